Background: an optimization exercise with open tools, aiming at small area. Do not read the settings as production practice. Where RTL was checked, it was by simulation tests only, not by an equivalence proof against the original. Order is by start time. A run may have started before the one above it ended, and the first run may already hold edits. Some runs may be left out. An edit can pass the tests and still lose a function that they never use. For runs 5 to 7 and 12 to 14, only the layout was checked, not whether the RTL still works. Power and IR drop assume default switching activity.

==> flow/config.mk <==
export PLATFORM = sky130hd
export DESIGN_NAME = vehicle_safety_interlock_unit
export DESIGN_NICKNAME = vehicle_safety_interlock_unit
export VERILOG_FILES = /design/flow/design.v
export SDC_FILE = /design/flow/constraint.sdc
export NUM_CORES = 4
export LEC_CHECK = 0
export CAP_MARGIN = 20
export CORE_MARGIN = 2
export CORE_UTILIZATION = 40
export PLACE_DENSITY = 0.6
export SLEW_MARGIN = 20
==> flow/constraint.sdc <==
create_clock -name core_clock -period 7.0 [get_ports {clk}]
set_input_delay 1.4000 -clock core_clock [delete_from_list [all_inputs] [get_ports {clk}]]
set_output_delay 1.4000 -clock core_clock [all_outputs]
set_load 0.01 [all_outputs]
==> flow/design.v <==
package vsi_pkg;
    typedef enum logic [2:0] {
        KIND_TICK      = 3'd0,
        KIND_NAV_BEAT  = 3'd1,
        KIND_NAV_EXIT  = 3'd2,
        KIND_NAV_CMD   = 3'd3,
        KIND_SENSOR    = 3'd4
    } kind_t;
    typedef enum logic [2:0] {
        REFUSE_OK        = 3'd0,
        REFUSE_OVERSPEED = 3'd1,
        REFUSE_OVERSTEER = 3'd2,
        REFUSE_SENSOR    = 3'd3,
        REFUSE_RECOVERY  = 3'd4,
        REFUSE_LOCKED    = 3'd5
    } refusal_t;
    typedef enum logic [2:0] {
        MODE_NORMAL    = 3'd0,
        MODE_NO_SENSOR = 3'd1,
        MODE_RECOVERY  = 3'd2,
        MODE_SHAKING   = 3'd3,
        MODE_LOCKED    = 3'd4
    } mode_t;
    typedef enum logic [2:0] {
        REG_SPEED_LIMIT    = 3'd0,
        REG_STEERING_LIMIT = 3'd1,
        REG_MIN_DISTANCE   = 3'd2,
        REG_SILENCE_LIMIT  = 3'd3,
        REG_CHECK_PERIOD   = 3'd4,
        REG_REST_LIMIT     = 3'd5,
        REG_HOLD           = 3'd6
    } reg_index_t;
    localparam int NOTICE_SLOW   = 0;
    localparam int NOTICE_RESUME = 1;
    localparam int NOTICE_STOP   = 2;
    localparam int NOTICE_LOCK   = 3;
    localparam logic [14:0] SPEED_LIMIT_RST    = 15'd512;
    localparam logic [14:0] STEERING_LIMIT_RST = 15'd6400;
    localparam logic [15:0] MIN_DISTANCE_RST   = 16'd160;
    localparam logic [15:0] SILENCE_LIMIT_RST  = 16'd500;
    localparam logic [15:0] CHECK_PERIOD_RST   = 16'd200;
    localparam logic [15:0] REST_LIMIT_RST     = 16'd5000;
    localparam logic [15:0] HOLD_RST           = 16'd3000;
    localparam logic [15:0] SAT16 = 16'hFFFF;
    localparam logic [31:0] SAT32 = 32'hFFFF_FFFF;
    localparam int IN_DATA_W  = 56;
    localparam int OUT_DATA_W = 80;
endpackage
module vehicle_safety_interlock_unit (
    input  logic        clk,
    input  logic        rst_n,
    input  logic        s_tvalid,
    output logic        s_tready,
    input  logic [vsi_pkg::IN_DATA_W-1:0]  s_tdata,
    input  logic [2:0]  s_tuser,
    output logic        m_tvalid,
    input  logic        m_tready,
    output logic [vsi_pkg::OUT_DATA_W-1:0] m_tdata,
    input  logic        cfg_valid,
    output logic        cfg_ready,
    input  logic [2:0]  cfg_addr,
    input  logic [15:0] cfg_data
);
    logic [14:0] speed_limit_reg;
    logic [14:0] steering_limit_reg;
    logic [15:0] min_distance_reg;
    logic [15:0] silence_limit_reg;
    logic [15:0] check_period_reg;
    logic [15:0] rest_limit_reg;
    logic [15:0] hold_ms_reg;
    logic        nav_contact_reg,   nav_contact_next;
    logic        sensor_seen_reg,   sensor_seen_next;
    logic        recovering_reg,    recovering_next;
    logic        shake_wait_reg,    shake_wait_next;
    logic        lock_flag_reg,     lock_flag_next;
    logic        snap_imu_reg,      snap_imu_next;
    logic        snap_ranger_reg,   snap_ranger_next;
    logic [15:0] snap_dist_reg,     snap_dist_next;
    logic [15:0] nav_quiet_reg,     nav_quiet_next;
    logic [15:0] sensor_quiet_reg,  sensor_quiet_next;
    logic [15:0] check_phase_reg,   check_phase_next;
    logic [15:0] rest_left_reg,     rest_left_next;
    logic [15:0] hold_left_reg,     hold_left_next;
    logic [31:0] approve_count_reg, approve_count_next;
    logic [31:0] reject_count_reg,  reject_count_next;
    logic        in_valid_reg;
    logic [2:0]  in_kind_reg;
    logic [15:0] in_speed_reg;
    logic [15:0] in_steering_reg;
    logic        in_imu_reg;
    logic        in_ranger_reg;
    logic [15:0] in_distance_reg;
    logic        in_shaking_reg;
    logic                            out_valid_reg;
    logic [vsi_pkg::OUT_DATA_W-1:0]  out_data_reg, out_data_next;
    logic advance;
    assign advance   = in_valid_reg && (!out_valid_reg || m_tready);
    assign s_tready  = !in_valid_reg || advance;
    assign m_tvalid  = out_valid_reg;
    assign m_tdata   = out_data_reg;
    assign cfg_ready = 1'b1;
    always_ff @(posedge clk or negedge rst_n)
    begin
        if (!rst_n)
        begin
            speed_limit_reg    <= vsi_pkg::SPEED_LIMIT_RST;
            steering_limit_reg <= vsi_pkg::STEERING_LIMIT_RST;
            min_distance_reg   <= vsi_pkg::MIN_DISTANCE_RST;
            silence_limit_reg  <= vsi_pkg::SILENCE_LIMIT_RST;
            check_period_reg   <= vsi_pkg::CHECK_PERIOD_RST;
            rest_limit_reg     <= vsi_pkg::REST_LIMIT_RST;
            hold_ms_reg        <= vsi_pkg::HOLD_RST;
        end
        else if (cfg_valid && cfg_ready)
        begin
            case (cfg_addr)
                vsi_pkg::REG_SPEED_LIMIT:    speed_limit_reg    <= cfg_data[14:0];
                vsi_pkg::REG_STEERING_LIMIT: steering_limit_reg <= cfg_data[14:0];
                vsi_pkg::REG_MIN_DISTANCE:   min_distance_reg   <= cfg_data;
                vsi_pkg::REG_SILENCE_LIMIT:  silence_limit_reg  <= cfg_data;
                vsi_pkg::REG_CHECK_PERIOD:   check_period_reg   <= cfg_data;
                vsi_pkg::REG_REST_LIMIT:     rest_limit_reg     <= cfg_data;
                vsi_pkg::REG_HOLD:           hold_ms_reg        <= cfg_data;
                default: ;
            endcase
        end
    end
    always_ff @(posedge clk or negedge rst_n)
    begin
        if (!rst_n)
        begin
            in_valid_reg <= 1'b0;
        end
        else if (s_tready)
        begin
            in_valid_reg <= s_tvalid;
        end
    end
    always_ff @(posedge clk)
    begin
        if (s_tvalid && s_tready)
        begin
            in_kind_reg     <= s_tuser;
            in_speed_reg    <= s_tdata[15:0];
            in_steering_reg <= s_tdata[31:16];
            in_imu_reg      <= s_tdata[32];
            in_ranger_reg   <= s_tdata[33];
            in_distance_reg <= s_tdata[49:34];
            in_shaking_reg  <= s_tdata[50];
        end
    end
    always_comb
    begin
        logic [15:0]        rest_dec;
        logic [15:0]        hold_dec;
        logic               alive;
        logic               approved;
        logic [3:0]         notice;
        vsi_pkg::refusal_t  refusal;
        vsi_pkg::mode_t     mode;
        logic signed [16:0] steer_s;
        logic signed [16:0] lim_s;
        nav_contact_next   = nav_contact_reg;
        sensor_seen_next   = sensor_seen_reg;
        recovering_next    = recovering_reg;
        shake_wait_next    = shake_wait_reg;
        lock_flag_next     = lock_flag_reg;
        snap_imu_next      = snap_imu_reg;
        snap_ranger_next   = snap_ranger_reg;
        snap_dist_next     = snap_dist_reg;
        nav_quiet_next     = nav_quiet_reg;
        sensor_quiet_next  = sensor_quiet_reg;
        check_phase_next   = check_phase_reg;
        rest_left_next     = rest_left_reg;
        hold_left_next     = hold_left_reg;
        approve_count_next = approve_count_reg;
        reject_count_next  = reject_count_reg;
        rest_dec = rest_left_reg - 16'd1;
        hold_dec = hold_left_reg - 16'd1;
        alive    = 1'b0;
        approved = 1'b0;
        notice   = 4'd0;
        refusal  = vsi_pkg::REFUSE_OK;
        steer_s  = {in_steering_reg[15], in_steering_reg};
        lim_s    = {2'b00, steering_limit_reg};
        case (in_kind_reg)
            vsi_pkg::KIND_TICK:
            begin
                nav_quiet_next    = (nav_quiet_reg == vsi_pkg::SAT16) ? vsi_pkg::SAT16
                                    : nav_quiet_reg + 16'd1;
                sensor_quiet_next = (sensor_quiet_reg == vsi_pkg::SAT16) ? vsi_pkg::SAT16
                                    : sensor_quiet_reg + 16'd1;
                check_phase_next  = (check_phase_reg == vsi_pkg::SAT16) ? vsi_pkg::SAT16
                                    : check_phase_reg + 16'd1;
                if (rest_left_reg != 16'd0)
                begin
                    rest_left_next = rest_dec;
                    if (rest_dec == 16'd0 && shake_wait_reg)
                    begin
                        shake_wait_next = 1'b0;
                        lock_flag_next  = 1'b1;
                        notice[vsi_pkg::NOTICE_LOCK] = 1'b1;
                    end
                end
                if (hold_left_reg != 16'd0)
                begin
                    hold_left_next = hold_dec;
                    if (hold_dec == 16'd0)
                    begin
                        recovering_next = 1'b0;
                    end
                end
                if (check_phase_next >= check_period_reg)
                begin
                    check_phase_next = 16'd0;
                    alive            = 1'b1;
                    if (shake_wait_next || lock_flag_next || !sensor_seen_reg)
                    begin
                        hold_left_next = hold_ms_reg;
                    end
                    if (nav_contact_reg && nav_quiet_next > silence_limit_reg)
                    begin
                        recovering_next  = 1'b1;
                        hold_left_next   = hold_ms_reg;
                        nav_contact_next = 1'b0;
                    end
                    if (sensor_seen_reg && sensor_quiet_next > silence_limit_reg)
                    begin
                        recovering_next  = 1'b1;
                        hold_left_next   = hold_ms_reg;
                        sensor_seen_next = 1'b0;
                        notice[vsi_pkg::NOTICE_STOP] = 1'b1;
                    end
                end
            end
            vsi_pkg::KIND_NAV_BEAT:
            begin
                nav_quiet_next   = 16'd0;
                nav_contact_next = 1'b1;
            end
            vsi_pkg::KIND_NAV_EXIT:
            begin
                nav_contact_next = 1'b0;
            end
            vsi_pkg::KIND_NAV_CMD:
            begin
                if (lock_flag_reg)
                    refusal = vsi_pkg::REFUSE_LOCKED;
                else if (recovering_reg)
                    refusal = vsi_pkg::REFUSE_RECOVERY;
                else if ($signed(in_speed_reg) > $signed({1'b0, speed_limit_reg}))
                    refusal = vsi_pkg::REFUSE_OVERSPEED;
                else if (steer_s > lim_s || steer_s < -lim_s)
                    refusal = vsi_pkg::REFUSE_OVERSTEER;
                else if (!sensor_seen_reg || !snap_imu_reg || !snap_ranger_reg ||
                         snap_dist_reg <= min_distance_reg)
                    refusal = vsi_pkg::REFUSE_SENSOR;
                else
                    refusal = vsi_pkg::REFUSE_OK;
                nav_quiet_next   = 16'd0;
                nav_contact_next = 1'b1;
                if (refusal == vsi_pkg::REFUSE_OK)
                begin
                    approved = 1'b1;
                    if (approve_count_reg != vsi_pkg::SAT32)
                        approve_count_next = approve_count_reg + 32'd1;
                end
                else
                begin
                    if (reject_count_reg != vsi_pkg::SAT32)
                        reject_count_next = reject_count_reg + 32'd1;
                    if (refusal == vsi_pkg::REFUSE_OVERSPEED ||
                        refusal == vsi_pkg::REFUSE_OVERSTEER ||
                        refusal == vsi_pkg::REFUSE_SENSOR)
                    begin
                        recovering_next = 1'b1;
                        hold_left_next  = hold_ms_reg;
                    end
                end
            end
            vsi_pkg::KIND_SENSOR:
            begin
                snap_imu_next     = in_imu_reg;
                snap_ranger_next  = in_ranger_reg;
                snap_dist_next    = in_distance_reg;
                sensor_seen_next  = 1'b1;
                sensor_quiet_next = 16'd0;
                if (in_shaking_reg && !shake_wait_reg && !lock_flag_reg)
                begin
                    shake_wait_next = 1'b1;
                    rest_left_next  = rest_limit_reg;
                    notice[vsi_pkg::NOTICE_SLOW] = 1'b1;
                end
                else if (!in_shaking_reg && shake_wait_reg)
                begin
                    shake_wait_next = 1'b0;
                    rest_left_next  = 16'd0;
                    notice[vsi_pkg::NOTICE_RESUME] = 1'b1;
                end
            end
            default: ;
        endcase
        if (lock_flag_next)
            mode = vsi_pkg::MODE_LOCKED;
        else if (shake_wait_next)
            mode = vsi_pkg::MODE_SHAKING;
        else if (recovering_next)
            mode = vsi_pkg::MODE_RECOVERY;
        else if (!sensor_seen_next)
            mode = vsi_pkg::MODE_NO_SENSOR;
        else
            mode = vsi_pkg::MODE_NORMAL;
        out_data_next = {3'd0, reject_count_next, approve_count_next, mode,
                         (hold_left_next != 16'd0), alive, notice, refusal, approved};
    end
    always_ff @(posedge clk or negedge rst_n)
    begin
        if (!rst_n)
        begin
            nav_contact_reg   <= 1'b0;
            sensor_seen_reg   <= 1'b0;
            recovering_reg    <= 1'b0;
            shake_wait_reg    <= 1'b0;
            lock_flag_reg     <= 1'b0;
            snap_imu_reg      <= 1'b0;
            snap_ranger_reg   <= 1'b0;
            snap_dist_reg     <= 16'd0;
            nav_quiet_reg     <= 16'd0;
            sensor_quiet_reg  <= 16'd0;
            check_phase_reg   <= 16'd0;
            rest_left_reg     <= 16'd0;
            hold_left_reg     <= 16'd0;
            approve_count_reg <= 32'd0;
            reject_count_reg  <= 32'd0;
        end
        else if (advance)
        begin
            nav_contact_reg   <= nav_contact_next;
            sensor_seen_reg   <= sensor_seen_next;
            recovering_reg    <= recovering_next;
            shake_wait_reg    <= shake_wait_next;
            lock_flag_reg     <= lock_flag_next;
            snap_imu_reg      <= snap_imu_next;
            snap_ranger_reg   <= snap_ranger_next;
            snap_dist_reg     <= snap_dist_next;
            nav_quiet_reg     <= nav_quiet_next;
            sensor_quiet_reg  <= sensor_quiet_next;
            check_phase_reg   <= check_phase_next;
            rest_left_reg     <= rest_left_next;
            hold_left_reg     <= hold_left_next;
            approve_count_reg <= approve_count_next;
            reject_count_reg  <= reject_count_next;
        end
    end
    always_ff @(posedge clk or negedge rst_n)
    begin
        if (!rst_n)
        begin
            out_valid_reg <= 1'b0;
        end
        else if (advance)
        begin
            out_valid_reg <= 1'b1;
        end
        else if (m_tready)
        begin
            out_valid_reg <= 1'b0;
        end
    end
    always_ff @(posedge clk)
    begin
        if (advance)
        begin
            out_data_reg <= out_data_next;
        end
    end
endmodule
==> flow/run.sh <==
#!/bin/bash
# synth_recipe.tcl (not shown) runs the flow's synth.tcl, then flattens the netlist and writes it again
# the make line also repeats each setting of config.mk as NAME=value (left out here)
make -C /OpenROAD-flow-scripts/flow DESIGN_CONFIG=/design/flow/config.mk WORK_HOME=/design/flow/orfs CLKGATE_MAP_FILE= SYNTH_SCRIPT=/design/flow/synth_recipe.tcl finish
==> impl_metrics.toml, run 1 <==
[min_path]
holdPathEnd = "snap_dist_reg[1]"
whs_path_depth = 1
min_from = "in_distance_reg[1]"
hold_path.class = "flip-flop to flip-flop"

[sta]
drv_slew = 0
fin_crit_sh_pct = 82.4
worst_pin_slew_ns = 1.05
layout_min_cycle_time_ns = 5.77
rsz0062_at_grt = "no"
hold_viol_final = 0
clock.fmax_mhz = 173
finClkSkew_ns = 0.0255
fin_tns_setup_ns = 0
finalSetupViolCount = 0
relSlewSlack_pct = 29.6
worst_slack_ns = 1.23

[synthesis]
syn_area_mm2 = 0.0210
yosys_register_bits = 410
synth.distinct_cells = 79
synth_top_cell_by_area = "dfrtp_1"
yosys.area.top_type_share_pct = 30.0
synth_edf_count = 131
synth_area_leaders = "dfrtp_1 30%, edfxtp_1 19%, ha_1 7.2%"
synthFlopType = "dfrtp_1"
syn_avg_cell_area_um2 = 10.7
synth_cells = 1959
seq_area_frac_synth_pct = 52.1
async_flop_share_pct = 68.0
synth_warnings = 1

[floorplanning]
io_pins = 166
initial_utilization_pct = 40.3
rows = 84
core_mm2 = 0.0522
fp.dieH_um = 233
fp.dieW_um = 233
die_area_mm2 = 0.0544

[route]
drc_errors = 0
post_drt_wl_per_cell_um = 17.5
wl_um = 49400
drtPass1Iterations = 5
drtAntennaViolNets = 0
drt_iter0_markers = 919
vias = 15000
routed_via_density = 5.29

[cells_and_area]
num-nets-final = 2311
layout_common_cells = "252 x dfrtp_1, 231 x nand2_1, 155 x clkdlybuf4s50_1, 131 x edfxtp_1, 122 x o21ai_0"
area_delta_synth_final_pct = 19.0
ff_latch_area_mm2 = 0.0109
largest_register_ffs = 77
diodes = 0
mostFrequentLayoutCell = "dfrtp_1"
multi_input_area_mm2 = 0.00946
final_area_mm2 = 0.0250
fin_cells = 2833
drive_above_1_share_pct = 10.3
fill_cells = 4763

[critical_path]
path_max_fanout = 13
cp.required_ns = 7.33
path_cells = "ha_1 -> and3_1 -> and3_1 -> and3_1 -> nand3_1 -> or3_1 -> and2_1 -> ha_1 -> nor2b_1 -> o21ai_0 -> a41oi_1 -> o41ai_1 -> o32ai_1 -> nand2_1 -> nor2_1 -> a221o_1 -> or4b_1 -> or4_1"
worst_path_most_repeated_cell = "and3_1"
timing.rr.end = "m_tdata[9]"
reg2reg_slack_ns = 1.23
reg2reg_depth = 18
worstSetupEndpointType = "flip-flop"
startpoint_type = "flip-flop"
arrival_ns = 6.10
regToRegStartpoint = "check_phase_reg[0]"
startpoint = "check_phase_reg[0]"
slowest_stage = "or3_1"
slowest_delay_ns = 0.60
path_delay_family = "simple AND/OR/NAND/NOR gates"
crit_type = "flip-flop to flip-flop"
crit_buf_inv = 0

[place]
place_ws_ns = 1.38
dp_cells = 2745
dpl-instance-area_mm2 = 0.0233
gp_congestion = 0.860
place_hpwl_um = 34400
io_buffers = 156

[clock_tree]
clk_pin_slew_ns = 0.06
cts_resized = 0
h-tree-depth = 2
clock_path_buffers = 3
cts_hold_buf = 0
clock-sinks = 410
cts_setup_buffers = 0
numCtsBuffers = 47
cts-root-buf = "clkbuf_16"
cts_tree = "done"
clk_latency_ns = 0.60

[global_route]
grt_pass1_vias = 14700
grt-ovfl-total = 0
track_usage_pct = 18.5
antenna_found_initial = 0
grt_pass1_wl_um = 79400
grt_max_degree = 192

[power_and_ir_drop]
p_total_uw = 7000
leakagePower_uw = 0.0109
ir_drop_uv = 214
p_per_area_mw_per_mm2 = 280

[run_status]
outcome = "complete, no violations"

[run]
drv_cap = 0
cell type report:
type,instances,share of cell area [%]
Tap cell,688,3.44
Sequential cell,410,43.8
Timing Repair Buffer,169,6.78
Inverter,102,1.54
Clock buffer,55,4.82
Multi-Input combinational cell,1377,37.8
Clock inverter,32,1.86
layer usage:
| metal | vias up | share of wire [%] | GRT usage, % |
|---|---|---|---|
| li1 | 7281 | - | - |
| met1 | 7257 | 45 | 24.8 |
| met2 | 367 | 46 | 30.0 |
| met3 | 74 | 5.7 | 3.77 |
| met4 | 0 | 2.8 | 5.99 |
| met5 | - | 0 | 0 |
cell usage after synthesis, types with 7 or more instances:
library cell  instances
nor3b_1               8
nand3b_1              7
o21ai_0             122
nor3_1               56
or3_1                10
nand3_1              54
nor2_1              109
nand2_1             232
nor4_1               16
a211oi_1              9
and2_1               16
a31oi_1               8
nand2b_1             18
mux2_2               76
a21oi_1              56
o31ai_1               8
nor2b_1              10
clkbuf_1             65
o21a_1                9
nand4_1              40
xor2_1               74
a21o_1               24
dfstp_2              27
dfrtp_1             252
edfxtp_1            131
and3_1               58
xnor2_1             102
ha_1                121
inv_1               102
a22oi_1              12
a22o_1               36
kinds of logic after synthesis:
logic type | count (synthesis) | share of synthesized area, %
simple gates | 659 | 15.3
flops | 410 | 52.1
compound gates | 340 | 10.7
xor+xnor | 176 | 7.33
buf+inv | 174 | 3.18
fa+ha+maj | 121 | 7.20
mux | 77 | 4.12
other cells | 2 | 0.0357
worst max-delay path by stage:
stage	depth (start not counted)	slack [ns]	endpoint
final	18	1.23	m_tdata[9]
after global routing	18	0.78	m_tdata[9]
after CTS	18	1.31	m_tdata[9]
after detailed placement	18	1.38	m_tdata[9]
after global placement	18	1.36	m_tdata[9]
after floorplan	6	2.07	hold_left_reg[2]
report_power, final:
part	leakage (µW)	switching, µW	internal (µW)
clock	0.000807	1040	1610
sequential	0.00483	220	2810
combinational	0.00527	727	588
total	0.0109	1980	5020
stage by stage:
stage	util, %	hold slack (ns)
2_1_floorplan	-	0.455
3_3_place_gp	44.6	0.461
3_5_place_dp	44.7	0.464
4_1_cts	47.8	0.479
5_1_grt	47.9	0.492
6_report	47.9	0.476
==> run 2: changes to the inputs <==
==> flow/design.v (replaced) <==
package vsi_pkg;
    typedef enum logic [2:0] {
        KIND_TICK      = 3'd0,
        KIND_NAV_BEAT  = 3'd1,
        KIND_NAV_EXIT  = 3'd2,
        KIND_NAV_CMD   = 3'd3,
        KIND_SENSOR    = 3'd4
    } kind_t;
    typedef enum logic [2:0] {
        REFUSE_OK        = 3'd0,
        REFUSE_OVERSPEED = 3'd1,
        REFUSE_OVERSTEER = 3'd2,
        REFUSE_SENSOR    = 3'd3,
        REFUSE_RECOVERY  = 3'd4,
        REFUSE_LOCKED    = 3'd5
    } refusal_t;
    typedef enum logic [2:0] {
        MODE_NORMAL    = 3'd0,
        MODE_NO_SENSOR = 3'd1,
        MODE_RECOVERY  = 3'd2,
        MODE_SHAKING   = 3'd3,
        MODE_LOCKED    = 3'd4
    } mode_t;
    typedef enum logic [2:0] {
        REG_SPEED_LIMIT    = 3'd0,
        REG_STEERING_LIMIT = 3'd1,
        REG_MIN_DISTANCE   = 3'd2,
        REG_SILENCE_LIMIT  = 3'd3,
        REG_CHECK_PERIOD   = 3'd4,
        REG_REST_LIMIT     = 3'd5,
        REG_HOLD           = 3'd6
    } reg_index_t;
    localparam int NOTICE_SLOW   = 0;
    localparam int NOTICE_RESUME = 1;
    localparam int NOTICE_STOP   = 2;
    localparam int NOTICE_LOCK   = 3;
    localparam logic [14:0] SPEED_LIMIT_RST    = 15'd512;
    localparam logic [14:0] STEERING_LIMIT_RST = 15'd6400;
    localparam logic [15:0] MIN_DISTANCE_RST   = 16'd160;
    localparam logic [15:0] SILENCE_LIMIT_RST  = 16'd500;
    localparam logic [15:0] CHECK_PERIOD_RST   = 16'd200;
    localparam logic [15:0] REST_LIMIT_RST     = 16'd5000;
    localparam logic [15:0] HOLD_RST           = 16'd3000;
    localparam logic [15:0] SAT16 = 16'hFFFF;
    localparam logic [31:0] SAT32 = 32'hFFFF_FFFF;
    localparam int IN_DATA_W  = 56;
    localparam int OUT_DATA_W = 80;
endpackage
module vehicle_safety_interlock_unit (
    input  logic        clk,
    input  logic        rst_n,
    input  logic        s_tvalid,
    output logic        s_tready,
    input  logic [55:0] s_tdata,
    input  logic [2:0]  s_tuser,
    output logic        m_tvalid,
    input  logic        m_tready,
    output logic [79:0] m_tdata,
    input  logic        cfg_valid,
    output logic        cfg_ready,
    input  logic [2:0]  cfg_addr,
    input  logic [15:0] cfg_data
);
    function automatic logic gt16(input logic [15:0] a, input logic [15:0] b);
        logic g;
        g = 1'b0;
        for (int i = 0; i < 16; i++)
            g = (a[i] & ~b[i]) | (~(a[i] ^ b[i]) & g);
        gt16 = g;
    endfunction
    function automatic logic ge16(input logic [15:0] a, input logic [15:0] b);
        logic g;
        g = 1'b1;
        for (int i = 0; i < 16; i++)
            g = (a[i] & ~b[i]) | (~(a[i] ^ b[i]) & g);
        ge16 = g;
    endfunction
    function automatic logic [15:0] inc16(input logic [15:0] a, input logic cin);
        logic [15:0] s;
        logic        c;
        c = cin;
        for (int i = 0; i < 16; i++) begin
            s[i] = a[i] ^ c;
            c    = a[i] & c;
        end
        inc16 = s;
    endfunction
    function automatic logic [15:0] dec16(input logic [15:0] a, input logic bin);
        logic [15:0] s;
        logic        c;
        c = bin;
        for (int i = 0; i < 16; i++) begin
            s[i] = a[i] ^ c;
            c    = ~a[i] & c;
        end
        dec16 = s;
    endfunction
    function automatic logic [31:0] inc32(input logic [31:0] a, input logic cin);
        logic [31:0] s;
        logic        c;
        c = cin;
        for (int i = 0; i < 32; i++) begin
            s[i] = a[i] ^ c;
            c    = a[i] & c;
        end
        inc32 = s;
    endfunction
    logic [14:0] speed_limit_reg;
    logic [14:0] steering_limit_reg;
    logic [15:0] min_distance_reg;
    logic [15:0] silence_limit_reg;
    logic [15:0] check_period_reg;
    logic [15:0] rest_limit_reg;
    logic [15:0] hold_ms_reg;
    always_ff @(posedge clk or negedge rst_n)
    begin
        if (!rst_n)
        begin
            speed_limit_reg    <= 15'd512;
            steering_limit_reg <= 15'd6400;
            min_distance_reg   <= 16'd160;
            silence_limit_reg  <= 16'd500;
            check_period_reg   <= 16'd200;
            rest_limit_reg     <= 16'd5000;
            hold_ms_reg        <= 16'd3000;
        end
        else if (cfg_valid)
        begin
            case (cfg_addr)
                3'd0: speed_limit_reg    <= cfg_data[14:0];
                3'd1: steering_limit_reg <= cfg_data[14:0];
                3'd2: min_distance_reg   <= cfg_data;
                3'd3: silence_limit_reg  <= cfg_data;
                3'd4: check_period_reg   <= cfg_data;
                3'd5: rest_limit_reg     <= cfg_data;
                3'd6: hold_ms_reg        <= cfg_data;
                default: ;
            endcase
        end
    end
    logic        in_valid_reg;
    logic [2:0]  in_kind_reg;
    logic [31:0] in_pay_reg;
    logic        out_valid_reg;
    logic        advance;
    assign advance   = in_valid_reg && (!out_valid_reg || m_tready);
    assign s_tready  = !in_valid_reg || advance;
    assign cfg_ready = 1'b1;
    always_ff @(posedge clk or negedge rst_n)
    begin
        if (!rst_n)
            in_valid_reg <= 1'b0;
        else if (s_tready)
            in_valid_reg <= s_tvalid;
    end
    always_ff @(posedge clk)
    begin
        if (s_tready)
        begin
            in_kind_reg <= s_tuser;
            if (s_tuser == 3'd4)
                in_pay_reg <= {14'd0, s_tdata[50], s_tdata[32] & s_tdata[33], s_tdata[49:34]};
            else
                in_pay_reg <= s_tdata[31:0];
        end
    end
    logic        nav_contact_reg;
    logic        sensor_seen_reg;
    logic        recovering_reg;
    logic        shake_wait_reg;
    logic        lock_flag_reg;
    logic        snap_ok_reg;       
    logic [15:0] snap_dist_reg;     
    logic [15:0] nav_quiet_reg;     
    logic [15:0] sensor_quiet_reg;  
    logic [15:0] check_phase_reg;
    logic [15:0] rest_left_reg;     
    logic [15:0] hold_left_reg;
    logic [31:0] approve_count_reg;
    logic [31:0] reject_count_reg;
    logic        approved_reg;
    logic [2:0]  refusal_reg;
    logic [3:0]  notice_reg;
    logic        alive_reg;
    logic k_tick, k_beat, k_exit, k_cmd, k_sensor;
    assign k_tick   = advance && (in_kind_reg == 3'd0);
    assign k_beat   = advance && (in_kind_reg == 3'd1);
    assign k_exit   = advance && (in_kind_reg == 3'd2);
    assign k_cmd    = advance && (in_kind_reg == 3'd3);
    assign k_sensor = advance && (in_kind_reg == 3'd4);
    logic [15:0] in_speed, in_steer, in_dist;
    logic        in_ok, in_shake;
    assign in_speed = in_pay_reg[15:0];
    assign in_steer = in_pay_reg[31:16];
    assign in_dist  = in_pay_reg[15:0];
    assign in_ok    = in_pay_reg[16];
    assign in_shake = in_pay_reg[17];
    logic        nav_sat, sensor_sat;
    logic [15:0] nav_quiet_inc, sensor_quiet_inc, check_phase_inc;
    logic        rest_nz, hold_nz, rest_one, hold_one;
    logic [15:0] rest_left_dec, hold_left_dec;
    logic        check_due, nav_trip, sensor_trip;
    assign nav_sat          = &nav_quiet_reg;
    assign sensor_sat       = &sensor_quiet_reg;
    assign nav_quiet_inc    = inc16(nav_quiet_reg, ~nav_sat);
    assign sensor_quiet_inc = inc16(sensor_quiet_reg, ~sensor_sat);
    assign check_phase_inc  = inc16(check_phase_reg, 1'b1);
    assign rest_nz          = |rest_left_reg;
    assign hold_nz          = |hold_left_reg;
    assign rest_one         = (rest_left_reg == 16'd1);
    assign hold_one         = (hold_left_reg == 16'd1);
    assign rest_left_dec    = dec16(rest_left_reg, k_tick & rest_nz);
    assign hold_left_dec    = dec16(hold_left_reg, k_tick & hold_nz);
    assign check_due        = ge16(check_phase_inc, check_period_reg);
    assign nav_trip         = nav_contact_reg && gt16(nav_quiet_inc, silence_limit_reg);
    assign sensor_trip      = sensor_seen_reg && gt16(sensor_quiet_inc, silence_limit_reg);
    logic        over_speed, over_steer, sensor_bad;
    logic [14:0] steer_mag;
    logic [2:0]  refusal;
    assign over_speed = !in_speed[15] && gt16({1'b0, in_speed[14:0]}, {1'b0, speed_limit_reg});
    assign steer_mag  = in_steer[14:0] ^ {15{in_steer[15]}};
    assign over_steer = gt16({steer_mag, in_steer[15]}, {steering_limit_reg, 1'b0});
    assign sensor_bad = !sensor_seen_reg || !snap_ok_reg || !gt16(snap_dist_reg, min_distance_reg);
    always_comb
    begin
        if (lock_flag_reg)       refusal = 3'd5;
        else if (recovering_reg) refusal = 3'd4;
        else if (over_speed)     refusal = 3'd1;
        else if (over_steer)     refusal = 3'd2;
        else if (sensor_bad)     refusal = 3'd3;
        else                     refusal = 3'd0;
    end
    logic cmd_ok, cmd_hold;
    assign cmd_ok   = (refusal == 3'd0);
    assign cmd_hold = !lock_flag_reg && !recovering_reg && !cmd_ok;
    logic lock_now, shake_start, shake_end;
    assign lock_now    = k_tick && shake_wait_reg && rest_one;
    assign shake_start = k_sensor && in_shake && !shake_wait_reg && !lock_flag_reg;
    assign shake_end   = k_sensor && !in_shake && shake_wait_reg;
    logic alive_now, hold_load;
    assign alive_now = k_tick && check_due;
    assign hold_load = (alive_now && (shake_wait_reg || lock_flag_reg || !sensor_seen_reg ||
                                      nav_trip || sensor_trip))
                     || (k_cmd && cmd_hold);
    always_ff @(posedge clk or negedge rst_n)
    begin
        if (!rst_n)
        begin
            nav_contact_reg <= 1'b0;
            sensor_seen_reg <= 1'b0;
            recovering_reg  <= 1'b0;
            shake_wait_reg  <= 1'b0;
            lock_flag_reg   <= 1'b0;
            check_phase_reg <= 16'd0;
            hold_left_reg   <= 16'd0;
            approve_count_reg <= 32'd0;
            reject_count_reg  <= 32'd0;
        end
        else
        begin
            if (k_beat || k_cmd)
                nav_contact_reg <= 1'b1;
            else if (k_exit || (alive_now && nav_trip))
                nav_contact_reg <= 1'b0;
            if (k_sensor)
                sensor_seen_reg <= 1'b1;
            else if (alive_now && sensor_trip)
                sensor_seen_reg <= 1'b0;
            if ((alive_now && (nav_trip || sensor_trip)) || (k_cmd && cmd_hold))
                recovering_reg <= 1'b1;
            else if (k_tick && hold_one)
                recovering_reg <= 1'b0;
            if (shake_start)
                shake_wait_reg <= 1'b1;
            else if (shake_end || lock_now)
                shake_wait_reg <= 1'b0;
            if (lock_now)
                lock_flag_reg <= 1'b1;
            if (alive_now)
                check_phase_reg <= 16'd0;
            else if (k_tick)
                check_phase_reg <= check_phase_inc;
            if (hold_load)
                hold_left_reg <= hold_ms_reg;
            else
                hold_left_reg <= hold_left_dec;
            approve_count_reg <= inc32(approve_count_reg, k_cmd && cmd_ok && !(&approve_count_reg));
            reject_count_reg  <= inc32(reject_count_reg, k_cmd && !cmd_ok && !(&reject_count_reg));
        end
    end
    always_ff @(posedge clk)
    begin
        if (k_sensor)
        begin
            snap_ok_reg   <= in_ok;
            snap_dist_reg <= in_dist;
        end
        if (k_beat || k_cmd)
            nav_quiet_reg <= 16'd0;
        else if (k_tick)
            nav_quiet_reg <= nav_quiet_inc;
        if (k_sensor)
            sensor_quiet_reg <= 16'd0;
        else if (k_tick)
            sensor_quiet_reg <= sensor_quiet_inc;
        if (shake_start)
            rest_left_reg <= rest_limit_reg;
        else
            rest_left_reg <= rest_left_dec;
    end
    always_ff @(posedge clk or negedge rst_n)
    begin
        if (!rst_n)
            out_valid_reg <= 1'b0;
        else if (advance)
            out_valid_reg <= 1'b1;
        else if (m_tready)
            out_valid_reg <= 1'b0;
    end
    always_ff @(posedge clk)
    begin
        if (advance)
        begin
            approved_reg <= k_cmd && cmd_ok;
            refusal_reg  <= k_cmd ? refusal : 3'd0;
            notice_reg   <= {lock_now, alive_now && sensor_trip, shake_end,
                             shake_start};
            alive_reg    <= alive_now;
        end
    end
    logic [2:0] mode;
    always_comb
    begin
        if (lock_flag_reg)        mode = 3'd4;
        else if (shake_wait_reg)  mode = 3'd3;
        else if (recovering_reg)  mode = 3'd2;
        else if (!sensor_seen_reg) mode = 3'd1;
        else                      mode = 3'd0;
    end
    assign m_tvalid = out_valid_reg;
    assign m_tdata  = {3'd0, reject_count_reg, approve_count_reg, mode, hold_nz, alive_reg,
                       notice_reg, refusal_reg, approved_reg};
endmodule
==> impl_metrics.toml, run 2 <==
[power_and_ir_drop]
p_total_uw = 5180
seq_power_share_pct = 45.9
p_int_uw = 3790
leakagePower_uw = 0.00895
p_per_area_mw_per_mm2 = 260
power_frac_comb_pct = 17.5
swShare_pct = 26.8
ir_drop_uv = 156
clkPwrFrac_pct = 36.6
switchingPower_uw = 1380

[critical_path]
startpoint_type = "flip-flop"
slowest_delay_ns = 0.41
slowest_stage = "edfxtp_1"
crit_type = "flip-flop to flip-flop"
regToRegStartpoint = "in_pay_reg[31]"
arrival_ns = 7.62
worst_path_most_repeated_cell = "ha_4"
path_max_fanout = 15
worstSetupEndpointType = "flip-flop"
startpoint = "in_pay_reg[31]"
cp.required_ns = 7.42

[cells_and_area]
num-nets-final = 1835
mostFrequentLayoutCell = "dfrtp_1"
drive_above_1_share_pct = 18.4
area_delta_synth_final_pct = 28.4
diodes = 0
layout_common_cells = "186 x dfrtp_1, 160 x ha_1, 155 x clkdlybuf4s50_1, 135 x inv_1, 133 x nand2_1"

[global_route]
grt-ovfl-total = 0
antenna_found_initial = 0
track_usage_pct = 17.8
grt_pass1_wl_um = 56400
grt_pass1_vias = 10400
grt_max_degree = 83

[place]
io_buffers = 156
gp_congestion = 0.826
place_hpwl_um = 25100

[synthesis]
yosys.area.top_type_share_pct = 30.0
synth.distinct_cells = 57
seq_area_frac_synth_pct = 52.6
synth_area_leaders = "dfrtp_1 30%, ha_1 18%, edfxtp_1 12%"
synthFlopType = "dfrtp_1"
synth_cells = 1340
synth_warnings = 1
syn_area_mm2 = 0.0155
synth_edf_count = 61
synth_common_cells = "224 x ha_1, 186 x dfrtp_1, 136 x nand2_1, 135 x inv_1, 96 x o21ai_0"
syn_avg_cell_area_um2 = 11.6
synth_top_cell_by_area = "dfrtp_1"
yosys_register_bits = 322
yosysMostFrequentCell = "ha_1"
async_flop_share_pct = 66.1

[clock_tree]
clk_pin_slew_ns = 0.06
cts-root-buf = "clkbuf_16"
clock-sinks = 322
cts_hold_buf = 0
h-tree-depth = 2
cts_tree = "done"
clock_path_buffers = 3
clk_latency_ns = 0.55
numCtsBuffers = 37

[sta]
finClkSkew_ns = 0.0189
drv_slew = 0
layout_min_cycle_time_ns = 7.20
worst_pin_slew_ns = 1.00
worst_slack_ns = -0.203
fin_crit_sh_pct = 103
hold_viol_final = 0
fin_tns_setup_ns = -0.496
finalSetupViolCount = 4
rsz0062_at_grt = "yes"
relSlewSlack_pct = 33.1
clock.fmax_mhz = 139

[floorplanning]
fp.dieW_um = 201
initial_utilization_pct = 40.3
core_mm2 = 0.0385
die_area_mm2 = 0.0404
io_pins = 166
rows = 72
fp.dieH_um = 201

[route]
routed_via_density = 4.92
drt_iter0_markers = 417
drc_errors = 0
post_drt_wl_per_cell_um = 16.7
wl_um = 34600
drtAntennaViolNets = 0
drtPass1Iterations = 4
vias = 10200

[run]
drv_cap = 0

[run_status]
outcome = "complete, but fails checks"
violations = "setup timing"

[min_path]
min_from = "in_pay_reg[0]"
hold_path.class = "flip-flop to flip-flop"
==> run 2: cell types whose count changed after synthesis, sizes merged, moves of 30 or more <==
cell    delta
nor3      -47
inv       +33
xor2      -53
dfxtp     +48
clkbuf    -30
nor2      -72
nand3     -41
xnor2    -101
and3      -56
ha       +103
nand2     -97
dfrtp     -66
edfxtp    -70
==> run 2: metrics by stage <==
stage	hold slack [ns]	area, µm²	util, %	setup WS [ns]	std cells
final	0.461	19900	51.8	-0.203	2074
after global placement	0.454	18500	48.2	-0.544	2006
after floorplan	0.426	16200	-	-0.0248	1342
after detailed placement	0.452	18500	48.2	-0.631	2006
after CTS	0.465	19900	51.7	-0.259	2073
after global routing	0.490	19900	51.8	-0.407	2074
==> run 2: final cells by class <==
type / instances / area [µm²]
Timing Repair Buffer: 193 / 1860
Clock inverter: 9 / 73.8
Clock buffer: 58 / 1120
Inverter: 135 / 507
Sequential cell: 322 / 8160
Tap cell: 518 / 648
Fill cell: 3390 / 18600
Multi-Input combinational cell: 839 / 7560
==> run 2: logic make-up after synthesis <==
family	count (synthesis)	share of synthesized area (%)
DFF	322	52.6
and+or+nand+nor	290	8.99
adders and majority gates	224	18.1
AOI/OAI and AO/OA	213	8.32
buffers and inverters	181	4.62
muxes	86	6.12
xor gates and xnor gates	22	1.24
other	2	0.0484
==> run 2: path summary, 6_finish.rpt <==
path / to / slack, ns / depth (start not counted)
worst max-delay path: reject_count_reg[31] / -0.20 / 41
worst min-delay path: snap_dist_reg[0] / 0.46 / 0
worst max register to register: reject_count_reg[31] / -0.20 / 41
worst min register to register: snap_dist_reg[0] / 0.46 / 0
max in group asynchronous: check_period_reg[4] / 4.67 / 2
min in group asynchronous: approve_count_reg[24] / 0.90 / 1
==> run 2: layer usage <==
layer	vias to the layer above	global-route usage, %	part of all wire, %
met2	196	28.8	46
met5	-	0	0
met4	0	4.89	2.1
li1	5061	-	-
met1	4905	24.2	47
met3	51	3.96	5.0
==> run 2: power groups by stage <==
stage | registers, µW | logic, µW | clock network (µW)
finish | 2380 | 906 | 1890
global route | 2410 | 1050 | 2040
CTS | 2380 | 915 | 1960
detailed placement | 2410 | 894 | 0
global placement | 2400 | 861 | 0
floorplan | 2370 | 580 | 0
==> run 2: critical path, delay by kind of cell, from the launching register on <==
family,cells,cell delay (ns)
adders and majority gates,32,5.01
AOI/OAI and AO/OA,4,0.65
and+or+nand+nor,2,0.45
DFF,1,0.41
xor gates and xnor gates,2,0.29
buffers and inverters,1,0.18
==> run 2: timing repair <==
action | 4_1_cts | 5_1_grt
cloned | 0 | 0
setup buffers | 0 | 1
setup endpoints to repair | 7 | 7
gates resized for setup | 24 | 4
pin swaps | 7 | 5
==> run 3: changes to the inputs <==
==> flow/flow/run.sh (new file) <==
#!/bin/bash
# Standard ORFS layout with two changes: ports are buffered with the
# smallest buffer (buf_1) and CTS does not add dummy loads.
set -o pipefail
cp standard.sh standard.sh.copy
export BUFFER_PORTS_ARGS="-buffer_cell sky130_fd_sc_hd__buf_1"
export CTS_ARGS="-sink_clustering_enable -repair_clock_nets -dont_use_dummy_load"
bash standard.sh > standard.log 2>&1
==> flow/standard.sh (new file) <==
#!/bin/bash
# synth_recipe.tcl (not shown) runs the flow's synth.tcl, then flattens the netlist and writes it again
# the make line also repeats each setting of config.mk as NAME=value (left out here)
make -C /OpenROAD-flow-scripts/flow DESIGN_CONFIG=/design/flow/config.mk WORK_HOME=/design/flow/orfs CLKGATE_MAP_FILE= SYNTH_SCRIPT=/design/flow/synth_recipe.tcl "${@:-finish}"
removed: flow/run.sh
==> impl_metrics.toml, run 3 <==
[critical_path]
path_max_fanout = 8
arrival_ns = 7.73
regToRegStartpoint = "in_pay_reg[31]"
slowest_stage = "edfxtp_1"
reg2reg_slack_ns = -0.33
crit_type = "flip-flop to flip-flop"
cp.required_ns = 7.39
crit_buf_inv = 1
slowest_delay_ns = 0.44
path_delay_family = "adder cells"
worst_path_most_repeated_cell = "ha_4"
reg2reg_depth = 40
startpoint_type = "flip-flop"
timing.rr.end = "reject_count_reg[31]"
worstSetupEndpointType = "flip-flop"

[sta]
clock.fmax_mhz = 136
drv_slew = 0
layout_min_cycle_time_ns = 7.33
finClkSkew_ns = 0.0525
rsz0062_at_grt = "yes"
finalSetupViolCount = 5
hold_viol_final = 0
relSlewSlack_pct = 32.5
worst_pin_slew_ns = 1.01
fin_crit_sh_pct = 105
worst_slack_ns = -0.335
fin_tns_setup_ns = -0.931

[route]
vias = 10300
routed_via_density = 5.00
post_drt_wl_per_cell_um = 16.7
drt_iter0_markers = 452
drtPass1Iterations = 4
wl_um = 34200
drc_errors = 0
drtAntennaViolNets = 0

[cells_and_area]
area_delta_synth_final_pct = 21.1
diodes = 0
mostFrequentLayoutCell = "dfrtp_1"
drive_above_1_share_pct = 18.4
num-nets-final = 1845
layout_common_cells = "186 x dfrtp_1, 160 x ha_1, 155 x buf_1, 135 x inv_1, 133 x nand2_1"

[floorplanning]
fp.dieW_um = 201
rows = 72
core_mm2 = 0.0385
initial_utilization_pct = 40.3
io_pins = 166
fp.dieH_um = 201
die_area_mm2 = 0.0404

[synthesis]
yosys.area.top_type_share_pct = 30.0
synthFlopType = "dfrtp_1"
synth_edf_count = 61
syn_avg_cell_area_um2 = 11.6
yosys_register_bits = 322
synth_cells = 1340
yosysMostFrequentCell = "ha_1"
syn_area_mm2 = 0.0155
async_flop_share_pct = 66.1
synth.distinct_cells = 57
seq_area_frac_synth_pct = 52.6
synth_common_cells = "224 x ha_1, 186 x dfrtp_1, 136 x nand2_1, 135 x inv_1, 96 x o21ai_0"
synth_warnings = 1
synth_top_cell_by_area = "dfrtp_1"
synth_area_leaders = "dfrtp_1 30%, ha_1 18%, edfxtp_1 12%"

[run]
drv_cap = 0

[global_route]
grt-ovfl-total = 0
grt_pass1_wl_um = 55700
antenna_found_initial = 0
grt_max_degree = 160
track_usage_pct = 17.6
grt_pass1_vias = 10500

[run_status]
outcome = "complete, but fails checks"
violations = "setup timing"

[clock_tree]
clk_pin_slew_ns = 0.06
clock_path_buffers = 3
numCtsBuffers = 37
cts_tree = "done"
cts-root-buf = "clkbuf_16"
clk_latency_ns = 0.56
clock-sinks = 322
h-tree-depth = 2

[min_path]
holdPathEnd = "snap_dist_reg[12]"
whs_path_depth = 0
min_from = "in_pay_reg[12]"
hold_path.class = "flip-flop to flip-flop"

[place]
place_hpwl_um = 24500
io_buffers = 156
place_ws_ns = -0.512
gp_congestion = 0.823

[power_and_ir_drop]
swShare_pct = 27.1
leakagePower_uw = 0.00847
seq_power_share_pct = 49.0
clkPwrFrac_pct = 33.3
switchingPower_uw = 1320
power_frac_comb_pct = 17.8
p_per_area_mw_per_mm2 = 259
ir_drop_uv = 208
p_int_uw = 3540
-- run 3: cell types whose count changed in the layout (fill, tap and decap cells not counted), sizes merged --
cell | before | now
clkbuf | 59 | 38
inv | 136 | 135
clkinv | 7 | 0
bufinv | 1 | 0
clkdlybuf4s50 | 155 | 0
buf | 37 | 202
-- run 3: what timing repair did --
action / CTS / global route
setup buffers: 1 / 3
endpoints found under the setup margin: 9 / 9
hold buffers: 0 / 0
pin swaps: 14 / 9
cloned: 1 / 0
resized for setup: 28 / 6
-- run 3: kinds of logic (layout without fill, tap and decap cells) --
family | Yosys count | in the layout | synth area share (%)
fa+ha+maj | 224 | 224 | 18.1
simple gates | 290 | 290 | 8.99
mux | 86 | 86 | 6.12
compound gates | 213 | 213 | 8.32
other cells | 2 | 4 | 0.0484
flops | 322 | 322 | 52.6
xor+xnor | 22 | 22 | 1.24
buf+inv | 181 | 375 | 4.62
-- run 3: power groups by stage --
stage               Sequential (µW)  Combinational, µW  Clock (µW)
finish                         2380                864        1620
global route                   2420               1010        1750
CTS                            2380                874        1680
detailed placement             2410                847           0
global placement               2400                814           0
floorplan                      2370                580           0
-- run 3: worst max path at each step --
stage / cells past startpoint / from / slack, ns / endpoint
global route: 40 / in_pay_reg[31] / -0.53 / reject_count_reg[31]
floorplan: 41 / in_pay_reg[31] / -0.02 / reject_count_reg[31]
finish: 40 / in_pay_reg[31] / -0.33 / reject_count_reg[31]
CTS: 40 / in_pay_reg[31] / -0.39 / reject_count_reg[31]
global placement: 40 / in_pay_reg[31] / -0.42 / reject_count_reg[31]
detailed placement: 40 / in_pay_reg[31] / -0.51 / reject_count_reg[31]
-- run 3: final cells by class --
class	instances	area [µm²]
Multi-Input combinational cell	839	7570
Timing Repair Buffer	203	971
Tap cell	518	648
Clock buffer	37	926
Sequential cell	322	8160
Fill cell	3492	19700
Inverter	135	507
-- run 3: layer usage --
metal	part of all wire, %	vias up	track usage (%)
li1	-	5077	-
met1	46	4911	23.5
met2	45	230	28.0
met3	5.9	57	3.70
met4	3.5	0	6.75
met5	0	-	0
-- run 3: metrics by stage --
stage               instances  total power, µW  cell area (µm²)  hold WS [ns]  utilization, %
floorplan                1342             2950            16200         0.426               -
global placement         2013             3220            17600         0.446            45.8
detailed placement       2013             3260            17600         0.457            45.8
CTS                      2052             4940            18800         0.470            48.8
global route             2054             5170            18800         0.489            48.8
finish                   2054             4860            18800         0.468            48.8
==> run 4: changes to the inputs <==
--- a/flow/design.v
+++ b/flow/design.v
@@ -78,9 +78,17 @@
     function automatic logic [15:0] inc16(input logic [15:0] a, input logic cin);
         logic [15:0] s;
-        logic        c;
-        c = cin;
+        logic        c, pb, pall;
+        c    = cin;
+        pb   = 1'b1;
+        pall = 1'b1;
         for (int i = 0; i < 16; i++) begin
+            if (i % 8 == 0 && i > 0) begin
+                pall = pall & pb;
+                pb   = 1'b1;
+                c    = cin & pall;
+            end
             s[i] = a[i] ^ c;
             c    = a[i] & c;
+            pb   = pb & a[i];
         end
         inc16 = s;
@@ -88,9 +96,17 @@
     function automatic logic [15:0] dec16(input logic [15:0] a, input logic bin);
         logic [15:0] s;
-        logic        c;
-        c = bin;
+        logic        c, pb, pall;
+        c    = bin;
+        pb   = 1'b1;
+        pall = 1'b1;
         for (int i = 0; i < 16; i++) begin
+            if (i % 8 == 0 && i > 0) begin
+                pall = pall & pb;
+                pb   = 1'b1;
+                c    = bin & pall;
+            end
             s[i] = a[i] ^ c;
             c    = ~a[i] & c;
+            pb   = pb & ~a[i];
         end
         dec16 = s;
@@ -98,9 +114,17 @@
     function automatic logic [31:0] inc32(input logic [31:0] a, input logic cin);
         logic [31:0] s;
-        logic        c;
-        c = cin;
+        logic        c, pb, pall;
+        c    = cin;
+        pb   = 1'b1;
+        pall = 1'b1;
         for (int i = 0; i < 32; i++) begin
+            if (i % 8 == 0 && i > 0) begin
+                pall = pall & pb;
+                pb   = 1'b1;
+                c    = cin & pall;
+            end
             s[i] = a[i] ^ c;
             c    = a[i] & c;
+            pb   = pb & a[i];
         end
         inc32 = s;
==> flow/run.sh (new file) <==
#!/bin/bash
# synth_recipe.tcl (not shown) runs the flow's synth.tcl, then flattens the netlist and writes it again
# the make line also repeats each setting of config.mk as NAME=value (left out here)
make -C /OpenROAD-flow-scripts/flow DESIGN_CONFIG=/design/flow/config.mk WORK_HOME=/design/flow/orfs CLKGATE_MAP_FILE= SYNTH_SCRIPT=/design/flow/synth_recipe.tcl finish
removed: flow/flow/run.sh
removed: flow/standard.sh
==> impl_metrics.toml, run 4 <==
[run_status]
outcome = "complete, no violations"

[cells_and_area]
mostFrequentLayoutCell = "ha_1"
fill_cells = 3575
drive_above_1_share_pct = 11.8
num-nets-final = 1821
area_delta_synth_final_pct = 20.8
layout_common_cells = "214 x ha_1, 186 x dfrtp_1, 155 x clkdlybuf4s50_1, 136 x nand2_1, 134 x inv_1"
final_area_mm2 = 0.0189
diodes = 0

[sta]
fin_tns_setup_ns = 0
rsz0062_at_grt = "no"
clock.fmax_mhz = 190
drv_slew = 0
fin_crit_sh_pct = 75.2
finClkSkew_ns = 0.0295
layout_min_cycle_time_ns = 5.26
relSlewSlack_pct = 32.1
hold_viol_final = 0
worst_pin_slew_ns = 1.01
worst_slack_ns = 1.74
finalSetupViolCount = 0

[critical_path]
path_cells = "ha_1 -> ha_1 -> ha_1 -> ha_1 -> ha_1 -> ha_1 -> ha_1 -> ha_1 -> ha_1 -> ha_1 -> ha_1 -> ha_1 -> ha_1 -> ha_1 -> ha_1 -> o21ai_0 -> nor2_1 -> nand4_1 -> nor3_1 -> o21ai_0 -> o2111ai_4 -> mux2_2"
crit_type = "flip-flop to flip-flop"
cp.required_ns = 7.41
path_delay_family = "adder cells"
slowest_stage = "mux2_2"
worstSetupEndpointType = "flip-flop"
arrival_ns = 5.67
path_max_fanout = 16
crit_buf_inv = 0
startpoint_type = "flip-flop"
worst_path_most_repeated_cell = "ha_1"
slowest_delay_ns = 0.41

[floorplanning]
fp.dieW_um = 202
fp.dieH_um = 202
die_area_mm2 = 0.0407
initial_utilization_pct = 40.5
io_pins = 166
core_mm2 = 0.0386
rows = 72

[route]
drtAntennaViolNets = 0
post_drt_wl_per_cell_um = 16.5
routed_via_density = 4.93
vias = 10200
drc_errors = 0
drt_iter0_markers = 434
wl_um = 34100
drtPass1Iterations = 5

[min_path]
hold_path.class = "flip-flop to flip-flop"

[synthesis]
synth_common_cells = "214 x ha_1, 186 x dfrtp_1, 136 x nand2_1, 134 x inv_1, 99 x o21ai_0"
yosys_register_bits = 322
synth.distinct_cells = 59
async_flop_share_pct = 66.1
syn_area_mm2 = 0.0156
synth-simple-area-share_pct = 9.64
synth_comb_area_leader = "adder cells"
synth-xor-area-share_pct = 1.74
synth_edf_count = 61
synth_fa_ha_area_share_pct = 17.1
synthFlopType = "dfrtp_1"
seq_area_frac_synth_pct = 52.2
synth_compound_area_share_pct = 8.54
synth_area_leaders = "dfrtp_1 30%, ha_1 17%, edfxtp_1 12%"
synth_top_cell_by_area = "dfrtp_1"
yosys.area.top_type_share_pct = 29.8
synth_cells = 1361
yosysMostFrequentCell = "ha_1"
synth.area.mux_share_pct = 6.09
syn_avg_cell_area_um2 = 11.5
synth_warnings = 1

[run]
drv_cap = 0

[clock_tree]
clk_pin_slew_ns = 0.06
numCtsBuffers = 37
cts-root-buf = "clkbuf_16"
cts_hold_buf = 0
cts_setup_buffers = 0
cts_resized = 0
clock-sinks = 322
h-tree-depth = 2
clock_path_buffers = 3
cts_tree = "done"
clk_latency_ns = 0.55

[global_route]
top_usage_layer = "met2"
grt_pass1_wl_um = 55400
grt_max_degree = 98
grt.met1_usage_pct = 23.8
antenna_found_initial = 1
track_usage_pct = 17.3
grt_pass1_vias = 10300
grt-ovfl-total = 0
grt_util_met3_pct = 3.34
gr-usage-met2_pct = 27.4

[power_and_ir_drop]
ir_drop_uv = 172
leakagePower_uw = 0.00900
p_per_area_mw_per_mm2 = 271

[place]
place_ws_ns = 1.52
place_hpwl_um = 24800
gp_congestion = 0.825
dpl-instance-area_mm2 = 0.0177
io_buffers = 156
==> run 4: cell types whose count changed in the layout (fill, tap and decap cells not counted), sizes merged, moves of 5 or more <==
cell           delta
buf             -191
clkdlybuf4s50   +155
a21oi            -18
clkbuf           +16
nor2             +14
ha               -10
clkinv            +8
nand3             +8
xor2              +8
nor3              +7
nor4              -5
o2111ai           +5
==> run 4: through the flow <==
step	util (%)	power [µW]	hold WS, ns	instances
2_1_floorplan	-	2980	0.426	1363
3_3_place_gp	46.0	3270	0.457	2003
3_5_place_dp	46.0	3310	0.459	2003
4_1_cts	49.0	5180	0.462	2070
5_1_grt	49.0	5420	0.479	2070
6_report	49.0	5110	0.459	2070
==> run 4: kinds of logic (layout without fill, tap and decap cells) <==
family / after synthesis / count (layout)
buffers and inverters: 179 / 368
and+or+nand+nor: 317 / 317
adders and majority gates: 214 / 214
xor gates and xnor gates: 31 / 31
AOI/OAI and AO/OA: 210 / 210
DFF: 322 / 322
other: 2 / 4
muxes: 86 / 86
==> run 4: path summary, 6_finish.rpt <==
| path | startpoint | end | slack [ns] | cells past startpoint |
|---|---|---|---|---|
| worst max-delay path | check_phase_reg[0] | hold_left_reg[7] | 1.74 | 22 |
| worst min-delay path | in_pay_reg[0] | snap_dist_reg[0] | 0.46 | 0 |
| worst max register to register | check_phase_reg[0] | hold_left_reg[7] | 1.74 | 22 |
| worst min register to register | in_pay_reg[0] | snap_dist_reg[0] | 0.46 | 0 |
| max in group asynchronous | rst_n | steering_limit_reg[7] | 4.73 | 2 |
| min in group asynchronous | rst_n | approve_count_reg[12] | 0.93 | 1 |
==> run 4: area by class of cell <==
class                   instances  area (µm²)  area share (%)
clock inverters                14         105           0.557
clock buffers                  53        1040            5.49
well taps                     518         648            3.43
inverters                     134         503            2.66
multi-input cells             862        6780            35.9
flip-flops and latches        322        8160            43.2
repair buffers                167        1650            8.73
==> run 4: routing by layer <==
metal	wire (µm)	vias up
met2	15500	199
met1	16300	4885
met4	735	0
met3	1570	46
met5	0	-
li1	-	5082
==> run 4: report_power, final <==
part | internal (µW) | switching, µW
combinational | 415 | 476
sequential | 2230 | 152
clock | 1070 | 769
==> run 4: worst register-to-register path: cells and delay by family, from the launching register on <==
family                   cells  cell delay [ns]
adder cells (fa/ha/maj)     15             2.92
AO/OA/AOI/OAI                3             0.72
multiplexers                 1             0.42
AND/OR/NAND/NOR              3             0.67
flip-flops                   1             0.40
==> run 5: changes to the inputs <==
--- a/flow/design.v
+++ b/flow/design.v
@@ -66,5 +66,5 @@
         g = 1'b0;
         for (int i = 0; i < 16; i++)
-            g = (a[i] & ~b[i]) | (~(a[i] ^ b[i]) & g);
+            g = (a[i] & ~b[i]) | (a[i] & g) | (~b[i] & g);
         gt16 = g;
     endfunction
@@ -73,5 +73,5 @@
         g = 1'b1;
         for (int i = 0; i < 16; i++)
-            g = (a[i] & ~b[i]) | (~(a[i] ^ b[i]) & g);
+            g = (a[i] & ~b[i]) | (a[i] & g) | (~b[i] & g);
         ge16 = g;
     endfunction
@@ -182,9 +182,7 @@
         if (s_tready)
         begin
-            in_kind_reg <= s_tuser;
-            if (s_tuser == 3'd4)
-                in_pay_reg <= {14'd0, s_tdata[50], s_tdata[32] & s_tdata[33], s_tdata[49:34]};
-            else
-                in_pay_reg <= s_tdata[31:0];
+            in_kind_reg <= {s_tuser[2], s_tuser[1] | (s_tuser[2] & s_tuser[0]),
+                            (s_tuser == 3'd4) ? s_tdata[50] : s_tuser[0]};
+            in_pay_reg  <= s_tdata[31:0];
         end
     end
@@ -212,12 +210,10 @@
     assign k_exit   = advance && (in_kind_reg == 3'd2);
     assign k_cmd    = advance && (in_kind_reg == 3'd3);
-    assign k_sensor = advance && (in_kind_reg == 3'd4);
-    logic [15:0] in_speed, in_steer, in_dist;
-    logic        in_ok, in_shake;
+    assign k_sensor = advance && (in_kind_reg[2:1] == 2'b10);
+    logic [15:0] in_speed, in_steer;
+    logic        in_shake;
     assign in_speed = in_pay_reg[15:0];
     assign in_steer = in_pay_reg[31:16];
-    assign in_dist  = in_pay_reg[15:0];
-    assign in_ok    = in_pay_reg[16];
-    assign in_shake = in_pay_reg[17];
+    assign in_shake = in_kind_reg[0];
     logic        nav_sat, sensor_sat;
     logic [15:0] nav_quiet_inc, sensor_quiet_inc, check_phase_inc;
@@ -315,8 +311,8 @@
     always_ff @(posedge clk)
     begin
-        if (k_sensor)
+        if (s_tvalid && s_tready && s_tuser == 3'd4)
         begin
-            snap_ok_reg   <= in_ok;
-            snap_dist_reg <= in_dist;
+            snap_ok_reg   <= s_tdata[32] & s_tdata[33];
+            snap_dist_reg <= s_tdata[49:34];
         end
         if (k_beat || k_cmd)
==> flow/flow/run.sh (new file) <==
#!/bin/bash
# Standard ORFS layout (standard.sh: the standard flow's synthesis and ORFS steps) with
# two changes: ports are buffered with the smallest buffer (buf_1), and CTS
# adds no dummy loads and builds the tree from small clock buffers.
set -o pipefail
export BUFFER_PORTS_ARGS="-buffer_cell sky130_fd_sc_hd__buf_1"
export CTS_ARGS="-sink_clustering_enable -repair_clock_nets -dont_use_dummy_load -buf_list {sky130_fd_sc_hd__clkbuf_4 sky130_fd_sc_hd__clkbuf_8}"
bash standard.sh > standard.log 2>&1
==> flow/standard.sh (new file) <==
#!/bin/bash
# synth_recipe.tcl (not shown) runs the flow's synth.tcl, then flattens the netlist and writes it again
# the make line also repeats each setting of config.mk as NAME=value (left out here)
make -C /OpenROAD-flow-scripts/flow DESIGN_CONFIG=/design/flow/config.mk WORK_HOME=/design/flow/orfs CLKGATE_MAP_FILE= SYNTH_SCRIPT=/design/flow/synth_recipe.tcl "${@:-finish}"
removed: flow/run.sh
==> impl_metrics.toml, run 5 <==
[synthesis]
synthFlopType = "dfrtp_1"
synth_warnings = 1
yosysMostFrequentCell = "dfrtp_1"
syn_area_mm2 = 0.0148
yosys.area.top_type_share_pct = 31.5
synth.area.mux_share_pct = 8.17
synth_fa_ha_area_share_pct = 11.9
yosys_register_bits = 322
syn_avg_cell_area_um2 = 11.8
synth_top_cell_by_area = "dfrtp_1"
seq_area_frac_synth_pct = 55.2
async_flop_share_pct = 66.1
synth_compound_area_share_pct = 8.28
synth_area_leaders = "dfrtp_1 32%, edfxtp_1 12%, ha_1 11%"
synth-simple-area-share_pct = 10.3
synth-xor-area-share_pct = 2.08
synth_comb_area_leader = "adder cells"
synth_edf_count = 61
synth_common_cells = "186 x dfrtp_1, 126 x ha_1, 120 x nand2_1, 101 x inv_1, 92 x mux2_2"
synth.distinct_cells = 69
synth_cells = 1255

[global_route]
track_usage_pct = 16.9
grt_max_degree = 146
grt-ovfl-total = 0
grt_pass1_vias = 9773
grt_pass1_wl_um = 51100
antenna_found_initial = 0

[clock_tree]
cts_hold_buf = 0
cts_setup_buffers = 0
numCtsBuffers = 55
clk_pin_slew_ns = 0.06
clk_latency_ns = 0.65
clock-sinks = 322
cts_tree = "done"
h-tree-depth = 2
cts-root-buf = "clkbuf_8"
clock_path_buffers = 3
cts_resized = 0

[critical_path]
cp.required_ns = 7.53
path_max_fanout = 18
startpoint_type = "flip-flop"
reg2reg_slack_ns = 1.52
crit_type = "flip-flop to flip-flop"
worstSetupEndpointType = "flip-flop"
arrival_ns = 6.01

[power_and_ir_drop]
p_per_area_mw_per_mm2 = 268
leakagePower_uw = 0.00747
p_total_uw = 4450
ir_drop_uv = 152

[sta]
worst_slack_ns = 1.52
worst_pin_slew_ns = 1.07
clock.fmax_mhz = 182
finalSetupViolCount = 0
finClkSkew_ns = 0.0877
fin_crit_sh_pct = 78.3
rsz0062_at_grt = "no"
drv_slew = 0
relSlewSlack_pct = 27.8
hold_viol_final = 0
fin_tns_setup_ns = 0
layout_min_cycle_time_ns = 5.48

[place]
io_buffers = 156
gp_congestion = 0.765
place_hpwl_um = 22300
place_ws_ns = 1.48
dp_cells = 1850

[floorplanning]
core_mm2 = 0.0365
die_area_mm2 = 0.0385
initial_utilization_pct = 40.4
fp.dieH_um = 196
rows = 70
fp.dieW_um = 196
io_pins = 166

[cells_and_area]
drive_above_1_share_pct = 14.5
layout_common_cells = "186 x dfrtp_1, 155 x buf_1, 126 x ha_1, 120 x nand2_1, 101 x inv_1"
fin_cells = 1905
diodes = 0
num-nets-final = 1648
final_core_util_pct = 45.5
mostFrequentLayoutCell = "dfrtp_1"
fill_cells = 3391
area_delta_synth_final_pct = 12.5

[route]
drtAntennaViolNets = 0
wl_um = 31700
drtPass1Iterations = 5
routed_via_density = 5.11
vias = 9738
drt_iter0_markers = 399
post_drt_wl_per_cell_um = 16.6
drc_errors = 0

[run_status]
outcome = "complete, no violations"

[min_path]
hold_path.class = "flip-flop to flip-flop"

[run]
drv_cap = 0
## run 5: cell count changes in the layout (fill, tap and decap cells not counted), moves of 18 or more
cell / previous run / this run
ha_1: 214 / 126
buf_1: 0 / 155
clkdlybuf4s50_1: 155 / 0
o21ai_0: 99 / 43
xnor2_1: 2 / 20
inv_1: 134 / 101
mux2_2: 72 / 92
clkbuf_16: 37 / 0
nand2b_1: 5 / 30
clkbuf_8: 6 / 55
a21oi_1: 39 / 61
## run 5: kinds of logic after synthesis
kind of cell | Yosys count
muxes | 108
DFF | 322
adders and majority gates | 144
other | 2
buffers and inverters | 142
AOI/OAI and AO/OA | 189
and+or+nand+nor | 313
xor gates and xnor gates | 35
## run 5: layout make-up
| cell class | count | area (µm²) | share of cell area [%] |
|---|---|---|---|
| well taps | 468 | 586 | 3.52 |
| inverters | 102 | 385 | 2.32 |
| multi-input cells | 793 | 6070 | 36.5 |
| repair buffers | 165 | 669 | 4.03 |
| flip-flops and latches | 322 | 8160 | 49.1 |
| clock buffers | 55 | 757 | 4.55 |
## run 5: worst paths after layout
| path | start | cells after the start | end |
|---|---|---|---|
| setup / recovery | check_phase_reg[0] | 21 | hold_left_reg[15] |
| hold / removal | nav_quiet_reg[6] | 2 | nav_quiet_reg[6] |
| setup reg to reg | check_phase_reg[0] | 21 | hold_left_reg[15] |
| hold reg to reg | nav_quiet_reg[6] | 2 | nav_quiet_reg[6] |
| max in group asynchronous | rst_n | 2 | approve_count_reg[29] |
| min in group asynchronous | rst_n | 1 | hold_left_reg[13] |
## run 5: critical path: stages, from the launching register on
cell	delay, ns
dfrtp_1	0.40
ha_1	0.21
ha_1	0.18
ha_1	0.18
ha_1	0.18
ha_1	0.18
ha_1	0.19
ha_1	0.18
ha_1	0.18
ha_1	0.18
ha_1	0.18
ha_1	0.18
ha_1	0.18
ha_1	0.18
ha_1	0.33
o22ai_1	0.13
a2111oi_4	0.33
nand4_1	0.18
o22ai_4	0.50
inv_4	0.11
o22ai_4	0.64
mux2_4	0.35
## run 5: power breakdown
part / internal, µW / switching (µW) / leakage (µW)
Combinational: 323 / 353 / 0.00343
Clock: 686 / 678 / 0.000395
Sequential: 2220 / 190 / 0.00365
## run 5: layer usage
| layer | vias to the layer above | GRT usage (%) | share of wire [%] |
|---|---|---|---|
| met2 | 195 | 27.8 | 47 |
| met1 | 4737 | 22.2 | 46 |
| met4 | 0 | 5.95 | 2.4 |
| li1 | 4753 | - | - |
| met5 | - | 0 | 0 |
| met3 | 53 | 3.58 | 4.6 |
## run 5: stage by stage
step                      cell area (µm²)  hold WS [ns]
after floorplan                     14800         0.453
after global placement              15900         0.465
after detailed placement            15900         0.469
after CTS                           16600         0.477
after global routing                16600         0.492
final                               16600         0.475
==> run 6: changes to the inputs <==
--- a/flow/flow/run.sh
+++ b/flow/flow/run.sh
@@ -5,4 +5,4 @@
 set -o pipefail
 export BUFFER_PORTS_ARGS="-buffer_cell sky130_fd_sc_hd__buf_1"
-export CTS_ARGS="-sink_clustering_enable -repair_clock_nets -dont_use_dummy_load -buf_list {sky130_fd_sc_hd__clkbuf_4 sky130_fd_sc_hd__clkbuf_8}"
+export CTS_ARGS="-sink_clustering_enable -repair_clock_nets -dont_use_dummy_load -buf_list {sky130_fd_sc_hd__clkbuf_16} -sink_clustering_size 24 -sink_clustering_max_diameter 60"
 bash standard.sh > standard.log 2>&1
==> impl_metrics.toml, run 6 <==
[synthesis]
syn_area_mm2 = 0.0148
synth.distinct_cells = 69
yosys_register_bits = 322
synth_area_leaders = "dfrtp_1 32%, edfxtp_1 12%, ha_1 11%"
syn_avg_cell_area_um2 = 11.8
synthFlopType = "dfrtp_1"
synth_edf_count = 61
yosys.area.top_type_share_pct = 31.5
async_flop_share_pct = 66.1
synth_top_cell_by_area = "dfrtp_1"
yosysMostFrequentCell = "dfrtp_1"
synth_common_cells = "186 x dfrtp_1, 126 x ha_1, 120 x nand2_1, 101 x inv_1, 92 x mux2_2"
synth_warnings = 1
synth_cells = 1255
seq_area_frac_synth_pct = 55.2

[route]
routed_via_density = 5.09
drtAntennaViolNets = 0
drtPass1Iterations = 5
drc_errors = 0
post_drt_wl_per_cell_um = 16.6
wl_um = 31300
vias = 9596
drt_iter0_markers = 369

[clock_tree]
cts-root-buf = "clkbuf_16"
h-tree-depth = 2
numCtsBuffers = 34
cts_resized = 0
clk_latency_ns = 0.55
clk_pin_slew_ns = 0.08
cts_hold_buf = 0
clock_path_buffers = 3
cts_tree = "done"
cts_setup_buffers = 0
clock-sinks = 322

[floorplanning]
rows = 70
core_mm2 = 0.0365
fp.dieW_um = 196
io_pins = 166
initial_utilization_pct = 40.4
fp.dieH_um = 196
die_area_mm2 = 0.0385

[cells_and_area]
multi_input_area_mm2 = 0.00607
diodes = 0
drive_above_1_share_pct = 13.2
final_area_mm2 = 0.0167
num-nets-final = 1627
fin_cells = 1884
area_delta_synth_final_pct = 13.2
ff_latch_area_mm2 = 0.00816
fill_cells = 3362
layout_common_cells = "186 x dfrtp_1, 155 x buf_1, 126 x ha_1, 120 x nand2_1, 101 x inv_1"
mostFrequentLayoutCell = "dfrtp_1"

[global_route]
grt-ovfl-total = 0
grt_pass1_wl_um = 50700
antenna_found_initial = 0
grt_max_degree = 146
grt_pass1_vias = 9599
track_usage_pct = 16.8

[sta]
finalSetupViolCount = 0
holdWs_ns = 0.464
layout_min_cycle_time_ns = 5.50
finClkSkew_ns = 0.0617
relSlewSlack_pct = 23.6
worst_pin_slew_ns = 1.14
fin_tns_setup_ns = 0
hold_viol_final = 0
clock.fmax_mhz = 182
drv_slew = 0
fin_crit_sh_pct = 78.6
rsz0062_at_grt = "no"

[power_and_ir_drop]
p_per_area_mw_per_mm2 = 276
power_frac_comb_pct = 14.7
p_int_uw = 3400
swShare_pct = 26.4
clkPwrFrac_pct = 33.1
switchingPower_uw = 1220
leakagePower_uw = 0.00749
seq_power_share_pct = 52.3
ir_drop_uv = 191

[run_status]
outcome = "complete, no violations"

[place]
io_buffers = 156
place_hpwl_um = 22300
dp_cells = 1850
gp_congestion = 0.765
dpl-instance-area_mm2 = 0.0159

[min_path]
holdPathEnd = "hold_left_reg[11]"
min_from = "hold_ms_reg[11]"
hold_path.class = "flip-flop to flip-flop"
whs_path_depth = 2

[critical_path]
worstSetupEndpointType = "flip-flop"
cp.required_ns = 7.39
path_max_fanout = 18
crit_buf_inv = 1
reg2reg_depth = 21
startpoint_type = "flip-flop"
timing.rr.end = "hold_left_reg[15]"
reg2reg_slack_ns = 1.50
path_delay_family = "adder cells"
arrival_ns = 5.90
slowest_delay_ns = 0.65
crit_type = "flip-flop to flip-flop"
regToRegStartpoint = "check_phase_reg[0]"
slowest_stage = "o22ai_4"
worst_path_most_repeated_cell = "ha_1"
path_cells = "ha_1 -> ha_1 -> ha_1 -> ha_1 -> ha_1 -> ha_1 -> ha_1 -> ha_1 -> ha_1 -> ha_1 -> ha_1 -> ha_1 -> ha_1 -> ha_1 -> o22ai_1 -> a2111oi_4 -> nand4_1 -> o22ai_4 -> inv_4 -> o22ai_4 -> mux2_4"

[run]
drv_cap = 0
-- run 6: cell type report --
class | instances | share of cell area, %
Clock buffer | 34 | 5.09
Tap cell | 468 | 3.50
Timing Repair Buffer | 165 | 4.00
Inverter | 102 | 2.31
Sequential cell | 322 | 48.8
Multi-Input combinational cell | 793 | 36.3
-- run 6: worst min-delay path: stages, from the launching register on --
cell	delay, ns
dfstp_2	0.36
inv_1	0.04
mux2i_1	0.05
-- run 6: logic make-up after synthesis --
| family | share of synthesized area, % |
|---|---|
| other cells | 0.0508 |
| flops | 55.2 |
| simple gates | 10.3 |
| xor+xnor | 2.08 |
| mux | 8.17 |
| compound gates | 8.28 |
| buf+inv | 3.97 |
| fa+ha+maj | 11.9 |
-- run 6: metrics by stage --
step	setup slack (ns)	total power (µW)	utilization, %
5_1_grt	1.20	4890	45.8
2_1_floorplan	2.35	2890	-
4_1_cts	1.44	4690	45.8
3_3_place_gp	1.53	3100	43.4
6_report	1.50	4610	45.8
3_5_place_dp	1.48	3130	43.4
-- run 6: worst max-delay path by stage --
| stage | slack, ns | cells past startpoint | startpoint | end |
|---|---|---|---|---|
| detailed placement | 1.48 | 21 | check_phase_reg[0] | hold_left_reg[15] |
| global route | 1.20 | 21 | check_phase_reg[0] | hold_left_reg[15] |
| CTS | 1.44 | 21 | check_phase_reg[0] | hold_left_reg[15] |
| finish | 1.50 | 21 | check_phase_reg[0] | hold_left_reg[15] |
| global placement | 1.53 | 21 | check_phase_reg[0] | hold_left_reg[15] |
| floorplan | 2.35 | 21 | check_phase_reg[0] | hold_left_reg[15] |
-- run 6: routing by layer --
layer	track usage, %	up-vias	routed length [µm]	share of wire (%)
met2	27.7	159	14900	48
met4	5.70	0	759	2.4
met5	0	-	0	0
met3	3.28	47	1310	4.2
li1	-	4720	-	-
met1	22.2	4670	14400	46
-- run 6: power by group through the flow --
| stage | clock network (µW) | logic (µW) | registers [µW] |
|---|---|---|---|
| floorplan | 0 | 503 | 2390 |
| global placement | 0 | 663 | 2430 |
| detailed placement | 0 | 688 | 2440 |
| CTS | 1590 | 690 | 2410 |
| global route | 1660 | 775 | 2450 |
| finish | 1530 | 677 | 2410 |
==> run 7: changes to the inputs <==
==> flow/flow/run.sh (replaced) <==
#!/bin/bash
# Standard ORFS layout (standard.sh: the standard flow's synthesis and ORFS steps) with
# two changes: ports are buffered with the smallest buffer (buf_1), and CTS
# adds no dummy loads and builds the tree from small clock buffers.
set -o pipefail
export BUFFER_PORTS_ARGS="-buffer_cell sky130_fd_sc_hd__buf_1"
export CTS_ARGS="-sink_clustering_enable -repair_clock_nets -dont_use_dummy_load -buf_list {sky130_fd_sc_hd__clkbuf_8} -sink_clustering_size 16 -sink_clustering_max_diameter 50"
bash standard.sh > standard.log 2>&1
==> impl_metrics.toml, run 7 <==
[run_status]
outcome = "complete, no violations"

[synthesis]
synth_cells = 1255
async_flop_share_pct = 66.1
synth_warnings = 1
synth_area_leaders = "dfrtp_1 32%, edfxtp_1 12%, ha_1 11%"
yosys_register_bits = 322
synth_common_cells = "186 x dfrtp_1, 126 x ha_1, 120 x nand2_1, 101 x inv_1, 92 x mux2_2"
seq_area_frac_synth_pct = 55.2
synth.distinct_cells = 69
synthFlopType = "dfrtp_1"
synth_edf_count = 61
yosys.area.top_type_share_pct = 31.5
syn_area_mm2 = 0.0148
synth_top_cell_by_area = "dfrtp_1"
yosysMostFrequentCell = "dfrtp_1"
syn_avg_cell_area_um2 = 11.8

[floorplanning]
fp.dieW_um = 196
die_area_mm2 = 0.0385
core_mm2 = 0.0365
io_pins = 166
fp.dieH_um = 196
initial_utilization_pct = 40.4
rows = 70

[global_route]
track_usage_pct = 16.8
grt-ovfl-total = 0
grt_max_degree = 146
grt_pass1_wl_um = 50800
antenna_found_initial = 0
grt_pass1_vias = 9652

[power_and_ir_drop]
p_per_area_mw_per_mm2 = 258
p_total_uw = 4230
leakagePower_uw = 0.00736
ir_drop_uv = 154

[clock_tree]
h-tree-depth = 2
clock_path_buffers = 3
clk_latency_ns = 0.62
cts_setup_buffers = 0
cts_tree = "done"
numCtsBuffers = 40
clock-sinks = 322
cts_resized = 0
cts-root-buf = "clkbuf_8"
cts_hold_buf = 0
clk_pin_slew_ns = 0.08

[min_path]
hold_path.class = "flip-flop to flip-flop"

[route]
vias = 9591
drtAntennaViolNets = 0
drt_iter0_markers = 478
drtPass1Iterations = 6
routed_via_density = 5.07
drc_errors = 0
post_drt_wl_per_cell_um = 16.7
wl_um = 31500

[critical_path]
worstSetupEndpointType = "flip-flop"
worst_path_most_repeated_cell = "ha_1"
startpoint_type = "flip-flop"
path_max_fanout = 18
path_cells = "ha_1 -> ha_1 -> ha_1 -> ha_1 -> ha_1 -> ha_1 -> ha_1 -> ha_1 -> ha_1 -> ha_1 -> ha_1 -> ha_1 -> ha_1 -> ha_1 -> o22ai_1 -> a2111oi_4 -> nand4_1 -> o22ai_4 -> inv_4 -> o22ai_4 -> mux2_4"
cp.required_ns = 7.47
arrival_ns = 5.99
slowest_delay_ns = 0.65
slowest_stage = "o22ai_4"
crit_type = "flip-flop to flip-flop"

[cells_and_area]
num-nets-final = 1633
final_core_util_pct = 44.9
fill_cells = 3401
diodes = 0
ff_latch_area_mm2 = 0.00816
layout_common_cells = "186 x dfrtp_1, 155 x buf_1, 126 x ha_1, 120 x nand2_1, 101 x inv_1"
final_area_mm2 = 0.0164
mostFrequentLayoutCell = "dfrtp_1"
drive_above_1_share_pct = 13.6
area_delta_synth_final_pct = 11.1
multi_input_area_mm2 = 0.00607

[place]
io_buffers = 156
place_hpwl_um = 22300
gp_congestion = 0.765
dpl-instance-area_mm2 = 0.0159

[sta]
fin_crit_sh_pct = 78.7
relSlewSlack_pct = 26.4
finalSetupViolCount = 0
worst_pin_slew_ns = 1.09
holdWs_ns = 0.477
drv_slew = 0
rsz0062_at_grt = "no"
finClkSkew_ns = 0.0789
clock.fmax_mhz = 181
layout_min_cycle_time_ns = 5.51
hold_viol_final = 0
fin_tns_setup_ns = 0

[run]
drv_cap = 0
==> run 7: layout make-up <==
class	instances	share of cell area (%)
Sequential cell	322	49.7
Timing Repair Buffer	165	4.08
Multi-Input combinational cell	793	37.0
Inverter	102	2.35
Clock buffer	40	3.35
Tap cell	468	3.57
==> run 7: logic make-up (layout without fill, tap and decap cells) <==
kind of cell | count (synthesis) | in the layout | share of synthesized area [%]
AND/OR/NAND/NOR | 313 | 313 | 10.3
flip-flops | 322 | 322 | 55.2
adder cells (fa/ha/maj) | 144 | 144 | 11.9
buffers and inverters | 142 | 307 | 3.97
AO/OA/AOI/OAI | 189 | 189 | 8.28
multiplexers | 108 | 108 | 8.17
other | 2 | 4 | 0.0508
XOR/XNOR | 35 | 35 | 2.08
==> run 7: layer usage <==
layer	vias up	share of wire [%]	wire (µm)	GRT usage [%]
met3	44	4.3	1340	3.42
met4	0	2.1	667	5.58
met1	4653	46	14500	22.2
li1	4719	-	-	-
met5	-	0	0	0
met2	175	47	14900	27.6
==> run 7: through the flow <==
| stage | std cells | setup slack, ns |
|---|---|---|
| 6_report | 1890 | 1.49 |
| 5_1_grt | 1890 | 1.20 |
| 4_1_cts | 1890 | 1.43 |
| 3_5_place_dp | 1850 | 1.48 |
| 3_3_place_gp | 1850 | 1.53 |
| 2_1_floorplan | 1257 | 2.35 |
==> run 7: worst paths after layout <==
kind | endpoint | slack (ns) | cells past startpoint | start
worst max register to register | hold_left_reg[15] | 1.49 | 21 | check_phase_reg[0]
min in group asynchronous | hold_left_reg[3] | 0.94 | 1 | rst_n
worst max-delay path | hold_left_reg[15] | 1.49 | 21 | check_phase_reg[0]
worst min-delay path | nav_quiet_reg[11] | 0.48 | 2 | nav_quiet_reg[11]
worst min register to register | nav_quiet_reg[11] | 0.48 | 2 | nav_quiet_reg[11]
max in group asynchronous | approve_count_reg[29] | 4.68 | 2 | rst_n
==> run 7: report_power, final <==
group | switching (µW) | total (µW) | internal, µW
combinational | 353 | 676 | 323
clock | 636 | 1140 | 507
sequential | 190 | 2410 | 2220
==> run 7: critical path: cells and delay by family, from the launching register on <==
family                     cells  cell delay [ns]
AOI/OAI and AO/OA              4             1.61
adders and majority gates     14             2.71
buffers and inverters          1             0.11
DFF                            1             0.41
muxes                          1             0.35
and+or+nand+nor                1             0.18
==> run 8: changes to the inputs <==
--- a/flow/design.v
+++ b/flow/design.v
@@ -69,4 +69,12 @@
         gt16 = g;
     endfunction
+    function automatic logic cmp16(input logic [15:0] a, input logic [15:0] b,
+                                   input logic eq);
+        logic g;
+        g = eq;
+        for (int i = 0; i < 16; i++)
+            g = (a[i] & ~b[i]) | (a[i] & g) | (~b[i] & g);
+        cmp16 = g;
+    endfunction
     function automatic logic ge16(input logic [15:0] a, input logic [15:0] b);
         logic g;
@@ -130,9 +138,9 @@
         inc32 = s;
     endfunction
-    logic [14:0] speed_limit_reg;
-    logic [14:0] steering_limit_reg;
-    logic [15:0] min_distance_reg;
-    logic [15:0] silence_limit_reg;
-    logic [15:0] check_period_reg;
+    logic [14:0] speed_limit_n_reg;
+    logic [14:0] steering_limit_n_reg;
+    logic [15:0] min_distance_n_reg;
+    logic [15:0] silence_limit_n_reg;
+    logic [15:0] check_period_n_reg;
     logic [15:0] rest_limit_reg;
     logic [15:0] hold_ms_reg;
@@ -141,26 +149,33 @@
         if (!rst_n)
         begin
-            speed_limit_reg    <= 15'd512;
-            steering_limit_reg <= 15'd6400;
-            min_distance_reg   <= 16'd160;
-            silence_limit_reg  <= 16'd500;
-            check_period_reg   <= 16'd200;
-            rest_limit_reg     <= 16'd5000;
-            hold_ms_reg        <= 16'd3000;
+            speed_limit_n_reg    <= ~15'd512;
+            steering_limit_n_reg <= ~15'd6400;
+            min_distance_n_reg   <= ~16'd160;
+            silence_limit_n_reg  <= ~16'd500;
+            check_period_n_reg   <= ~16'd200;
+            rest_limit_reg       <= 16'd5000;
+            hold_ms_reg          <= 16'd3000;
         end
         else if (cfg_valid)
         begin
             case (cfg_addr)
-                3'd0: speed_limit_reg    <= cfg_data[14:0];
-                3'd1: steering_limit_reg <= cfg_data[14:0];
-                3'd2: min_distance_reg   <= cfg_data;
-                3'd3: silence_limit_reg  <= cfg_data;
-                3'd4: check_period_reg   <= cfg_data;
-                3'd5: rest_limit_reg     <= cfg_data;
-                3'd6: hold_ms_reg        <= cfg_data;
+                3'd0: speed_limit_n_reg    <= ~cfg_data[14:0];
+                3'd1: steering_limit_n_reg <= ~cfg_data[14:0];
+                3'd2: min_distance_n_reg   <= ~cfg_data;
+                3'd3: silence_limit_n_reg  <= ~cfg_data;
+                3'd4: check_period_n_reg   <= ~cfg_data;
+                3'd5: rest_limit_reg       <= cfg_data;
+                3'd6: hold_ms_reg          <= cfg_data;
                 default: ;
             endcase
         end
     end
+    logic [14:0] speed_limit_reg, steering_limit_reg;
+    logic [15:0] min_distance_reg, silence_limit_reg, check_period_reg;
+    assign speed_limit_reg    = ~speed_limit_n_reg;
+    assign steering_limit_reg = ~steering_limit_n_reg;
+    assign min_distance_reg   = ~min_distance_n_reg;
+    assign silence_limit_reg  = ~silence_limit_n_reg;
+    assign check_period_reg   = ~check_period_n_reg;
     logic        in_valid_reg;
     logic [2:0]  in_kind_reg;
@@ -223,6 +238,6 @@
     assign nav_sat          = &nav_quiet_reg;
     assign sensor_sat       = &sensor_quiet_reg;
-    assign nav_quiet_inc    = inc16(nav_quiet_reg, ~nav_sat);
-    assign sensor_quiet_inc = inc16(sensor_quiet_reg, ~sensor_sat);
+    assign nav_quiet_inc    = inc16(nav_quiet_reg, k_tick & ~nav_sat);
+    assign sensor_quiet_inc = inc16(sensor_quiet_reg, k_tick & ~sensor_sat);
     assign check_phase_inc  = inc16(check_phase_reg, 1'b1);
     assign rest_nz          = |rest_left_reg;
@@ -233,6 +248,6 @@
     assign hold_left_dec    = dec16(hold_left_reg, k_tick & hold_nz);
     assign check_due        = ge16(check_phase_inc, check_period_reg);
-    assign nav_trip         = nav_contact_reg && gt16(nav_quiet_inc, silence_limit_reg);
-    assign sensor_trip      = sensor_seen_reg && gt16(sensor_quiet_inc, silence_limit_reg);
+    assign nav_trip         = nav_contact_reg && cmp16(nav_quiet_reg, silence_limit_reg, ~nav_sat);
+    assign sensor_trip      = sensor_seen_reg && cmp16(sensor_quiet_reg, silence_limit_reg, ~sensor_sat);
     logic        over_speed, over_steer, sensor_bad;
     logic [14:0] steer_mag;
@@ -318,9 +333,9 @@
         if (k_beat || k_cmd)
             nav_quiet_reg <= 16'd0;
-        else if (k_tick)
+        else
             nav_quiet_reg <= nav_quiet_inc;
         if (k_sensor)
             sensor_quiet_reg <= 16'd0;
-        else if (k_tick)
+        else
             sensor_quiet_reg <= sensor_quiet_inc;
         if (shake_start)
==> flow/flow/run.sh (replaced) <==
#!/bin/bash
# Standard ORFS layout (standard.sh: the standard flow's synthesis and ORFS steps) with
# two changes: ports are buffered with the smallest buffer (buf_1), and CTS
# adds no dummy loads and builds the tree from small clock buffers.
set -o pipefail
export BUFFER_PORTS_ARGS="-buffer_cell sky130_fd_sc_hd__buf_1"
export CTS_ARGS="-sink_clustering_enable -repair_clock_nets -dont_use_dummy_load -buf_list {sky130_fd_sc_hd__clkbuf_8} -sink_clustering_size 20 -sink_clustering_max_diameter 50"
bash standard.sh > standard.log 2>&1
==> impl_metrics.toml, run 8 <==
[route]
drc_errors = 0
post_drt_wl_per_cell_um = 17.1
vias = 9832
drtPass1Iterations = 7
drt_iter0_markers = 600
wl_um = 32100
drtAntennaViolNets = 0
routed_via_density = 5.24

[synthesis]
yosys.area.top_type_share_pct = 24.0
synth_area_leaders = "dfrtp_1 24%, dfstp_2 14%, edfxtp_1 13%"
synth_common_cells = "138 x dfrtp_1, 126 x ha_1, 109 x nor2_1, 97 x nand2_1, 93 x a21oi_1"
async_flop_share_pct = 66.1
syn_area_mm2 = 0.0144
synth_top_cell_by_area = "dfrtp_1"
synth.distinct_cells = 63
syn_avg_cell_area_um2 = 11.5
synth_edf_count = 61
synth_warnings = 1
synthFlopType = "dfrtp_1"
yosysMostFrequentCell = "dfrtp_1"
yosys_register_bits = 322
synth_cells = 1254
seq_area_frac_synth_pct = 57.1

[global_route]
grt_max_degree = 171
grt_pass1_wl_um = 52400
track_usage_pct = 17.4
grt-ovfl-total = 0
antenna_found_initial = 0
grt_pass1_vias = 9704

[place]
gp_congestion = 0.817
io_buffers = 156
place_ws_ns = 1.87
place_hpwl_um = 22700

[sta]
fin_crit_sh_pct = 73.0
worst_pin_slew_ns = 1.00
clock.fmax_mhz = 196
finalSetupViolCount = 0
worst_slack_ns = 1.89
layout_min_cycle_time_ns = 5.11
fin_tns_setup_ns = 0
rsz0062_at_grt = "no"
relSlewSlack_pct = 32.9
finClkSkew_ns = 0.0483
hold_viol_final = 0
drv_slew = 0

[cells_and_area]
area_delta_synth_final_pct = 11.0
layout_common_cells = "155 x buf_1, 138 x dfrtp_1, 126 x ha_1, 109 x nor2_1, 97 x nand2_1"
num-nets-final = 1628
drive_above_1_share_pct = 12.0
mostFrequentLayoutCell = "buf_1"
diodes = 0

[critical_path]
startpoint_type = "flip-flop"
worst_path_most_repeated_cell = "ha_1"
cp.required_ns = 7.43
worstSetupEndpointType = "flip-flop"
path_max_fanout = 21
arrival_ns = 5.54
crit_type = "flip-flop to flip-flop"
timing.rr.end = "hold_left_reg[15]"
slowest_delay_ns = 0.69
reg2reg_depth = 21
slowest_stage = "and3_1"
reg2reg_slack_ns = 1.89
path_cells = "ha_1 -> ha_1 -> ha_1 -> ha_1 -> ha_1 -> ha_1 -> ha_1 -> ha_1 -> ha_1 -> ha_1 -> ha_1 -> ha_1 -> ha_1 -> ha_1 -> nor2_1 -> nor2_1 -> nand2_1 -> o221ai_1 -> and3_1 -> o2bb2ai_4 -> mux2_2"
regToRegStartpoint = "check_phase_reg[0]"

[power_and_ir_drop]
ir_drop_uv = 161
leakagePower_uw = 0.00727
seq_power_share_pct = 59.5
switchingPower_uw = 1160
swShare_pct = 28.0
p_int_uw = 2980
clkPwrFrac_pct = 25.3
power_frac_comb_pct = 15.1
p_per_area_mw_per_mm2 = 260

[floorplanning]
rows = 69
die_area_mm2 = 0.0375
fp.dieW_um = 194
initial_utilization_pct = 40.5
io_pins = 166
fp.dieH_um = 194
core_mm2 = 0.0355

[min_path]
whs_path_depth = 2
holdPathEnd = "check_period_n_reg[15]"
min_from = "check_period_n_reg[15]"
hold_path.class = "flip-flop to flip-flop"

[clock_tree]
cts_setup_buffers = 0
h-tree-depth = 2
numCtsBuffers = 35
cts-root-buf = "clkbuf_8"
cts_resized = 0
clock_path_buffers = 3
cts_hold_buf = 0
clock-sinks = 322
clk_pin_slew_ns = 0.09
cts_tree = "done"
clk_latency_ns = 0.54

[run]
drv_cap = 0

[run_status]
outcome = "complete, no violations"
[run 8: cell count changes after synthesis, sizes merged, moves of 10 or more]
cell	before	now
mux2	94	34
a31oi	0	10
maj3	18	7
nand2b	31	7
xnor2	20	7
and2	3	18
o21ai	44	72
a21oi	61	93
dfstp	27	75
nand2	121	97
dfrtp	186	138
inv	102	68
nor2	58	109
[run 8: power by group through the flow]
stage / clock network (µW) / logic [µW] / registers (µW)
floorplan: 0 / 454 / 2440
global placement: 0 / 611 / 2490
detailed placement: 0 / 634 / 2500
CTS: 1100 / 637 / 2470
global route: 1170 / 727 / 2510
finish: 1050 / 627 / 2470
[run 8: layer usage]
layer / GRT usage (%) / wire length [µm] / vias up
met4: 5.09 / 707 / 0
met1: 22.6 / 14300 / 4798
met5: 0 / 0 / -
met3: 2.42 / 1100 / 43
li1: - / - / 4819
met2: 30.3 / 16100 / 172
[run 8: layout make-up]
cell class                      count  area (µm²)
Tap cell                          461         577
Timing Repair Buffer              166         677
Fill cell                        3317       19500
Inverter                           68         255
Clock buffer                       35         482
Multi-Input combinational cell    826        5760
Sequential cell                   322        8220
[run 8: cell families after synthesis]
family | after synthesis | share of synthesized area, %
simple gates | 334 | 11.1
flops | 322 | 57.1
compound gates | 285 | 12.2
fa+ha+maj | 133 | 11.5
buf+inv | 108 | 3.08
mux | 48 | 3.64
xor+xnor | 22 | 1.34
other cells | 2 | 0.0522
[run 8: how the worst max path moves through the flow]
stage	start	end	slack, ns	cells past startpoint
global placement	check_phase_reg[0]	hold_left_reg[15]	1.91	21
floorplan	check_phase_reg[0]	sensor_seen_reg	2.70	22
global route	check_phase_reg[0]	hold_left_reg[15]	1.56	21
finish	check_phase_reg[0]	hold_left_reg[15]	1.89	21
detailed placement	check_phase_reg[0]	hold_left_reg[7]	1.87	21
CTS	check_phase_reg[0]	hold_left_reg[15]	1.85	21
[run 8: critical path: cells and delay by family, from the launching register on]
family | cells | cell delay (ns)
AOI/OAI and AO/OA | 2 | 0.54
DFF | 1 | 0.42
and+or+nand+nor | 4 | 0.94
adders and majority gates | 14 | 2.67
muxes | 1 | 0.40
[run 8: through the flow]
stage                     std cells  hold slack (ns)  area (µm²)  utilization, %  total power, µW
after detailed placement       1843            0.481       15500            43.6             3140
final                          1878            0.489       16000            45.0             4140
after global routing           1878            0.504       16000            45.0             4400
after CTS                      1878            0.493       16000            45.0             4200
after global placement         1843            0.468       15500            43.6             3100
after floorplan                1256            0.454       14400               -             2900
==> run 9: changes to the inputs <==
==> flow/flow/run.sh (replaced) <==
#!/bin/bash
# Standard ORFS layout (standard.sh: the standard flow's synthesis and ORFS steps) with
# two changes: ports are buffered with the smallest buffer (buf_1), and CTS
# adds no dummy loads and builds the tree from small clock buffers.
set -o pipefail
export BUFFER_PORTS_ARGS="-buffer_cell sky130_fd_sc_hd__buf_1"
export CTS_ARGS="-sink_clustering_enable -repair_clock_nets -dont_use_dummy_load -buf_list {sky130_fd_sc_hd__clkbuf_8} -sink_clustering_size 16 -sink_clustering_max_diameter 50"
bash standard.sh > standard.log 2>&1
--- a/flow/config.mk
+++ b/flow/config.mk
@@ -8,5 +8,5 @@
 export CAP_MARGIN = 20
 export CORE_MARGIN = 2
-export CORE_UTILIZATION = 40
-export PLACE_DENSITY = 0.6
+export CORE_UTILIZATION = 60
+export PLACE_DENSITY = 0.8
 export SLEW_MARGIN = 20
==> impl_metrics.toml, run 9 <==
[sta]
hold_viol_final = 0
clock.fmax_mhz = 194
worst_pin_slew_ns = 1.06
finalSetupViolCount = 0
drv_slew = 0
holdWs_ns = 0.482
relSlewSlack_pct = 29.3
fin_crit_sh_pct = 73.6
rsz0062_at_grt = "no"
layout_min_cycle_time_ns = 5.15
fin_tns_setup_ns = 0
finClkSkew_ns = 0.0776

[synthesis]
syn_area_mm2 = 0.0144
synth_cells = 1254
synth_compound_area_share_pct = 12.2
syn_avg_cell_area_um2 = 11.5
synthFlopType = "dfrtp_1"
yosys_register_bits = 322
synth_common_cells = "138 x dfrtp_1, 126 x ha_1, 109 x nor2_1, 97 x nand2_1, 93 x a21oi_1"
seq_area_frac_synth_pct = 57.1
yosys.area.top_type_share_pct = 24.0
yosysMostFrequentCell = "dfrtp_1"
synth-xor-area-share_pct = 1.34
async_flop_share_pct = 66.1
synth_edf_count = 61
synth_comb_area_leader = "compound AO/OA/AOI/OAI gates"
synth_warnings = 1
synth-simple-area-share_pct = 11.1
synth.area.mux_share_pct = 3.64
synth.distinct_cells = 63
synth_area_leaders = "dfrtp_1 24%, dfstp_2 14%, edfxtp_1 13%"
synth_top_cell_by_area = "dfrtp_1"
synth_fa_ha_area_share_pct = 11.5

[route]
drc_errors = 0
vias = 10200
wl_um = 30900
post_drt_wl_per_cell_um = 17.8
drtAntennaViolNets = 0
drt_iter0_markers = 626
drtPass1Iterations = 5
routed_via_density = 5.85

[critical_path]
worst_path_most_repeated_cell = "ha_1"
slowest_stage = "and3_1"
slowest_delay_ns = 0.68
startpoint_type = "flip-flop"
arrival_ns = 5.56
path_max_fanout = 21
worstSetupEndpointType = "flip-flop"
crit_type = "flip-flop to flip-flop"
path_cells = "ha_1 -> ha_1 -> ha_1 -> ha_1 -> ha_1 -> ha_1 -> ha_1 -> ha_1 -> ha_1 -> ha_1 -> ha_1 -> ha_1 -> ha_1 -> ha_1 -> nor2_1 -> nor2_1 -> nand2_1 -> o221ai_1 -> and3_1 -> o2bb2ai_4 -> mux2_2"
cp.required_ns = 7.41

[global_route]
grt_max_degree = 85
grt_pass1_wl_um = 50400
top_usage_layer = "met2"
grt.met1_usage_pct = 32.1
antenna_found_initial = 0
track_usage_pct = 24.8
gr-usage-met2_pct = 42.2
grt_pass1_vias = 10000
grt_util_met3_pct = 3.19
grt-ovfl-total = 0

[cells_and_area]
num-nets-final = 1629
drive_above_1_share_pct = 12.1
ff_latch_area_mm2 = 0.00822
final_core_util_pct = 67.2
mostFrequentLayoutCell = "buf_1"
diodes = 0
final_area_mm2 = 0.0158
multi_input_area_mm2 = 0.00576
fin_cells = 1737
fill_cells = 1797
area_delta_synth_final_pct = 9.73
layout_common_cells = "155 x buf_1, 138 x dfrtp_1, 126 x ha_1, 109 x nor2_1, 97 x nand2_1"

[power_and_ir_drop]
clkPwrFrac_pct = 24.8
p_per_area_mw_per_mm2 = 261
swShare_pct = 27.9
seq_power_share_pct = 59.9
power_frac_comb_pct = 15.3
switchingPower_uw = 1150
ir_drop_uv = 205
p_int_uw = 2970
leakagePower_uw = 0.00726

[place]
place_hpwl_um = 21700
io_buffers = 156
gp_congestion = 0.840
dp_cells = 1703
dpl-instance-area_mm2 = 0.0153

[clock_tree]
clk_latency_ns = 0.54
cts_hold_buf = 0
clock-sinks = 322
h-tree-depth = 2
cts_setup_buffers = 0
clock_path_buffers = 3
cts_resized = 0
clk_pin_slew_ns = 0.07
numCtsBuffers = 34
cts_tree = "done"
cts-root-buf = "clkbuf_8"

[run_status]
outcome = "complete, no violations"

[floorplanning]
fp.dieH_um = 159
core_mm2 = 0.0235
io_pins = 166
rows = 56
die_area_mm2 = 0.0252
fp.dieW_um = 159
initial_utilization_pct = 61.3

[min_path]
hold_path.class = "flip-flop to flip-flop"

[run]
drv_cap = 0
[run 9: cell counts after synthesis]
No cell type changed its count.
[run 9: cell type report]
type	instances	share of cell area [%]
Sequential cell	322	52.1
Multi-Input combinational cell	826	36.5
Timing Repair Buffer	168	4.35
Clock buffer	34	2.96
Tap cell	319	2.53
Inverter	68	1.62
[run 9: power by group through the flow]
stage / registers, µW / clock network, µW / logic, µW
6_report: 2470 / 1020 / 631
2_1_floorplan: 2440 / 0 / 454
5_1_grt: 2500 / 1120 / 729
3_3_place_gp: 2480 / 0 / 599
3_5_place_dp: 2500 / 0 / 635
4_1_cts: 2460 / 1050 / 638
[run 9: path summary, 6_finish.rpt]
kind,slack [ns],depth (start not counted),from,to
max reg2reg,1.85,21,check_phase_reg[0],hold_left_reg[7]
min in group asynchronous,0.94,1,rst_n,check_phase_reg[10]
min reg2reg,0.48,2,check_period_n_reg[0],check_period_n_reg[0]
max in group asynchronous,4.78,2,rst_n,approve_count_reg[7]
min,0.48,2,check_period_n_reg[0],check_period_n_reg[0]
max,1.85,21,check_phase_reg[0],hold_left_reg[7]
[run 9: metrics by stage]
stage	setup WS, ns	power [µW]
final	1.85	4120
after global routing	1.59	4350
after CTS	1.84	4150
after detailed placement	1.90	3130
after global placement	1.93	3080
after floorplan	2.70	2900
[run 9: kinds of logic (layout without fill, tap and decap cells)]
logic type / count (synthesis) / count (layout)
xor+xnor: 22 / 22
fa+ha+maj: 133 / 133
other cells: 2 / 4
mux: 48 / 48
flops: 322 / 322
simple gates: 334 / 334
buf+inv: 108 / 270
compound gates: 285 / 285
[run 9: critical path: cells and delay by family (launching register included)]
family	cells	cell delay [ns]
and+or+nand+nor	4	0.96
DFF	1	0.41
AOI/OAI and AO/OA	2	0.55
adders and majority gates	14	2.70
muxes	1	0.40
[run 9: routing by layer]
layer  up-vias  part of all wire [%]
li1       4809                     -
met1      4989                    43
met2       282                    49
met3        89                   4.1
met4         0                   4.0
met5         -                     0
==> run 10: changes to the inputs <==
==> flow/flow/run.sh (replaced) <==
#!/bin/bash
# Standard ORFS layout (standard.sh: the standard flow's synthesis and ORFS steps) with
# two changes: ports are buffered with the smallest buffer (buf_1), and CTS
# adds no dummy loads and builds the tree from small clock buffers.
set -o pipefail
export BUFFER_PORTS_ARGS="-buffer_cell sky130_fd_sc_hd__buf_1"
export CTS_ARGS="-sink_clustering_enable -repair_clock_nets -dont_use_dummy_load -buf_list {sky130_fd_sc_hd__clkbuf_4} -sink_clustering_size 10 -sink_clustering_max_diameter 40"
bash standard.sh > standard.log 2>&1
==> impl_metrics.toml, run 10 <==
[floorplanning]
rows = 56
die_area_mm2 = 0.0252
fp.dieH_um = 159
io_pins = 166
initial_utilization_pct = 61.3
fp.dieW_um = 159
core_mm2 = 0.0235

[cells_and_area]
mostFrequentLayoutCell = "buf_1"
final_core_util_pct = 66.7
fin_cells = 1748
num-nets-final = 1639
final_area_mm2 = 0.0157
drive_above_1_share_pct = 12.7
area_delta_synth_final_pct = 8.85
fill_cells = 1825
layout_common_cells = "155 x buf_1, 138 x dfrtp_1, 126 x ha_1, 109 x nor2_1, 97 x nand2_1"

[run_status]
outcome = "complete, no violations"

[critical_path]
worstSetupEndpointType = "flip-flop"
path_max_fanout = 21
slowest_stage = "and3_1"
startpoint_type = "flip-flop"
arrival_ns = 5.62
slowest_delay_ns = 0.69
path_cells = "ha_1 -> ha_1 -> ha_1 -> ha_1 -> ha_1 -> ha_1 -> ha_1 -> ha_1 -> ha_1 -> ha_1 -> ha_1 -> ha_1 -> ha_1 -> ha_1 -> nor2_1 -> nor2_1 -> nand2_1 -> o221ai_1 -> and3_1 -> o2bb2ai_4 -> mux2_2"
crit_type = "flip-flop to flip-flop"
cp.required_ns = 7.53
worst_path_most_repeated_cell = "ha_1"
reg2reg_slack_ns = 1.91

[global_route]
gr-usage-met2_pct = 42.4
grt.met1_usage_pct = 32.1
grt_pass1_vias = 9954
grt_util_met3_pct = 3.50
top_usage_layer = "met2"
grt_max_degree = 85
antenna_found_initial = 1
grt_pass1_wl_um = 50200
grt-ovfl-total = 0
track_usage_pct = 24.6

[clock_tree]
numCtsBuffers = 43
h-tree-depth = 2
cts_tree = "done"
cts_setup_buffers = 0
clk_pin_slew_ns = 0.08
clock-sinks = 322
clock_path_buffers = 3
cts-root-buf = "clkbuf_4"
clk_latency_ns = 0.66
cts_hold_buf = 0
cts_resized = 0

[min_path]
hold_path.class = "flip-flop to flip-flop"

[place]
dpl-instance-area_mm2 = 0.0153
place_ws_ns = 1.90
place_hpwl_um = 21700
dp_cells = 1703
gp_congestion = 0.840
io_buffers = 156

[route]
drtAntennaViolNets = 0
drtPass1Iterations = 5
drc_errors = 0
post_drt_wl_per_cell_um = 17.6
wl_um = 30800
drt_iter0_markers = 603
vias = 10200
routed_via_density = 5.83

[synthesis]
seq_area_frac_synth_pct = 57.1
yosys_register_bits = 322
synth_common_cells = "138 x dfrtp_1, 126 x ha_1, 109 x nor2_1, 97 x nand2_1, 93 x a21oi_1"
synth_warnings = 1
synth_edf_count = 61
synth_area_leaders = "dfrtp_1 24%, dfstp_2 14%, edfxtp_1 13%"
synth_top_cell_by_area = "dfrtp_1"
synthFlopType = "dfrtp_1"
synth.distinct_cells = 63
syn_avg_cell_area_um2 = 11.5
yosys.area.top_type_share_pct = 24.0
syn_area_mm2 = 0.0144
synth_cells = 1254
async_flop_share_pct = 66.1
yosysMostFrequentCell = "dfrtp_1"

[sta]
rsz0062_at_grt = "no"
finalSetupViolCount = 0
fin_tns_setup_ns = 0
worst_slack_ns = 1.91
layout_min_cycle_time_ns = 5.09
hold_viol_final = 0
fin_crit_sh_pct = 72.7
drv_slew = 0
finClkSkew_ns = 0.0846
worst_pin_slew_ns = 0.918
clock.fmax_mhz = 196
relSlewSlack_pct = 38.5

[power_and_ir_drop]
leakagePower_uw = 0.00723
swShare_pct = 28.5
switchingPower_uw = 1120
power_frac_comb_pct = 16.1
p_per_area_mw_per_mm2 = 252
clkPwrFrac_pct = 21.4
p_int_uw = 2820
ir_drop_uv = 171
seq_power_share_pct = 62.6

[run]
drv_cap = 0
run 10: cell count changes in the layout (fill, tap and decap cells not counted):
cell,change
buf_8,+1
clkbuf_4,+43
clkbuf_8,-34
diode_2,+1
run 10: cells by family after synthesis:
kind of cell	after synthesis	share of synthesized area, %
AO/OA/AOI/OAI	285	12.2
adder cells (fa/ha/maj)	133	11.5
flip-flops	322	57.1
multiplexers	48	3.64
AND/OR/NAND/NOR	334	11.1
other	2	0.0522
buffers and inverters	108	3.08
XOR/XNOR	22	1.34
run 10: power groups by stage:
stage	Combinational (µW)	Clock [µW]	Sequential, µW
2_1_floorplan	454	0	2440
3_3_place_gp	599	0	2480
3_5_place_dp	635	0	2500
4_1_cts	641	873	2460
5_1_grt	732	946	2500
6_report	634	842	2470
run 10: path summary, 6_finish.rpt:
check                                 startpoint                    end  depth (start not counted)
max                           check_phase_reg[0]      hold_left_reg[15]                         21
min                        check_period_n_reg[0]  check_period_n_reg[0]                          2
max reg2reg                   check_phase_reg[0]      hold_left_reg[15]                         21
min reg2reg                check_period_n_reg[0]  check_period_n_reg[0]                          2
max in group asynchronous                  rst_n   approve_count_reg[6]                          2
min in group asynchronous                  rst_n         hold_ms_reg[0]                          1
run 10: routing by layer:
layer / wire length [µm] / up-vias
li1: - / 4856
met1: 13100 / 4963
met2: 15300 / 292
met3: 1410 / 81
met4: 1010 / 0
met5: 0 / -
run 10: cell type report:
type                       instances  area, µm²  share of cell area (%)
antenna                            1       2.50                  0.0160
inverter                          68        255                    1.63
clock buffer                      43        323                    2.06
timing repair buffer             169        702                    4.48
tap                              319        399                    2.55
multi-input combinational        826       5760                    36.8
sequential                       322       8220                    52.5
run 10: metrics by stage:
stage               hold WS, ns  total power [µW]
finish                    0.480              3940
global route              0.491              4180
CTS                       0.480              3980
detailed placement        0.471              3130
global placement          0.469              3080
floorplan                 0.454              2900
run 10: worst max-delay path: cells and delay by family (launching register included):
kind | cells | cell delay (ns)
DFF | 1 | 0.41
muxes | 1 | 0.40
and+or+nand+nor | 4 | 0.97
AOI/OAI and AO/OA | 2 | 0.55
adders and majority gates | 14 | 2.66
==> run 11: changes to the inputs <==
==> flow/flow/run.sh (replaced) <==
#!/bin/bash
# Standard ORFS layout (standard.sh: the standard flow's synthesis and ORFS steps) with
# two changes: ports are buffered with the smallest buffer (buf_1), and CTS
# adds no dummy loads and builds the tree from small clock buffers.
set -o pipefail
export BUFFER_PORTS_ARGS="-buffer_cell sky130_fd_sc_hd__buf_1"
export CTS_ARGS="-sink_clustering_enable -repair_clock_nets -dont_use_dummy_load -buf_list {sky130_fd_sc_hd__clkbuf_2} -sink_clustering_size 6 -sink_clustering_max_diameter 30"
bash standard.sh > standard.log 2>&1
==> impl_metrics.toml, run 11 <==
[sta]
layout_min_cycle_time_ns = 5.11
fin_tns_setup_ns = 0
finClkSkew_ns = 0.115
fin_crit_sh_pct = 72.9
holdWs_ns = 0.485
clock.fmax_mhz = 196
hold_viol_final = 0
finalSetupViolCount = 0
rsz0062_at_grt = "no"
worst_pin_slew_ns = 1.07
drv_slew = 0
relSlewSlack_pct = 28.5

[synthesis]
synth_warnings = 1
async_flop_share_pct = 66.1
synth_cells = 1254
synth_top_cell_by_area = "dfrtp_1"
synth_common_cells = "138 x dfrtp_1, 126 x ha_1, 109 x nor2_1, 97 x nand2_1, 93 x a21oi_1"
syn_area_mm2 = 0.0144
yosys_register_bits = 322
yosysMostFrequentCell = "dfrtp_1"
synthFlopType = "dfrtp_1"
seq_area_frac_synth_pct = 57.1
syn_avg_cell_area_um2 = 11.5
synth_area_leaders = "dfrtp_1 24%, dfstp_2 14%, edfxtp_1 13%"
synth.distinct_cells = 63
yosys.area.top_type_share_pct = 24.0
synth_edf_count = 61

[power_and_ir_drop]
leakagePower_uw = 0.00733
p_total_uw = 4010
ir_drop_uv = 166
p_per_area_mw_per_mm2 = 255

[clock_tree]
h-tree-depth = 3
clock_path_buffers = 3
cts_hold_buf = 0
numCtsBuffers = 75
clk_latency_ns = 0.84
clk_pin_slew_ns = 0.10
cts_resized = 0
cts_setup_buffers = 0
clock-sinks = 322
cts_tree = "done"
cts-root-buf = "clkbuf_2"

[critical_path]
slowest_delay_ns = 0.68
critPathCapture = "hold_left_reg[15]"
startpoint_type = "flip-flop"
startpoint = "check_phase_reg[0]"
regToRegStartpoint = "check_phase_reg[0]"
reg2reg_slack_ns = 1.89
arrival_ns = 5.80
slowest_stage = "and3_1"
timing.rr.end = "hold_left_reg[15]"
worstSetupEndpointType = "flip-flop"
crit_type = "flip-flop to flip-flop"
reg2reg_depth = 21
path_cells = "ha_1 -> ha_1 -> ha_1 -> ha_1 -> ha_1 -> ha_1 -> ha_1 -> ha_1 -> ha_1 -> ha_1 -> ha_1 -> ha_1 -> ha_1 -> ha_1 -> nor2_1 -> nor2_1 -> nand2_1 -> o221ai_1 -> and3_1 -> o2bb2ai_4 -> mux2_2"
worst_path_most_repeated_cell = "ha_1"
path_max_fanout = 21
cp.required_ns = 7.69

[place]
place_hpwl_um = 21700
io_buffers = 156
gp_congestion = 0.840
dp_cells = 1703

[cells_and_area]
fin_cells = 1780
area_delta_synth_final_pct = 9.12
num-nets-final = 1670
drive_above_1_share_pct = 14.5
layout_common_cells = "155 x buf_1, 138 x dfrtp_1, 126 x ha_1, 109 x nor2_1, 97 x nand2_1"
mostFrequentLayoutCell = "buf_1"

[route]
drt_iter0_markers = 600
drtPass1Iterations = 5
routed_via_density = 5.81
wl_um = 31000
post_drt_wl_per_cell_um = 17.4
drc_errors = 0
vias = 10300
drtAntennaViolNets = 0

[global_route]
grt_pass1_wl_um = 50700
track_usage_pct = 25.0
grt_max_degree = 85
antenna_found_initial = 2
grt-ovfl-total = 0
grt_pass1_vias = 10200

[floorplanning]
io_pins = 166
rows = 56
fp.dieW_um = 159
die_area_mm2 = 0.0252
fp.dieH_um = 159
initial_utilization_pct = 61.3
core_mm2 = 0.0235

[min_path]
hold_path.class = "flip-flop to flip-flop"

[run_status]
outcome = "complete, no violations"

[run]
drv_cap = 0
-- run 11: cell counts after synthesis --
No cell type changed its count.
-- run 11: worst min path at each step --
stage / slack [ns] / endpoint / cells past startpoint / from
floorplan: 0.45 / check_phase_reg[1] / 2 / check_phase_reg[1]
global placement: 0.47 / check_period_n_reg[0] / 2 / check_period_n_reg[0]
detailed placement: 0.47 / check_period_n_reg[0] / 2 / check_period_n_reg[0]
CTS: 0.49 / check_period_n_reg[0] / 2 / check_period_n_reg[0]
global route: 0.50 / check_period_n_reg[13] / 2 / check_period_n_reg[13]
finish: 0.48 / check_period_n_reg[0] / 2 / check_period_n_reg[0]
-- run 11: critical path, delay by kind of cell (launching register included) --
kind / cells / cell delay [ns]
adder cells (fa/ha/maj): 14 / 2.66
AND/OR/NAND/NOR: 4 / 0.96
AO/OA/AOI/OAI: 2 / 0.55
flip-flops: 1 / 0.42
multiplexers: 1 / 0.40
-- run 11: per-layer routing --
metal  wire (µm)  GRT usage, %  vias up
li1            -             -     4924
met1       13300          32.2     5025
met2       15200          41.9      306
met3        1500          4.70       88
met4        1090          10.4        0
met5           0             0        -
-- run 11: cell type report --
class	instances	area [µm²]
Sequential cell	322	8220
Tap cell	319	399
Inverter	68	255
Timing Repair Buffer	168	687
Antenna cell	2	5.00
Clock buffer	75	375
Multi-Input combinational cell	826	5760
Fill cell	1827	7770
-- run 11: through the flow --
step / util (%) / setup slack, ns / instance area (µm²)
global placement: 65.2 / 1.93 / 15300
CTS: 66.8 / 1.86 / 15700
floorplan: - / 2.70 / 14400
global route: 66.9 / 1.62 / 15700
finish: 66.9 / 1.89 / 15700
detailed placement: 65.2 / 1.90 / 15300
-- run 11: power by group --
group / internal, µW / switching (µW)
sequential: 2250 / 214
combinational: 284 / 347
clock: 278 / 632
total: 2810 / 1190
-- run 11: cell families after synthesis --
logic type | share of synthesized area [%]
mux | 3.64
flops | 57.1
other cells | 0.0522
simple gates | 11.1
compound gates | 12.2
buf+inv | 3.08
fa+ha+maj | 11.5
xor+xnor | 1.34
==> run 12: changes to the inputs <==
--- a/flow/design.v
+++ b/flow/design.v
@@ -211,5 +211,5 @@
     logic [15:0] nav_quiet_reg;     
     logic [15:0] sensor_quiet_reg;  
-    logic [15:0] check_phase_reg;
+    logic [15:0] check_next_reg;    
     logic [15:0] rest_left_reg;     
     logic [15:0] hold_left_reg;
@@ -240,5 +240,5 @@
     assign nav_quiet_inc    = inc16(nav_quiet_reg, k_tick & ~nav_sat);
     assign sensor_quiet_inc = inc16(sensor_quiet_reg, k_tick & ~sensor_sat);
-    assign check_phase_inc  = inc16(check_phase_reg, 1'b1);
+    assign check_phase_inc  = inc16(check_next_reg, k_tick);
     assign rest_nz          = |rest_left_reg;
     assign hold_nz          = |hold_left_reg;
@@ -247,5 +247,5 @@
     assign rest_left_dec    = dec16(rest_left_reg, k_tick & rest_nz);
     assign hold_left_dec    = dec16(hold_left_reg, k_tick & hold_nz);
-    assign check_due        = ge16(check_phase_inc, check_period_reg);
+    assign check_due        = ge16(check_next_reg, check_period_reg);
     assign nav_trip         = nav_contact_reg && cmp16(nav_quiet_reg, silence_limit_reg, ~nav_sat);
     assign sensor_trip      = sensor_seen_reg && cmp16(sensor_quiet_reg, silence_limit_reg, ~sensor_sat);
@@ -287,5 +287,5 @@
             shake_wait_reg  <= 1'b0;
             lock_flag_reg   <= 1'b0;
-            check_phase_reg <= 16'd0;
+            check_next_reg  <= 16'd1;
             hold_left_reg   <= 16'd0;
             approve_count_reg <= 32'd0;
@@ -313,7 +313,7 @@
                 lock_flag_reg <= 1'b1;
             if (alive_now)
-                check_phase_reg <= 16'd0;
-            else if (k_tick)
-                check_phase_reg <= check_phase_inc;
+                check_next_reg <= 16'd1;
+            else
+                check_next_reg <= check_phase_inc;
             if (hold_load)
                 hold_left_reg <= hold_ms_reg;
==> flow/flow/run.sh (replaced) <==
#!/bin/bash
# Standard ORFS layout (standard.sh: the standard flow's synthesis and ORFS steps) with
# two changes: ports are buffered with the smallest buffer (buf_1), and CTS
# adds no dummy loads and builds the tree from small clock buffers.
set -o pipefail
export BUFFER_PORTS_ARGS="-buffer_cell sky130_fd_sc_hd__buf_1"
export CTS_ARGS="-sink_clustering_enable -repair_clock_nets -dont_use_dummy_load -buf_list {sky130_fd_sc_hd__clkbuf_4} -sink_clustering_size 10 -sink_clustering_max_diameter 40"
bash standard.sh > standard.log 2>&1
==> impl_metrics.toml, run 12 <==
[run_status]
outcome = "complete, no violations"

[cells_and_area]
fill_cells = 1879
mostFrequentLayoutCell = "buf_1"
area_delta_synth_final_pct = 8.67
num-nets-final = 1600
drive_above_1_share_pct = 12.7
layout_common_cells = "155 x buf_1, 137 x dfrtp_1, 126 x ha_1, 122 x nor2_1, 91 x a21oi_1"

[critical_path]
crit_type = "flip-flop to flip-flop"
arrival_ns = 5.04
worstSetupEndpointType = "flip-flop"
reg2reg_slack_ns = 2.50
cp.required_ns = 7.53
path_max_fanout = 24
startpoint_type = "flip-flop"

[place]
gp_congestion = 0.876
io_buffers = 156
place_hpwl_um = 21600

[sta]
layout_min_cycle_time_ns = 4.50
worst_pin_slew_ns = 1.03
clock.fmax_mhz = 222
relSlewSlack_pct = 31.2
finClkSkew_ns = 0.0483
fin_tns_setup_ns = 0
drv_slew = 0
hold_viol_final = 0
finalSetupViolCount = 0
fin_crit_sh_pct = 64.3
rsz0062_at_grt = "no"

[global_route]
grt_pass1_wl_um = 49000
track_usage_pct = 25.2
grt_pass1_vias = 9769
grt_max_degree = 79
grt-ovfl-total = 0
antenna_found_initial = 1

[floorplanning]
fp.dieH_um = 158
initial_utilization_pct = 61.1
io_pins = 166
fp.dieW_um = 158
die_area_mm2 = 0.0251
rows = 56
core_mm2 = 0.0234

[clock_tree]
cts-root-buf = "clkbuf_4"
cts_hold_buf = 0
h-tree-depth = 2
clock_path_buffers = 3
clk_pin_slew_ns = 0.11
cts_resized = 0
cts_setup_buffers = 0
numCtsBuffers = 43
cts_tree = "done"
clk_latency_ns = 0.66
clock-sinks = 322

[route]
vias = 9944
post_drt_wl_per_cell_um = 17.9
drtPass1Iterations = 5
drt_iter0_markers = 639
routed_via_density = 5.82
drtAntennaViolNets = 0
wl_um = 30600
drc_errors = 0

[power_and_ir_drop]
p_total_uw = 3960
ir_drop_uv = 162
leakagePower_uw = 0.00717
p_per_area_mw_per_mm2 = 255

[synthesis]
synth_top_cell_by_area = "dfrtp_1"
synth_area_leaders = "dfrtp_1 24%, dfstp_2 14%, edfxtp_1 13%"
syn_avg_cell_area_um2 = 11.8
synth.distinct_cells = 64
synth_edf_count = 61
seq_area_frac_synth_pct = 57.5
syn_area_mm2 = 0.0143
yosysMostFrequentCell = "dfrtp_1"
yosys.area.top_type_share_pct = 24.0
async_flop_share_pct = 66.1
synth_cells = 1215
synth_warnings = 1
synth_common_cells = "137 x dfrtp_1, 126 x ha_1, 122 x nor2_1, 91 x a21oi_1, 76 x dfstp_2"
yosys_register_bits = 322
synthFlopType = "dfrtp_1"

[run]
drv_cap = 0

[min_path]
hold_path.class = "flip-flop to flip-flop"
[run 12: power breakdown]
group	switching [µW]	internal (µW)
Clock	571	283
Combinational	331	279
Sequential	232	2260
Total	1130	2820
[run 12: cells by family (layout without fill, tap and decap cells)]
logic type	Yosys count	after routing	synth area share, %
mux	49	49	3.73
other cells	2	5	0.0525
xor+xnor	23	23	1.41
compound gates	258	258	11.6
fa+ha+maj	131	131	11.4
flops	322	322	57.5
buf+inv	103	275	3.05
simple gates	327	327	11.3
[run 12: path summary, 6_finish.rpt]
kind / from / end / cells after the start
max in group asynchronous: rst_n / approve_count_reg[12] / 2
min in group asynchronous: rst_n / approve_count_reg[19] / 1
worst min-delay path: in_valid_reg / out_valid_reg / 1
worst min register to register: in_valid_reg / out_valid_reg / 1
worst max-delay path: in_pay_reg[31] / approve_count_reg[7] / 16
worst max register to register: in_pay_reg[31] / approve_count_reg[7] / 16
[run 12: metal layers]
| layer | GRT usage [%] | vias to the layer above | share of wire (%) |
|---|---|---|---|
| met2 | 41.5 | 334 | 48 |
| met4 | 9.31 | 0 | 3.6 |
| met5 | 0 | - | 0 |
| met3 | 4.65 | 67 | 6.6 |
| li1 | - | 4738 | - |
| met1 | 33.6 | 4805 | 42 |
[run 12: per-stage QoR]
| stage | instances | hold slack (ns) | instance area [µm²] | setup WS [ns] | util, % |
|---|---|---|---|---|---|
| floorplan | 1217 | 0.457 | 14300 | 3.12 | - |
| CTS | 1707 | 0.500 | 15500 | 2.53 | 66.3 |
| detailed placement | 1664 | 0.481 | 15200 | 2.35 | 65.0 |
| finish | 1709 | 0.493 | 15500 | 2.50 | 66.4 |
| global placement | 1663 | 0.468 | 15200 | 2.45 | 64.9 |
| global route | 1709 | 0.513 | 15500 | 2.34 | 66.4 |
[run 12: final cells by class]
cell class	instances	area (µm²)	share of cell area, %
Sequential cell	322	8220	52.9
Inverter	66	248	1.59
Antenna cell	1	2.50	0.0161
Multi-Input combinational cell	792	5670	36.5
Tap cell	319	399	2.57
Timing Repair Buffer	166	676	4.35
Clock buffer	43	323	2.08
[run 12: critical path, cell delays in order, from the launching register on]
cell,delay [ns]
edfxtp_1,0.91
inv_1,0.33
a221oi_1,0.30
nor2_1,0.08
o21a_1,0.19
o311a_1,0.38
o21a_1,0.32
o311ai_0,0.29
inv_1,0.10
ha_1,0.24
ha_1,0.19
ha_1,0.18
ha_1,0.18
ha_1,0.19
ha_1,0.19
ha_1,0.19
xor2_1,0.14
==> run 13: changes to the inputs <==
--- a/flow/design.v
+++ b/flow/design.v
@@ -213,5 +213,6 @@
     logic [15:0] check_next_reg;    
     logic [15:0] rest_left_reg;     
-    logic [15:0] hold_left_reg;
+    logic [15:0] hold_left_reg;     
+    logic        hold_active_reg;   
     logic [31:0] approve_count_reg;
     logic [31:0] reject_count_reg;
@@ -242,5 +243,5 @@
     assign check_phase_inc  = inc16(check_next_reg, k_tick);
     assign rest_nz          = |rest_left_reg;
-    assign hold_nz          = |hold_left_reg;
+    assign hold_nz          = hold_active_reg & (|hold_left_reg);
     assign rest_one         = (rest_left_reg == 16'd1);
     assign hold_one         = (hold_left_reg == 16'd1);
@@ -288,5 +289,5 @@
             lock_flag_reg   <= 1'b0;
             check_next_reg  <= 16'd1;
-            hold_left_reg   <= 16'd0;
+            hold_active_reg <= 1'b0;
             approve_count_reg <= 32'd0;
             reject_count_reg  <= 32'd0;
@@ -317,7 +318,5 @@
                 check_next_reg <= check_phase_inc;
             if (hold_load)
-                hold_left_reg <= hold_ms_reg;
-            else
-                hold_left_reg <= hold_left_dec;
+                hold_active_reg <= 1'b1;
             approve_count_reg <= inc32(approve_count_reg, k_cmd && cmd_ok && !(&approve_count_reg));
             reject_count_reg  <= inc32(reject_count_reg, k_cmd && !cmd_ok && !(&reject_count_reg));
@@ -339,4 +338,8 @@
         else
             sensor_quiet_reg <= sensor_quiet_inc;
+        if (hold_load)
+            hold_left_reg <= hold_ms_reg;
+        else
+            hold_left_reg <= hold_left_dec;
         if (shake_start)
             rest_left_reg <= rest_limit_reg;
==> impl_metrics.toml, run 13 <==
[synthesis]
async_flop_share_pct = 61.3
seq_area_frac_synth_pct = 57.0
synth_common_cells = "126 x ha_1, 122 x dfrtp_1, 117 x nor2_1, 95 x a21oi_1, 76 x dfstp_2"
synth_warnings = 1
synth_cells = 1220
synth_edf_count = 61
synth_top_cell_by_area = "dfrtp_1"
yosysMostFrequentCell = "ha_1"
synth.distinct_cells = 73
yosys_register_bits = 323
synth_area_leaders = "dfrtp_1 21%, dfstp_2 14%, edfxtp_1 13%"
syn_avg_cell_area_um2 = 11.7
synthFlopType = "dfrtp_1"
yosys.area.top_type_share_pct = 21.3
syn_area_mm2 = 0.0143

[min_path]
hold_path.class = "flip-flop to flip-flop"

[clock_tree]
cts_resized = 0
cts_setup_buffers = 0
cts_tree = "done"
clk_latency_ns = 0.69
h-tree-depth = 2
numCtsBuffers = 45
clock_path_buffers = 3
clock-sinks = 323
cts_hold_buf = 0
cts-root-buf = "clkbuf_4"
clk_pin_slew_ns = 0.10

[cells_and_area]
drive_above_1_share_pct = 13.8
multi_input_area_mm2 = 0.00577
mostFrequentLayoutCell = "buf_1"
ff_latch_area_mm2 = 0.00816
area_delta_synth_final_pct = 8.95
fill_cells = 1830
layout_common_cells = "155 x buf_1, 126 x ha_1, 122 x dfrtp_1, 117 x nor2_1, 95 x a21oi_1"
final_area_mm2 = 0.0156
num-nets-final = 1608

[critical_path]
crit_type = "flip-flop to flip-flop"
arrival_ns = 5.16
slowest_stage = "edfxtp_1"
worstSetupEndpointType = "flip-flop"
path_max_fanout = 27
path_cells = "nor3_1 -> a41o_1 -> a2111oi_2 -> a2111oi_2 -> nor3b_2 -> a221oi_2 -> and2_1 -> ha_1 -> ha_1 -> ha_1 -> ha_1 -> ha_1 -> ha_1 -> ha_1 -> xor2_1"
cp.required_ns = 7.53
startpoint_type = "flip-flop"
slowest_delay_ns = 0.93
worst_path_most_repeated_cell = "ha_1"

[global_route]
grt.met1_usage_pct = 32.6
antenna_found_initial = 1
track_usage_pct = 24.3
grt_pass1_vias = 9499
grt_pass1_wl_um = 47300
gr-usage-met2_pct = 39.8
grt_util_met3_pct = 4.68
top_usage_layer = "met2"
grt_max_degree = 199
grt-ovfl-total = 0

[route]
drt_iter0_markers = 626
post_drt_wl_per_cell_um = 17.5
drc_errors = 0
vias = 9913
drtAntennaViolNets = 0
wl_um = 30000
routed_via_density = 5.77
drtPass1Iterations = 5

[floorplanning]
die_area_mm2 = 0.0251
rows = 56
initial_utilization_pct = 61.0
fp.dieW_um = 159
core_mm2 = 0.0235
fp.dieH_um = 159
io_pins = 166

[sta]
fin_crit_sh_pct = 66.2
rsz0062_at_grt = "no"
drv_slew = 0
hold_viol_final = 0
worst_pin_slew_ns = 0.909
relSlewSlack_pct = 39.1
finClkSkew_ns = 0.0785
finalSetupViolCount = 0
layout_min_cycle_time_ns = 4.63
fin_tns_setup_ns = 0
clock.fmax_mhz = 216

[place]
dpl-instance-area_mm2 = 0.0152
place_hpwl_um = 21000
io_buffers = 156
gp_congestion = 0.865

[power_and_ir_drop]
p_per_area_mw_per_mm2 = 257
ir_drop_uv = 164
leakagePower_uw = 0.00722

[run]
drv_cap = 0

[run_status]
outcome = "complete, no violations"
[run 13: final timing paths]
check / startpoint / to / slack (ns) / cells after the start
worst max-delay path: in_pay_reg[31] / reject_count_reg[23] / 2.37 / 15
worst min-delay path: hold_active_reg / hold_active_reg / 0.48 / 1
worst max register to register: in_pay_reg[31] / reject_count_reg[23] / 2.37 / 15
worst min register to register: hold_active_reg / hold_active_reg / 0.48 / 1
max in group asynchronous: rst_n / in_valid_reg / 5.15 / 3
min in group asynchronous: rst_n / approve_count_reg[15] / 0.75 / 2
[run 13: cell type report]
cell class	count	share of cell area, %
Antenna cell	1	0.0160
Clock buffer	45	2.16
Inverter	62	1.49
Multi-Input combinational cell	801	37.0
Sequential cell	323	52.3
Tap cell	319	2.56
Timing Repair Buffer	166	4.49
[run 13: logic make-up (layout without fill, tap and decap cells)]
family                     count (synthesis)  in the layout  share of synthesized area, %
AOI/OAI and AO/OA                        253            253                          11.1
buffers and inverters                     98            273                          2.92
DFF                                      323            323                          57.0
other                                      2              5                        0.0524
xor gates and xnor gates                  23             23                          1.41
adders and majority gates                132            132                          11.4
and+or+nand+nor                          340            340                          12.3
muxes                                     49             49                          3.77
[run 13: report_power, final]
part           internal (µW)  switching (µW)
logic                    292             346
clock network            296             574
registers               2270             236
total                   2860            1160
[run 13: per-stage QoR]
step / hold slack, ns / total power, µW / util, % / cells / setup slack (ns)
final: 0.483 / 4010 / 66.5 / 1717 / 2.37
after global routing: 0.502 / 4250 / 66.5 / 1717 / 2.16
after CTS: 0.488 / 4040 / 66.4 / 1715 / 2.41
after detailed placement: 0.463 / 3170 / 64.9 / 1670 / 2.34
after global placement: 0.452 / 3120 / 64.9 / 1669 / 2.50
after floorplan: 0.432 / 2930 / - / 1222 / 3.11
[run 13: layer usage]
| metal | part of all wire [%] | wire (µm) |
|---|---|---|
| met1 | 43 | 12900 |
| met5 | 0 | 0 |
| met3 | 5.9 | 1760 |
| met2 | 48 | 14500 |
| met4 | 2.8 | 854 |
[run 13: worst max-delay path, delay by kind of cell (launching register included)]
kind                     cells  cell delay, ns
flip-flops                   1            0.93
AO/OA/AOI/OAI                4            1.09
AND/OR/NAND/NOR              3            0.99
adder cells (fa/ha/maj)      7            1.31
XOR/XNOR                     1            0.14
==> run 14: changes to the inputs <==
--- a/flow/design.v
+++ b/flow/design.v
@@ -84,57 +84,45 @@
         ge16 = g;
     endfunction
-    function automatic logic [15:0] inc16(input logic [15:0] a, input logic cin);
+    function automatic logic [15:0] inc16(input logic [15:0] a, input logic en);
         logic [15:0] s;
-        logic        c, pb, pall;
-        c    = cin;
-        pb   = 1'b1;
-        pall = 1'b1;
+        logic        c;
         for (int i = 0; i < 16; i++) begin
-            if (i % 8 == 0 && i > 0) begin
-                pall = pall & pb;
-                pb   = 1'b1;
-                c    = cin & pall;
-            end
+            if (i == 0) c = en;
+            if (i == 8) c = en & (&a[7:0]);
             s[i] = a[i] ^ c;
             c    = a[i] & c;
-            pb   = pb & a[i];
         end
         inc16 = s;
     endfunction
-    function automatic logic [15:0] dec16(input logic [15:0] a, input logic bin);
+    function automatic logic [15:0] dec16(input logic [15:0] a, input logic en);
         logic [15:0] s;
-        logic        c, pb, pall;
-        c    = bin;
-        pb   = 1'b1;
-        pall = 1'b1;
+        logic        c;
         for (int i = 0; i < 16; i++) begin
-            if (i % 8 == 0 && i > 0) begin
-                pall = pall & pb;
-                pb   = 1'b1;
-                c    = bin & pall;
-            end
+            if (i == 0) c = en;
+            if (i == 8) c = en & ~(|a[7:0]);
             s[i] = a[i] ^ c;
             c    = ~a[i] & c;
-            pb   = pb & ~a[i];
         end
         dec16 = s;
     endfunction
-    function automatic logic [31:0] inc32(input logic [31:0] a, input logic cin);
+    function automatic logic [31:0] sat_inc32(input logic [31:0] a, input logic en);
         logic [31:0] s;
-        logic        c, pb, pall;
-        c    = cin;
-        pb   = 1'b1;
-        pall = 1'b1;
+        logic [3:0]  all1;
+        logic        e, c;
+        for (int k = 0; k < 4; k++)
+            all1[k] = &a[8*k +: 8];
+        e = en & ~(&all1);
         for (int i = 0; i < 32; i++) begin
-            if (i % 8 == 0 && i > 0) begin
-                pall = pall & pb;
-                pb   = 1'b1;
-                c    = cin & pall;
-            end
+            case (i)
+                0:  c = e;
+                8:  c = e & all1[0];
+                16: c = e & all1[0] & all1[1];
+                24: c = e & all1[0] & all1[1] & all1[2];
+                default: ;
+            endcase
             s[i] = a[i] ^ c;
             c    = a[i] & c;
-            pb   = pb & a[i];
         end
-        inc32 = s;
+        sat_inc32 = s;
     endfunction
     logic [14:0] speed_limit_n_reg;
@@ -237,11 +225,11 @@
     logic [15:0] rest_left_dec, hold_left_dec;
     logic        check_due, nav_trip, sensor_trip;
-    assign nav_sat          = &nav_quiet_reg;
-    assign sensor_sat       = &sensor_quiet_reg;
+    assign nav_sat          = (&nav_quiet_reg[7:0]) & (&nav_quiet_reg[15:8]);
+    assign sensor_sat       = (&sensor_quiet_reg[7:0]) & (&sensor_quiet_reg[15:8]);
     assign nav_quiet_inc    = inc16(nav_quiet_reg, k_tick & ~nav_sat);
     assign sensor_quiet_inc = inc16(sensor_quiet_reg, k_tick & ~sensor_sat);
     assign check_phase_inc  = inc16(check_next_reg, k_tick);
-    assign rest_nz          = |rest_left_reg;
-    assign hold_nz          = hold_active_reg & (|hold_left_reg);
+    assign rest_nz          = (|rest_left_reg[7:0]) | (|rest_left_reg[15:8]);
+    assign hold_nz          = hold_active_reg & ((|hold_left_reg[7:0]) | (|hold_left_reg[15:8]));
     assign rest_one         = (rest_left_reg == 16'd1);
     assign hold_one         = (hold_left_reg == 16'd1);
@@ -319,6 +307,6 @@
             if (hold_load)
                 hold_active_reg <= 1'b1;
-            approve_count_reg <= inc32(approve_count_reg, k_cmd && cmd_ok && !(&approve_count_reg));
-            reject_count_reg  <= inc32(reject_count_reg, k_cmd && !cmd_ok && !(&reject_count_reg));
+            approve_count_reg <= sat_inc32(approve_count_reg, k_cmd && cmd_ok);
+            reject_count_reg  <= sat_inc32(reject_count_reg, k_cmd && !cmd_ok);
         end
     end
==> impl_metrics.toml, run 14 <==
[route]
wl_um = 29900
drtAntennaViolNets = 0
drtPass1Iterations = 5
routed_via_density = 5.72
vias = 9870
post_drt_wl_per_cell_um = 17.3
drt_iter0_markers = 540
drc_errors = 0

[global_route]
gr-usage-met2_pct = 41.3
grt_util_met3_pct = 4.26
grt_pass1_wl_um = 48800
track_usage_pct = 24.0
grt_max_degree = 111
top_usage_layer = "met2"
grt.met1_usage_pct = 30.6
grt_pass1_vias = 9800
antenna_found_initial = 1
grt-ovfl-total = 0

[cells_and_area]
layout_common_cells = "155 x buf_1, 126 x ha_1, 122 x dfrtp_1, 109 x nor2_1, 82 x a21oi_1"
fill_cells = 1837
mostFrequentLayoutCell = "buf_1"
final_core_util_pct = 66.4
drive_above_1_share_pct = 13.2
area_delta_synth_final_pct = 8.68
num-nets-final = 1617

[floorplanning]
die_area_mm2 = 0.0252
io_pins = 166
core_mm2 = 0.0235
fp.dieW_um = 159
initial_utilization_pct = 61.1
fp.dieH_um = 159
rows = 56

[sta]
finalSetupViolCount = 0
fin_tns_setup_ns = 0
rsz0062_at_grt = "no"
fin_crit_sh_pct = 62.2
drv_slew = 0
finClkSkew_ns = 0.0871
relSlewSlack_pct = 40.1
worst_pin_slew_ns = 0.896
layout_min_cycle_time_ns = 4.36
hold_viol_final = 0
clock.fmax_mhz = 230

[synthesis]
async_flop_share_pct = 61.3
synth_cells = 1233
yosys_register_bits = 323
synth_warnings = 1
yosys.area.top_type_share_pct = 21.2
synth_area_leaders = "dfrtp_1 21%, dfstp_2 14%, edfxtp_1 13%"
synth_edf_count = 61
synth_top_cell_by_area = "dfrtp_1"
synthFlopType = "dfrtp_1"
seq_area_frac_synth_pct = 56.7
synth_common_cells = "126 x ha_1, 122 x dfrtp_1, 109 x nor2_1, 82 x a21oi_1, 76 x dfstp_2"
yosysMostFrequentCell = "ha_1"
syn_area_mm2 = 0.0144
syn_avg_cell_area_um2 = 11.7
synth.distinct_cells = 77

[clock_tree]
numCtsBuffers = 43
h-tree-depth = 2
cts_hold_buf = 0
cts-root-buf = "clkbuf_4"
cts_setup_buffers = 0
cts_tree = "done"
clock_path_buffers = 3
clk_pin_slew_ns = 0.10
cts_resized = 0
clk_latency_ns = 0.68
clock-sinks = 323

[place]
place_hpwl_um = 21700
io_buffers = 156
gp_congestion = 0.816

[critical_path]
arrival_ns = 4.90
worst_path_most_repeated_cell = "ha_1"
slowest_stage = "edfxtp_1"
path_cells = "inv_2 -> a32o_1 -> o2bb2ai_1 -> a21oi_1 -> o2111ai_1 -> a211o_1 -> a41oi_1 -> nor2b_1 -> ha_1 -> ha_1 -> ha_1 -> ha_1 -> ha_1 -> ha_1 -> ha_1 -> xor2_1"
crit_buf_inv = 1
cp.required_ns = 7.55
reg2reg_slack_ns = 2.64
slowest_delay_ns = 0.92
crit_type = "flip-flop to flip-flop"
path_delay_family = "compound AO/OA/AOI/OAI gates"
worstSetupEndpointType = "flip-flop"
path_max_fanout = 25
startpoint_type = "flip-flop"

[min_path]
hold_path.class = "flip-flop to flip-flop"

[power_and_ir_drop]
leakagePower_uw = 0.00745
p_per_area_mw_per_mm2 = 241
ir_drop_uv = 169

[run_status]
outcome = "complete, no violations"

[run]
drv_cap = 0
[run 14: cell types whose count changed after synthesis, moves of 9 or more]
| cell | change |
|---|---|
| a211oi_1 | +11 |
| a21oi_1 | -13 |
| a22oi_1 | -15 |
| and2_1 | -16 |
| nand2_1 | +9 |
| nor2b_1 | +12 |
| o21ai_0 | +11 |
[run 14: kinds of logic after synthesis]
family / synth area share, %
muxes: 3.76
adders and majority gates: 11.2
buffers and inverters: 3.08
other: 0.0522
xor gates and xnor gates: 1.40
DFF: 56.7
and+or+nand+nor: 11.6
AOI/OAI and AO/OA: 12.2
[run 14: metrics by stage]
stage	hold WS, ns	power, µW	instance area [µm²]	std cells	setup slack (ns)
global route	0.490	3990	15600	1726	2.31
CTS	0.476	3810	15600	1723	2.64
floorplan	0.427	2760	14400	1235	2.97
global placement	0.444	2920	15300	1680	2.51
detailed placement	0.449	2960	15300	1680	2.38
finish	0.476	3770	15600	1726	2.64
[run 14: final cells by class]
| type | instances | area, µm² | share of cell area (%) |
|---|---|---|---|
| diodes | 1 | 2.50 | 0.0160 |
| multi-input cells | 807 | 5810 | 37.2 |
| inverters | 67 | 251 | 1.61 |
| well taps | 319 | 399 | 2.55 |
| flip-flops and latches | 323 | 8160 | 52.2 |
| clock buffers | 43 | 323 | 2.06 |
| repair buffers | 166 | 688 | 4.40 |
[run 14: tightest hold or removal path: cells and delay by family, from the launching register on]
kind,cells,cell delay (ns)
buf+inv,1,0.04
flops,1,0.37
mux,1,0.05
[run 14: layer usage]
metal  vias up  wire length [µm]
met2       246             14900
met4         0               980
met1      4761             12600
met5         -                 0
met3        77              1450
li1       4786                 -
[run 14: path summary, 6_finish.rpt]
path | from | endpoint | cells after the start
hold / removal | hold_ms_reg[4] | hold_left_reg[4] | 2
min in group asynchronous | rst_n | rest_limit_reg[11] | 1
setup / recovery | in_pay_reg[31] | reject_count_reg[31] | 16
max in group asynchronous | rst_n | reject_count_reg[12] | 2
setup reg to reg | in_pay_reg[31] | reject_count_reg[31] | 16
hold reg to reg | hold_ms_reg[4] | hold_left_reg[4] | 2
[run 14: report_power, final]
| group | leakage [µW] | switching (µW) | internal [µW] |
|---|---|---|---|
| Sequential | 0.00353 | 195 | 2210 |
| Clock | 0.000198 | 567 | 283 |
| Combinational | 0.00372 | 282 | 232 |
==> run 15: changes to the inputs <==
--- a/flow/design.v
+++ b/flow/design.v
@@ -84,23 +84,37 @@
         ge16 = g;
     endfunction
-    function automatic logic [15:0] inc16(input logic [15:0] a, input logic en);
+    function automatic logic [15:0] inc16(input logic [15:0] a, input logic cin);
         logic [15:0] s;
-        logic        c;
+        logic        c, pb, pall;
+        c    = cin;
+        pb   = 1'b1;
+        pall = 1'b1;
         for (int i = 0; i < 16; i++) begin
-            if (i == 0) c = en;
-            if (i == 8) c = en & (&a[7:0]);
+            if (i % 8 == 0 && i > 0) begin
+                pall = pall & pb;
+                pb   = 1'b1;
+                c    = cin & pall;
+            end
             s[i] = a[i] ^ c;
             c    = a[i] & c;
+            pb   = pb & a[i];
         end
         inc16 = s;
     endfunction
-    function automatic logic [15:0] dec16(input logic [15:0] a, input logic en);
+    function automatic logic [15:0] dec16(input logic [15:0] a, input logic bin);
         logic [15:0] s;
-        logic        c;
+        logic        c, pb, pall;
+        c    = bin;
+        pb   = 1'b1;
+        pall = 1'b1;
         for (int i = 0; i < 16; i++) begin
-            if (i == 0) c = en;
-            if (i == 8) c = en & ~(|a[7:0]);
+            if (i % 8 == 0 && i > 0) begin
+                pall = pall & pb;
+                pb   = 1'b1;
+                c    = bin & pall;
+            end
             s[i] = a[i] ^ c;
             c    = ~a[i] & c;
+            pb   = pb & ~a[i];
         end
         dec16 = s;
@@ -225,11 +239,11 @@
     logic [15:0] rest_left_dec, hold_left_dec;
     logic        check_due, nav_trip, sensor_trip;
-    assign nav_sat          = (&nav_quiet_reg[7:0]) & (&nav_quiet_reg[15:8]);
-    assign sensor_sat       = (&sensor_quiet_reg[7:0]) & (&sensor_quiet_reg[15:8]);
+    assign nav_sat          = &nav_quiet_reg;
+    assign sensor_sat       = &sensor_quiet_reg;
     assign nav_quiet_inc    = inc16(nav_quiet_reg, k_tick & ~nav_sat);
     assign sensor_quiet_inc = inc16(sensor_quiet_reg, k_tick & ~sensor_sat);
     assign check_phase_inc  = inc16(check_next_reg, k_tick);
-    assign rest_nz          = (|rest_left_reg[7:0]) | (|rest_left_reg[15:8]);
-    assign hold_nz          = hold_active_reg & ((|hold_left_reg[7:0]) | (|hold_left_reg[15:8]));
+    assign rest_nz          = |rest_left_reg;
+    assign hold_nz          = hold_active_reg & (|hold_left_reg);
     assign rest_one         = (rest_left_reg == 16'd1);
     assign hold_one         = (hold_left_reg == 16'd1);
==> impl_metrics.toml, run 15 <==
[sta]
finClkSkew_ns = 0.0706
rsz0062_at_grt = "no"
clock.fmax_mhz = 211
finalSetupViolCount = 0
drv_slew = 0
fin_tns_setup_ns = 0
fin_crit_sh_pct = 67.7
worst_pin_slew_ns = 0.952
layout_min_cycle_time_ns = 4.74
hold_viol_final = 0
relSlewSlack_pct = 36.5

[synthesis]
synth.distinct_cells = 69
syn_avg_cell_area_um2 = 11.8
synth_common_cells = "126 x ha_1, 122 x dfrtp_1, 104 x nor2_1, 84 x a21oi_1, 76 x dfstp_2"
synthFlopType = "dfrtp_1"
synth_cells = 1204
yosysMostFrequentCell = "ha_1"
syn_area_mm2 = 0.0142
synth_warnings = 1
synth_area_leaders = "dfrtp_1 22%, dfstp_2 14%, edfxtp_1 13%"
seq_area_frac_synth_pct = 57.6
async_flop_share_pct = 61.3
synth_top_cell_by_area = "dfrtp_1"
yosys_register_bits = 323
synth_edf_count = 61
yosys.area.top_type_share_pct = 21.5

[clock_tree]
cts_setup_buffers = 0
h-tree-depth = 2
clock-sinks = 323
clk_latency_ns = 0.67
cts_resized = 0
clk_pin_slew_ns = 0.09
cts_tree = "done"
clock_path_buffers = 3
cts-root-buf = "clkbuf_4"
numCtsBuffers = 45
cts_hold_buf = 0

[min_path]
hold_path.class = "flip-flop to flip-flop"

[route]
drtPass1Iterations = 6
drc_errors = 0
post_drt_wl_per_cell_um = 17.4
routed_via_density = 5.80
drtAntennaViolNets = 0
vias = 9889
drt_iter0_markers = 588
wl_um = 29700

[cells_and_area]
layout_common_cells = "155 x buf_1, 126 x ha_1, 122 x dfrtp_1, 104 x nor2_1, 84 x a21oi_1"
final_area_mm2 = 0.0155
drive_above_1_share_pct = 13.0
mostFrequentLayoutCell = "buf_1"
num-nets-final = 1591
area_delta_synth_final_pct = 9.08

[floorplanning]
initial_utilization_pct = 60.7
rows = 56
io_pins = 166
fp.dieH_um = 158
core_mm2 = 0.0233
die_area_mm2 = 0.0249
fp.dieW_um = 158

[place]
gp_congestion = 0.848
dpl-instance-area_mm2 = 0.0151
place_hpwl_um = 20900
io_buffers = 156

[power_and_ir_drop]
switchingPower_uw = 1130
leakagePower_uw = 0.00723
seq_power_share_pct = 62.8
p_per_area_mw_per_mm2 = 257
p_int_uw = 2850
swShare_pct = 28.4
clkPwrFrac_pct = 21.7
ir_drop_uv = 166
power_frac_comb_pct = 15.5

[global_route]
grt-ovfl-total = 0
grt_max_degree = 199
antenna_found_initial = 2
grt_pass1_vias = 9362
track_usage_pct = 24.5
grt_pass1_wl_um = 47200

[critical_path]
slowest_stage = "edfxtp_1"
arrival_ns = 5.30
worst_path_most_repeated_cell = "ha_1"
path_max_fanout = 22
cp.required_ns = 7.56
crit_type = "flip-flop to flip-flop"
startpoint_type = "flip-flop"
path_delay_family = "adder cells"
path_cells = "inv_2 -> a221o_1 -> a21oi_1 -> a21oi_1 -> o211ai_2 -> and3_1 -> or3b_1 -> nor3_1 -> nor3b_1 -> ha_1 -> ha_1 -> ha_1 -> ha_1 -> ha_1 -> ha_1 -> ha_1 -> xor2_1"
slowest_delay_ns = 0.87
worstSetupEndpointType = "flip-flop"
crit_buf_inv = 1

[run_status]
outcome = "complete, no violations"

[run]
drv_cap = 0
==> run 15: cell types whose count changed after synthesis, moves of 5 or more <==
cell      change
and2_1       -15
a31oi_1       -5
o31ai_1       -5
nor2_1        -5
a211oi_1     -12
and3_1       +12
o221ai_1      +6
==> run 15: path summary, 6_finish.rpt <==
check                                 from                    to  slack [ns]  cells past startpoint
min                        hold_active_reg       hold_active_reg        0.47                      1
max in group asynchronous            rst_n     check_next_reg[3]        5.21                      3
max                         in_pay_reg[31]  reject_count_reg[23]        2.26                     17
min reg2reg                hold_active_reg       hold_active_reg        0.47                      1
min in group asynchronous            rst_n  reject_count_reg[15]        0.78                      2
max reg2reg                 in_pay_reg[31]  reject_count_reg[23]        2.26                     17
==> run 15: area by class of cell <==
cell class | instances | area (µm²)
Fill cell | 1836 | 7870
Inverter | 69 | 259
Timing Repair Buffer | 167 | 708
Antenna cell | 5 | 12.5
Multi-Input combinational cell | 776 | 5580
Tap cell | 319 | 399
Sequential cell | 323 | 8160
Clock buffer | 45 | 338
==> run 15: cell families (layout without fill, tap and decap cells) <==
logic type	count (synthesis)	count (layout)	synth area share, %
mux	51	51	3.91
compound gates	250	250	11.3
other cells	2	9	0.0530
buf+inv	107	281	3.19
xor+xnor	22	22	1.36
flops	323	323	57.6
simple gates	319	319	11.2
fa+ha+maj	130	130	11.4
==> run 15: routing by layer <==
| metal | track usage [%] | vias up | share of wire, % |
|---|---|---|---|
| met1 | 32.8 | 4765 | 41 |
| met4 | 9.09 | 0 | 3.3 |
| met3 | 4.93 | 75 | 7.1 |
| li1 | - | 4714 | - |
| met2 | 39.7 | 335 | 48 |
| met5 | 0 | - | 0 |
==> run 15: metrics by stage <==
step                worst slack (ns)  utilization (%)  instances  hold WS, ns  total power [µW]
floorplan                       2.69                -       1206        0.426              2910
global placement                1.96             64.6       1652        0.442              3090
detailed placement              1.86             64.6       1653        0.449              3140
CTS                             2.28             66.1       1698        0.465              4010
global route                    1.99             66.2       1703        0.480              4210
finish                          2.26             66.3       1704        0.470              3980
==> run 15: worst reg2reg max path: stages (launching register included) <==
cell and delay, ns:
edfxtp_1 0.87, inv_2 0.22, a221o_1 0.32, a21oi_1 0.14
a21oi_1 0.14, o211ai_2 0.25, and3_1 0.20, or3b_1 0.39
nor3_1 0.50, nor3b_1 0.12, ha_1 0.24, ha_1 0.19
ha_1 0.18, ha_1 0.19, ha_1 0.18, ha_1 0.19
ha_1 0.19, xor2_1 0.14
==> run 15: power by group through the flow <==
stage | sequential (µW) | clock (µW) | combinational (µW)
final | 2490 | 865 | 616
after global routing | 2530 | 971 | 712
after CTS | 2490 | 901 | 623
after detailed placement | 2520 | 0 | 621
after floorplan | 2460 | 0 | 447
after global placement | 2510 | 0 | 581
==> run 16: changes to the inputs <==
--- a/flow/design.v
+++ b/flow/design.v
@@ -219,8 +219,6 @@
     logic [31:0] approve_count_reg;
     logic [31:0] reject_count_reg;
-    logic        approved_reg;
-    logic [2:0]  refusal_reg;
-    logic [3:0]  notice_reg;
-    logic        alive_reg;
+    logic        res_cmd_reg;
+    logic [2:0]  res_reg;
     logic k_tick, k_beat, k_exit, k_cmd, k_sensor;
     assign k_tick   = advance && (in_kind_reg == 3'd0);
@@ -362,9 +360,8 @@
         if (advance)
         begin
-            approved_reg <= k_cmd && cmd_ok;
-            refusal_reg  <= k_cmd ? refusal : 3'd0;
-            notice_reg   <= {lock_now, alive_now && sensor_trip, shake_end,
-                             shake_start};
-            alive_reg    <= alive_now;
+            res_cmd_reg <= k_cmd;
+            res_reg     <= k_cmd ? refusal
+                                 : {lock_now | shake_end, alive_now,
+                                    (alive_now & sensor_trip) | shake_start | shake_end};
         end
     end
@@ -378,6 +375,16 @@
         else                      mode = 3'd0;
     end
+    logic       approved, alive;
+    logic [2:0] refusal_out;
+    logic [3:0] notice;
+    assign approved    = res_cmd_reg & (res_reg == 3'd0);
+    assign refusal_out = res_cmd_reg ? res_reg : 3'd0;
+    assign alive       = !res_cmd_reg & res_reg[1];
+    assign notice[0]   = !res_cmd_reg & (res_reg == 3'b001);
+    assign notice[1]   = !res_cmd_reg & (res_reg == 3'b101);
+    assign notice[2]   = !res_cmd_reg & res_reg[1] & res_reg[0];
+    assign notice[3]   = !res_cmd_reg & res_reg[2] & (res_reg[1] | !res_reg[0]);
     assign m_tvalid = out_valid_reg;
-    assign m_tdata  = {3'd0, reject_count_reg, approve_count_reg, mode, hold_nz, alive_reg,
-                       notice_reg, refusal_reg, approved_reg};
+    assign m_tdata  = {3'd0, reject_count_reg, approve_count_reg, mode, hold_nz, alive,
+                       notice, refusal_out, approved};
 endmodule
==> impl_metrics.toml, run 16 <==
[route]
drc_errors = 0
wl_um = 29600
drt_iter0_markers = 564
vias = 9916
drtPass1Iterations = 5
routed_via_density = 5.80
drtAntennaViolNets = 0
post_drt_wl_per_cell_um = 17.3

[sta]
finalSetupViolCount = 0
hold_viol_final = 0
rsz0062_at_grt = "no"
fin_crit_sh_pct = 66.7
fin_tns_setup_ns = 0
layout_min_cycle_time_ns = 4.67
finClkSkew_ns = 0.0506
drv_slew = 0
worst_pin_slew_ns = 0.948
holdWs_ns = 0.471
relSlewSlack_pct = 36.7
clock.fmax_mhz = 214

[run]
drv_cap = 0

[place]
gp_congestion = 0.846
io_buffers = 156
place_hpwl_um = 21300

[cells_and_area]
mostFrequentLayoutCell = "buf_1"
layout_common_cells = "155 x buf_1, 126 x ha_1, 122 x dfrtp_1, 105 x nor2_1, 79 x nand2_1"
fill_cells = 1811
num-nets-final = 1602
drive_above_1_share_pct = 12.8
area_delta_synth_final_pct = 8.72

[synthesis]
syn_avg_cell_area_um2 = 11.6
yosys_register_bits = 318
seq_area_frac_synth_pct = 56.6
synth_area_leaders = "dfrtp_1 22%, dfstp_2 14%, edfxtp_1 12%"
synth_warnings = 1
synth_top_cell_by_area = "dfrtp_1"
async_flop_share_pct = 62.3
synth_cells = 1218
synthFlopType = "dfrtp_1"
synth_edf_count = 56
synth.distinct_cells = 70
yosysMostFrequentCell = "ha_1"
syn_area_mm2 = 0.0142
synth_common_cells = "126 x ha_1, 122 x dfrtp_1, 105 x nor2_1, 79 x nand2_1, 77 x a21oi_1"
yosys.area.top_type_share_pct = 21.6

[power_and_ir_drop]
leakagePower_uw = 0.00734
ir_drop_uv = 163
p_per_area_mw_per_mm2 = 239

[clock_tree]
clk_pin_slew_ns = 0.10
cts-root-buf = "clkbuf_4"
cts_setup_buffers = 0
clock_path_buffers = 3
clock-sinks = 318
clk_latency_ns = 0.65
h-tree-depth = 2
numCtsBuffers = 41
cts_resized = 0
cts_hold_buf = 0
cts_tree = "done"

[critical_path]
arrival_ns = 5.24
worstSetupEndpointType = "flip-flop"
startpoint_type = "flip-flop"
crit_type = "flip-flop to flip-flop"
cp.required_ns = 7.57
path_max_fanout = 21

[floorplanning]
rows = 56
fp.dieW_um = 158
io_pins = 166
die_area_mm2 = 0.0248
core_mm2 = 0.0233
fp.dieH_um = 158
initial_utilization_pct = 60.7

[global_route]
grt_pass1_wl_um = 47700
grt_pass1_vias = 9560
grt_max_degree = 82
grt-ovfl-total = 0
track_usage_pct = 24.6
antenna_found_initial = 1

[min_path]
hold_path.class = "flip-flop to flip-flop"

[run_status]
outcome = "complete, no violations"
-- run 16: changes by cell type in the layout (fill, tap and decap cells not counted), moves of 5 or more --
cell	delta
a22oi_1	+7
and3_1	-15
nor3_1	-5
nand2_1	+25
a21oi_1	-7
and2_1	+44
nor2b_1	-29
a211oi_1	+6
edfxtp_1	-5
-- run 16: final timing paths --
kind / slack [ns] / cells past startpoint / to / start
min: 0.47 / 1 / hold_active_reg / hold_active_reg
max in group asynchronous: 4.85 / 3 / min_distance_n_reg[14] / rst_n
max: 2.33 / 17 / approve_count_reg[23] / in_pay_reg[31]
min in group asynchronous: 0.85 / 1 / approve_count_reg[4] / rst_n
max reg2reg: 2.33 / 17 / approve_count_reg[23] / in_pay_reg[31]
min reg2reg: 0.47 / 1 / hold_active_reg / hold_active_reg
-- run 16: worst max-delay path: stages, from the launching register on --
cell,delay [ns]
edfxtp_1,0.79
inv_2,0.22
a221oi_1,0.24
or2_2,0.15
o221ai_1,0.27
or3_1,0.41
nor4_2,0.55
o311ai_0,0.48
inv_1,0.17
and2_1,0.14
ha_1,0.14
ha_1,0.15
ha_1,0.16
ha_1,0.14
ha_1,0.14
ha_1,0.15
ha_1,0.16
xor2_1,0.14
-- run 16: stage by stage --
stage	worst slack (ns)	util [%]	instances	instance area, µm²	power [µW]
after global placement	2.51	64.4	1667	15000	2850
after detailed placement	2.36	64.5	1668	15000	2890
after CTS	2.37	65.8	1709	15400	3710
after global routing	1.94	65.9	1711	15400	3900
after floorplan	3.15	-	1220	14200	2700
final	2.33	65.9	1711	15400	3680
-- run 16: final cells by class --
cell class | count | area (µm²) | area share [%]
inverter | 67 | 251 | 1.63
timing repair buffer | 164 | 673 | 4.37
sequential | 318 | 8010 | 52.1
multi-input combinational | 801 | 5740 | 37.3
antenna | 1 | 2.50 | 0.0163
clock buffer | 41 | 308 | 2.00
tap | 319 | 399 | 2.59
-- run 16: logic make-up after synthesis --
logic type                 Yosys count  share of synthesized area [%]
and+or+nand+nor                    339                           12.0
muxes                               49                           3.82
adders and majority gates          130                           11.4
other                                2                         0.0531
AOI/OAI and AO/OA                  257                           11.7
DFF                                318                           56.6
buffers and inverters              101                           3.02
xor gates and xnor gates            22                           1.36
-- run 16: power breakdown --
| group | switching [µW] | total [µW] | internal [µW] |
|---|---|---|---|
| clock network | 546 | 817 | 271 |
| registers | 198 | 2370 | 2180 |
| logic | 271 | 491 | 220 |
-- run 16: metal layers --
layer	up-vias	global-route usage [%]	part of all wire, %
met3	61	4.41	5.3
met2	272	40.1	48
li1	4747	-	-
met1	4836	33.3	43
met5	-	0	0
met4	0	8.79	3.1
==> run 17: changes to the inputs <==
==> flow/flow/run.sh (replaced) <==
#!/bin/bash
# Standard ORFS layout (standard.sh: the standard flow's synthesis and ORFS steps) with
# two changes: ports are buffered with the smallest buffer (buf_1), and CTS
# adds no dummy loads and builds the tree from small clock buffers.
set -o pipefail
export BUFFER_PORTS_ARGS="-buffer_cell sky130_fd_sc_hd__buf_1"
export CTS_ARGS="-sink_clustering_enable -repair_clock_nets -dont_use_dummy_load -buf_list {sky130_fd_sc_hd__clkbuf_4} -sink_clustering_size 12 -sink_clustering_max_diameter 45"
bash standard.sh > standard.log 2>&1
==> impl_metrics.toml, run 17 <==
[place]
io_buffers = 156
place_hpwl_um = 21300
dp_cells = 1668
dpl-instance-area_mm2 = 0.0150
gp_congestion = 0.846

[route]
routed_via_density = 5.79
drtPass1Iterations = 5
wl_um = 29700
drtAntennaViolNets = 0
drt_iter0_markers = 610
vias = 9872
drc_errors = 0
post_drt_wl_per_cell_um = 17.4

[synthesis]
synth_warnings = 1
synth.distinct_cells = 70
synth_top_cell_by_area = "dfrtp_1"
async_flop_share_pct = 62.3
yosys.area.top_type_share_pct = 21.6
synth_cells = 1218
syn_area_mm2 = 0.0142
synth_area_leaders = "dfrtp_1 22%, dfstp_2 14%, edfxtp_1 12%"
synth_edf_count = 56
synth_common_cells = "126 x ha_1, 122 x dfrtp_1, 105 x nor2_1, 79 x nand2_1, 77 x a21oi_1"
seq_area_frac_synth_pct = 56.6
syn_avg_cell_area_um2 = 11.6
yosysMostFrequentCell = "ha_1"
synthFlopType = "dfrtp_1"
yosys_register_bits = 318

[cells_and_area]
final_core_util_pct = 65.6
area_delta_synth_final_pct = 8.20
drive_above_1_share_pct = 12.4
mostFrequentLayoutCell = "buf_1"
final_area_mm2 = 0.0153
layout_common_cells = "155 x buf_1, 126 x ha_1, 122 x dfrtp_1, 105 x nor2_1, 79 x nand2_1"
num-nets-final = 1595
fin_cells = 1704

[floorplanning]
die_area_mm2 = 0.0248
rows = 56
io_pins = 166
fp.dieH_um = 158
core_mm2 = 0.0233
fp.dieW_um = 158
initial_utilization_pct = 60.7

[global_route]
grt_pass1_vias = 9506
grt-ovfl-total = 0
grt_pass1_wl_um = 47600
antenna_found_initial = 1
grt_max_degree = 82
track_usage_pct = 24.6

[power_and_ir_drop]
leakagePower_uw = 0.00730
p_total_uw = 3640
ir_drop_uv = 148
p_per_area_mw_per_mm2 = 238

[sta]
drv_slew = 0
fin_tns_setup_ns = 0
clock.fmax_mhz = 216
worst_pin_slew_ns = 0.997
finClkSkew_ns = 0.0744
finalSetupViolCount = 0
relSlewSlack_pct = 33.5
rsz0062_at_grt = "no"
hold_viol_final = 0
layout_min_cycle_time_ns = 4.64
fin_crit_sh_pct = 66.2

[critical_path]
crit_type = "flip-flop to flip-flop"
arrival_ns = 5.18
worst_path_most_repeated_cell = "ha_1"
startpoint_type = "flip-flop"
path_delay_family = "compound AO/OA/AOI/OAI gates"
path_max_fanout = 21
cp.required_ns = 7.55
worstSetupEndpointType = "flip-flop"
slowest_stage = "edfxtp_1"
slowest_delay_ns = 0.79
crit_buf_inv = 2
path_cells = "inv_2 -> a221oi_1 -> o22ai_1 -> a21o_1 -> a211oi_1 -> nor4_2 -> o311ai_0 -> inv_1 -> and2_1 -> ha_1 -> ha_1 -> ha_1 -> ha_1 -> ha_1 -> ha_1 -> ha_1 -> xor2_1"

[clock_tree]
clock_path_buffers = 3
cts_tree = "done"
cts_hold_buf = 0
clock-sinks = 318
clk_latency_ns = 0.68
cts_setup_buffers = 0
cts_resized = 0
clk_pin_slew_ns = 0.12
h-tree-depth = 2
cts-root-buf = "clkbuf_4"
numCtsBuffers = 35

[run]
drv_cap = 0

[min_path]
hold_path.class = "flip-flop to flip-flop"

[run_status]
outcome = "complete, no violations"
run 17: cell count changes in the layout (fill, tap and decap cells not counted):
cell	previous run	this run
clkbuf_4	42	36
buf_16	1	0
run 17: layout make-up:
| class | instances | area (µm²) |
|---|---|---|
| fill | 1826 | 8020 |
| sequential | 318 | 8010 |
| multi-input combinational | 801 | 5740 |
| timing repair buffer | 163 | 646 |
| tap | 319 | 399 |
| clock buffer | 35 | 263 |
| inverter | 67 | 251 |
| antenna | 1 | 2.50 |
run 17: kinds of logic (layout without fill, tap and decap cells):
| logic type | Yosys count | in the layout | share of synthesized area, % |
|---|---|---|---|
| AOI/OAI and AO/OA | 257 | 257 | 11.7 |
| xor gates and xnor gates | 22 | 22 | 1.36 |
| adders and majority gates | 130 | 130 | 11.4 |
| buffers and inverters | 101 | 265 | 3.02 |
| DFF | 318 | 318 | 56.6 |
| muxes | 49 | 49 | 3.82 |
| other | 2 | 5 | 0.0531 |
| and+or+nand+nor | 339 | 339 | 12.0 |
run 17: power by group:
| part | total [µW] | internal, µW | switching (µW) |
|---|---|---|---|
| logic | 488 | 218 | 270 |
| registers | 2380 | 2180 | 199 |
| clock network | 782 | 232 | 549 |
run 17: final timing paths:
check / start / endpoint / slack, ns / cells past startpoint
setup / recovery: in_pay_reg[31] / approve_count_reg[23] / 2.36 / 17
min in group asynchronous: rst_n / approve_count_reg[20] / 0.86 / 1
hold / removal: hold_active_reg / hold_active_reg / 0.48 / 1
max in group asynchronous: rst_n / out_valid_reg / 4.61 / 2
setup reg to reg: in_pay_reg[31] / approve_count_reg[23] / 2.36 / 17
hold reg to reg: hold_active_reg / hold_active_reg / 0.48 / 1
run 17: routing by layer:
metal  global-route usage (%)  wire, µm  up-vias
met5                        0         0        -
met4                     9.00       979        0
met3                     4.41      1650       62
met2                     39.9     14300      265
met1                     33.3     12800     4822
li1                         -         -     4723
run 17: stage by stage:
stage,hold WS (ns),setup WS [ns]
after global routing,0.512,1.98
after detailed placement,0.446,2.36
after floorplan,0.427,3.15
after CTS,0.479,2.41
after global placement,0.446,2.51
final,0.476,2.36
==> run 18: changes to the inputs <==
==> flow/flow/run.sh (replaced) <==
#!/bin/bash
# Standard ORFS layout (standard.sh: the standard flow's synthesis and ORFS steps) with
# two changes: ports are buffered with the smallest buffer (buf_1), and CTS
# adds no dummy loads and builds the tree from small clock buffers.
set -o pipefail
export BUFFER_PORTS_ARGS="-buffer_cell sky130_fd_sc_hd__buf_1"
export CTS_ARGS="-sink_clustering_enable -repair_clock_nets -dont_use_dummy_load -buf_list {sky130_fd_sc_hd__clkbuf_4} -sink_clustering_size 10 -sink_clustering_max_diameter 40"
bash standard.sh > standard.log 2>&1
--- a/flow/config.mk
+++ b/flow/config.mk
@@ -8,5 +8,5 @@
 export CAP_MARGIN = 20
 export CORE_MARGIN = 2
-export CORE_UTILIZATION = 60
-export PLACE_DENSITY = 0.8
+export CORE_UTILIZATION = 70
+export PLACE_DENSITY = 0.85
 export SLEW_MARGIN = 20
==> impl_metrics.toml, run 18 <==
[power_and_ir_drop]
seq_power_share_pct = 64.3
p_int_uw = 2670
ir_drop_uv = 172
p_per_area_mw_per_mm2 = 241
switchingPower_uw = 1030
clkPwrFrac_pct = 22.5
leakagePower_uw = 0.00734
power_frac_comb_pct = 13.2
swShare_pct = 27.8

[synthesis]
syn_area_mm2 = 0.0142
synth-simple-area-share_pct = 12.0
seq_area_frac_synth_pct = 56.6
synthFlopType = "dfrtp_1"
synth_top_cell_by_area = "dfrtp_1"
yosys_register_bits = 318
yosysMostFrequentCell = "ha_1"
synth_common_cells = "126 x ha_1, 122 x dfrtp_1, 105 x nor2_1, 79 x nand2_1, 77 x a21oi_1"
synth_cells = 1218
synth-xor-area-share_pct = 1.36
synth_warnings = 1
synth_edf_count = 56
synth.area.mux_share_pct = 3.82
yosys.area.top_type_share_pct = 21.6
synth_area_leaders = "dfrtp_1 22%, dfstp_2 14%, edfxtp_1 12%"
async_flop_share_pct = 62.3
synth.distinct_cells = 70
synth_fa_ha_area_share_pct = 11.4
syn_avg_cell_area_um2 = 11.6
synth_comb_area_leader = "simple AND/OR/NAND/NOR gates"
synth_compound_area_share_pct = 11.7

[floorplanning]
fp.dieH_um = 146
fp.dieW_um = 146
rows = 52
die_area_mm2 = 0.0214
core_mm2 = 0.0200
io_pins = 166
initial_utilization_pct = 70.6

[route]
drc_errors = 0
drtPass1Iterations = 8
drtAntennaViolNets = 0
routed_via_density = 6.05
wl_um = 29500
vias = 10000
post_drt_wl_per_cell_um = 17.7
drt_iter0_markers = 687

[cells_and_area]
fin_cells = 1662
mostFrequentLayoutCell = "buf_1"
area_delta_synth_final_pct = 8.40
num-nets-final = 1602
fill_cells = 1386
final_area_mm2 = 0.0153
layout_common_cells = "155 x buf_1, 126 x ha_1, 122 x dfrtp_1, 105 x nor2_1, 79 x nand2_1"
drive_above_1_share_pct = 12.8

[place]
dpl-instance-area_mm2 = 0.0150
gp_congestion = 0.844
dp_cells = 1618
io_buffers = 156
place_hpwl_um = 21000

[min_path]
whs_path_depth = 1
hold_path.class = "flip-flop to flip-flop"

[clock_tree]
numCtsBuffers = 42
cts-root-buf = "clkbuf_4"
cts_setup_buffers = 0
clock_path_buffers = 3
h-tree-depth = 2
cts_resized = 0
clk_latency_ns = 0.66
clk_pin_slew_ns = 0.10
clock-sinks = 318
cts_tree = "done"
cts_hold_buf = 0

[sta]
worst_pin_slew_ns = 0.924
hold_viol_final = 0
relSlewSlack_pct = 38.2
finalSetupViolCount = 0
drv_slew = 0
finClkSkew_ns = 0.0920
clock.fmax_mhz = 215
fin_crit_sh_pct = 66.5
layout_min_cycle_time_ns = 4.66
fin_tns_setup_ns = 0
holdWs_ns = 0.494
rsz0062_at_grt = "no"

[critical_path]
worstSetupEndpointType = "flip-flop"
crit_type = "flip-flop to flip-flop"
startpoint_type = "flip-flop"
cp.required_ns = 7.53
path_max_fanout = 21
arrival_ns = 5.19
reg2reg_depth = 17

[global_route]
grt_pass1_vias = 9871
grt_max_degree = 194
grt_pass1_wl_um = 48200
grt-ovfl-total = 0
antenna_found_initial = 1
track_usage_pct = 28.2

[run]
drv_cap = 0

[run_status]
outcome = "complete, no violations"
==> run 18: cell counts after synthesis <==
Identical to the previous run, type by type.
==> run 18: layout make-up <==
class / count / area [µm²] / area share (%)
tap: 270 / 338 / 2.20
antenna: 1 / 2.50 / 0.0163
multi-input combinational: 801 / 5740 / 37.4
sequential: 318 / 8010 / 52.2
timing repair buffer: 163 / 682 / 4.44
clock buffer: 42 / 315 / 2.06
inverter: 67 / 251 / 1.64
==> run 18: routing by layer <==
| layer | share of wire [%] | GRT usage (%) | routed length, µm |
|---|---|---|---|
| met3 | 6.4 | 4.09 | 1880 |
| met2 | 49 | 46.3 | 14400 |
| met5 | 0 | 0 | 0 |
| met4 | 3.4 | 11.8 | 992 |
| met1 | 41 | 38.1 | 12200 |
==> run 18: critical path, cell delays in order, from the launching register on <==
cell	delay [ns]
edfxtp_1	0.79
inv_2	0.23
a221oi_1	0.33
o22ai_1	0.18
a21o_1	0.17
a211oi_1	0.57
nor4_2	0.24
o311ai_0	0.31
inv_1	0.14
and2_1	0.20
ha_1	0.18
ha_1	0.18
ha_1	0.19
ha_1	0.18
ha_1	0.18
ha_1	0.18
ha_1	0.19
xor2_1	0.14
==> run 18: logic make-up after synthesis <==
kind of cell,after synthesis
and+or+nand+nor,339
DFF,318
AOI/OAI and AO/OA,257
adders and majority gates,130
buffers and inverters,101
muxes,49
xor gates and xnor gates,22
other,2
==> run 18: power groups by stage <==
stage          Combinational, µW  Sequential (µW)  Clock [µW]
3_3_place_gp                 456             2390           0
6_report                     489             2380         833
2_1_floorplan                342             2350           0
3_5_place_dp                 488             2410           0
4_1_cts                      490             2370         857
5_1_grt                      559             2410         926
==> run 18: worst paths after layout <==
path / slack (ns) / startpoint / to
setup / recovery: 2.34 / in_pay_reg[31] / approve_count_reg[23]
hold / removal: 0.49 / reject_count_reg[23] / reject_count_reg[23]
setup reg to reg: 2.34 / in_pay_reg[31] / approve_count_reg[23]
hold reg to reg: 0.49 / reject_count_reg[23] / reject_count_reg[23]
max in group asynchronous: 5.16 / rst_n / check_next_reg[13]
min in group asynchronous: 0.59 / rst_n / approve_count_reg[6]
==> run 18: stage by stage <==
stage	setup WS, ns	total power (µW)	utilization (%)
after floorplan	3.15	2700	-
after global placement	2.52	2850	74.7
after detailed placement	2.39	2900	74.8
after CTS	2.41	3720	76.4
after global routing	1.97	3900	76.6
final	2.34	3700	76.6
==> run 19: changes to the inputs <==
--- a/flow/config.mk
+++ b/flow/config.mk
@@ -6,7 +6,8 @@
 export NUM_CORES = 4
 export LEC_CHECK = 0
-export CAP_MARGIN = 20
+export CAP_MARGIN = 0
 export CORE_MARGIN = 2
-export CORE_UTILIZATION = 70
-export PLACE_DENSITY = 0.85
-export SLEW_MARGIN = 20
+export CORE_UTILIZATION = 60
+export GPL_TIMING_DRIVEN = 0
+export PLACE_DENSITY = 0.8
+export SLEW_MARGIN = 0
==> impl_metrics.toml, run 19 <==
[critical_path]
crit_buf_inv = 1
path_delay_family = "adder cells"
path_depth = 17
worstSetupEndpointType = "flip-flop"
arrival_ns = 5.01
startpoint_type = "flip-flop"
cp.required_ns = 7.62
worst_path_most_repeated_cell = "ha_1"
slowest_stage = "nor4_2"
path_max_fanout = 4
slowest_delay_ns = 0.73
path_cells = "a211oi_1 -> o21ai_0 -> maj3_1 -> a211oi_1 -> a21oi_1 -> nor4_2 -> o311ai_0 -> inv_1 -> and2_1 -> ha_1 -> ha_1 -> ha_1 -> ha_1 -> ha_1 -> ha_1 -> ha_1 -> xor2_1"
crit_type = "flip-flop to flip-flop"
reg2reg_depth = 17

[synthesis]
synth.distinct_cells = 70
yosys_register_bits = 318
synth_top_cell_by_area = "dfrtp_1"
syn_avg_cell_area_um2 = 11.6
synth_common_cells = "126 x ha_1, 122 x dfrtp_1, 105 x nor2_1, 79 x nand2_1, 77 x a21oi_1"
seq_area_frac_synth_pct = 56.6
synthFlopType = "dfrtp_1"
syn_area_mm2 = 0.0142
async_flop_share_pct = 62.3
yosysMostFrequentCell = "ha_1"
synth_cells = 1218
synth_area_leaders = "dfrtp_1 22%, dfstp_2 14%, edfxtp_1 12%"
synth_warnings = 1
synth_edf_count = 56
yosys.area.top_type_share_pct = 21.6

[global_route]
grt_pass1_vias = 9935
grt_max_degree = 44
grt-ovfl-total = 0
track_usage_pct = 25.4
antenna_found_initial = 2
grt_pass1_wl_um = 49200

[power_and_ir_drop]
switchingPower_uw = 1040
leakagePower_uw = 0.00744
power_frac_comb_pct = 13.4
ir_drop_uv = 156
p_int_uw = 2690
p_total_uw = 3740
swShare_pct = 27.9
clkPwrFrac_pct = 23.0
seq_power_share_pct = 63.6
p_per_area_mw_per_mm2 = 239

[sta]
finClkSkew_ns = 0.0820
fin_tns_setup_ns = 0
worst_pin_slew_ns = 0.870
finalSetupViolCount = 0
clock.fmax_mhz = 228
drv_slew = 0
fin_crit_sh_pct = 62.7
hold_viol_final = 0
worst_slack_ns = 2.61
rsz0062_at_grt = "no"
relSlewSlack_pct = 41.3
layout_min_cycle_time_ns = 4.39

[place]
place_ws_ns = 2.39
gp_congestion = 0.836
io_buffers = 156
place_hpwl_um = 22500

[clock_tree]
cts_hold_buf = 0
clk_latency_ns = 0.68
cts_setup_buffers = 0
clock_path_buffers = 3
clock-sinks = 318
cts_tree = "done"
numCtsBuffers = 44
h-tree-depth = 2
clk_pin_slew_ns = 0.11
cts-root-buf = "clkbuf_4"
cts_resized = 0

[cells_and_area]
mostFrequentLayoutCell = "buf_1"
layout_common_cells = "155 x buf_1, 126 x ha_1, 122 x dfrtp_1, 105 x nor2_1, 79 x nand2_1"
final_core_util_pct = 66.9
drive_above_1_share_pct = 13.0
area_delta_synth_final_pct = 10.2
fill_cells = 1770
num-nets-final = 1637

[floorplanning]
fp.dieH_um = 158
core_mm2 = 0.0233
rows = 56
die_area_mm2 = 0.0248
io_pins = 166
initial_utilization_pct = 60.7
fp.dieW_um = 158

[min_path]
whs_path_depth = 1
hold_path.class = "flip-flop to flip-flop"

[run]
drv_cap = 0

[route]
post_drt_wl_per_cell_um = 17.6
drtPass1Iterations = 5
wl_um = 30700
drtAntennaViolNets = 0
drc_errors = 0
vias = 10200
routed_via_density = 5.82
drt_iter0_markers = 653

[run_status]
outcome = "complete, no violations"
-- run 19: worst paths after layout --
kind | start | to | slack (ns)
setup / recovery | in_pay_reg[10] | approve_count_reg[23] | 2.61
hold / removal | hold_active_reg | hold_active_reg | 0.47
setup reg to reg | in_pay_reg[10] | approve_count_reg[23] | 2.61
hold reg to reg | hold_active_reg | hold_active_reg | 0.47
max in group asynchronous | rst_n | check_next_reg[11] | 5.05
min in group asynchronous | rst_n | approve_count_reg[4] | 0.79
-- run 19: final cells by class --
class	count	area [µm²]	area share, %
multi-input combinational	801	5720	36.7
timing repair buffer	162	709	4.55
clock buffer	44	330	2.12
tap	319	399	2.56
sequential	318	8010	51.4
inverter	67	251	1.61
buffer	34	176	1.13
antenna	1	2.50	0.0160
-- run 19: per-stage QoR --
| step | std cells | hold slack, ns | area (µm²) |
|---|---|---|---|
| 5_1_grt | 1746 | 0.486 | 15600 |
| 2_1_floorplan | 1220 | 0.427 | 14200 |
| 4_1_cts | 1745 | 0.476 | 15600 |
| 6_report | 1746 | 0.473 | 15600 |
| 3_3_place_gp | 1695 | 0.448 | 15100 |
| 3_5_place_dp | 1701 | 0.446 | 15300 |
-- run 19: kinds of logic (layout without fill, tap and decap cells) --
family	count (synthesis)	after routing	synth area share [%]
AND/OR/NAND/NOR	339	339	12.0
flip-flops	318	318	56.6
AO/OA/AOI/OAI	257	257	11.7
adder cells (fa/ha/maj)	130	130	11.4
buffers and inverters	101	307	3.02
multiplexers	49	49	3.82
XOR/XNOR	22	22	1.36
other	2	5	0.0531
-- run 19: routing by layer --
layer	GRT usage (%)	vias up	share of wire, %
met3	5.12	83	6.4
met2	41.4	285	48
met4	9.91	0	3.3
met5	0	-	0
li1	-	4831	-
met1	33.7	4961	42
-- run 19: power groups by stage --
stage,logic (µW),registers [µW],clock network (µW)
final,500,2380,860
after global routing,567,2410,961
after CTS,503,2370,881
after detailed placement,502,2400,0
after global placement,463,2390,0
after floorplan,342,2350,0
==> run 20: changes to the inputs <==
--- a/flow/config.mk
+++ b/flow/config.mk
@@ -9,5 +9,4 @@
 export CORE_MARGIN = 2
 export CORE_UTILIZATION = 60
-export GPL_TIMING_DRIVEN = 0
 export PLACE_DENSITY = 0.8
 export SLEW_MARGIN = 0
==> impl_metrics.toml, run 20 <==
[run_status]
outcome = "complete, no violations"

[route]
post_drt_wl_per_cell_um = 17.3
drtPass1Iterations = 6
wl_um = 29600
wl_met1_um = 12800
vias = 9900
dr_wl_met3_um = 1590
drc_errors = 0
drt_iter0_markers = 612
drtAntennaViolNets = 0
routed_via_density = 5.79
wl_met2_um = 14200
top_layer_used = "met4"

[power_and_ir_drop]
p_per_area_mw_per_mm2 = 240
ir_drop_uv = 178
swShare_pct = 27.6
p_int_uw = 2670
seq_power_share_pct = 64.6
switchingPower_uw = 1020
leakagePower_uw = 0.00732
power_frac_comb_pct = 13.2
clkPwrFrac_pct = 22.3

[cells_and_area]
area_delta_synth_final_pct = 8.41
multi_input_area_mm2 = 0.00574
mostFrequentLayoutCell = "buf_1"
num-nets-final = 1600
drive_above_1_share_pct = 12.6
ff_latch_area_mm2 = 0.00801
final_area_mm2 = 0.0153
layout_common_cells = "155 x buf_1, 126 x ha_1, 122 x dfrtp_1, 105 x nor2_1, 79 x nand2_1"
fill_cells = 1797

[synthesis]
synth_edf_count = 56
synth.distinct_cells = 70
synth_cells = 1218
async_flop_share_pct = 62.3
synth_warnings = 1
yosys_register_bits = 318
seq_area_frac_synth_pct = 56.6
synth_common_cells = "126 x ha_1, 122 x dfrtp_1, 105 x nor2_1, 79 x nand2_1, 77 x a21oi_1"
syn_area_mm2 = 0.0142
yosys.area.top_type_share_pct = 21.6
synth_area_leaders = "dfrtp_1 22%, dfstp_2 14%, edfxtp_1 12%"
synth_top_cell_by_area = "dfrtp_1"
yosysMostFrequentCell = "ha_1"
synthFlopType = "dfrtp_1"
syn_avg_cell_area_um2 = 11.6

[min_path]
min_from = "hold_active_reg"
whs_path_depth = 1
hold_path.class = "flip-flop to flip-flop"
holdPathEnd = "hold_active_reg"

[global_route]
track_usage_pct = 24.7
grt-ovfl-total = 0
grt_pass1_vias = 9596
grt_max_degree = 82
grt_pass1_wl_um = 47800
antenna_found_initial = 1

[clock_tree]
clock_path_buffers = 3
clk_pin_slew_ns = 0.10
cts_tree = "done"
clk_latency_ns = 0.67
cts_hold_buf = 0
cts-root-buf = "clkbuf_4"
numCtsBuffers = 41
cts_setup_buffers = 0
clock-sinks = 318
cts_resized = 0
h-tree-depth = 2

[sta]
relSlewSlack_pct = 22.4
rsz0062_at_grt = "no"
fin_crit_sh_pct = 66.3
worst_pin_slew_ns = 1.16
clock.fmax_mhz = 216
layout_min_cycle_time_ns = 4.64
drv_slew = 0
fin_tns_setup_ns = 0
finalSetupViolCount = 0
finClkSkew_ns = 0.0667
hold_viol_final = 0

[place]
dpl-instance-area_mm2 = 0.0150
io_buffers = 156
place_hpwl_um = 21200
gp_congestion = 0.846

[critical_path]
startpoint_type = "flip-flop"
reg2reg_slack_ns = 2.36
slowest_stage = "edfxtp_1"
path_max_fanout = 21
crit_type = "flip-flop to flip-flop"
reg2reg_depth = 17
regToRegStartpoint = "in_pay_reg[31]"
path_cells = "inv_2 -> a221oi_1 -> o22ai_1 -> a21o_1 -> a211oi_1 -> nor4_2 -> o311ai_0 -> inv_1 -> and2_1 -> ha_1 -> ha_1 -> ha_1 -> ha_1 -> ha_1 -> ha_1 -> ha_1 -> xor2_1"
cp.required_ns = 7.53
arrival_ns = 5.17
worstSetupEndpointType = "flip-flop"
worst_path_most_repeated_cell = "ha_1"
timing.rr.end = "approve_count_reg[23]"
slowest_delay_ns = 0.78

[run]
drv_cap = 0

[floorplanning]
rows = 56
io_pins = 166
core_mm2 = 0.0233
fp.dieW_um = 158
die_area_mm2 = 0.0248
fp.dieH_um = 158
initial_utilization_pct = 60.7
==> run 20: critical path, delay by kind of cell (launching register included) <==
kind            cells  cell delay, ns
compound gates      5            1.55
fa+ha+maj           7            1.29
flops               1            0.78
simple gates        2            0.44
buf+inv             2            0.36
xor+xnor            1            0.14
==> run 20: layout make-up <==
class,instances,share of cell area (%)
antenna,1,0.0163
clock buffer,41,2.01
inverter,67,1.64
multi-input combinational,801,37.4
sequential,318,52.2
tap,319,2.60
timing repair buffer,162,4.13
==> run 20: worst max-delay path by stage <==
stage | start | to | slack (ns) | depth (start not counted)
after CTS | in_pay_reg[31] | approve_count_reg[23] | 2.38 | 17
after global routing | in_pay_reg[31] | approve_count_reg[23] | 1.99 | 17
final | in_pay_reg[31] | approve_count_reg[23] | 2.36 | 17
after floorplan | m_tready | approve_count_reg[23] | 3.15 | 17
after detailed placement | in_pay_reg[31] | approve_count_reg[23] | 2.36 | 17
after global placement | in_pay_reg[31] | approve_count_reg[23] | 2.51 | 17
==> run 20: power groups by stage <==
stage | Combinational, µW | Sequential, µW | Clock (µW)
after detailed placement | 488 | 2400 | 0
after global routing | 562 | 2410 | 923
after global placement | 459 | 2390 | 0
after CTS | 490 | 2370 | 849
after floorplan | 342 | 2350 | 0
final | 486 | 2380 | 819
==> run 20: cells by family (layout without fill, tap and decap cells) <==
logic type	after synthesis	after routing	synth area share, %
and+or+nand+nor	339	339	12.0
adders and majority gates	130	130	11.4
DFF	318	318	56.6
AOI/OAI and AO/OA	257	257	11.7
xor gates and xnor gates	22	22	1.36
muxes	49	49	3.82
buffers and inverters	101	270	3.02
other	2	5	0.0531
==> run 20: through the flow <==
| step | setup slack (ns) | instances | total power (µW) | hold slack, ns | utilization, % |
|---|---|---|---|---|---|
| floorplan | 3.15 | 1220 | 2700 | 0.427 | - |
| global placement | 2.51 | 1667 | 2850 | 0.446 | 64.4 |
| detailed placement | 2.36 | 1667 | 2890 | 0.446 | 64.4 |
| CTS | 2.38 | 1708 | 3710 | 0.472 | 65.7 |
| global route | 1.99 | 1709 | 3890 | 0.504 | 65.8 |
| finish | 2.36 | 1709 | 3680 | 0.468 | 65.8 |
==> run 20: per-layer routing <==
| layer | up-vias | global-route usage (%) |
|---|---|---|
| met2 | 272 | 40.3 |
| li1 | 4754 | - |
| met1 | 4813 | 33.1 |
| met3 | 61 | 4.08 |
| met5 | - | 0 |
| met4 | 0 | 10.1 |
==> run 21: changes to the inputs <==
==> flow/flow/run.sh (replaced) <==
#!/bin/bash
# Standard ORFS layout (standard.sh: the standard flow's synthesis and ORFS steps) with
# two changes: ports are buffered with the smallest buffer (buf_1), and CTS
# adds no dummy loads and builds the tree from small clock buffers.
set -o pipefail
export BUFFER_PORTS_ARGS="-buffer_cell sky130_fd_sc_hd__buf_1"
export CTS_ARGS="-repair_clock_nets -dont_use_dummy_load -buf_list {sky130_fd_sc_hd__clkbuf_8}"
bash standard.sh > standard.log 2>&1
==> impl_metrics.toml, run 21 <==
[power_and_ir_drop]
power_frac_comb_pct = 11.9
p_per_area_mw_per_mm2 = 261
clkPwrFrac_pct = 30.1
switchingPower_uw = 1080
p_int_uw = 3020
ir_drop_uv = 153
leakagePower_uw = 0.00748
swShare_pct = 26.4
seq_power_share_pct = 58.1

[min_path]
whs_path_depth = 1
hold_path.class = "flip-flop to flip-flop"
min_from = "hold_active_reg"

[clock_tree]
clk_pin_slew_ns = 0.08
h-tree-depth = 5
cts_resized = 0
numCtsBuffers = 49
clock-sinks = 318
cts_hold_buf = 0
clock_path_buffers = 3
cts_tree = "done"
clk_latency_ns = 0.60
cts_setup_buffers = 0
cts-root-buf = "clkbuf_8"

[place]
gp_congestion = 0.846
place_hpwl_um = 21200
dpl-instance-area_mm2 = 0.0150
io_buffers = 156

[critical_path]
timing.rr.end = "approve_count_reg[23]"
arrival_ns = 5.20
startpoint_type = "flip-flop"
regToRegStartpoint = "in_pay_reg[31]"
startpoint = "in_pay_reg[31]"
reg2reg_depth = 17
critPathCapture = "approve_count_reg[23]"
reg2reg_slack_ns = 2.27
crit_type = "flip-flop to flip-flop"
path_max_fanout = 21
worstSetupEndpointType = "flip-flop"
cp.required_ns = 7.47

[run_status]
outcome = "complete, no violations"

[sta]
hold_viol_final = 0
fin_crit_sh_pct = 67.6
layout_min_cycle_time_ns = 4.73
relSlewSlack_pct = 21.8
clock.fmax_mhz = 211
finClkSkew_ns = 0.0511
worst_pin_slew_ns = 1.17
finalSetupViolCount = 0
drv_slew = 0
rsz0062_at_grt = "no"
fin_tns_setup_ns = 0

[synthesis]
synth_edf_count = 56
syn_avg_cell_area_um2 = 11.6
synthFlopType = "dfrtp_1"
async_flop_share_pct = 62.3
seq_area_frac_synth_pct = 56.6
syn_area_mm2 = 0.0142
synth_common_cells = "126 x ha_1, 122 x dfrtp_1, 105 x nor2_1, 79 x nand2_1, 77 x a21oi_1"
yosys_register_bits = 318
synth.distinct_cells = 70
yosysMostFrequentCell = "ha_1"
synth_warnings = 1
synth_cells = 1218
synth_area_leaders = "dfrtp_1 22%, dfstp_2 14%, edfxtp_1 12%"
yosys.area.top_type_share_pct = 21.6
synth_top_cell_by_area = "dfrtp_1"

[global_route]
antenna_found_initial = 0
grt_pass1_vias = 9756
grt-ovfl-total = 0
track_usage_pct = 25.3
grt_max_degree = 82
grt_pass1_wl_um = 48600

[route]
wl_um = 30200
drt_iter0_markers = 695
drc_errors = 0
drtPass1Iterations = 6
routed_via_density = 5.79
vias = 9933
post_drt_wl_per_cell_um = 17.6
drtAntennaViolNets = 0

[cells_and_area]
final_area_mm2 = 0.0157
diodes = 0
layout_common_cells = "155 x buf_1, 126 x ha_1, 122 x dfrtp_1, 105 x nor2_1, 79 x nand2_1"
area_delta_synth_final_pct = 11.0
num-nets-final = 1608
drive_above_1_share_pct = 13.1
mostFrequentLayoutCell = "buf_1"
final_core_util_pct = 67.3

[floorplanning]
fp.dieW_um = 158
fp.dieH_um = 158
io_pins = 166
die_area_mm2 = 0.0248
core_mm2 = 0.0233
rows = 56
initial_utilization_pct = 60.7

[run]
drv_cap = 0
[run 21: cell counts after synthesis]
Identical to the previous run, type by type.
[run 21: power groups by stage]
stage          Clock (µW)  Combinational [µW]  Sequential, µW
2_1_floorplan           0                 342            2350
3_3_place_gp            0                 459            2390
3_5_place_dp            0                 488            2400
4_1_cts              1250                 490            2370
5_1_grt              1330                 561            2410
6_report             1230                 487            2380
[run 21: area by class of cell]
| type | count | area (µm²) |
|---|---|---|
| Fill cell | 1717 | 7620 |
| Sequential cell | 318 | 8010 |
| Timing Repair Buffer | 162 | 634 |
| Tap cell | 319 | 399 |
| Inverter | 67 | 251 |
| Clock buffer | 49 | 674 |
| Multi-Input combinational cell | 801 | 5740 |
[run 21: how the worst min path moves through the flow]
stage,endpoint
floorplan,hold_active_reg
detailed placement,hold_active_reg
global placement,hold_active_reg
finish,hold_active_reg
global route,hold_active_reg
CTS,hold_active_reg
[run 21: cell families (layout without fill, tap and decap cells)]
group / after synthesis / count (layout) / share of synthesized area, %
flip-flops: 318 / 318 / 56.6
buffers and inverters: 101 / 278 / 3.02
AND/OR/NAND/NOR: 339 / 339 / 12.0
other: 2 / 4 / 0.0531
adder cells (fa/ha/maj): 130 / 130 / 11.4
multiplexers: 49 / 49 / 3.82
XOR/XNOR: 22 / 22 / 1.36
AO/OA/AOI/OAI: 257 / 257 / 11.7
[run 21: through the flow]
stage / hold WS, ns / setup WS [ns] / total power (µW) / std cells
global placement: 0.446 / 2.51 / 2850 / 1667
detailed placement: 0.446 / 2.36 / 2890 / 1667
global route: 0.495 / 1.95 / 4300 / 1716
finish: 0.460 / 2.27 / 4100 / 1716
floorplan: 0.427 / 3.15 / 2700 / 1220
CTS: 0.464 / 2.34 / 4110 / 1716
[run 21: worst max-delay path, stage by stage (launching register included)]
cell	delay, ns
edfxtp_1	0.79
inv_2	0.23
a221oi_1	0.35
o22ai_1	0.17
a21o_1	0.18
a211oi_1	0.58
nor4_2	0.24
o311ai_0	0.31
inv_1	0.14
and2_1	0.20
ha_1	0.18
ha_1	0.19
ha_1	0.19
ha_1	0.18
ha_1	0.18
ha_1	0.19
ha_1	0.19
xor2_1	0.14
[run 21: layer usage]
| layer | up-vias | global-route usage (%) | routed length (µm) |
|---|---|---|---|
| met3 | 67 | 4.85 | 1650 |
| met4 | 0 | 10.8 | 1100 |
| met2 | 306 | 40.9 | 14500 |
| met5 | - | 0 | 0 |
| li1 | 4749 | - | - |
| met1 | 4811 | 33.6 | 13000 |
==> run 22: changes to the inputs <==
--- a/flow/flow/run.sh
+++ b/flow/flow/run.sh
@@ -5,4 +5,4 @@
 set -o pipefail
 export BUFFER_PORTS_ARGS="-buffer_cell sky130_fd_sc_hd__buf_1"
-export CTS_ARGS="-repair_clock_nets -dont_use_dummy_load -buf_list {sky130_fd_sc_hd__clkbuf_8}"
+export CTS_ARGS="-sink_clustering_enable -repair_clock_nets -dont_use_dummy_load -buf_list {sky130_fd_sc_hd__clkbuf_4 sky130_fd_sc_hd__clkbuf_8} -root_buf sky130_fd_sc_hd__clkbuf_8 -sink_clustering_buffer sky130_fd_sc_hd__clkbuf_4 -sink_clustering_size 12 -sink_clustering_max_diameter 45"
 bash standard.sh > standard.log 2>&1
==> impl_metrics.toml, run 22 <==
[critical_path]
slowest_delay_ns = 0.79
worst_path_most_repeated_cell = "ha_1"
arrival_ns = 5.09
worstSetupEndpointType = "flip-flop"
slowest_stage = "edfxtp_1"
cp.required_ns = 7.44
path_cells = "inv_2 -> a221oi_1 -> o22ai_1 -> a21o_1 -> a211oi_1 -> nor4_2 -> o311ai_0 -> inv_1 -> and2_1 -> ha_1 -> ha_1 -> ha_1 -> ha_1 -> ha_1 -> ha_1 -> ha_1 -> xor2_1"
startpoint_type = "flip-flop"
crit_type = "flip-flop to flip-flop"
path_delay_family = "compound AO/OA/AOI/OAI gates"
crit_buf_inv = 2
path_max_fanout = 21

[cells_and_area]
drive_above_1_share_pct = 12.2
diodes = 0
mostFrequentLayoutCell = "buf_1"
area_delta_synth_final_pct = 8.29
layout_common_cells = "155 x buf_1, 126 x ha_1, 122 x dfrtp_1, 105 x nor2_1, 79 x nand2_1"
num-nets-final = 1594

[synthesis]
synth_edf_count = 56
synth_area_leaders = "dfrtp_1 22%, dfstp_2 14%, edfxtp_1 12%"
synth_cells = 1218
yosys.area.top_type_share_pct = 21.6
synth_warnings = 1
synth.distinct_cells = 70
async_flop_share_pct = 62.3
yosysMostFrequentCell = "ha_1"
seq_area_frac_synth_pct = 56.6
syn_area_mm2 = 0.0142
synth_top_cell_by_area = "dfrtp_1"
yosys_register_bits = 318
syn_avg_cell_area_um2 = 11.6
synth_common_cells = "126 x ha_1, 122 x dfrtp_1, 105 x nor2_1, 79 x nand2_1, 77 x a21oi_1"
synthFlopType = "dfrtp_1"

[sta]
rsz0062_at_grt = "no"
fin_crit_sh_pct = 66.4
layout_min_cycle_time_ns = 4.65
worst_pin_slew_ns = 1.16
relSlewSlack_pct = 22.2
hold_viol_final = 0
fin_tns_setup_ns = 0
finalSetupViolCount = 0
drv_slew = 0
worst_slack_ns = 2.35
finClkSkew_ns = 0.0587
clock.fmax_mhz = 215

[run_status]
outcome = "complete, no violations"

[clock_tree]
numCtsBuffers = 35
cts_setup_buffers = 0
clk_pin_slew_ns = 0.12
cts_resized = 0
clock-sinks = 318
clock_path_buffers = 3
h-tree-depth = 2
cts_hold_buf = 0
clk_latency_ns = 0.55
cts-root-buf = "clkbuf_8"
cts_tree = "done"

[route]
drtAntennaViolNets = 0
drtPass1Iterations = 5
dr_wl_met3_um = 1590
wl_met2_um = 14200
wl_um = 29700
post_drt_wl_per_cell_um = 17.4
drc_errors = 0
routed_via_density = 5.77
wl_met1_um = 12900
drt_iter0_markers = 600
top_layer_used = "met4"
vias = 9826

[floorplanning]
die_area_mm2 = 0.0248
fp.dieH_um = 158
io_pins = 166
rows = 56
fp.dieW_um = 158
initial_utilization_pct = 60.7
core_mm2 = 0.0233

[global_route]
antenna_found_initial = 0
grt-ovfl-total = 0
grt_pass1_vias = 9573
grt_pass1_wl_um = 47900
track_usage_pct = 24.7
grt_max_degree = 82

[power_and_ir_drop]
ir_drop_uv = 167
leakagePower_uw = 0.00730
p_per_area_mw_per_mm2 = 240

[place]
place_hpwl_um = 21200
gp_congestion = 0.846
io_buffers = 156
place_ws_ns = 2.36

[run]
drv_cap = 0

[min_path]
hold_path.class = "flip-flop to flip-flop"
## run 22: changes by cell type in the layout (fill, tap and decap cells not counted), sizes merged
cell,previous run,this run
clkbuf,50,36
## run 22: worst reg2reg max path, delay by kind of cell, from the launching register on
family                     cells  cell delay (ns)
DFF                            1             0.79
xor gates and xnor gates       1             0.14
AOI/OAI and AO/OA              5             1.54
buffers and inverters          2             0.36
and+or+nand+nor                2             0.44
adders and majority gates      7             1.30
## run 22: worst paths after layout
kind,cells after the start,start,endpoint,slack [ns]
setup reg to reg,17,in_pay_reg[31],approve_count_reg[23],2.35
max in group asynchronous,2,rst_n,out_valid_reg,4.50
hold reg to reg,1,hold_active_reg,hold_active_reg,0.48
min in group asynchronous,1,rst_n,approve_count_reg[13],0.95
setup / recovery,17,in_pay_reg[31],approve_count_reg[23],2.35
hold / removal,1,hold_active_reg,hold_active_reg,0.48
## run 22: through the flow
step / cells / utilization [%] / total power [µW] / instance area (µm²) / hold WS [ns]
after floorplan: 1220 / - / 2700 / 14200 / 0.427
after global placement: 1667 / 64.4 / 2850 / 15000 / 0.446
after detailed placement: 1667 / 64.4 / 2890 / 15000 / 0.446
after CTS: 1702 / 65.7 / 3700 / 15300 / 0.479
after global routing: 1702 / 65.7 / 3880 / 15300 / 0.512
final: 1702 / 65.7 / 3680 / 15300 / 0.476
## run 22: kinds of logic after synthesis
| kind of cell | count (synthesis) | synth area share, % |
|---|---|---|
| adder cells (fa/ha/maj) | 130 | 11.4 |
| XOR/XNOR | 22 | 1.36 |
| multiplexers | 49 | 3.82 |
| AND/OR/NAND/NOR | 339 | 12.0 |
| other | 2 | 0.0531 |
| flip-flops | 318 | 56.6 |
| AO/OA/AOI/OAI | 257 | 11.7 |
| buffers and inverters | 101 | 3.02 |
## run 22: cell type report
type | instances | area [µm²]
repair buffers | 162 | 634
inverters | 67 | 251
multi-input cells | 801 | 5740
well taps | 319 | 399
fillers | 1799 | 8010
clock buffers | 35 | 294
flip-flops and latches | 318 | 8010
## run 22: routing by layer
| metal | global-route usage (%) | vias up |
|---|---|---|
| met1 | 32.9 | 4788 |
| met5 | 0 | - |
| met2 | 40.7 | 245 |
| met4 | 8.79 | 0 |
| li1 | - | 4735 |
| met3 | 4.74 | 58 |
## run 22: where the power goes
| part | internal [µW] | switching (µW) | total (µW) |
|---|---|---|---|
| Clock | 266 | 552 | 818 |
| Combinational | 218 | 270 | 487 |
| Sequential | 2180 | 199 | 2380 |

-- static timing again, ports no longer ideal --
In the flow no input, the clock included, has a driving cell. The finished layouts below were timed again as built, in two steps. Step 1: set_driving_cell puts a clkbuf_16 on clk and a buf_2 on each other input, an assumption about the parent block. Step 2 moves the port delays by t, midway between the first and last clock arrival at a register: inputs arrive t later, outputs are due t later. That takes back most of the time a late clock gives input paths. a / b / c = ideal ports / drivers / drivers and shift; a / b = the first two.
| run | t (ns) | slack for setup (ns) | cell pins on the clock port's net |
|---|---|---|---|
| run 1 | 0.643 | 1.229 / 1.229 / 1.229 | 1 |
| run 2 | 0.595 | -0.203 / -0.203 / -0.580 | 1 |
| run 3 | 0.586 | -0.335 / -0.335 / -0.335 | 1 |
| run 4 | 0.589 | 1.738 / 1.738 / 1.563 | 1 |
| run 5 | 0.657 | 1.520 / 1.520 / 1.520 | 1 |
| run 6 | 0.571 | 1.496 / 1.496 / 1.496 | 1 |
| run 7 | 0.627 | 1.489 / 1.489 / 1.489 | 1 |
| run 8 | 0.569 | 1.888 / 1.888 / 1.888 | 1 |
| run 9 | 0.552 | 1.850 / 1.850 / 1.850 | 1 |
| run 10 | 0.664 | 1.910 / 1.910 / 1.910 | 1 |
| run 11 | 0.828 | 1.894 / 1.894 / 1.894 | 1 |
| run 12 | 0.680 | 2.497 / 2.497 / 2.433 | 1 |
| run 13 | 0.693 | 2.368 / 2.368 / 2.317 | 1 |
| run 14 | 0.680 | 2.644 / 2.644 / 2.396 | 1 |
| run 15 | 0.685 | 2.264 / 2.264 / 1.867 | 1 |
| run 16 | 0.674 | 2.329 / 2.329 / 2.329 | 1 |
| run 17 | 0.678 | 2.365 / 2.365 / 2.365 | 1 |
| run 18 | 0.655 | 2.342 / 2.342 / 2.342 | 1 |
| run 19 | 0.687 | 2.608 / 2.608 / 2.440 | 1 |
| run 20 | 0.677 | 2.360 / 2.360 / 2.360 | 1 |
| run 21 | 0.617 | 2.271 / 2.271 / 2.271 | 1 |
| run 22 | 0.570 | 2.350 / 2.350 / 2.350 | 1 |
The setup slack of run 15, which loses most, moves by 0.000 ns with the drivers and by -0.397 ns with both steps.
